This design comes from an exercise in tuning for small area and a short achievable clock period on the open sky130 flow, not from production work. The RTL was checked by simulation tests, not by an equivalence proof against the original design. The runs stand in the order in which they began. Some may have run side by side, so a run need not build on the results above it, and the first need not be the original design. The series may have gaps, and a smaller design here may also do less where the tests do not look. Power is estimated from default activity; no workload was simulated.

$ cat design.v
module ddr2_cmd_responder #(
  parameter int BA_BITS      = 3,
  parameter int ADDR_BITS    = 13,
  parameter int DQ_BITS      = 16,
  parameter int DM_BITS      = 2,
  parameter int COL_IDX_BITS = 4
) (
  input  logic                 clk,
  input  logic                 rst,
  input  logic                 cke,
  input  logic                 cs_n,
  input  logic                 ras_n,
  input  logic                 cas_n,
  input  logic                 we_n,
  input  logic [BA_BITS-1:0]   ba,
  input  logic [ADDR_BITS-1:0] addr,
  input  logic [DQ_BITS-1:0]   dq_in,
  input  logic [DM_BITS-1:0]   dm,
  output logic [DQ_BITS-1:0]   dq_out,
  output logic                 dq_oe,
  output logic                 ready,
  output logic                 err,
  output logic [2:0]           err_code
);
  localparam int NBANK  = 1 << BA_BITS;
  localparam int MEM_AW = BA_BITS + COL_IDX_BITS;
  localparam int DEPTH  = 1 << MEM_AW;
  localparam int BYTE_W = DQ_BITS / DM_BITS;
  localparam logic [2:0] C_MRS = 3'b000, C_REF = 3'b001, C_PRE = 3'b010, C_ACT = 3'b011;
  localparam logic [2:0] C_WR  = 3'b100, C_RD  = 3'b101, C_NOP = 3'b111;
  localparam logic [2:0] E_NOT_INIT = 3'd1, E_BAD_MODE = 3'd2, E_ACT_OPEN = 3'd3;
  localparam logic [2:0] E_REF_OPEN = 3'd4, E_CLOSED   = 3'd5, E_OVERLAP  = 3'd6;
  typedef enum logic [1:0] {PWRUP, WAIT_PREA, WAIT_MRS, READY} state_t;
  state_t                  state_q, state_d;
  logic                    ready_q, ready_d;
  logic [2:0]              cl_q, cl_d;
  logic                    bl8_q, bl8_d;
  logic [NBANK-1:0]        open_q, open_d;
  logic [NBANK-1:0][ADDR_BITS-1:0] row_q;
  logic [NBANK-1:0][ADDR_BITS-1:0] row_d;
  logic                    busy_q, busy_d;
  logic                    rd_q, rd_d;
  logic                    bbl8_q, bbl8_d;
  logic [2:0]              wait_q, wait_d;
  logic [2:0]              beat_q, beat_d;
  logic [BA_BITS-1:0]      bank_q, bank_d;
  logic [COL_IDX_BITS-1:0] start_q, start_d;
  logic                    err_q, err_d;
  logic [2:0]              code_q, code_d;
  logic                    dq_oe_q, dq_oe_d;
  logic [DQ_BITS-1:0]      dq_out_q, dq_out_d;
  logic [DQ_BITS-1:0]      mem_q [DEPTH];
  logic                    mem_we;
  logic [MEM_AW-1:0]       mem_idx;
  logic [DQ_BITS-1:0]      mem_wdata;
  logic [2:0]              cmd;
  logic [COL_IDX_BITS-1:0] col_mask;
  logic [COL_IDX_BITS-1:0] beat_col;
  logic                    mode_ok;
  logic                    new_err;
  logic [2:0]              new_code;
  assign cmd      = (!cs_n && cke) ? {ras_n, cas_n, we_n} : C_NOP;
  assign col_mask = bbl8_q ? COL_IDX_BITS'(7) : COL_IDX_BITS'(3);
  assign beat_col = (start_q & ~col_mask) | ((start_q + COL_IDX_BITS'(beat_q)) & col_mask);
  assign mem_idx  = {bank_q, beat_col};
  assign mode_ok  = (addr[6:4] == 3'd3 || addr[6:4] == 3'd4 || addr[6:4] == 3'd5)
                    && (addr[2:1] == 2'b01);
  always_comb begin
    mem_wdata = mem_q[mem_idx];
    for (int b = 0; b < DM_BITS; b++) begin
      if (!dm[b]) mem_wdata[b*BYTE_W +: BYTE_W] = dq_in[b*BYTE_W +: BYTE_W];
    end
  end
  always_comb begin
    state_d  = state_q;
    cl_d     = cl_q;
    bl8_d    = bl8_q;
    open_d   = open_q;
    row_d    = row_q;
    busy_d   = busy_q;
    rd_d     = rd_q;
    bbl8_d   = bbl8_q;
    wait_d   = wait_q;
    beat_d   = beat_q;
    bank_d   = bank_q;
    start_d  = start_q;
    err_d    = err_q;
    code_d   = code_q;
    dq_oe_d  = 1'b0;
    dq_out_d = '0;
    mem_we   = 1'b0;
    new_err  = 1'b0;
    new_code = 3'd0;
    if (busy_q) begin
      if (wait_q != 3'd0) begin
        wait_d = wait_q - 3'd1;
      end else begin
        if (rd_q) begin
          dq_oe_d  = 1'b1;
          dq_out_d = mem_q[mem_idx];
        end else begin
          mem_we = 1'b1;
        end
        beat_d = beat_q + 3'd1;
        if (beat_q == (bbl8_q ? 3'd7 : 3'd3)) busy_d = 1'b0;
      end
    end
    if (state_q == PWRUP && cke) state_d = WAIT_PREA;
    case (cmd)
      C_MRS: begin
        if (ba == '0) begin
          if (mode_ok) begin
            cl_d  = addr[6:4];
            bl8_d = addr[0];
          end else begin
            new_err  = 1'b1;
            new_code = E_BAD_MODE;
          end
          if (state_q == WAIT_MRS) state_d = READY;
        end
      end
      C_PRE: begin
        if (addr[10]) open_d = '0;
        else          open_d[ba] = 1'b0;
        if (state_q == WAIT_PREA && addr[10]) state_d = WAIT_MRS;
      end
      C_REF, C_ACT, C_WR, C_RD: begin
        if (state_q != READY) begin
          new_err  = 1'b1;
          new_code = E_NOT_INIT;
        end else if (cmd == C_REF) begin
          if (|open_q) begin
            new_err  = 1'b1;
            new_code = E_REF_OPEN;
          end
        end else if (cmd == C_ACT) begin
          if (open_q[ba]) begin
            new_err  = 1'b1;
            new_code = E_ACT_OPEN;
          end else begin
            open_d[ba] = 1'b1;
            row_d[ba]  = addr;
          end
        end else if (!open_q[ba]) begin
          new_err  = 1'b1;
          new_code = E_CLOSED;
        end else if (busy_q) begin
          new_err  = 1'b1;
          new_code = E_OVERLAP;
        end else begin
          busy_d  = 1'b1;
          rd_d    = (cmd == C_RD);
          wait_d  = (cmd == C_RD) ? cl_q - 3'd1 : cl_q - 3'd2;
          beat_d  = 3'd0;
          bank_d  = ba;
          start_d = addr[COL_IDX_BITS-1:0];
          bbl8_d  = bl8_q;
        end
      end
      default: ;
    endcase
    if (new_err && !err_q) begin
      err_d  = 1'b1;
      code_d = new_code;
    end
    ready_d = (state_d == READY);
  end
  always_ff @(posedge clk) begin
    if (rst) begin
      state_q  <= PWRUP;
      ready_q  <= 1'b0;
      cl_q     <= 3'd3;
      bl8_q    <= 1'b0;
      open_q   <= '0;
      busy_q   <= 1'b0;
      rd_q     <= 1'b0;
      bbl8_q   <= 1'b0;
      wait_q   <= 3'd0;
      beat_q   <= 3'd0;
      bank_q   <= '0;
      start_q  <= '0;
      err_q    <= 1'b0;
      code_q   <= 3'd0;
      dq_oe_q  <= 1'b0;
      dq_out_q <= '0;
    end else begin
      state_q  <= state_d;
      ready_q  <= ready_d;
      cl_q     <= cl_d;
      bl8_q    <= bl8_d;
      open_q   <= open_d;
      busy_q   <= busy_d;
      rd_q     <= rd_d;
      bbl8_q   <= bbl8_d;
      wait_q   <= wait_d;
      beat_q   <= beat_d;
      bank_q   <= bank_d;
      start_q  <= start_d;
      err_q    <= err_d;
      code_q   <= code_d;
      dq_oe_q  <= dq_oe_d;
      dq_out_q <= dq_out_d;
    end
  end
  always_ff @(posedge clk) begin
    row_q <= row_d;
    if (mem_we && !rst) mem_q[mem_idx] <= mem_wdata;
  end
  assign dq_out   = dq_out_q;
  assign dq_oe    = dq_oe_q;
  assign ready    = ready_q;
  assign err      = err_q;
  assign err_code = code_q;
endmodule
$ cat run.sh
#!/bin/bash
# synth_recipe.tcl (not shown) runs the flow's synth.tcl, then flattens the netlist and writes it again
# the make line also repeats each setting of config.mk as NAME=value (left out here)
make -C /OpenROAD-flow-scripts/flow DESIGN_CONFIG=/design/flow/config.mk WORK_HOME=/design/flow/orfs CLKGATE_MAP_FILE= SYNTH_SCRIPT=/design/flow/synth_recipe.tcl finish
$ cat config.mk
export PLATFORM = sky130hd
export DESIGN_NAME = ddr2_cmd_responder
export DESIGN_NICKNAME = ddr2_cmd_responder
export VERILOG_FILES = /design/flow/design.v
export SDC_FILE = /design/flow/constraint.sdc
export NUM_CORES = 4
export LEC_CHECK = 0
export CAP_MARGIN = 20
export CORE_MARGIN = 2
export CORE_UTILIZATION = 50
export PLACE_DENSITY = 0.6
export SLEW_MARGIN = 20
$ cat constraint.sdc
create_clock -name core_clock -period 5.5 [get_ports {clk}]
set_input_delay 1.1000 -clock core_clock [delete_from_list [all_inputs] [get_ports {clk}]]
set_output_delay 1.1000 -clock core_clock [all_outputs]
set_load 0.01 [all_outputs]
==> results of run 1 <==
routing by layer:
| layer | global-route usage (%) | share of wire [%] |
|---|---|---|
| met1 | 36.0 | 43 |
| met2 | 38.1 | 47 |
| met3 | 3.98 | 7.4 |
| met4 | 7.19 | 2.6 |
| met5 | 0 | 0.0054 |
cell usage in the layout (no fill, tap or decap), types with 3 or more instances in the layout:
master,instances
a211oi_1,4
a21oi_1,31
a21oi_4,16
a31oi_1,4
and2_1,3
and3_1,7
and4_1,16
buf_12,47
buf_4,288
bufinv_16,13
clkbuf_1,56
clkbuf_16,212
clkdlybuf4s50_1,57
clkinv_1,51
clkinv_2,36
clkinv_8,3
clkinvlp_4,6
dfxtp_1,52
diode_2,6
edfxtp_1,2048
ha_1,8
inv_1,16
inv_6,6
mux2i_1,265
mux4_2,512
nand2_1,549
nand2_2,4
nand3_1,9
nand4_1,4
nor2_1,194
nor2b_1,6
nor3_1,12
o21ai_0,7
o41ai_1,56
o41ai_2,7
xnor2_1,6
layout make-up:
type	count	area, um^2
Tap cell	2189	2740
Multi-Input combinational cell	1757	19000
Sequential cell	2100	62500
Timing Repair Buffer	392	3670
Fill cell	12200	69900
Clock buffer	268	5520
Inverter	16	60.1
Antenna cell	6	15.0
Clock inverter	117	948
worst min-delay path: cells and delay by family (launching register included):
family           cells  cell delay (ns)
AO/OA/AOI/OAI        1             0.05
flip-flops           1             0.31
AND/OR/NAND/NOR      1             0.05
cell families (layout without fill, tap and decap cells):
family	Yosys count	after routing	synth area share, %
muxes	777	777	17.2
xor gates and xnor gates	9	9	0.118
buffers and inverters	250	793	1.63
AOI/OAI and AO/OA	136	136	1.17
DFF	2100	2100	75.7
and+or+nand+nor	825	825	4.03
other	0	6	0
adders and majority gates	10	10	0.161
worst paths after layout:
kind                        start  slack, ns                     end  depth (start not counted)
max          beat_q[0]$_SDFF_PP0_       0.27  mem_q[66][5]$_DFFE_PP_                         13
min            bl8_q$_SDFFE_PP0P_       0.46     bbl8_q$_SDFFE_PP0P_                          2
max reg2reg  beat_q[0]$_SDFF_PP0_       0.27  mem_q[66][5]$_DFFE_PP_                         13
min reg2reg    bl8_q$_SDFFE_PP0P_       0.46     bbl8_q$_SDFFE_PP0P_                          2
where the power goes:
group | switching, mW | leakage [nW] | internal [mW]
combinational | 0.369 | 9.36 | 0.0892
clock | 5.94 | 3.15 | 7.67
sequential | 0.00179 | 18.7 | 17.6
total | 6.31 | 31.3 | 25.3
cells in the mapped netlist, drive strengths merged, types with 3 or more instances:
cell type | count | area, um^2
a31oi | 4 | 25.0
nand2 | 553 | 2080
xnor2 | 6 | 52.6
nor3 | 13 | 70.1
xor2 | 3 | 45.1
inv | 16 | 60.1
clkbuf | 101 | 390
o21ai | 8 | 40.0
mux4 | 512 | 11500
buf | 131 | 861
a21oi | 47 | 235
nor2 | 195 | 732
dfxtp | 52 | 1040
and3 | 7 | 43.8
and2 | 4 | 25.0
edfxtp | 2048 | 61500
nand3 | 11 | 55.1
and4 | 16 | 140
ha | 9 | 113
nor2b | 10 | 62.6
a211oi | 4 | 30.0
mux2i | 265 | 2650
o41ai | 64 | 561
nand4 | 4 | 25.0
per-stage QoR:
step	setup WS [ns]	cells	util, %
after floorplan	-1.28	4107	-
after global placement	0.431	6454	53.5
after detailed placement	0.377	6454	53.5
after CTS	0.358	6839	57.5
after global routing	0.201	6839	57.5
final	0.267	6845	57.5
sequential cells by signal (all words and copies together) (netlist names):
register	count
beat_q	3
open_q	8
mem_q	2048
bl8_q	1
rd_q	1
ready_q	1
state_q	2
err_q	1
dq_out_q	16
start_q	4
code_q	3
wait_q	3
cl_q	3
dq_oe_q	1
busy_q	1
bbl8_q	1
bank_q	3
==> results.json, run 1 <==
{
  "path_class": "flop to flop",
  "layout_min_cycle_time_ns": 5.23,
  "max_cap_violations": 0,
  "peakVddDrop_v": 0.000336,
  "leakage_nw": 31.3,
  "syn-instance-count": 4107,
  "cts_resized": 0,
  "required_ns": 6.01,
  "grt_pass1_vias": 40700,
  "status": "complete, no violations",
  "design_area_mm2": 0.0945,
  "placed_area_mm2": 0.0880,
  "avgSynthCellArea_um2": 20.1,
  "critPathMaxStageDelay_ns": 0.92,
  "ctsHoldBuffers": 0,
  "synth_edf_count": 2048,
  "rows": 149,
  "finalNetCount": 4527,
  "holdWs_ns": 0.458,
  "end_kind": "flop",
  "via_per_inst": 6.01,
  "globalRouteOverflowTotal": 0,
  "cp_top_family": "compound AO/OA/AOI/OAI gates",
  "crit_buf_inv": 5,
  "path_clk_slew_ns": 0.06,
  "syn_area_mm2": 0.0826,
  "ant_nets": 0,
  "cp-start-kind": "flop",
  "dieArea_mm2": 0.168,
  "setup_viol": 0,
  "power_per_cell_area_mw_per_mm2": 335,
  "hold_class": "flop to flop",
  "routed_wl_mm": 204,
  "cts.sinks": 2100,
  "first_pass_iters": 5,
  "crit_chain": "ha_4 -> inv_1 -> fa_4 -> buf_12 -> buf_12 -> buf_12 -> mux4_2 -> nand2_1 -> mux2i_1 -> o41ai_2 -> and4_1 -> a21oi_4 -> buf_12",
  "floorplan.die.width_um": 410,
  "finalMaxSlewViolations": 0,
  "numCtsBuffers": 209,
  "cts_tree": "built",
  "yosysSeqAreaShare_pct": 75.7,
  "path_max_fanout": 74,
  "cts_buffer_depth": 3,
  "synth.distinct_cells": 52,
  "place_congestion": 0.815,
  "tns_ns": 0,
  "hold_viol": 0,
  "dp.final_hpwl_mm": 123,
  "drive_gt1_share_pct": 25.1,
  "slew_headroom_pct": 21.8,
  "via_count": 41200,
  "portBuffers": 57,
  "cpMostUsedCell": "buf_12",
  "clk_latency_ns": 0.85,
  "drt_iter0_drc": 4576,
  "yosysWarnings": 1,
  "wire_per_inst_um": 29.9,
  "cts_setup_buffers": 0,
  "track_usage_pct": 24.5,
  "route.detailed.drc": 0,
  "synth_nets": 4158,
  "core-area_mm2": 0.164,
  "synthArstFlopShare_pct": 0,
  "initial_core_util_pct": 50.2,
  "dieHeight_um": 410,
  "grt_pass1_wl_mm": 293,
  "worstPathArrival_ns": 5.74,
  "pin_count": 63,
  "antenna_found_initial": 10,
  "worstMarginPinSlew_ns": 1.16,
  "cts_root_buf": "clkbuf_16",
  "syn2layout_area_growth_pct": 14.4,
  "skew_ns": 0.0299,
  "rsz0062_at_grt": "false",
  "power_mw": 31.7,
  "max_freq_mhz": 191,
  "cp_slowest_cell": "fa_4",
  "ys.flop_type": "edfxtp_1",
  "period_share_pct": 95.1,
  "grt_max_degree": 129,
  "htreeDepth": 4,
  "ys_ff_latch": 2100
}
==> run 2, diff against run 1 <==
==> design.v (replaced) <==
module ddr2_cmd_responder #(
  parameter int BA_BITS      = 3,
  parameter int ADDR_BITS    = 13,
  parameter int DQ_BITS      = 16,
  parameter int DM_BITS      = 2,
  parameter int COL_IDX_BITS = 4
) (
  input  logic                 clk,
  input  logic                 rst,
  input  logic                 cke,
  input  logic                 cs_n,
  input  logic                 ras_n,
  input  logic                 cas_n,
  input  logic                 we_n,
  input  logic [BA_BITS-1:0]   ba,
  input  logic [ADDR_BITS-1:0] addr,
  input  logic [DQ_BITS-1:0]   dq_in,
  input  logic [DM_BITS-1:0]   dm,
  output logic [DQ_BITS-1:0]   dq_out,
  output logic                 dq_oe,
  output logic                 ready,
  output logic                 err,
  output logic [2:0]           err_code
);
  localparam int NBANK  = 1 << BA_BITS;
  localparam int NCOL   = 1 << COL_IDX_BITS;
  localparam int DEPTH  = NBANK * NCOL;
  localparam int BYTE_W = DQ_BITS / DM_BITS;
  logic cmd_v, c_mrs, c_ref, c_pre, c_act, c_rw;
  assign cmd_v = !cs_n && cke;
  assign c_mrs = cmd_v && !ras_n && !cas_n && !we_n;
  assign c_ref = cmd_v && !ras_n && !cas_n &&  we_n;
  assign c_pre = cmd_v && !ras_n &&  cas_n && !we_n;
  assign c_act = cmd_v && !ras_n &&  cas_n &&  we_n;
  assign c_rw  = cmd_v &&  ras_n && !cas_n;           
  logic ba0, mode_ok;
  assign ba0     = (ba == '0);
  assign mode_ok = (addr[6:4] == 3'd3 || addr[6:4] == 3'd4 || addr[6:4] == 3'd5)
                   && (addr[2:1] == 2'b01);
  logic pw_q, wm_q, rdy_q, wpa;
  assign wpa = !pw_q && !wm_q && !rdy_q;
  logic [1:0]       clm2_q;           
  logic             bl8_q;
  logic [NBANK-1:0] open_q;
  logic             busy_q, aact_q, rd_q, bbl8_q;
  logic [1:0]       wait_q;
  logic [2:0]       beat_q;
  logic [BA_BITS-1:0]      bank_q;
  logic [COL_IDX_BITS-1:0] start_q;
  logic             err_q;
  logic [2:0]       code_q;
  logic             rv_q;             
  logic [NBANK-1:0] rbank_q;          
  logic [NBANK-1:0][DM_BITS-1:0] wbank_q;   
  logic [NCOL-1:0]  col_q;            
  logic [DQ_BITS-1:0] wdata_q;
  logic             dq_oe_q;
  logic [DQ_BITS-1:0] dq_out_q;
  logic open_ba;
  assign open_ba = open_q[ba];
  logic e_ninit, e_mode, e_ref, e_act, e_closed, e_ovl, new_err;
  logic [2:0] new_code;
  assign e_ninit  = (c_ref || c_act || c_rw) && !rdy_q;
  assign e_mode   = c_mrs && ba0 && !mode_ok;
  assign e_ref    = c_ref && rdy_q && (|open_q);
  assign e_act    = c_act && rdy_q && open_ba;
  assign e_closed = c_rw && rdy_q && !open_ba;
  assign e_ovl    = c_rw && rdy_q && open_ba && busy_q;
  assign new_err  = e_ninit || e_mode || e_ref || e_act || e_closed || e_ovl;
  assign new_code = {e_ref || e_closed || e_ovl,
                     e_mode || e_act || e_ovl,
                     e_ninit || e_act || e_closed};
  logic accept, aev, last;
  logic [COL_IDX_BITS-1:0] mask, bcol;
  assign accept = c_rw && rdy_q && open_ba && !busy_q;
  assign aev    = aact_q && (wait_q == 2'd0);
  assign last   = (beat_q[1:0] == 2'b11) && (beat_q[2] || !bbl8_q);
  assign mask   = bbl8_q ? COL_IDX_BITS'(7) : COL_IDX_BITS'(3);
  assign bcol   = (start_q & ~mask) | ((start_q + COL_IDX_BITS'(beat_q)) & mask);
  always_ff @(posedge clk) begin
    if (rst) begin
      pw_q    <= 1'b1;
      wm_q    <= 1'b0;
      rdy_q   <= 1'b0;
      clm2_q  <= 2'd1;
      bl8_q   <= 1'b0;
      open_q  <= '0;
      busy_q  <= 1'b0;
      aact_q  <= 1'b0;
      err_q   <= 1'b0;
      code_q  <= 3'd0;
    end else begin
      pw_q  <= pw_q && !cke;
      wm_q  <= (wm_q && !(c_mrs && ba0)) || (wpa && c_pre && addr[10]);
      rdy_q <= rdy_q || (wm_q && c_mrs && ba0);
      if (c_mrs && ba0 && mode_ok) begin
        clm2_q <= 2'(addr[6:4] - 3'd2);
        bl8_q  <= addr[0];
      end
      for (int b = 0; b < NBANK; b++) begin
        if (c_pre && (addr[10] || ba == BA_BITS'(b))) open_q[b] <= 1'b0;
        else if (c_act && rdy_q && ba == BA_BITS'(b)) open_q[b] <= 1'b1;
      end
      if (!busy_q) begin
        busy_q <= accept;
        aact_q <= accept;
      end else begin
        if (aev && last) aact_q <= 1'b0;
        if ((aev && last && !rd_q) || !aact_q) busy_q <= 1'b0;
      end
      if (!err_q) begin
        err_q  <= new_err;
        code_q <= new_code;
      end
    end
  end
  always_ff @(posedge clk) begin
    if (!busy_q) begin
      rd_q    <= we_n;
      bank_q  <= ba;
      start_q <= addr[COL_IDX_BITS-1:0];
      bbl8_q  <= bl8_q;
      wait_q  <= clm2_q;
      beat_q  <= 3'd0;
    end else if (aact_q) begin
      if (wait_q != 2'd0) wait_q <= wait_q - 2'd1;
      else                beat_q <= beat_q + 3'd1;
    end
  end
  always_ff @(posedge clk) begin
    rv_q    <= aev && rd_q && !rst;
    for (int b = 0; b < NBANK; b++) begin
      rbank_q[b] <= aev && rd_q && !rst && bank_q == BA_BITS'(b);
      for (int y = 0; y < DM_BITS; y++)
        wbank_q[b][y] <= aev && !rd_q && !rst && bank_q == BA_BITS'(b) && !dm[y];
    end
    for (int c = 0; c < NCOL; c++) col_q[c] <= (bcol == COL_IDX_BITS'(c));
    wdata_q <= dq_in;
  end
  logic [DEPTH-1:0][DQ_BITS-1:0] mem_q;
  logic [DQ_BITS-1:0] rdat;
  always_ff @(posedge clk) begin
    for (int w = 0; w < DEPTH; w++)
      for (int y = 0; y < DM_BITS; y++)
        if (wbank_q[w / NCOL][y] && col_q[w % NCOL])
          mem_q[w][y*BYTE_W +: BYTE_W] <= wdata_q[y*BYTE_W +: BYTE_W];
  end
  always_comb begin
    rdat = '0;
    for (int w = 0; w < DEPTH; w++)
      if (rbank_q[w / NCOL] && col_q[w % NCOL]) rdat = rdat | mem_q[w];
  end
  always_ff @(posedge clk) begin
    if (rst) begin
      dq_oe_q  <= 1'b0;
      dq_out_q <= '0;
    end else begin
      dq_oe_q  <= rv_q;
      dq_out_q <= rdat;
    end
  end
  assign dq_out   = dq_out_q;
  assign dq_oe    = dq_oe_q;
  assign ready    = rdy_q;
  assign err      = err_q;
  assign err_code = code_q;
endmodule
==> results.json, run 2 <==
{
  "synth_nets": 4746,
  "largest_register_ffs": 2048,
  "path_class": "flop to flop",
  "syn2layout_area_growth_pct": 12.2,
  "synth-xor-area-share_pct": 0.0548,
  "cp_slowest_cell": "a222oi_1",
  "synth-compound-area-share_pct": 12.3,
  "required_ns": 6.14,
  "globalRouteOverflowTotal": 0,
  "setup_viol": 0,
  "fin_cells": 6996,
  "cts_root_buf": "clkbuf_16",
  "yosysMostFrequentCell": "edfxtp_1",
  "ys_ff_latch": 2156,
  "layout_min_cycle_time_ns": 3.66,
  "yosys.area_share.simple_pct": 5.82,
  "drt_iter0_drc": 9175,
  "slew_headroom_pct": 12.0,
  "dieHeight_um": 404,
  "via_per_inst": 7.16,
  "cts_tree": "built",
  "worstPathArrival_ns": 4.30,
  "fin_util_pct": 56.5,
  "end_kind": "flop",
  "avgSynthCellArea_um2": 17.0,
  "finalNetCount": 4779,
  "holdWs_ns": 0.439,
  "cp-startpoint": "col_q[12]$_DFF_P_",
  "syn-instance-count": 4701,
  "core-area_mm2": 0.159,
  "crit_buf_inv": 0,
  "hold_class": "flop to flop",
  "clk_latency_ns": 0.86,
  "hold_end": "bbl8_q$_DFFE_PN_",
  "htreeDepth": 4,
  "rrSetupSlack_ns": 1.84,
  "r2r_cells": 6,
  "floorplan.die.width_um": 404,
  "hold_viol": 0,
  "tns_ns": 0,
  "synthArstFlopShare_pct": 0,
  "routed_wl_mm": 298,
  "skew_ns": 0.0356,
  "yosys.area.top_type_share_pct": 77.4,
  "cts_resized": 0,
  "initial_core_util_pct": 50.4,
  "antenna_found_initial": 9,
  "numCtsBuffers": 208,
  "regMostFlops": "mem_q",
  "period_share_pct": 66.6,
  "status": "complete, no violations",
  "synth_common_cells": "2059 x edfxtp_1, 675 x a22oi_1, 270 x and2_1, 255 x clkbuf_1, 213 x nand3_1",
  "yosysWarnings": 1,
  "cp_top_family": "compound AO/OA/AOI/OAI gates",
  "ys.flop_type": "edfxtp_1",
  "power_mw": 32.9,
  "peakVddDrop_v": 0.000355,
  "synthMuxAreaShare_pct": 0.110,
  "synth_top_cell_by_area": "edfxtp_1",
  "crit_chain": "a222oi_1 -> nor2_1 -> nor3_1 -> o2111ai_1 -> nor4_1 -> a41oi_1",
  "grt_pass1_vias": 46600,
  "dp.final_hpwl_mm": 185,
  "cts.sinks": 2156,
  "layout_commonest_cell": "edfxtp_1",
  "wire_per_inst_um": 42.5,
  "dieArea_mm2": 0.163,
  "cp-start-kind": "flop",
  "cts_setup_buffers": 0,
  "netlist_top_cells_area": "edfxtp_1 77%, a22oi_1 6.3%, dfxtp_1 2.4%",
  "route.detailed.drc": 0,
  "hold_start": "bl8_q$_SDFFE_PP0P_",
  "hold_depth": 0,
  "critPathMaxStageDelay_ns": 0.98,
  "power_per_cell_area_mw_per_mm2": 367,
  "yosysSeqAreaShare_pct": 79.8,
  "leakage_nw": 26.8,
  "finalMaxSlewViolations": 0,
  "place_congestion": 1.00,
  "grt_pass1_wl_mm": 401,
  "worstMarginPinSlew_ns": 1.29,
  "via_count": 50100,
  "ctsHoldBuffers": 0,
  "dpl.cell_count": 6596,
  "max_freq_mhz": 273,
  "rsz0062_at_grt": "false",
  "max_cap_violations": 0,
  "pin_count": 63,
  "syn_area_mm2": 0.0799,
  "portBuffers": 57,
  "synth-adder-area-share_pct": 0.0721,
  "cts_buffer_depth": 3,
  "synth.distinct_cells": 65,
  "path_clk_slew_ns": 0.06,
  "rr_startpoint": "col_q[12]$_DFF_P_",
  "synth_edf_count": 2059,
  "ant_nets": 0,
  "drive_gt1_share_pct": 9.46,
  "path_max_fanout": 25,
  "track_usage_pct": 36.2,
  "grt_max_degree": 87,
  "r2r-end": "dq_out_q[2]$_SDFF_PP0_",
  "synth_comb_area_leader": "compound AO/OA/AOI/OAI gates",
  "first_pass_iters": 8,
  "rows": 146,
  "layout_common_cells": "2059 x edfxtp_1, 675 x a22oi_1, 270 x and2_1, 213 x nand3_1, 212 x clkbuf_16"
}
==> run 2: cell count changes after synthesis, sizes merged, moves of 104 or more <==
cell,delta
a22oi,+675
mux4,-510
nand2,-507
and2,+267
mux2i,-263
nand3,+202
clkbuf,+154
nor2,-111
o22ai,+104
==> run 2: per-stage QoR <==
| step | setup WS, ns | area, um^2 |
|---|---|---|
| after floorplan | 2.77 | 79900 |
| after global placement | 1.96 | 82900 |
| after detailed placement | 1.92 | 82900 |
| after CTS | 1.85 | 89600 |
| after global routing | 1.88 | 89600 |
| final | 1.84 | 89600 |
==> run 2: worst max path at each step <==
stage / cells after the start / end / slack, ns
floorplan: 7 / code_q[2]$_SDFFE_PP0N_ / 2.77
global placement: 6 / dq_out_q[2]$_SDFF_PP0_ / 1.96
detailed placement: 6 / dq_out_q[2]$_SDFF_PP0_ / 1.92
CTS: 6 / dq_out_q[2]$_SDFF_PP0_ / 1.85
global route: 6 / dq_out_q[2]$_SDFF_PP0_ / 1.88
finish: 6 / dq_out_q[2]$_SDFF_PP0_ / 1.84
==> run 2: metal layers <==
layer	GRT usage, %	part of all wire (%)	vias to the layer above
li1	-	-	19500
met1	47.5	35	25500
met2	54.3	45	4229
met3	7.34	12	864
met4	25.7	8.6	8
met5	0	0.017	-
==> run 2: cell families (layout without fill, tap and decap cells) <==
group                    Yosys count  count (layout)
XOR/XNOR                           5               5
multiplexers                       6               6
other                              0               7
adder cells (fa/ha/maj)            4               4
AND/OR/NAND/NOR                  832             832
flip-flops                      2156            2156
AO/OA/AOI/OAI                   1315            1315
buffers and inverters            383             599
==> run 2: power by group <==
part | switching, mW | leakage (nW) | total (mW) | internal (mW)
clock | 6.20 | 3.27 | 14.2 | 7.99
combinational | 0.436 | 4.19 | 0.568 | 0.132
sequential | 0.187 | 19.3 | 18.2 | 18.0
==> run 2: area by class of cell <==
| type | instances | area (um^2) |
|---|---|---|
| clock buffers | 302 | 5900 |
| diodes | 7 | 17.5 |
| repair buffers | 173 | 1630 |
| multi-input cells | 2162 | 14600 |
| fillers | 12200 | 68900 |
| well taps | 2072 | 2590 |
| clock inverters | 91 | 793 |
| inverters | 33 | 124 |
| flip-flops and latches | 2156 | 63900 |
==> run 3, diff against run 2 <==
--- a/design.v
+++ b/design.v
@@ -51,7 +51,7 @@
   logic [2:0]       code_q;
   logic             rv_q;             
-  logic [NBANK-1:0] rbank_q;          
-  logic [NBANK-1:0][DM_BITS-1:0] wbank_q;   
-  logic [NCOL-1:0]  col_q;            
+  logic [NBANK-1:0] rbank_n;          
+  logic [NBANK-1:0][DM_BITS-1:0] wbank_n;   
+  logic [NCOL-1:0]  col_n;            
   logic [DQ_BITS-1:0] wdata_q;
   logic             dq_oe_q;
@@ -131,23 +131,55 @@
     rv_q    <= aev && rd_q && !rst;
     for (int b = 0; b < NBANK; b++) begin
-      rbank_q[b] <= aev && rd_q && !rst && bank_q == BA_BITS'(b);
+      rbank_n[b] <= !(aev && rd_q && !rst && bank_q == BA_BITS'(b));
       for (int y = 0; y < DM_BITS; y++)
-        wbank_q[b][y] <= aev && !rd_q && !rst && bank_q == BA_BITS'(b) && !dm[y];
-    end
-    for (int c = 0; c < NCOL; c++) col_q[c] <= (bcol == COL_IDX_BITS'(c));
+        wbank_n[b][y] <= !(aev && !rd_q && !rst && bank_q == BA_BITS'(b) && !dm[y]);
+    end
+    for (int c = 0; c < NCOL; c++) col_n[c] <= (bcol != COL_IDX_BITS'(c));
     wdata_q <= dq_in;
   end
   logic [DEPTH-1:0][DQ_BITS-1:0] mem_q;
+  logic [DEPTH-1:0]              rsel;
+  logic [DEPTH-1:0][DM_BITS-1:0] wen;
+  for (genvar w = 0; w < DEPTH; w++) begin : g_word
+    ddr2_nor2 u_rs (.a(rbank_n[w / NCOL]), .b(col_n[w % NCOL]), .y(rsel[w]));
+    for (genvar y = 0; y < DM_BITS; y++) begin : g_byte
+      ddr2_nor2 u_we (.a(wbank_n[w / NCOL][y]), .b(col_n[w % NCOL]), .y(wen[w][y]));
+      always_ff @(posedge clk)
+        if (wen[w][y]) mem_q[w][y*BYTE_W +: BYTE_W] <= wdata_q[y*BYTE_W +: BYTE_W];
+    end
+  end
+  localparam int N1 = (DEPTH + 2) / 3;       
+  localparam int N2 = (N1 + 3) / 4;          
+  localparam int N3 = (N2 + 3) / 4;          
   logic [DQ_BITS-1:0] rdat;
-  always_ff @(posedge clk) begin
-    for (int w = 0; w < DEPTH; w++)
-      for (int y = 0; y < DM_BITS; y++)
-        if (wbank_q[w / NCOL][y] && col_q[w % NCOL])
-          mem_q[w][y*BYTE_W +: BYTE_W] <= wdata_q[y*BYTE_W +: BYTE_W];
-  end
-  always_comb begin
-    rdat = '0;
-    for (int w = 0; w < DEPTH; w++)
-      if (rbank_q[w / NCOL] && col_q[w % NCOL]) rdat = rdat | mem_q[w];
+  for (genvar b = 0; b < DQ_BITS; b++) begin : g_bit
+    logic [N1-1:0] l1;
+    logic [N2-1:0] l2;
+    logic [N3-1:0] l3;
+    for (genvar g = 0; g < N1; g++) begin : g_l1
+      if (3*g + 2 < DEPTH) begin : g_3
+        ddr2_aoi222 u (.a0(rsel[3*g]),   .b0(mem_q[3*g][b]),
+                       .a1(rsel[3*g+1]), .b1(mem_q[3*g+1][b]),
+                       .a2(rsel[3*g+2]), .b2(mem_q[3*g+2][b]), .y(l1[g]));
+      end else begin : g_2
+        ddr2_aoi22 u (.a0(rsel[3*g]),   .b0(mem_q[3*g][b]),
+                      .a1(rsel[3*g+1]), .b1(mem_q[3*g+1][b]), .y(l1[g]));
+      end
+    end
+    for (genvar g = 0; g < N2; g++) begin : g_l2
+      if (4*g + 3 < N1) begin : g_4
+        ddr2_nand4 u (.a(l1[4*g]), .b(l1[4*g+1]), .c(l1[4*g+2]), .d(l1[4*g+3]), .y(l2[g]));
+      end else begin : g_3
+        ddr2_nand3 u (.a(l1[4*g]), .b(l1[4*g+1]), .c(l1[4*g+2]), .y(l2[g]));
+      end
+    end
+    for (genvar g = 0; g < N3; g++) begin : g_l3
+      if (4*g + 3 < N2) begin : g_4
+        ddr2_nor4 u (.a(l2[4*g]), .b(l2[4*g+1]), .c(l2[4*g+2]), .d(l2[4*g+3]), .y(l3[g]));
+      end else begin : g_3
+        ddr2_nor3 u (.a(l2[4*g]), .b(l2[4*g+1]), .c(l2[4*g+2]), .y(l3[g]));
+      end
+    end
+    assign rdat[b] = !(&l3);
   end
   always_ff @(posedge clk) begin
@@ -166,2 +198,23 @@
   assign err_code = code_q;
 endmodule
+module ddr2_nor2 (input logic a, b, output logic y);
+  assign y = !(a || b);
+endmodule
+module ddr2_aoi222 (input logic a0, b0, a1, b1, a2, b2, output logic y);
+  assign y = !((a0 && b0) || (a1 && b1) || (a2 && b2));
+endmodule
+module ddr2_aoi22 (input logic a0, b0, a1, b1, output logic y);
+  assign y = !((a0 && b0) || (a1 && b1));
+endmodule
+module ddr2_nand4 (input logic a, b, c, d, output logic y);
+  assign y = !(a && b && c && d);
+endmodule
+module ddr2_nand3 (input logic a, b, c, output logic y);
+  assign y = !(a && b && c);
+endmodule
+module ddr2_nor4 (input logic a, b, c, d, output logic y);
+  assign y = !(a || b || c || d);
+endmodule
+module ddr2_nor3 (input logic a, b, c, output logic y);
+  assign y = !(a || b || c);
+endmodule
--- a/config.mk
+++ b/config.mk
@@ -10,3 +10,6 @@
 export CORE_UTILIZATION = 50
 export PLACE_DENSITY = 0.6
+export SETUP_SLACK_MARGIN = 3.0
 export SLEW_MARGIN = 20
+export SYNTH_HIERARCHICAL = 1
+export SYNTH_MINIMUM_KEEP_SIZE = 0
==> results.json, run 3 <==
{
  "status": "complete, no violations",
  "core-area_mm2": 0.149,
  "cp-start-kind": "flop",
  "yosysMostFrequentCell": "edfxtp_1",
  "ys_ff_latch": 2156,
  "routed_wl_mm": 205,
  "finalMaxSlewViolations": 0,
  "finalNetCount": 4240,
  "route.detailed.drc": 0,
  "setup_viol": 0,
  "synthArstFlopShare_pct": 0,
  "period_share_pct": 50.1,
  "regArea_mm2": 0.0640,
  "rrSetupSlack_ns": 2.75,
  "drive_gt1_share_pct": 17.5,
  "place_congestion": 0.859,
  "tns_ns": 0,
  "power_per_cell_area_mw_per_mm2": 367,
  "cts.sinks": 2156,
  "dieHeight_um": 391,
  "cts_tree": "built",
  "path_clk_slew_ns": 0.06,
  "cpMostUsedCell": "buf_6",
  "via_count": 42100,
  "htreeDepth": 4,
  "rows": 142,
  "fillers": 11000,
  "synth_nets": 3712,
  "grt_pass1_vias": 40500,
  "required_ns": 6.17,
  "layout_commonest_cell": "edfxtp_1",
  "drt_iter0_drc": 7388,
  "hold_depth": 0,
  "floorplan.die.width_um": 391,
  "synth_edf_count": 2059,
  "synth_common_cells": "2059 x edfxtp_1, 672 x a222oi_1, 409 x nor2_1, 160 x nand4_1, 97 x dfxtp_1",
  "crit_chain": "buf_6 -> nor2_4 -> buf_6 -> buf_8 -> a222oi_1 -> nand4_1 -> nor4_4 -> a31oi_2",
  "wire_per_inst_um": 32.1,
  "diodes": 0,
  "hold_class": "flop to flop",
  "yosys.area.top_type_share_pct": 82.4,
  "syn-instance-count": 3667,
  "fin_util_pct": 58.9,
  "worstPathArrival_ns": 3.42,
  "numCtsBuffers": 205,
  "critPathMaxStageDelay_ns": 0.52,
  "power_mw": 32.3,
  "dieArea_mm2": 0.153,
  "hold_viol": 0,
  "yosysWarnings": 7,
  "worstMarginPinSlew_ns": 1.11,
  "synth.distinct_cells": 47,
  "ys.flop_type": "edfxtp_1",
  "layout_min_cycle_time_ns": 2.75,
  "syn_area_mm2": 0.0750,
  "via_per_inst": 6.59,
  "rr_startpoint": "col_n[12]$_DFF_P_",
  "grt_max_degree": 85,
  "leakage_nw": 27.2,
  "end_kind": "flop",
  "globalRouteOverflowTotal": 0,
  "layout_common_cells": "2059 x edfxtp_1, 672 x a222oi_1, 374 x nor2_1, 212 x buf_4, 208 x clkbuf_16",
  "max_freq_mhz": 363,
  "synth_top_cell_by_area": "edfxtp_1",
  "peakVddDrop_v": 0.000359,
  "r2r_cells": 8,
  "path_class": "flop to flop",
  "cp_slowest_cell": "dfxtp_4",
  "hold_start": "bl8_q$_SDFFE_PP0P_",
  "slew_headroom_pct": 26.3,
  "holdWs_ns": 0.442,
  "avgSynthCellArea_um2": 20.5,
  "post-place-ws_ns": 1.93,
  "largest_register_ffs": 2048,
  "ant_nets": 0,
  "grt_pass1_wl_mm": 288,
  "portBuffers": 57,
  "setup_ws_ns": 2.75,
  "clk_latency_ns": 0.86,
  "dp.final_hpwl_mm": 125,
  "path_max_fanout": 7,
  "cts_root_buf": "clkbuf_16",
  "track_usage_pct": 26.5,
  "skew_ns": 0.0708,
  "multi_input_area_mm2": 0.0116,
  "antenna_found_initial": 5,
  "netlist_top_cells_area": "edfxtp_1 82%, a222oi_1 9.0%, dfxtp_1 2.6%",
  "initial_core_util_pct": 50.2,
  "regMostFlops": "mem_q",
  "syn2layout_area_growth_pct": 17.2,
  "rsz0062_at_grt": "true",
  "first_pass_iters": 10,
  "pin_count": 63,
  "hold_end": "bbl8_q$_DFFE_PN_",
  "yosysSeqAreaShare_pct": 85.0,
  "cts_buffer_depth": 3,
  "r2r-end": "dq_out_q[4]$_SDFF_PP0_",
  "max_cap_violations": 0
}
## run 3: cell types whose count changed in the layout (fill, tap and decap cells not counted), moves of 46 or more
cell      delta
nand3_1    -188
a221oi_1    -47
buf_4      +113
a222oi_1   +631
a32oi_1     -50
and2_1     -266
a21oi_1    -125
a22o_1      -84
nor2_1     +290
buf_6       +46
o22ai_1    -104
a22oi_1    -673
nand4_1    +100
## run 3: cells by family (layout without fill, tap and decap cells)
group                      Yosys count  after routing  share of synthesized area (%)
AOI/OAI and AO/OA                  749            749                           9.78
xor gates and xnor gates             5              5                         0.0584
adders and majority gates            4              4                         0.0767
buffers and inverters               19            724                         0.0951
DFF                               2156           2156                           85.0
muxes                                4              4                         0.0584
and+or+nand+nor                    730            730                           4.91
## run 3: metrics by stage
stage	instance area, um^2	instances
global route	87900	6388
finish	87900	6388
detailed placement	79300	5886
CTS	87600	6362
floorplan	75000	3667
global placement	79300	5886
## run 3: where the power goes
part / switching (mW) / internal [mW] / total [mW]
Combinational: 0.244 / 0.0793 / 0.323
Sequential: 0.163 / 18.0 / 18.1
Clock: 6.05 / 7.81 / 13.9
Total: 6.45 / 25.8 / 32.3
## run 3: layout make-up
| cell class | instances | area share (%) |
|---|---|---|
| sequential | 2156 | 72.7 |
| inverter | 9 | 0.0384 |
| clock buffer | 268 | 6.28 |
| multi-input combinational | 1492 | 13.2 |
| timing repair buffer | 331 | 3.51 |
| clock inverter | 116 | 1.31 |
| tap | 2016 | 2.87 |
## run 3: how the worst max path moves through the flow
stage	from	to	slack, ns	cells after the start
6_report	col_n[12]$_DFF_P_	dq_out_q[4]$_SDFF_PP0_	2.75	8
5_1_grt	col_n[12]$_DFF_P_	dq_out_q[4]$_SDFF_PP0_	2.74	8
4_1_cts	col_n[12]$_DFF_P_	dq_out_q[15]$_SDFF_PP0_	2.85	6
3_5_place_dp	rbank_n[2]$_DFF_P_	dq_out_q[2]$_SDFF_PP0_	1.93	5
3_3_place_gp	rbank_n[2]$_DFF_P_	dq_out_q[2]$_SDFF_PP0_	2.07	5
2_1_floorplan	cs_n	code_q[1]$_SDFFE_PP0N_	3.04	3
## run 3: what timing repair did
action                     CTS  global route
cloned                       4             1
setup endpoints to repair   38            24
setup buffers               88            25
pin swaps                  145            87
hold buffers                 0             0
gates resized for setup    297            32
## run 3: Yosys stat by module (local to each module, per instance)
module	area, um^2	times used	cells inside	flops+latches
ddr2_nand3	5.00	16	1	0
ddr2_aoi22	12.5	16	1	0
ddr2_aoi222	10.0	672	1	0
ddr2_cmd_responder	65000	1	2371	2156
ddr2_nor3	10.0	16	1	0
ddr2_nor4	12.5	32	1	0
ddr2_nand4	6.26	160	1	0
ddr2_nor2	3.75	384	1	0
## run 3: worst max-delay path, delay by kind of cell, from the launching register on
kind / cells / cell delay, ns
buf+inv: 3 / 0.42
simple gates: 3 / 0.96
flops: 1 / 0.52
compound gates: 2 / 0.64
## run 3: routing by layer
| layer | GRT usage (%) | part of all wire (%) | vias up | wire length [um] |
|---|---|---|---|---|
| li1 | - | - | 17700 | - |
| met1 | 37.5 | 39 | 21800 | 80500 |
| met2 | 42.1 | 48 | 2240 | 98300 |
| met3 | 4.75 | 9.6 | 305 | 19600 |
| met4 | 8.80 | 3.1 | 0 | 6430 |
| met5 | 0 | 0 | - | 0 |
==> run 4, diff against run 3 <==
--- a/design.v
+++ b/design.v
@@ -53,5 +53,6 @@
   logic [NBANK-1:0] rbank_n;          
   logic [NBANK-1:0][DM_BITS-1:0] wbank_n;   
-  logic [NCOL-1:0]  col_n;            
+  logic [NCOL-1:0]  rcol_n;           
+  logic [NCOL-1:0]  wcol_n;           
   logic [DQ_BITS-1:0] wdata_q;
   logic             dq_oe_q;
@@ -135,5 +136,8 @@
         wbank_n[b][y] <= !(aev && !rd_q && !rst && bank_q == BA_BITS'(b) && !dm[y]);
     end
-    for (int c = 0; c < NCOL; c++) col_n[c] <= (bcol != COL_IDX_BITS'(c));
+    for (int c = 0; c < NCOL; c++) begin
+      rcol_n[c] <= !( rd_q && bcol == COL_IDX_BITS'(c));
+      wcol_n[c] <= !(!rd_q && bcol == COL_IDX_BITS'(c));
+    end
     wdata_q <= dq_in;
   end
@@ -142,7 +146,7 @@
   logic [DEPTH-1:0][DM_BITS-1:0] wen;
   for (genvar w = 0; w < DEPTH; w++) begin : g_word
-    ddr2_nor2 u_rs (.a(rbank_n[w / NCOL]), .b(col_n[w % NCOL]), .y(rsel[w]));
+    ddr2_nor2 u_rs (.a(rbank_n[w / NCOL]), .b(rcol_n[w % NCOL]), .y(rsel[w]));
     for (genvar y = 0; y < DM_BITS; y++) begin : g_byte
-      ddr2_nor2 u_we (.a(wbank_n[w / NCOL][y]), .b(col_n[w % NCOL]), .y(wen[w][y]));
+      ddr2_nor2 u_we (.a(wbank_n[w / NCOL][y]), .b(wcol_n[w % NCOL]), .y(wen[w][y]));
       always_ff @(posedge clk)
         if (wen[w][y]) mem_q[w][y*BYTE_W +: BYTE_W] <= wdata_q[y*BYTE_W +: BYTE_W];
==> results.json, run 4 <==
{
  "status": "complete, no violations",
  "first_pass_iters": 10,
  "finalNetCount": 4257,
  "drive_gt1_share_pct": 17.2,
  "cts_root_buf": "clkbuf_16",
  "synth_top_cell_by_area": "edfxtp_1",
  "required_ns": 6.17,
  "ys_ff_latch": 2172,
  "yosysMostFrequentCell": "edfxtp_1",
  "drt_iter0_drc": 8250,
  "power_per_cell_area_mw_per_mm2": 367,
  "numCtsBuffers": 207,
  "cp-start-kind": "flop",
  "netlist_top_cells_area": "edfxtp_1 82%, a222oi_1 8.9%, dfxtp_1 3.0%",
  "regMostFlops": "mem_q",
  "dieHeight_um": 392,
  "layout_common_cells": "2059 x edfxtp_1, 672 x a222oi_1, 370 x nor2_1, 214 x clkbuf_16, 178 x buf_4",
  "place_congestion": 0.831,
  "path_clk_slew_ns": 0.06,
  "syn_area_mm2": 0.0755,
  "layout_min_cycle_time_ns": 2.76,
  "grt_max_degree": 93,
  "clk_latency_ns": 0.85,
  "track_usage_pct": 26.9,
  "largest_register_ffs": 2048,
  "period_share_pct": 50.3,
  "peakVddDrop_v": 0.000267,
  "synthArstFlopShare_pct": 0,
  "cts_buffer_depth": 3,
  "path_class": "flop to flop",
  "combPwrFrac_pct": 0.8,
  "pin_count": 63,
  "sequentialPowerShare_pct": 56.4,
  "worstPathArrival_ns": 3.44,
  "ctsHoldBuffers": 0,
  "yosysSeqAreaShare_pct": 84.9,
  "dp.final_hpwl_mm": 128,
  "htreeDepth": 4,
  "slew_headroom_pct": 21.1,
  "rsz0062_at_grt": "true",
  "synth_nets": 3749,
  "finalMaxSlewViolations": 0,
  "clkPwrFrac_pct": 42.8,
  "portBuffers": 57,
  "fin_util_pct": 58.8,
  "grt_pass1_wl_mm": 292,
  "grt_pass1_vias": 40200,
  "skew_ns": 0.0260,
  "antenna_found_initial": 6,
  "hold_class": "flop to flop",
  "max_freq_mhz": 362,
  "switching_share_pct": 19.6,
  "dieArea_mm2": 0.154,
  "avgSynthCellArea_um2": 20.4,
  "cts.sinks": 2172,
  "rows": 142,
  "via_per_inst": 6.63,
  "end_kind": "flop",
  "path_max_fanout": 8,
  "routed_wl_mm": 209,
  "floorplan.die.width_um": 392,
  "ys.flop_type": "edfxtp_1",
  "ant_nets": 0,
  "holdWs_ns": 0.435,
  "yosys.area.top_type_share_pct": 81.9,
  "yosysWarnings": 7,
  "hold_viol": 0,
  "core-area_mm2": 0.150,
  "syn2layout_area_growth_pct": 16.8,
  "internal_power_mw": 26.0,
  "leakage_nw": 27.2,
  "power.switching_mw": 6.36,
  "route.detailed.drc": 0,
  "wire_per_inst_um": 32.7,
  "max_cap_violations": 0,
  "via_count": 42500,
  "synth.distinct_cells": 53,
  "layout_commonest_cell": "edfxtp_1",
  "globalRouteOverflowTotal": 0,
  "synth_edf_count": 2059,
  "power_mw": 32.4,
  "initial_core_util_pct": 50.4,
  "cts_tree": "built",
  "worstMarginPinSlew_ns": 1.18,
  "syn-instance-count": 3704,
  "setup_viol": 0,
  "synth_common_cells": "2059 x edfxtp_1, 672 x a222oi_1, 404 x nor2_1, 160 x nand4_1, 113 x dfxtp_1",
  "tns_ns": 0
}
## run 4: worst max-delay path, cell delays in order, from the launching register on
cell and delay (ns):
dfxtp_4 0.44, buf_12 0.16, buf_6 0.10, nor2_4 0.04, buf_8 0.16, a222oi_1 0.36
nand4_1 0.34, nor4_4 0.79, a31oi_1 0.19
## run 4: path summary, 6_finish.rpt
kind / depth (start not counted) / start / to / slack (ns)
setup / recovery: 8 / rbank_n[1]$_DFF_P_ / dq_out_q[15]$_SDFF_PP0_ / 2.74
hold / removal: 0 / bl8_q$_SDFFE_PP0P_ / bbl8_q$_DFFE_PN_ / 0.43
setup reg to reg: 8 / rbank_n[1]$_DFF_P_ / dq_out_q[15]$_SDFF_PP0_ / 2.74
hold reg to reg: 0 / bl8_q$_SDFFE_PP0P_ / bbl8_q$_DFFE_PN_ / 0.43
## run 4: metal layers
metal | wire [um] | track usage (%) | part of all wire [%] | vias up
met1 | 79700 | 37.8 | 38 | 21800
met4 | 7430 | 9.32 | 3.5 | 0
met2 | 100000 | 42.6 | 48 | 2518
met3 | 22200 | 4.91 | 11 | 347
li1 | - | - | - | 17800
met5 | 0 | 0 | 0 | -
## run 4: cell families after synthesis
family / synth area share [%]
buffers and inverters: 0.136
adder cells (fa/ha/maj): 0.0763
AND/OR/NAND/NOR: 4.91
AO/OA/AOI/OAI: 9.79
XOR/XNOR: 0.0348
flip-flops: 84.9
multiplexers: 0.111
## run 4: cell type report
type                            count  area [um^2]
Sequential cell                  2172        64300
Fill cell                       10900        61700
Multi-Input combinational cell   1507        11700
Clock buffer                      257         5630
Timing Repair Buffer              314         2910
Tap cell                         2016         2520
Clock inverter                    128         1040
Inverter                           10         37.5
Antenna cell                        2         5.00
## run 4: modules after synthesis (local to each module, per instance)
module,flops+latches,copies in the design
ddr2_nor2,0,384
ddr2_nor4,0,32
ddr2_nor3,0,16
ddr2_cmd_responder,2172,1
ddr2_nand3,0,16
ddr2_aoi22,0,16
ddr2_nand4,0,160
ddr2_aoi222,0,672
## run 4: what timing repair did
action / in CTS / in global routing
gates cloned: 4 / 4
resized for setup: 255 / 56
pin swaps: 86 / 86
setup buffers: 71 / 26
setup endpoints to repair: 38 / 36
## run 4: power by group through the flow
stage / sequential (mW) / combinational, mW / clock [mW]
after floorplan: 18.6 / 0.0361 / 0
after detailed placement: 18.6 / 0.243 / 0
after global routing: 18.3 / 0.270 / 14.6
after global placement: 18.6 / 0.235 / 0
after CTS: 18.3 / 0.253 / 14.0
final: 18.3 / 0.260 / 13.9
## run 4: stage by stage
step                      setup WS (ns)  cell area (um^2)  instances
after CTS                          2.84             87600       6374
after detailed placement           1.89             79700       5914
after global routing               2.74             88100       6404
after floorplan                    2.97             75500       3704
after global placement             1.95             79700       5913
final                              2.74             88100       6406
==> run 5, diff against run 4 <==
--- a/design.v
+++ b/design.v
@@ -53,6 +53,5 @@
   logic [NBANK-1:0] rbank_n;          
   logic [NBANK-1:0][DM_BITS-1:0] wbank_n;   
-  logic [NCOL-1:0]  rcol_n;           
-  logic [NCOL-1:0]  wcol_n;           
+  logic [NCOL-1:0]  col_n;            
   logic [DQ_BITS-1:0] wdata_q;
   logic             dq_oe_q;
@@ -136,8 +135,5 @@
         wbank_n[b][y] <= !(aev && !rd_q && !rst && bank_q == BA_BITS'(b) && !dm[y]);
     end
-    for (int c = 0; c < NCOL; c++) begin
-      rcol_n[c] <= !( rd_q && bcol == COL_IDX_BITS'(c));
-      wcol_n[c] <= !(!rd_q && bcol == COL_IDX_BITS'(c));
-    end
+    for (int c = 0; c < NCOL; c++) col_n[c] <= (bcol != COL_IDX_BITS'(c));
     wdata_q <= dq_in;
   end
@@ -146,7 +142,7 @@
   logic [DEPTH-1:0][DM_BITS-1:0] wen;
   for (genvar w = 0; w < DEPTH; w++) begin : g_word
-    ddr2_nor2 u_rs (.a(rbank_n[w / NCOL]), .b(rcol_n[w % NCOL]), .y(rsel[w]));
+    ddr2_nor2 u_rs (.a(rbank_n[w / NCOL]), .b(col_n[w % NCOL]), .y(rsel[w]));
     for (genvar y = 0; y < DM_BITS; y++) begin : g_byte
-      ddr2_nor2 u_we (.a(wbank_n[w / NCOL][y]), .b(wcol_n[w % NCOL]), .y(wen[w][y]));
+      ddr2_nor2 u_we (.a(wbank_n[w / NCOL][y]), .b(col_n[w % NCOL]), .y(wen[w][y]));
       always_ff @(posedge clk)
         if (wen[w][y]) mem_q[w][y*BYTE_W +: BYTE_W] <= wdata_q[y*BYTE_W +: BYTE_W];
--- a/config.mk
+++ b/config.mk
@@ -9,4 +9,6 @@
 export CORE_MARGIN = 2
 export CORE_UTILIZATION = 50
+export CTS_CLUSTER_DIAMETER = 60
+export CTS_CLUSTER_SIZE = 26
 export PLACE_DENSITY = 0.6
 export SETUP_SLACK_MARGIN = 3.0
==> results.json, run 5 <==
{
  "status": "complete, no violations",
  "place_congestion": 0.859,
  "regMostFlops": "mem_q",
  "finalNetCount": 4178,
  "setup_viol": 0,
  "cts_buffer_depth": 3,
  "rsz0062_at_grt": "true",
  "avgSynthCellArea_um2": 20.5,
  "numCtsBuffers": 133,
  "cts.sinks": 2156,
  "yosysSeqAreaShare_pct": 85.0,
  "via_count": 41800,
  "path_clk_slew_ns": 0.10,
  "core-area_mm2": 0.149,
  "portBuffers": 57,
  "syn2layout_area_growth_pct": 14.8,
  "worstPathArrival_ns": 3.33,
  "worstMarginPinSlew_ns": 1.12,
  "synth_edf_count": 2059,
  "dieArea_mm2": 0.153,
  "slew_headroom_pct": 25.5,
  "synth_top_cell_by_area": "edfxtp_1",
  "peakVddDrop_v": 0.000338,
  "ys_ff_latch": 2156,
  "drive_gt1_share_pct": 16.8,
  "setup_ws_ns": 2.78,
  "required_ns": 6.11,
  "synth.distinct_cells": 47,
  "fin_cells": 6259,
  "hold_viol": 0,
  "path_class": "flop to flop",
  "layout_commonest_cell": "edfxtp_1",
  "ant_nets": 0,
  "path_max_fanout": 7,
  "syn-instance-count": 3667,
  "wire_per_inst_um": 32.6,
  "yosysMostFrequentCell": "edfxtp_1",
  "cts_root_buf": "clkbuf_16",
  "ys.flop_type": "edfxtp_1",
  "finalMaxSlewViolations": 0,
  "yosys.area.top_type_share_pct": 82.4,
  "power_per_cell_area_mw_per_mm2": 343,
  "fillers": 11100,
  "post-place-ws_ns": 1.93,
  "grt_max_degree": 85,
  "hold_class": "flop to flop",
  "synth_nets": 3712,
  "max_freq_mhz": 368,
  "dp.final_hpwl_mm": 125,
  "regArea_mm2": 0.0640,
  "routed_wl_mm": 204,
  "yosysWarnings": 7,
  "leakage_nw": 26.3,
  "multi_input_area_mm2": 0.0117,
  "power_mw": 29.5,
  "dpl.cell_count": 5886,
  "rrSetupSlack_ns": 2.78,
  "grt_pass1_wl_mm": 285,
  "cp-start-kind": "flop",
  "first_pass_iters": 7,
  "via_per_inst": 6.67,
  "largest_register_ffs": 2048,
  "period_share_pct": 49.4,
  "layout_common_cells": "2059 x edfxtp_1, 672 x a222oi_1, 367 x nor2_1, 199 x buf_4, 160 x nand4_1",
  "cts_tree": "built",
  "initial_core_util_pct": 50.2,
  "htreeDepth": 4,
  "max_cap_violations": 0,
  "layout_min_cycle_time_ns": 2.72,
  "skew_ns": 0.0397,
  "synth_common_cells": "2059 x edfxtp_1, 672 x a222oi_1, 409 x nor2_1, 160 x nand4_1, 97 x dfxtp_1",
  "netlist_top_cells_area": "edfxtp_1 82%, a222oi_1 9.0%, dfxtp_1 2.6%",
  "synthArstFlopShare_pct": 0,
  "drt_iter0_drc": 7353,
  "globalRouteOverflowTotal": 0,
  "syn_area_mm2": 0.0750,
  "floorplan.die.width_um": 391,
  "end_kind": "flop",
  "ctsHoldBuffers": 0,
  "route.detailed.drc": 0,
  "pin_count": 63,
  "dieHeight_um": 391,
  "grt_pass1_vias": 39700,
  "track_usage_pct": 26.3,
  "antenna_found_initial": 3,
  "tns_ns": 0,
  "clk_latency_ns": 0.79,
  "rows": 142
}
-- run 5: area by class of cell --
type / count / area share (%)
clock buffer: 147 / 4.06
antenna: 5 / 0.0145
clock inverter: 93 / 1.39
sequential: 2156 / 74.3
tap: 2016 / 2.93
inverter: 9 / 0.0392
timing repair buffer: 341 / 3.73
multi-input combinational: 1492 / 13.5
-- run 5: report_power, final --
| part | switching (mW) | leakage [nW] | total [mW] | internal [mW] |
|---|---|---|---|---|
| Combinational | 0.249 | 4.77 | 0.332 | 0.0836 |
| Clock | 5.71 | 2.24 | 11.1 | 5.38 |
| Sequential | 0.161 | 19.3 | 18.1 | 17.9 |
-- run 5: Yosys stat by module (local to each module, per instance) --
module | copies in the design | cells | area [um^2] | flip-flops and latches
ddr2_aoi22 | 16 | 1 | 12.5 | 0
ddr2_nor2 | 384 | 1 | 3.75 | 0
ddr2_nor4 | 32 | 1 | 12.5 | 0
ddr2_nor3 | 16 | 1 | 10.0 | 0
ddr2_cmd_responder | 1 | 2371 | 65000 | 2156
ddr2_aoi222 | 672 | 1 | 10.0 | 0
ddr2_nand4 | 160 | 1 | 6.26 | 0
ddr2_nand3 | 16 | 1 | 5.00 | 0
-- run 5: worst max-delay path, cell delays in order (launching register included) --
cell,delay (ns)
dfxtp_4,0.45
buf_12,0.13
nor2_2,0.04
buf_6,0.13
clkbuf_4,0.18
a222oi_1,0.39
nand4_1,0.48
nor4_4,0.54
a31oi_1,0.19
-- run 5: through the flow --
stage                     instance area, um^2  hold slack [ns]  util, %
after global placement                  79300            0.413     53.1
after CTS                               85700            0.462     57.3
after detailed placement                79300            0.431     53.1
after global routing                    86100            0.473     57.6
final                                   86100            0.456     57.6
after floorplan                         75000            0.408        -
-- run 5: path summary, 6_finish.rpt --
check / endpoint / from / cells past startpoint
min: bbl8_q$_DFFE_PN_ / bl8_q$_SDFFE_PP0P_ / 0
max reg2reg: dq_out_q[1]$_SDFF_PP0_ / col_n[6]$_DFF_P_ / 8
max: dq_out_q[1]$_SDFF_PP0_ / col_n[6]$_DFF_P_ / 8
min reg2reg: bbl8_q$_DFFE_PN_ / bl8_q$_SDFFE_PP0P_ / 0
-- run 5: what timing repair did --
item,4_1_cts,5_1_grt
setup buffers,97,25
pin swaps,135,88
cloned,4,2
gates resized for setup,269,48
endpoints found under the setup margin,39,27
-- run 5: cell families (layout without fill, tap and decap cells) --
group                    after synthesis  in the layout  share of synthesized area, %
flip-flops                          2156           2156                          85.0
XOR/XNOR                               5              5                        0.0584
adder cells (fa/ha/maj)                4              4                        0.0767
other                                  0              5                             0
buffers and inverters                 19            590                        0.0951
AO/OA/AOI/OAI                        749            749                          9.78
multiplexers                           4              4                        0.0584
AND/OR/NAND/NOR                      730            730                          4.91
-- run 5: layer usage --
| layer | vias up | part of all wire, % | global-route usage (%) |
|---|---|---|---|
| met5 | - | 0 | 0 |
| met1 | 21700 | 39 | 37.3 |
| met2 | 2255 | 48 | 41.6 |
| met4 | 0 | 3.4 | 8.86 |
| met3 | 286 | 9.5 | 4.28 |
| li1 | 17600 | - | - |
==> run 6, diff against run 5 <==
--- a/design.v
+++ b/design.v
@@ -51,7 +51,7 @@
   logic [2:0]       code_q;
   logic             rv_q;             
-  logic [NBANK-1:0] rbank_n;          
   logic [NBANK-1:0][DM_BITS-1:0] wbank_n;   
   logic [NCOL-1:0]  col_n;            
+  logic [DEPTH-1:0] rsel;             
   logic [DQ_BITS-1:0] wdata_q;
   logic             dq_oe_q;
@@ -131,16 +131,15 @@
     rv_q    <= aev && rd_q && !rst;
     for (int b = 0; b < NBANK; b++) begin
-      rbank_n[b] <= !(aev && rd_q && !rst && bank_q == BA_BITS'(b));
       for (int y = 0; y < DM_BITS; y++)
         wbank_n[b][y] <= !(aev && !rd_q && !rst && bank_q == BA_BITS'(b) && !dm[y]);
     end
     for (int c = 0; c < NCOL; c++) col_n[c] <= (bcol != COL_IDX_BITS'(c));
+    for (int w = 0; w < DEPTH; w++)
+      rsel[w] <= aev && rd_q && !rst && bank_q == BA_BITS'(w / NCOL) && bcol == COL_IDX_BITS'(w % NCOL);
     wdata_q <= dq_in;
   end
   logic [DEPTH-1:0][DQ_BITS-1:0] mem_q;
-  logic [DEPTH-1:0]              rsel;
   logic [DEPTH-1:0][DM_BITS-1:0] wen;
   for (genvar w = 0; w < DEPTH; w++) begin : g_word
-    ddr2_nor2 u_rs (.a(rbank_n[w / NCOL]), .b(col_n[w % NCOL]), .y(rsel[w]));
     for (genvar y = 0; y < DM_BITS; y++) begin : g_byte
       ddr2_nor2 u_we (.a(wbank_n[w / NCOL][y]), .b(col_n[w % NCOL]), .y(wen[w][y]));
==> results.json, run 6 <==
{
  "syn-instance-count": 3795,
  "syn_area_mm2": 0.0775,
  "antenna_found_initial": 9,
  "regArea_mm2": 0.0664,
  "synth_edf_count": 2059,
  "yosysSeqAreaShare_pct": 85.4,
  "route.detailed.drc": 0,
  "globalRouteOverflowTotal": 0,
  "status": "complete, no violations",
  "pin_count": 63,
  "rsz0062_at_grt": "true",
  "yosysMostFrequentCell": "edfxtp_1",
  "drive_gt1_share_pct": 12.5,
  "placed_area_mm2": 0.0810,
  "grt_max_degree": 91,
  "synth.distinct_cells": 44,
  "peakVddDrop_v": 0.000314,
  "power_per_cell_area_mw_per_mm2": 354,
  "dieHeight_um": 398,
  "htreeDepth": 4,
  "period_share_pct": 47.3,
  "avgSynthCellArea_um2": 20.4,
  "drt_iter0_drc": 8079,
  "ant_nets": 0,
  "slew_headroom_pct": 17.6,
  "synth_common_cells": "2059 x edfxtp_1, 672 x a222oi_1, 406 x nor2_1, 217 x dfxtp_1, 162 x nand4_1",
  "layout_commonest_cell": "edfxtp_1",
  "layout_min_cycle_time_ns": 2.60,
  "dieArea_mm2": 0.158,
  "layout_common_cells": "2059 x edfxtp_1, 672 x a222oi_1, 406 x nor2_1, 162 x nand4_1, 147 x clkbuf_16",
  "cts_buffer_depth": 3,
  "worstMarginPinSlew_ns": 1.24,
  "setup_viol": 0,
  "synth_nets": 3840,
  "numCtsBuffers": 134,
  "end_kind": "flop",
  "hold_viol": 0,
  "syn2layout_area_growth_pct": 11.7,
  "core-area_mm2": 0.154,
  "leakage_nw": 26.1,
  "cts_root_buf": "clkbuf_16",
  "cts.sinks": 2276,
  "floorplan.die.width_um": 398,
  "ys_ff_latch": 2276,
  "yosys.area.top_type_share_pct": 79.8,
  "hold_class": "flop to flop",
  "finalNetCount": 4096,
  "portBuffers": 57,
  "regMostFlops": "mem_q",
  "ys.flop_type": "edfxtp_1",
  "clk_latency_ns": 0.81,
  "place_congestion": 0.835,
  "synthArstFlopShare_pct": 0,
  "r2r_cells": 6,
  "initial_core_util_pct": 50.3,
  "via_count": 42000,
  "reg.largest.list": "mem_q x2048, rsel x128",
  "worstPathArrival_ns": 3.26,
  "grt_pass1_wl_mm": 294,
  "yosysWarnings": 7,
  "path_max_fanout": 7,
  "rows": 144,
  "grt_pass1_vias": 39700,
  "via_per_inst": 6.77,
  "netlist_top_cells_area": "edfxtp_1 80%, a222oi_1 8.7%, dfxtp_1 5.6%",
  "path_class": "flop to flop",
  "synth_top_cell_by_area": "edfxtp_1",
  "wire_per_inst_um": 34.0,
  "max_cap_violations": 0,
  "dp.final_hpwl_mm": 130,
  "cts_tree": "built",
  "fillers": 11600,
  "tns_ns": 0,
  "power_mw": 30.6,
  "skew_ns": 0.0353,
  "cp-start-kind": "flop",
  "routed_wl_mm": 211,
  "max_freq_mhz": 384,
  "largest_register_ffs": 2048,
  "track_usage_pct": 26.4,
  "required_ns": 6.15,
  "path_clk_slew_ns": 0.09,
  "design_area_mm2": 0.0866,
  "multi_input_area_mm2": 0.0116,
  "ctsHoldBuffers": 0,
  "finalMaxSlewViolations": 0,
  "first_pass_iters": 10,
  "hold_depth": 1
}
[run 6: cell count changes after synthesis, sizes merged, moves of 3 or more]
cell    change
nor2        -3
buf         +3
nand2      -11
a21oi       +9
dfxtp     +120
clkbuf      +9
a31oi       -4
nand3b      +7
[run 6: final timing paths]
kind	from	end	slack, ns
worst max-delay path	rsel[33]$_DFF_P_	dq_out_q[2]$_SDFF_PP0_	2.90
worst min-delay path	pw_q$_SDFF_PP1_	pw_q$_SDFF_PP1_	0.48
worst max register to register	rsel[33]$_DFF_P_	dq_out_q[2]$_SDFF_PP0_	2.90
worst min register to register	pw_q$_SDFF_PP1_	pw_q$_SDFF_PP1_	0.48
[run 6: where the power goes]
group	switching, mW	leakage, nW	total [mW]	internal, mW
Sequential	0.164	20.3	19.0	18.8
Combinational	0.245	3.48	0.304	0.0587
Clock	5.88	2.31	11.3	5.46
Total	6.29	26.1	30.6	24.3
[run 6: through the flow]
step                      setup WS, ns  utilization [%]  std cells  hold WS, ns
final                             2.90             56.2       6204        0.477
after global routing              2.89             56.2       6202        0.513
after CTS                         2.61             56.0       6183        0.481
after detailed placement          2.00             52.6       5927        0.460
after global placement            2.02             52.6       5925        0.451
after floorplan                   3.03                -       3795        0.408
[run 6: kinds of logic (layout without fill, tap and decap cells)]
kind of cell	count (synthesis)	count (layout)	synth area share, %
and+or+nand+nor	721	721	4.73
other	0	2	0
DFF	2276	2276	85.4
AOI/OAI and AO/OA	751	751	9.45
adders and majority gates	4	4	0.0743
muxes	6	6	0.113
xor gates and xnor gates	5	5	0.0759
buffers and inverters	32	395	0.160
[run 6: layout make-up]
type	instances	share of cell area, %
Clock buffer	162	4.37
Sequential cell	2276	76.6
Multi-Input combinational cell	1487	13.4
Tap cell	2044	2.95
Antenna cell	2	0.00578
Inverter	10	0.0433
Clock inverter	81	1.11
Timing Repair Buffer	142	1.49
[run 6: Yosys stat by module (local to each module, per instance)]
module              area, um^2  cells  flops+latches  copies in the design
ddr2_nor4                 12.5      1              0                    32
ddr2_nand4                6.26      1              0                   160
ddr2_aoi22                12.5      1              0                    16
ddr2_nand3                5.00      1              0                    16
ddr2_nor2                 3.75      1              0                   256
ddr2_aoi222               10.0      1              0                   672
ddr2_nor3                 10.0      1              0                    16
ddr2_cmd_responder       68000   2627           2276                     1
[run 6: layer usage]
layer / GRT usage (%) / vias up / routed length, um
met2: 41.2 / 2370 / 99100
met3: 5.11 / 266 / 22300
li1: - / 17500 / -
met5: 0 / - / 0
met4: 7.65 / 0 / 5980
met1: 38.2 / 21900 / 83300
[run 6: timing repair]
item	CTS	global route
gates resized for setup	177	54
setup buffers	13	17
pin swaps	49	55
endpoints found under the setup margin	162	120
[run 6: critical path, stage by stage (launching register included)]
cell and delay, ns:
dfxtp_4 0.39, buf_6 0.14, buf_6 0.11, a222oi_1 0.43
nand4_1 0.55, nor4_4 0.68, a31oi_1 0.14
==> run 7, diff against run 6 <==
--- a/design.v
+++ b/design.v
@@ -49,4 +49,5 @@
   logic [COL_IDX_BITS-1:0] start_q;
   logic             err_q;
+  logic             ready_o, err_o;   
   logic [2:0]       code_q;
   logic             rv_q;             
@@ -90,8 +91,12 @@
       err_q   <= 1'b0;
       code_q  <= 3'd0;
+      ready_o <= 1'b0;
+      err_o   <= 1'b0;
     end else begin
       pw_q  <= pw_q && !cke;
       wm_q  <= (wm_q && !(c_mrs && ba0)) || (wpa && c_pre && addr[10]);
       rdy_q <= rdy_q || (wm_q && c_mrs && ba0);
+      ready_o <= ready_o || (wm_q && c_mrs && ba0);
+      err_o   <= err_o || new_err;
       if (c_mrs && ba0 && mode_ok) begin
         clm2_q <= 2'(addr[6:4] - 3'd2);
@@ -193,6 +198,6 @@
   assign dq_out   = dq_out_q;
   assign dq_oe    = dq_oe_q;
-  assign ready    = rdy_q;
-  assign err      = err_q;
+  assign ready    = ready_o;
+  assign err      = err_o;
   assign err_code = code_q;
 endmodule
==> results.json, run 7 <==
{
  "status": "complete, no violations",
  "core-area_mm2": 0.154,
  "yosysSeqAreaShare_pct": 85.3,
  "fillers": 11600,
  "dpl.cell_count": 5928,
  "syn2layout_area_growth_pct": 11.3,
  "path_clk_slew_ns": 0.09,
  "hold_viol": 0,
  "dieArea_mm2": 0.158,
  "setup_ws_ns": 2.79,
  "first_pass_iters": 9,
  "cts.sinks": 2278,
  "via_count": 42300,
  "synth_top_cell_by_area": "edfxtp_1",
  "cts_tree": "built",
  "yosys.area.top_type_share_pct": 79.7,
  "netlist_top_cells_area": "edfxtp_1 80%, a222oi_1 8.7%, dfxtp_1 5.6%",
  "cp-startpoint": "rsel[39]$_DFF_P_",
  "ys_ff_latch": 2278,
  "globalRouteOverflowTotal": 0,
  "cts_root_buf": "clkbuf_16",
  "placed_area_mm2": 0.0810,
  "dp.final_hpwl_mm": 130,
  "portBuffers": 57,
  "grt_max_degree": 82,
  "route.detailed.drc": 0,
  "period_share_pct": 49.3,
  "yosysMostFrequentCell": "edfxtp_1",
  "hold_start": "ready_o$_SDFF_PP0_",
  "syn_area_mm2": 0.0776,
  "cp-start-kind": "flop",
  "peakVddDrop_v": 0.000310,
  "via_per_inst": 6.81,
  "fin_cells": 6210,
  "hold_class": "flop to flop",
  "numCtsBuffers": 133,
  "htreeDepth": 4,
  "drive_gt1_share_pct": 11.8,
  "post-place-ws_ns": 2.10,
  "met1_length_mm": 84.9,
  "worstPathArrival_ns": 3.36,
  "finalNetCount": 4097,
  "ys.flop_type": "edfxtp_1",
  "grt_pass1_vias": 40000,
  "path_class": "flop to flop",
  "layout_min_cycle_time_ns": 2.71,
  "rr_startpoint": "rsel[39]$_DFF_P_",
  "track_usage_pct": 26.5,
  "setup_viol": 0,
  "cp_top_family": "simple AND/OR/NAND/NOR gates",
  "path_max_fanout": 6,
  "synth.distinct_cells": 49,
  "highest-signal-layer": "met5",
  "power_per_cell_area_mw_per_mm2": 351,
  "cp_slowest_cell": "nor4_4",
  "dr_wl_met3_mm": 22.5,
  "avgSynthCellArea_um2": 20.3,
  "pin_count": 63,
  "synthArstFlopShare_pct": 0,
  "cts_buffer_depth": 3,
  "regMostFlops": "mem_q",
  "dieHeight_um": 398,
  "tns_ns": 0,
  "clk_latency_ns": 0.82,
  "largest_register_ffs": 2048,
  "synth_edf_count": 2059,
  "layout_commonest_cell": "edfxtp_1",
  "drt_iter0_drc": 8466,
  "antenna_found_initial": 4,
  "crit_cells": 4,
  "yosysWarnings": 7,
  "crit_chain": "a222oi_1 -> nand4_1 -> nor4_4 -> a31oi_2",
  "end_kind": "flop",
  "design_area_mm2": 0.0864,
  "reg.largest.list": "mem_q x2048, rsel x128",
  "ant_nets": 0,
  "floorplan.die.width_um": 398,
  "max_freq_mhz": 369,
  "layout_common_cells": "2059 x edfxtp_1, 672 x a222oi_1, 405 x nor2_1, 165 x nand4_1, 143 x dfxtp_1",
  "place_congestion": 0.841,
  "leakage_nw": 25.9,
  "crit_buf_inv": 0,
  "grt_pass1_wl_mm": 297,
  "routed_wl_mm": 212,
  "worstMarginPinSlew_ns": 1.19,
  "required_ns": 6.15,
  "synth_common_cells": "2059 x edfxtp_1, 672 x a222oi_1, 405 x nor2_1, 219 x dfxtp_1, 165 x nand4_1",
  "finalMaxSlewViolations": 0,
  "synth_nets": 3861,
  "fin_util_pct": 56.1,
  "skew_ns": 0.0404,
  "rsz0062_at_grt": "true",
  "r2r_cells": 4,
  "wire_per_inst_um": 34.2,
  "max_cap_violations": 0,
  "hold_depth": 2,
  "dr_wl_met2_mm": 98.9,
  "critPathMaxStageDelay_ns": 0.70,
  "initial_core_util_pct": 50.4,
  "slew_headroom_pct": 20.6,
  "rows": 144,
  "syn-instance-count": 3816
}
[run 7: cell count changes after synthesis, moves of 3 or more]
cell,before,now
nand4_1,162,165
nor3_1,8,4
a22oi_1,1,4
a21o_1,6,2
nor4bb_1,0,3
nand3_1,27,30
nand2b_1,7,3
mux2i_1,2,5
a211oi_1,7,2
o21ai_0,4,10
buf_2,3,9
nor3b_1,0,4
[run 7: power by group]
part           leakage (nW)  switching [mW]  internal, mW
logic                  3.42           0.233        0.0503
registers              20.3           0.182          18.8
clock network          2.21            5.90          5.12
total                  25.9            6.31          24.0
[run 7: worst paths after layout]
check,to,slack [ns]
max reg2reg,dq_out_q[9]$_SDFF_PP0_,2.79
max,dq_out_q[9]$_SDFF_PP0_,2.79
min reg2reg,ready_o$_SDFF_PP0_,0.47
min,ready_o$_SDFF_PP0_,0.47
[run 7: modules after synthesis (local to each module, per instance)]
module | cells | times used | area (um^2)
ddr2_cmd_responder | 2648 | 1 | 68100
ddr2_aoi222 | 1 | 672 | 10.0
ddr2_nand4 | 1 | 160 | 6.26
ddr2_nor4 | 1 | 32 | 12.5
ddr2_nand3 | 1 | 16 | 5.00
ddr2_nor3 | 1 | 16 | 10.0
ddr2_aoi22 | 1 | 16 | 12.5
ddr2_nor2 | 1 | 256 | 3.75
[run 7: per-layer routing]
metal  GRT usage, %  up-vias
met2           40.7     2344
met4           7.85        2
met1           38.6    22200
met3           5.45      282
li1               -    17500
met5              0        -
[run 7: cell families after synthesis]
family,Yosys count,share of synthesized area (%)
flip-flops,2278,85.3
AO/OA/AOI/OAI,754,9.46
AND/OR/NAND/NOR,729,4.78
buffers and inverters,40,0.214
multiplexers,6,0.0790
XOR/XNOR,5,0.0758
adder cells (fa/ha/maj),4,0.0742
[run 7: layout make-up]
class / count / area [um^2] / area share, %
Multi-Input combinational cell: 1498 / 11800 / 13.6
Clock inverter: 91 / 956 / 1.11
Timing Repair Buffer: 129 / 1080 / 1.25
Sequential cell: 2278 / 66400 / 76.9
Inverter: 12 / 45.0 / 0.0522
Antenna cell: 1 / 2.50 / 0.00290
Tap cell: 2044 / 2560 / 2.96
Clock buffer: 157 / 3580 / 4.14
[run 7: worst reg2reg max path, cell delays in order, from the launching register on]
cell	delay [ns]
dfxtp_4	0.39
a222oi_1	0.54
nand4_1	0.69
nor4_4	0.71
a31oi_2	0.22
[run 7: what timing repair did]
action / in CTS / in global routing
setup endpoints to repair: 161 / 126
gates resized for setup: 193 / 29
hold buffers: 0 / 0
setup buffers: 29 / 4
pin swaps: 83 / 34
[run 7: through the flow]
stage,hold slack (ns),power (mW)
after CTS,0.467,30.5
final,0.467,30.3
after detailed placement,0.446,19.7
after global placement,0.444,19.7
after floorplan,0.408,19.4
after global routing,0.487,31.1
==> run 8, diff against run 7 <==
--- a/config.mk
+++ b/config.mk
@@ -8,9 +8,9 @@
 export CAP_MARGIN = 20
 export CORE_MARGIN = 2
-export CORE_UTILIZATION = 50
+export CORE_UTILIZATION = 55
 export CTS_CLUSTER_DIAMETER = 60
 export CTS_CLUSTER_SIZE = 26
-export PLACE_DENSITY = 0.6
-export SETUP_SLACK_MARGIN = 3.0
+export PLACE_DENSITY = 0.65
+export SETUP_SLACK_MARGIN = 3.25
 export SLEW_MARGIN = 20
 export SYNTH_HIERARCHICAL = 1
==> results.json, run 8 <==
{
  "skew_ns": 0.0363,
  "ys.flop_type": "edfxtp_1",
  "grt_pass1_vias": 39800,
  "path_max_fanout": 6,
  "cts_root_buf": "clkbuf_16",
  "synth_top_cell_by_area": "edfxtp_1",
  "track_usage_pct": 28.3,
  "hold_class": "flop to flop",
  "dieArea_mm2": 0.144,
  "first_pass_iters": 9,
  "yosysMostFrequentCell": "edfxtp_1",
  "yosys.area.top_type_share_pct": 79.7,
  "dieHeight_um": 380,
  "synth_edf_count": 2059,
  "core-area_mm2": 0.140,
  "globalRouteOverflowTotal": 0,
  "layout_min_cycle_time_ns": 2.60,
  "wire_per_inst_um": 34.5,
  "rr_startpoint": "rsel[56]$_DFF_P_",
  "hold_viol": 0,
  "sequentialPowerShare_pct": 62.2,
  "leakage_nw": 26.7,
  "max_freq_mhz": 385,
  "netlist_top_cells_area": "edfxtp_1 80%, a222oi_1 8.7%, dfxtp_1 5.6%",
  "r2r_cells": 5,
  "end_kind": "flop",
  "design_area_mm2": 0.0881,
  "hold_start": "bl8_q$_SDFFE_PP0P_",
  "power_per_cell_area_mw_per_mm2": 347,
  "rows": 137,
  "grt_pass1_wl_mm": 291,
  "largest_register_ffs": 2048,
  "hold_end": "bbl8_q$_DFFE_PN_",
  "syn_area_mm2": 0.0776,
  "via_count": 42800,
  "clkPwrFrac_pct": 36.7,
  "initial_core_util_pct": 55.6,
  "place_congestion": 0.854,
  "status": "complete, no violations",
  "synth.distinct_cells": 49,
  "dp.final_hpwl_mm": 128,
  "portBuffers": 57,
  "worstMarginPinSlew_ns": 1.24,
  "ctsHoldBuffers": 0,
  "layout_common_cells": "2059 x edfxtp_1, 672 x a222oi_1, 315 x nor2_1, 165 x nand4_1, 143 x clkbuf_16",
  "cp-start-kind": "flop",
  "path_clk_slew_ns": 0.09,
  "layout_commonest_cell": "edfxtp_1",
  "clk_latency_ns": 0.81,
  "r2r-end": "dq_out_q[12]$_SDFF_PP0_",
  "tns_ns": 0,
  "path_class": "flop to flop",
  "max_cap_violations": 0,
  "routed_wl_mm": 211,
  "holdWs_ns": 0.431,
  "drt_iter0_drc": 8871,
  "cts_tree": "built",
  "rsz0062_at_grt": "true",
  "setup_viol": 0,
  "numCtsBuffers": 132,
  "floorplan.die.width_um": 380,
  "rrSetupSlack_ns": 2.90,
  "synth_nets": 3861,
  "slew_headroom_pct": 17.6,
  "via_per_inst": 7.00,
  "finalMaxSlewViolations": 0,
  "drive_gt1_share_pct": 17.0,
  "htreeDepth": 4,
  "reg.largest.list": "mem_q x2048, rsel x128",
  "syn2layout_area_growth_pct": 13.5,
  "combPwrFrac_pct": 1.1,
  "synth_common_cells": "2059 x edfxtp_1, 672 x a222oi_1, 405 x nor2_1, 219 x dfxtp_1, 165 x nand4_1",
  "cts.sinks": 2278,
  "period_share_pct": 47.3,
  "ys_ff_latch": 2278,
  "power_mw": 30.5,
  "placed_area_mm2": 0.0808,
  "peakVddDrop_v": 0.000271,
  "yosysWarnings": 7,
  "worstPathArrival_ns": 3.24,
  "setup_ws_ns": 2.90,
  "syn-instance-count": 3816,
  "pin_count": 63,
  "switching_share_pct": 20.6,
  "yosysSeqAreaShare_pct": 85.3,
  "ant_nets": 0,
  "synthArstFlopShare_pct": 0,
  "antenna_found_initial": 5,
  "regMostFlops": "mem_q",
  "hold_depth": 0,
  "internal_power_mw": 24.3,
  "avgSynthCellArea_um2": 20.3,
  "route.detailed.drc": 0,
  "post-place-ws_ns": 2.08,
  "power.switching_mw": 6.28,
  "grt_max_degree": 82,
  "required_ns": 6.14,
  "cts_buffer_depth": 3,
  "finalNetCount": 4165
}
## run 8: timing repair
item	4_1_cts	5_1_grt
pin swaps	149	154
gates cloned	2	5
endpoints found under the setup margin	196	190
gates resized for setup	356	215
setup buffers	59	38
## run 8: kinds of logic (layout without fill, tap and decap cells)
family	Yosys count	after routing	synth area share, %
other cells	0	1	0
compound gates	754	754	9.46
xor+xnor	5	5	0.0758
fa+ha+maj	4	4	0.0742
mux	6	6	0.0790
buf+inv	40	453	0.214
simple gates	729	731	4.78
flops	2278	2278	85.3
## run 8: Yosys stat by module (local to each module, per instance)
module	cells inside	area, um^2
ddr2_nor3	1	10.0
ddr2_nor4	1	12.5
ddr2_nand3	1	5.00
ddr2_aoi222	1	10.0
ddr2_nand4	1	6.26
ddr2_nor2	1	3.75
ddr2_cmd_responder	2648	68100
ddr2_aoi22	1	12.5
## run 8: area by class of cell
| class | count | area (um^2) |
|---|---|---|
| Sequential cell | 2278 | 66500 |
| Fill cell | 9446 | 51600 |
| Multi-Input combinational cell | 1500 | 12500 |
| Clock buffer | 155 | 3590 |
| Tap cell | 1876 | 2350 |
| Timing Repair Buffer | 196 | 2090 |
| Clock inverter | 90 | 1060 |
| Inverter | 12 | 45.0 |
| Antenna cell | 1 | 2.50 |
## run 8: power groups by stage
stage	Clock (mW)	Combinational (mW)	Sequential [mW]
after floorplan	0	0.0396	19.4
after global placement	0	0.267	19.4
after detailed placement	0	0.277	19.4
after CTS	11.3	0.306	19.0
after global routing	11.9	0.351	19.0
final	11.2	0.344	19.0
## run 8: critical path, stage by stage (launching register included)
cell and delay, ns:
dfxtp_4 0.38, buf_4 0.15, a222oi_1 0.54, nand4_1 0.45
nor4_4 0.70, a31oi_4 0.21
## run 8: how the worst max path moves through the flow
stage / from / to / depth (start not counted)
floorplan: ba[0] / err_q$_SDFF_PP0_ / 5
global placement: rst / rsel[64]$_DFF_P_ / 4
detailed placement: ba[0] / bl8_q$_SDFFE_PP0P_ / 6
CTS: code_q[2]$_SDFFE_PP0N_ / err_code[2] / 1
global route: rsel[54]$_DFF_P_ / dq_out_q[12]$_SDFF_PP0_ / 5
finish: rsel[56]$_DFF_P_ / dq_out_q[12]$_SDFF_PP0_ / 5
## run 8: metrics by stage
| stage | util (%) | std cells |
|---|---|---|
| after global placement | 57.8 | 5756 |
| after global routing | 63.1 | 6107 |
| final | 63.1 | 6108 |
| after floorplan | - | 3816 |
| after detailed placement | 57.8 | 5758 |
| after CTS | 62.2 | 6064 |
## run 8: routing by layer
layer  vias up  share of wire, %  wire length (um)  global-route usage [%]
met1     22000                38             79600                    40.9
met4         6               3.9              8120                    10.7
met2      2756                47             98500                    43.6
met3       332                12             24300                    5.02
li1      17700                 -                 -                       -
met5         -             0.022                47                       0
==> run 9, diff against run 8 <==
--- a/design.v
+++ b/design.v
@@ -52,4 +52,6 @@
   logic [2:0]       code_q;
   logic             rv_q;             
+  logic             rv2_q;            
+  logic [DQ_BITS-1:0] rdat_q;         
   logic [NBANK-1:0][DM_BITS-1:0] wbank_n;   
   logic [NCOL-1:0]  col_n;            
@@ -112,5 +114,5 @@
       end else begin
         if (aev && last) aact_q <= 1'b0;
-        if ((aev && last && !rd_q) || !aact_q) busy_q <= 1'b0;
+        if ((aev && last && !rd_q) || (!aact_q && !rv_q)) busy_q <= 1'b0;
       end
       if (!err_q) begin
@@ -126,5 +128,5 @@
       start_q <= addr[COL_IDX_BITS-1:0];
       bbl8_q  <= bl8_q;
-      wait_q  <= clm2_q;
+      wait_q  <= we_n ? clm2_q - 2'd1 : clm2_q;    
       beat_q  <= 3'd0;
     end else if (aact_q) begin
@@ -192,7 +194,11 @@
       dq_out_q <= '0;
     end else begin
-      dq_oe_q  <= rv_q;
-      dq_out_q <= rdat;
-    end
+      dq_oe_q  <= rv2_q;
+      dq_out_q <= rdat_q;
+    end
+  end
+  always_ff @(posedge clk) begin
+    rv2_q  <= rv_q && !rst;
+    rdat_q <= rst ? '0 : rdat;
   end
   assign dq_out   = dq_out_q;
--- a/config.mk
+++ b/config.mk
@@ -8,9 +8,9 @@
 export CAP_MARGIN = 20
 export CORE_MARGIN = 2
-export CORE_UTILIZATION = 55
+export CORE_UTILIZATION = 50
 export CTS_CLUSTER_DIAMETER = 60
 export CTS_CLUSTER_SIZE = 26
-export PLACE_DENSITY = 0.65
-export SETUP_SLACK_MARGIN = 3.25
+export PLACE_DENSITY = 0.6
+export SETUP_SLACK_MARGIN = 3.0
 export SLEW_MARGIN = 20
 export SYNTH_HIERARCHICAL = 1
==> results.json, run 9 <==
{
  "synth.distinct_cells": 57,
  "track_usage_pct": 25.7,
  "power_mw": 30.8,
  "ant_nets": 0,
  "critPathMaxStageDelay_ns": 0.73,
  "ctsHoldBuffers": 0,
  "post-place-ws_ns": 1.93,
  "cp_top_family": "simple AND/OR/NAND/NOR gates",
  "portBuffers": 57,
  "crit_buf_inv": 0,
  "layout_min_cycle_time_ns": 2.58,
  "wire_per_inst_um": 33.3,
  "yosysSeqAreaShare_pct": 85.3,
  "leakage_nw": 26.2,
  "dieHeight_um": 399,
  "end_kind": "flop",
  "synth_common_cells": "2059 x edfxtp_1, 672 x a222oi_1, 399 x nor2_1, 236 x dfxtp_1, 162 x nand4_1",
  "synthMuxAreaShare_pct": 0.0785,
  "period_share_pct": 46.9,
  "yosys.area_share.simple_pct": 4.85,
  "status": "complete, no violations",
  "worstMarginPinSlew_ns": 1.18,
  "ys.flop_type": "edfxtp_1",
  "layout_common_cells": "2059 x edfxtp_1, 672 x a222oi_1, 399 x nor2_1, 162 x nand4_1, 152 x dfxtp_1",
  "rows": 145,
  "synth_nets": 3878,
  "htreeDepth": 4,
  "power_per_cell_area_mw_per_mm2": 355,
  "synth_comb_area_leader": "compound AO/OA/AOI/OAI gates",
  "rr_startpoint": "rsel[5]$_DFF_P_",
  "layout_commonest_cell": "edfxtp_1",
  "cts.sinks": 2295,
  "fillers": 11800,
  "grt_pass1_vias": 39400,
  "via_per_inst": 6.72,
  "floorplan.die.width_um": 399,
  "dp.final_hpwl_mm": 129,
  "cp-startpoint": "rsel[5]$_DFF_P_",
  "first_pass_iters": 9,
  "numCtsBuffers": 136,
  "skew_ns": 0.0273,
  "yosys.area.top_type_share_pct": 79.2,
  "tns_ns": 0,
  "core-area_mm2": 0.156,
  "max_freq_mhz": 388,
  "globalRouteOverflowTotal": 0,
  "initial_core_util_pct": 50.2,
  "largest_register_ffs": 2048,
  "cp-start-kind": "flop",
  "yosysWarnings": 7,
  "route.detailed.drc": 0,
  "path_max_fanout": 16,
  "holdWs_ns": 0.444,
  "synth-adder-area-share_pct": 0.0737,
  "ys_ff_latch": 2295,
  "setup_ws_ns": 2.92,
  "cts_buffer_depth": 3,
  "diodes": 0,
  "netlist_top_cells_area": "edfxtp_1 79%, a222oi_1 8.6%, dfxtp_1 6.1%",
  "via_count": 42000,
  "hold_viol": 0,
  "worstPathArrival_ns": 3.23,
  "synth-xor-area-share_pct": 0.0978,
  "grt_pass1_wl_mm": 290,
  "required_ns": 6.16,
  "synthArstFlopShare_pct": 0,
  "hold_class": "flop to flop",
  "cts_root_buf": "clkbuf_16",
  "finalNetCount": 4114,
  "fin_util_pct": 55.8,
  "clk_latency_ns": 0.81,
  "reg.largest.list": "mem_q x2048, rsel x128",
  "avgSynthCellArea_um2": 20.4,
  "peakVddDrop_v": 0.000257,
  "grt_max_degree": 90,
  "routed_wl_mm": 208,
  "yosysMostFrequentCell": "edfxtp_1",
  "synth_top_cell_by_area": "edfxtp_1",
  "drive_gt1_share_pct": 12.1,
  "syn_area_mm2": 0.0781,
  "place_congestion": 0.831,
  "pin_count": 63,
  "setup_viol": 0,
  "path_clk_slew_ns": 0.09,
  "synth-compound-area-share_pct": 9.47,
  "slew_headroom_pct": 21.4,
  "max_cap_violations": 0,
  "path_class": "flop to flop",
  "drt_iter0_drc": 8063,
  "finalMaxSlewViolations": 0,
  "rsz0062_at_grt": "true",
  "crit_chain": "a222oi_1 -> nand4_1 -> nor4_4 -> a31oi_1",
  "syn-instance-count": 3833,
  "dieArea_mm2": 0.159,
  "cp_slowest_cell": "nor4_4",
  "antenna_found_initial": 4,
  "synth_edf_count": 2059,
  "cts_tree": "built",
  "regMostFlops": "mem_q",
  "syn2layout_area_growth_pct": 11.3,
  "hold_start": "rdat_q[5]$_SDFF_PP0_"
}
run 9: cell types whose count changed after synthesis, moves of 4 or more:
cell | before | now
nor2b_1 | 10 | 27
a211oi_1 | 2 | 8
dfxtp_1 | 219 | 236
o21ai_0 | 10 | 4
buf_2 | 9 | 3
a21oi_1 | 17 | 7
a21o_1 | 2 | 7
nor2_1 | 405 | 399
nor3b_1 | 4 | 0
nand3_1 | 30 | 25
run 9: metal layers:
metal / global-route usage, % / share of wire, % / wire length (um) / vias up
met5: 0 / 0 / 0 / -
met4: 8.85 / 3.6 / 7420 / 0
met3: 4.26 / 9.4 / 19500 / 269
met2: 39.5 / 47 / 97100 / 2216
met1: 37.8 / 40 / 84000 / 21900
li1: - / - / - / 17600
run 9: final timing paths:
check | end | slack (ns) | cells after the start
setup / recovery | rdat_q[4]$_SDFF_PP0_ | 2.92 | 4
hold / removal | dq_out_q[5]$_SDFF_PP0_ | 0.44 | 1
setup reg to reg | rdat_q[4]$_SDFF_PP0_ | 2.92 | 4
hold reg to reg | dq_out_q[5]$_SDFF_PP0_ | 0.44 | 1
run 9: per-module statistics from Yosys (local to each module, per instance):
module	flip-flops and latches	copies in the design	cell area, um^2	cells inside
ddr2_aoi22	0	16	12.5	1
ddr2_aoi222	0	672	10.0	1
ddr2_cmd_responder	2295	1	68500	2665
ddr2_nand3	0	16	5.00	1
ddr2_nand4	0	160	6.26	1
ddr2_nor2	0	256	3.75	1
ddr2_nor3	0	16	10.0	1
ddr2_nor4	0	32	12.5	1
run 9: power by group:
group	leakage, nW	switching [mW]	total, mW	internal [mW]
Sequential	20.5	0.172	19.1	18.9
Clock	2.31	5.96	11.4	5.44
Combinational	3.46	0.240	0.297	0.0565
Total	26.2	6.37	30.8	24.4
run 9: cell families after synthesis:
family | Yosys count
simple gates | 732
buf+inv | 36
mux | 6
compound gates | 753
flops | 2295
fa+ha+maj | 4
xor+xnor | 7
run 9: cell type report:
cell class                      count  area, um^2  area share, %
Clock inverter                     96        1110           1.28
Inverter                           12        45.0         0.0518
Tap cell                         2058        2570           2.96
Multi-Input combinational cell   1502       11800           13.6
Sequential cell                  2295       66700           76.8
Clock buffer                      155        3650           4.21
Timing Repair Buffer              122        1010           1.17
run 9: what timing repair did:
action	4_1_cts	5_1_grt
endpoints found under the setup margin	164	104
setup buffers	12	20
gates resized for setup	160	61
pin swaps	42	31
run 9: worst reg2reg max path, cell delays in order (launching register included):
cell and delay (ns):
dfxtp_1 0.59, a222oi_1 0.68, nand4_1 0.25, nor4_4 0.73, a31oi_1 0.19
run 9: stage by stage:
step,instances,cell area (um^2)
after floorplan,3833,78100
after global routing,6240,86900
final,6240,86900
after global placement,5955,81400
after CTS,6220,86600
after detailed placement,5957,81400
==> run 10, diff against run 9 <==
--- a/config.mk
+++ b/config.mk
@@ -6,12 +6,12 @@
 export NUM_CORES = 4
 export LEC_CHECK = 0
-export CAP_MARGIN = 20
+export CAP_MARGIN = 0
 export CORE_MARGIN = 2
 export CORE_UTILIZATION = 50
-export CTS_CLUSTER_DIAMETER = 60
-export CTS_CLUSTER_SIZE = 26
+export CTS_CLUSTER_DIAMETER = 70
+export CTS_CLUSTER_SIZE = 30
 export PLACE_DENSITY = 0.6
 export SETUP_SLACK_MARGIN = 3.0
-export SLEW_MARGIN = 20
+export SLEW_MARGIN = 0
 export SYNTH_HIERARCHICAL = 1
 export SYNTH_MINIMUM_KEEP_SIZE = 0
==> results.json, run 10 <==
{
  "tns_ns": 0,
  "ctsHoldBuffers": 0,
  "skew_ns": 0.0467,
  "status": "complete, no violations",
  "synth.distinct_cells": 57,
  "path_class": "flop to flop",
  "clk_latency_ns": 0.78,
  "cp_slowest_cell": "nor4_4",
  "routed_wl_mm": 207,
  "cts.sinks": 2295,
  "rows": 145,
  "peakVddDrop_v": 0.000341,
  "yosysSeqAreaShare_pct": 85.3,
  "period_share_pct": 47.7,
  "syn_area_mm2": 0.0781,
  "netlist_top_cells_area": "edfxtp_1 79%, a222oi_1 8.6%, dfxtp_1 6.1%",
  "drt_iter0_drc": 7594,
  "floorplan.die.width_um": 399,
  "dp.final_hpwl_mm": 129,
  "yosys.area.top_type_share_pct": 79.2,
  "hold_viol": 0,
  "cp_top_family": "simple AND/OR/NAND/NOR gates",
  "cts_tree": "built",
  "max_freq_mhz": 382,
  "pin_count": 63,
  "layout_common_cells": "2059 x edfxtp_1, 672 x a222oi_1, 399 x nor2_1, 162 x nand4_1, 157 x dfxtp_1",
  "cp-start-kind": "flop",
  "fillers": 11800,
  "route.detailed.drc": 0,
  "first_pass_iters": 7,
  "worstMarginPinSlew_ns": 1.19,
  "reg.largest.list": "mem_q x2048, rsel x128",
  "numCtsBuffers": 117,
  "track_usage_pct": 25.6,
  "diodes": 0,
  "syn2layout_area_growth_pct": 10.8,
  "portBuffers": 57,
  "antenna_found_initial": 6,
  "end_kind": "flop",
  "layout_min_cycle_time_ns": 2.62,
  "setup_viol": 0,
  "synth_edf_count": 2059,
  "initial_core_util_pct": 50.2,
  "hold_class": "flop to flop",
  "layout_commonest_cell": "edfxtp_1",
  "dieArea_mm2": 0.159,
  "leakage_nw": 26.0,
  "critPathMaxStageDelay_ns": 0.77,
  "slew_headroom_pct": 20.4,
  "dieHeight_um": 399,
  "crit_buf_inv": 0,
  "htreeDepth": 3,
  "required_ns": 6.14,
  "ys.flop_type": "edfxtp_1",
  "crit_chain": "a222oi_1 -> nand4_1 -> nor4_4 -> a31oi_1",
  "cts_buffer_depth": 3,
  "yosysWarnings": 7,
  "finalMaxSlewViolations": 0,
  "synth_common_cells": "2059 x edfxtp_1, 672 x a222oi_1, 399 x nor2_1, 236 x dfxtp_1, 162 x nand4_1",
  "core-area_mm2": 0.156,
  "synth_top_cell_by_area": "edfxtp_1",
  "wire_per_inst_um": 33.4,
  "place_congestion": 0.831,
  "path_max_fanout": 16,
  "regMostFlops": "mem_q",
  "rsz0062_at_grt": "true",
  "grt_pass1_vias": 39100,
  "grt_pass1_wl_mm": 289,
  "via_count": 41800,
  "grt_max_degree": 90,
  "finalNetCount": 4096,
  "worstPathArrival_ns": 3.26,
  "via_per_inst": 6.72,
  "post-place-ws_ns": 1.92,
  "ys_ff_latch": 2295,
  "syn-instance-count": 3833,
  "setup_ws_ns": 2.88,
  "globalRouteOverflowTotal": 0,
  "ant_nets": 0,
  "multi_input_area_mm2": 0.0118,
  "max_cap_violations": 0,
  "yosysMostFrequentCell": "edfxtp_1",
  "avgSynthCellArea_um2": 20.4,
  "drive_gt1_share_pct": 11.2,
  "synth_nets": 3878,
  "regArea_mm2": 0.0667,
  "synthArstFlopShare_pct": 0,
  "power_per_cell_area_mw_per_mm2": 346,
  "path_clk_slew_ns": 0.09,
  "largest_register_ffs": 2048,
  "cts_root_buf": "clkbuf_16"
}
==> run 10: area by class of cell <==
type                            count  share of cell area, %
Clock buffer                      131                   3.61
Clock inverter                     90                   1.26
Inverter                           12                 0.0521
Multi-Input combinational cell   1502                   13.6
Sequential cell                  2295                   77.2
Tap cell                         2058                   2.98
Timing Repair Buffer              123                   1.32
==> run 10: through the flow <==
stage / instances / cell area [um^2] / power, mW / utilization (%) / hold slack (ns)
global route: 6211 / 86500 / 30.7 / 55.5 / 0.459
floorplan: 3833 / 78100 / 19.5 / - / 0.408
CTS: 6187 / 86100 / 30.1 / 55.3 / 0.437
finish: 6211 / 86500 / 29.9 / 55.5 / 0.445
detailed placement: 5955 / 81400 / 19.8 / 52.3 / 0.416
global placement: 5955 / 81400 / 19.8 / 52.3 / 0.418
==> run 10: worst paths after layout <==
| check | startpoint | end | slack [ns] | cells after the start |
|---|---|---|---|---|
| max | rsel[13]$_DFF_P_ | rdat_q[7]$_SDFF_PP0_ | 2.88 | 4 |
| max reg2reg | rsel[13]$_DFF_P_ | rdat_q[7]$_SDFF_PP0_ | 2.88 | 4 |
| min | rdat_q[5]$_SDFF_PP0_ | dq_out_q[5]$_SDFF_PP0_ | 0.45 | 1 |
| min reg2reg | rdat_q[5]$_SDFF_PP0_ | dq_out_q[5]$_SDFF_PP0_ | 0.45 | 1 |
==> run 10: timing repair <==
action | in CTS | in global routing
pin swaps | 44 | 36
resized for setup | 135 | 49
gates cloned | 0 | 0
setup buffers | 11 | 24
endpoints found under the setup margin | 177 | 133
==> run 10: per-module statistics from Yosys (local to each module, per instance) <==
module	flip-flops and latches	cells	area, um^2	times used
ddr2_nor2	0	1	3.75	256
ddr2_aoi222	0	1	10.0	672
ddr2_cmd_responder	2295	2665	68500	1
ddr2_nand4	0	1	6.26	160
ddr2_aoi22	0	1	12.5	16
ddr2_nand3	0	1	5.00	16
ddr2_nor3	0	1	10.0	16
ddr2_nor4	0	1	12.5	32
==> run 10: power by group <==
| group | internal (mW) | total (mW) | leakage, nW | switching [mW] |
|---|---|---|---|---|
| clock network | 4.64 | 10.5 | 2.05 | 5.88 |
| registers | 18.9 | 19.1 | 20.5 | 0.173 |
| logic | 0.0599 | 0.301 | 3.46 | 0.241 |
==> run 10: kinds of logic (layout without fill, tap and decap cells) <==
| group | count (synthesis) | in the layout | share of synthesized area (%) |
|---|---|---|---|
| buf+inv | 36 | 356 | 0.178 |
| compound gates | 753 | 753 | 9.47 |
| flops | 2295 | 2295 | 85.3 |
| xor+xnor | 7 | 7 | 0.0978 |
| mux | 6 | 6 | 0.0785 |
| fa+ha+maj | 4 | 4 | 0.0737 |
| simple gates | 732 | 732 | 4.85 |
==> run 10: worst reg2reg max path: cells and delay by family (launching register included) <==
| family | cells | cell delay, ns |
|---|---|---|
| flops | 1 | 0.54 |
| simple gates | 2 | 1.21 |
| compound gates | 2 | 0.73 |
==> run 10: per-layer routing <==
layer,vias up,wire [um],global-route usage [%]
met3,239,19900,3.87
met2,2239,97200,39.4
met5,-,0,0
met1,21700,82800,37.5
met4,0,7140,8.94
li1,17600,-,-
==> run 11, diff against run 10 <==
--- a/design.v
+++ b/design.v
@@ -47,5 +47,5 @@
   logic [2:0]       beat_q;
   logic [BA_BITS-1:0]      bank_q;
-  logic [COL_IDX_BITS-1:0] start_q;
+  logic [COL_IDX_BITS-1:0] bcol_q;    
   logic             err_q;
   logic             ready_o, err_o;   
@@ -75,10 +75,11 @@
                      e_ninit || e_act || e_closed};
   logic accept, aev, last;
-  logic [COL_IDX_BITS-1:0] mask, bcol;
+  logic [COL_IDX_BITS-1:0] mask, bcol, bnext;
   assign accept = c_rw && rdy_q && open_ba && !busy_q;
   assign aev    = aact_q && (wait_q == 2'd0);
   assign last   = (beat_q[1:0] == 2'b11) && (beat_q[2] || !bbl8_q);
   assign mask   = bbl8_q ? COL_IDX_BITS'(7) : COL_IDX_BITS'(3);
-  assign bcol   = (start_q & ~mask) | ((start_q + COL_IDX_BITS'(beat_q)) & mask);
+  assign bcol   = bcol_q;
+  assign bnext  = (bcol_q & ~mask) | ((bcol_q + COL_IDX_BITS'(1)) & mask);
   always_ff @(posedge clk) begin
     if (rst) begin
@@ -126,5 +127,5 @@
       rd_q    <= we_n;
       bank_q  <= ba;
-      start_q <= addr[COL_IDX_BITS-1:0];
+      bcol_q  <= addr[COL_IDX_BITS-1:0];
       bbl8_q  <= bl8_q;
       wait_q  <= we_n ? clm2_q - 2'd1 : clm2_q;    
@@ -132,5 +133,8 @@
     end else if (aact_q) begin
       if (wait_q != 2'd0) wait_q <= wait_q - 2'd1;
-      else                beat_q <= beat_q + 3'd1;
+      else begin
+        beat_q <= beat_q + 3'd1;
+        bcol_q <= bnext;
+      end
     end
   end
--- a/config.mk
+++ b/config.mk
@@ -6,12 +6,12 @@
 export NUM_CORES = 4
 export LEC_CHECK = 0
-export CAP_MARGIN = 0
+export CAP_MARGIN = 20
 export CORE_MARGIN = 2
 export CORE_UTILIZATION = 50
-export CTS_CLUSTER_DIAMETER = 70
-export CTS_CLUSTER_SIZE = 30
+export CTS_CLUSTER_DIAMETER = 60
+export CTS_CLUSTER_SIZE = 26
 export PLACE_DENSITY = 0.6
 export SETUP_SLACK_MARGIN = 3.0
-export SLEW_MARGIN = 0
+export SLEW_MARGIN = 20
 export SYNTH_HIERARCHICAL = 1
 export SYNTH_MINIMUM_KEEP_SIZE = 0
==> results.json, run 11 <==
{
  "hold_start": "bl8_q$_SDFFE_PP0P_",
  "reg.largest.list": "mem_q x2048, rsel x128",
  "max_cap_violations": 0,
  "dieHeight_um": 400,
  "floorplan.die.width_um": 400,
  "yosysMostFrequentCell": "edfxtp_1",
  "synth_edf_count": 2059,
  "via_per_inst": 6.73,
  "ys_ff_latch": 2295,
  "cp_top_family": "simple AND/OR/NAND/NOR gates",
  "synth_nets": 3898,
  "leakage_nw": 26.1,
  "dr_wl_met2_mm": 98.7,
  "pin_count": 63,
  "synth_top_cell_by_area": "edfxtp_1",
  "worstPathArrival_ns": 3.29,
  "layout_commonest_cell": "edfxtp_1",
  "grt_pass1_wl_mm": 291,
  "syn-instance-count": 3851,
  "route.detailed.drc": 0,
  "synth.distinct_cells": 65,
  "multi_input_area_mm2": 0.0119,
  "holdWs_ns": 0.444,
  "syn_area_mm2": 0.0784,
  "cts.sinks": 2295,
  "first_pass_iters": 9,
  "ctsHoldBuffers": 0,
  "regMostFlops": "mem_q",
  "htreeDepth": 4,
  "wire_per_inst_um": 33.5,
  "dr_wl_met3_mm": 21.5,
  "largest_register_ffs": 2048,
  "path_max_fanout": 6,
  "ys.flop_type": "edfxtp_1",
  "fin_cells": 6235,
  "cts_tree": "built",
  "crit_cells": 5,
  "dieArea_mm2": 0.160,
  "layout_min_cycle_time_ns": 2.65,
  "internal_power_mw": 24.3,
  "path_clk_slew_ns": 0.09,
  "dpl.cell_count": 5975,
  "ant_nets": 0,
  "track_usage_pct": 25.9,
  "layout_common_cells": "2059 x edfxtp_1, 672 x a222oi_1, 340 x nor2_1, 180 x dfxtp_1, 161 x nand4_1",
  "cts_root_buf": "clkbuf_16",
  "grt_max_degree": 89,
  "via_count": 42000,
  "hold_depth": 0,
  "rows": 145,
  "peakVddDrop_v": 0.000335,
  "grt_pass1_vias": 39800,
  "rsz0062_at_grt": "true",
  "hold_end": "bbl8_q$_DFFE_PN_",
  "initial_core_util_pct": 50.3,
  "netlist_top_cells_area": "edfxtp_1 79%, a222oi_1 8.6%, dfxtp_1 6.0%",
  "syn2layout_area_growth_pct": 10.8,
  "setup_ws_ns": 2.85,
  "r2r-end": "rdat_q[7]$_SDFF_PP0_",
  "crit_buf_inv": 1,
  "yosys.area.top_type_share_pct": 78.8,
  "clk_latency_ns": 0.81,
  "slew_headroom_pct": 20.9,
  "dp.final_hpwl_mm": 131,
  "routed_wl_mm": 209,
  "max_freq_mhz": 377,
  "regArea_mm2": 0.0667,
  "crit_chain": "buf_6 -> a222oi_1 -> nand4_1 -> nor4_4 -> a31oi_2",
  "hold_viol": 0,
  "post-place-ws_ns": 2.06,
  "numCtsBuffers": 135,
  "drt_iter0_drc": 7844,
  "rrSetupSlack_ns": 2.85,
  "drive_gt1_share_pct": 12.6,
  "switching_share_pct": 21.0,
  "worstMarginPinSlew_ns": 1.18,
  "clkPwrFrac_pct": 36.9,
  "critPathMaxStageDelay_ns": 0.68,
  "avgSynthCellArea_um2": 20.4,
  "rr_startpoint": "rsel[24]$_DFF_P_",
  "tns_ns": 0,
  "yosysWarnings": 7,
  "highest-signal-layer": "met5",
  "core-area_mm2": 0.156,
  "cp_slowest_cell": "nor4_4",
  "combPwrFrac_pct": 0.9,
  "status": "complete, no violations",
  "power.switching_mw": 6.45,
  "path_class": "flop to flop",
  "r2r_cells": 5,
  "diodes": 0,
  "hold_class": "flop to flop",
  "cts_buffer_depth": 3,
  "portBuffers": 57,
  "setup_viol": 0,
  "cp-start-kind": "flop",
  "yosysSeqAreaShare_pct": 84.9,
  "end_kind": "flop",
  "globalRouteOverflowTotal": 0,
  "skew_ns": 0.0425,
  "fillers": 11800,
  "finalNetCount": 4111,
  "antenna_found_initial": 7,
  "required_ns": 6.14,
  "sequentialPowerShare_pct": 62.2,
  "power_per_cell_area_mw_per_mm2": 354,
  "finalMaxSlewViolations": 0,
  "synthArstFlopShare_pct": 0,
  "met1_length_mm": 83.1,
  "synth_common_cells": "2059 x edfxtp_1, 672 x a222oi_1, 340 x nor2_1, 236 x dfxtp_1, 161 x nand4_1",
  "place_congestion": 0.832,
  "period_share_pct": 48.2
}
run 11: cell types whose count changed in the layout (fill, tap and decap cells not counted), sizes merged, moves of 4 or more:
cell,previous run,this run
nand2,35,47
o21ai,4,8
clkinvlp,2,13
clkinv,36,43
clkbuf,132,159
buf,71,55
nor2,399,408
nand3b,7,1
clkdlybuf4s15,17,11
inv,59,45
run 11: kinds of logic after synthesis:
group	Yosys count	share of synthesized area, %
flops	2295	84.9
compound gates	755	9.46
simple gates	746	5.15
buf+inv	39	0.309
fa+ha+maj	6	0.0957
xor+xnor	5	0.0558
mux	5	0.0670
run 11: routing by layer:
metal | global-route usage [%] | vias to the layer above
met2 | 40.2 | 2256
met3 | 4.93 | 255
li1 | - | 17600
met1 | 37.6 | 21900
met4 | 7.65 | 2
met5 | 0 | -
run 11: per-module statistics from Yosys, one instance, submodules excluded:
module	copies in the design	area (um^2)
ddr2_nor4	32	12.5
ddr2_nand4	160	6.26
ddr2_nor2	256	3.75
ddr2_cmd_responder	1	68900
ddr2_aoi22	16	12.5
ddr2_nor3	16	10.0
ddr2_aoi222	672	10.0
ddr2_nand3	16	5.00
run 11: worst max-delay path by stage:
stage	from	to	slack, ns
5_1_grt	rsel[24]$_DFF_P_	rdat_q[0]$_SDFF_PP0_	2.85
3_5_place_dp	ba[1]	clm2_q[0]$_SDFFE_PP1P_	2.06
6_report	rsel[24]$_DFF_P_	rdat_q[7]$_SDFF_PP0_	2.85
4_1_cts	code_q[1]$_SDFFE_PP0N_	err_code[1]	2.87
2_1_floorplan	wdata_q[0]$_DFF_P_	mem_q[0]$_DFFE_PP_	3.15
3_3_place_gp	ba[1]	clm2_q[0]$_SDFFE_PP1P_	2.06
run 11: layout make-up:
| cell class | count | share of cell area [%] |
|---|---|---|
| timing repair buffer | 102 | 1.04 |
| sequential | 2295 | 76.7 |
| multi-input combinational | 1517 | 13.7 |
| inverter | 13 | 0.0562 |
| clock inverter | 93 | 1.29 |
| tap | 2058 | 2.96 |
| clock buffer | 157 | 4.20 |
run 11: power groups by stage:
| stage | clock network (mW) | registers [mW] | logic (mW) |
|---|---|---|---|
| 2_1_floorplan | 0 | 19.5 | 0.0482 |
| 3_3_place_gp | 0 | 19.5 | 0.270 |
| 3_5_place_dp | 0 | 19.5 | 0.276 |
| 4_1_cts | 11.5 | 19.1 | 0.275 |
| 5_1_grt | 12.1 | 19.1 | 0.300 |
| 6_report | 11.3 | 19.1 | 0.289 |
run 11: repair_timing:
item / CTS / global route
resized for setup: 131 / 32
setup buffers: 9 / 0
endpoints found under the setup margin: 47 / 20
pin swaps: 22 / 34
run 11: stage by stage:
step	area, um^2	util (%)	total power [mW]
final	86900	55.7	30.8
after global routing	86900	55.7	31.5
after CTS	86800	55.6	30.9
after detailed placement	81700	52.4	19.8
after global placement	81700	52.4	19.8
after floorplan	78400	-	19.6
==> run 12, diff against run 11 <==
--- a/design.v
+++ b/design.v
@@ -53,5 +53,4 @@
   logic             rv_q;             
   logic             rv2_q;            
-  logic [DQ_BITS-1:0] rdat_q;         
   logic [NBANK-1:0][DM_BITS-1:0] wbank_n;   
   logic [NCOL-1:0]  col_n;            
@@ -162,5 +161,5 @@
   localparam int N2 = (N1 + 3) / 4;          
   localparam int N3 = (N2 + 3) / 4;          
-  logic [DQ_BITS-1:0] rdat;
+  logic [DQ_BITS-1:0][N3-1:0] l3_q;    
   for (genvar b = 0; b < DQ_BITS; b++) begin : g_bit
     logic [N1-1:0] l1;
@@ -191,5 +190,5 @@
       end
     end
-    assign rdat[b] = !(&l3);
+    always_ff @(posedge clk) l3_q[b] <= l3;
   end
   always_ff @(posedge clk) begin
@@ -199,10 +198,9 @@
     end else begin
       dq_oe_q  <= rv2_q;
-      dq_out_q <= rdat_q;
+      for (int b = 0; b < DQ_BITS; b++) dq_out_q[b] <= rv2_q && !(&l3_q[b]);
     end
   end
   always_ff @(posedge clk) begin
     rv2_q  <= rv_q && !rst;
-    rdat_q <= rst ? '0 : rdat;
   end
   assign dq_out   = dq_out_q;
--- a/config.mk
+++ b/config.mk
@@ -6,5 +6,5 @@
 export NUM_CORES = 4
 export LEC_CHECK = 0
-export CAP_MARGIN = 20
+export CAP_MARGIN = 0
 export CORE_MARGIN = 2
 export CORE_UTILIZATION = 50
@@ -13,5 +13,5 @@
 export PLACE_DENSITY = 0.6
 export SETUP_SLACK_MARGIN = 3.0
-export SLEW_MARGIN = 20
+export SLEW_MARGIN = 0
 export SYNTH_HIERARCHICAL = 1
 export SYNTH_MINIMUM_KEEP_SIZE = 0
==> results.json, run 12 <==
{
  "synthMuxAreaShare_pct": 0.132,
  "cts_setup_buffers": 0,
  "path_clk_slew_ns": 0.10,
  "yosys.area_share.simple_pct": 4.66,
  "power_mw": 31.0,
  "avgSynthCellArea_um2": 20.4,
  "drive_gt1_share_pct": 10.7,
  "finalNetCount": 4134,
  "routed_wl_mm": 216,
  "fin_util_pct": 55.6,
  "dieHeight_um": 401,
  "leakage_nw": 26.2,
  "synth_nets": 3910,
  "synth-adder-area-share_pct": 0.0954,
  "hold_start": "l3_q[4]$_DFF_P_",
  "path_max_fanout": 16,
  "worstMarginPinSlew_ns": 1.40,
  "track_usage_pct": 26.5,
  "synth_top_cell_by_area": "edfxtp_1",
  "yosysWarnings": 7,
  "r2r_cells": 3,
  "rr_startpoint": "rsel[36]$_DFF_P_",
  "layout_min_cycle_time_ns": 2.53,
  "max_cap_violations": 0,
  "synth.distinct_cells": 63,
  "yosys.area.top_type_share_pct": 78.6,
  "drt_iter0_drc": 8178,
  "grt_pass1_wl_mm": 301,
  "place_congestion": 0.835,
  "tns_ns": 0,
  "required_ns": 6.16,
  "ys_ff_latch": 2327,
  "pin_count": 63,
  "dpl.cell_count": 6005,
  "clk_latency_ns": 0.82,
  "cts_buffer_depth": 3,
  "setup_ws_ns": 2.97,
  "combPwrFrac_pct": 0.9,
  "dieArea_mm2": 0.161,
  "layout_common_cells": "2059 x edfxtp_1, 672 x a222oi_1, 402 x nor2_1, 215 x dfxtp_1, 160 x nand4_1",
  "slew_headroom_pct": 6.29,
  "cts.sinks": 2327,
  "fin_cells": 6258,
  "rrSetupSlack_ns": 2.97,
  "grt_max_degree": 84,
  "synthArstFlopShare_pct": 0,
  "clkPwrFrac_pct": 36.6,
  "cp-start-kind": "flop",
  "setup_viol": 0,
  "power.switching_mw": 6.45,
  "end_kind": "flop",
  "antenna_found_initial": 9,
  "first_pass_iters": 8,
  "rows": 145,
  "syn-instance-count": 3863,
  "htreeDepth": 4,
  "dp.final_hpwl_mm": 133,
  "via_count": 42600,
  "synth_comb_area_leader": "compound AO/OA/AOI/OAI gates",
  "syn2layout_area_growth_pct": 10.5,
  "hold_viol": 0,
  "via_per_inst": 6.80,
  "core-area_mm2": 0.156,
  "syn_area_mm2": 0.0787,
  "synth-compound-area-share_pct": 9.40,
  "reg.largest.list": "mem_q x2048, rsel x128, l3_q x48",
  "skew_ns": 0.0521,
  "rsz0062_at_grt": "true",
  "numCtsBuffers": 138,
  "status": "complete, no violations",
  "synth-xor-area-share_pct": 0.0557,
  "ys.flop_type": "edfxtp_1",
  "hold_class": "flop to flop",
  "ctsHoldBuffers": 0,
  "post-place-ws_ns": 2.10,
  "finalMaxSlewViolations": 0,
  "hold_end": "dq_out_q[1]$_SDFF_PP0_",
  "peakVddDrop_v": 0.000298,
  "initial_core_util_pct": 50.4,
  "synth_edf_count": 2059,
  "path_class": "flop to flop",
  "floorplan.die.width_um": 401,
  "sequentialPowerShare_pct": 62.4,
  "internal_power_mw": 24.6,
  "max_freq_mhz": 395,
  "power_per_cell_area_mw_per_mm2": 357,
  "globalRouteOverflowTotal": 0,
  "hold_depth": 1,
  "worstPathArrival_ns": 3.20,
  "grt_pass1_vias": 40100,
  "regMostFlops": "mem_q",
  "synth_common_cells": "2059 x edfxtp_1, 672 x a222oi_1, 402 x nor2_1, 268 x dfxtp_1, 160 x nand4_1",
  "switching_share_pct": 20.8,
  "layout_commonest_cell": "edfxtp_1",
  "largest_register_ffs": 2048,
  "portBuffers": 57,
  "r2r-end": "l3_q[15]$_DFF_P_",
  "cts_root_buf": "clkbuf_16",
  "ant_nets": 0,
  "period_share_pct": 46.0,
  "route.detailed.drc": 0,
  "yosysMostFrequentCell": "edfxtp_1",
  "netlist_top_cells_area": "edfxtp_1 79%, a222oi_1 8.6%, dfxtp_1 6.8%",
  "yosysSeqAreaShare_pct": 85.4,
  "cts_tree": "built",
  "wire_per_inst_um": 34.5
}
## run 12: changes by cell type in the layout (fill, tap and decap cells not counted), moves of 7 or more
cell,before,now
a31oi_1,16,23
buf_2,7,20
buf_4,42,52
clkdlybuf4s15_2,10,0
dfxtp_1,180,215
inv_6,14,24
nand2_4,8,0
nor2_1,340,402
nor2_2,68,0
nor2b_1,30,12
nor4_2,5,25
nor4_4,28,8
## run 12: logic make-up after synthesis
kind of cell             after synthesis
AO/OA/AOI/OAI                        756
XOR/XNOR                               5
adder cells (fa/ha/maj)                6
buffers and inverters                 40
flip-flops                          2327
multiplexers                           6
AND/OR/NAND/NOR                      723
## run 12: layout make-up
cell class	count	area, um^2
inverters	15	56.3
clock buffers	155	3660
repair buffers	109	866
fillers	11900	69300
flip-flops and latches	2327	67300
diodes	5	12.5
clock inverters	93	1030
well taps	2058	2570
multi-input cells	1496	11400
## run 12: power groups by stage
stage                     clock network, mW  registers, mW  logic, mW
final                                  11.4           19.4      0.288
after floorplan                           0           19.7     0.0419
after detailed placement                  0           19.8      0.287
after global placement                    0           19.8      0.277
after CTS                              11.5           19.4      0.287
after global routing                   12.1           19.4      0.298
## run 12: worst max-delay path by stage
stage,depth (start not counted),from,slack (ns),to
floorplan,5,ba[0],3.03,code_q[0]$_SDFFE_PP0N_
global placement,6,rst,2.12,rsel[59]$_DFF_P_
detailed placement,6,rst,2.10,rsel[58]$_DFF_P_
CTS,1,dq_out_q[8]$_SDFF_PP0_,2.87,dq_out[8]
global route,1,dq_out_q[8]$_SDFF_PP0_,2.95,dq_out[8]
finish,3,rsel[36]$_DFF_P_,2.97,l3_q[15]$_DFF_P_
## run 12: repair_timing
item | in CTS | in global routing
endpoints found under the hold margin | 0 | 0
pin swaps | 6 | 6
resized for setup | 128 | 11
setup endpoints to repair | 61 | 91
## run 12: metal layers
| metal | GRT usage, % | share of wire, % | up-vias | routed length, um |
|---|---|---|---|---|
| met5 | 0 | 0 | - | 0 |
| met4 | 7.93 | 2.9 | 0 | 6250 |
| met3 | 4.75 | 11 | 273 | 23000 |
| met2 | 41.5 | 47 | 2443 | 102000 |
| met1 | 38.3 | 39 | 22200 | 84800 |
| li1 | - | - | 17600 | - |
## run 12: metrics by stage
step,cell area (um^2),hold slack [ns]
finish,86900,0.425
floorplan,78700,0.399
global placement,82100,0.411
global route,86900,0.436
detailed placement,82100,0.413
CTS,86900,0.422
## run 12: modules after synthesis (local to each module, per instance)
| module | flops+latches | copies in the design | cells inside | cell area, um^2 |
|---|---|---|---|---|
| ddr2_nand4 | 0 | 160 | 1 | 6.26 |
| ddr2_nor2 | 0 | 256 | 1 | 3.75 |
| ddr2_cmd_responder | 2327 | 1 | 2695 | 69100 |
| ddr2_nand3 | 0 | 16 | 1 | 5.00 |
| ddr2_aoi222 | 0 | 672 | 1 | 10.0 |
| ddr2_nor4 | 0 | 32 | 1 | 12.5 |
| ddr2_nor3 | 0 | 16 | 1 | 10.0 |
| ddr2_aoi22 | 0 | 16 | 1 | 12.5 |
## run 12: worst max-delay path, stage by stage (launching register included)
cell and delay [ns]:
dfxtp_1 0.56, a222oi_1 0.59, nand4_1 0.62, nor4_4 0.61
==> run 13, diff against run 12 <==
--- a/config.mk
+++ b/config.mk
@@ -8,8 +8,8 @@
 export CAP_MARGIN = 0
 export CORE_MARGIN = 2
-export CORE_UTILIZATION = 50
+export CORE_UTILIZATION = 56
 export CTS_CLUSTER_DIAMETER = 60
 export CTS_CLUSTER_SIZE = 26
-export PLACE_DENSITY = 0.6
+export PLACE_DENSITY = 0.66
 export SETUP_SLACK_MARGIN = 3.0
 export SLEW_MARGIN = 0
==> results.json, run 13 <==
{
  "cts_tree": "built",
  "netlist_top_cells_area": "edfxtp_1 79%, a222oi_1 8.6%, dfxtp_1 6.8%",
  "dpl.cell_count": 5814,
  "multi_input_area_mm2": 0.0113,
  "path_max_fanout": 16,
  "layout_min_cycle_time_ns": 2.55,
  "end_kind": "flop",
  "ys.flop_type": "edfxtp_1",
  "synth_edf_count": 2059,
  "ys_ff_latch": 2327,
  "setup_viol": 0,
  "clk_latency_ns": 0.81,
  "rows": 137,
  "hold_class": "flop to flop",
  "sequentialPowerShare_pct": 63.0,
  "tns_ns": 0,
  "cp_slowest_cell": "nor4_2",
  "layout_common_cells": "2059 x edfxtp_1, 672 x a222oi_1, 402 x nor2_1, 218 x dfxtp_1, 160 x nand4_1",
  "layout_commonest_cell": "edfxtp_1",
  "rsz0062_at_grt": "true",
  "fillers": 9822,
  "dieArea_mm2": 0.143,
  "track_usage_pct": 28.6,
  "antenna_found_initial": 11,
  "max_cap_violations": 0,
  "synthArstFlopShare_pct": 0,
  "cts.sinks": 2327,
  "combPwrFrac_pct": 0.9,
  "internal_power_mw": 24.5,
  "hold_viol": 0,
  "dp.final_hpwl_mm": 127,
  "crit_chain": "buf_4 -> a222oi_1 -> nand4_1 -> nor4_2",
  "worstPathArrival_ns": 3.18,
  "crit_buf_inv": 1,
  "reg.largest.list": "mem_q x2048, rsel x128, l3_q x48",
  "power.switching_mw": 6.25,
  "core-area_mm2": 0.140,
  "largest_register_ffs": 2048,
  "wire_per_inst_um": 33.8,
  "grt_pass1_wl_mm": 288,
  "first_pass_iters": 10,
  "routed_wl_mm": 205,
  "yosysMostFrequentCell": "edfxtp_1",
  "pin_count": 63,
  "synth_nets": 3910,
  "initial_core_util_pct": 56.4,
  "place_congestion": 0.829,
  "drt_iter0_drc": 8203,
  "cp_top_family": "simple AND/OR/NAND/NOR gates",
  "syn-instance-count": 3863,
  "period_share_pct": 46.4,
  "skew_ns": 0.0367,
  "portBuffers": 57,
  "htreeDepth": 4,
  "synth_common_cells": "2059 x edfxtp_1, 672 x a222oi_1, 402 x nor2_1, 268 x dfxtp_1, 160 x nand4_1",
  "syn_area_mm2": 0.0787,
  "avgSynthCellArea_um2": 20.4,
  "critPathMaxStageDelay_ns": 0.82,
  "status": "complete, no violations",
  "peakVddDrop_v": 0.000389,
  "drive_gt1_share_pct": 10.1,
  "fin_cells": 6059,
  "fin_util_pct": 61.9,
  "synth_top_cell_by_area": "edfxtp_1",
  "path_clk_slew_ns": 0.09,
  "globalRouteOverflowTotal": 0,
  "floorplan.die.width_um": 379,
  "cp-start-kind": "flop",
  "slew_headroom_pct": 16.6,
  "path_class": "flop to flop",
  "via_count": 42400,
  "grt_max_degree": 88,
  "leakage_nw": 26.0,
  "max_freq_mhz": 392,
  "ant_nets": 0,
  "worstMarginPinSlew_ns": 1.25,
  "syn2layout_area_growth_pct": 9.82,
  "cts_buffer_depth": 3,
  "regArea_mm2": 0.0673,
  "finalNetCount": 4122,
  "via_per_inst": 6.99,
  "yosys.area.top_type_share_pct": 78.6,
  "finalMaxSlewViolations": 0,
  "required_ns": 6.13,
  "synth.distinct_cells": 63,
  "yosysWarnings": 7,
  "regMostFlops": "mem_q",
  "yosysSeqAreaShare_pct": 85.4,
  "clkPwrFrac_pct": 36.1,
  "grt_pass1_vias": 39700,
  "route.detailed.drc": 0,
  "switching_share_pct": 20.3,
  "dieHeight_um": 379,
  "numCtsBuffers": 134,
  "power_per_cell_area_mw_per_mm2": 356,
  "cts_root_buf": "clkbuf_16"
}
==> run 13: cell counts after synthesis <==
Identical to the previous run, type by type.
==> run 13: worst reg2reg max path, stage by stage (launching register included) <==
cell and delay (ns):
dfxtp_1 0.31, buf_4 0.20, a222oi_1 0.60, nand4_1 0.45
nor4_2 0.82
==> run 13: modules after synthesis, one instance, submodules excluded <==
module,flops+latches,copies in the design,cells inside
ddr2_cmd_responder,2327,1,2695
ddr2_aoi22,0,16,1
ddr2_nand3,0,16,1
ddr2_nor3,0,16,1
ddr2_nand4,0,160,1
ddr2_nor4,0,32,1
ddr2_aoi222,0,672,1
ddr2_nor2,0,256,1
==> run 13: final cells by class <==
cell class / count / share of cell area [%]
clock buffer: 155 / 4.21
tap: 1876 / 2.72
clock inverter: 88 / 1.09
inverter: 15 / 0.0652
multi-input combinational: 1496 / 13.1
sequential: 2327 / 77.9
antenna: 1 / 0.00290
timing repair buffer: 101 / 0.915
==> run 13: worst paths after layout <==
kind	start	slack, ns	cells past startpoint	endpoint
max	rsel[21]$_DFF_P_	2.95	4	l3_q[0]$_DFF_P_
min	l3_q[25]$_DFF_P_	0.42	1	dq_out_q[8]$_SDFF_PP0_
max reg2reg	rsel[21]$_DFF_P_	2.95	4	l3_q[0]$_DFF_P_
min reg2reg	l3_q[25]$_DFF_P_	0.42	1	dq_out_q[8]$_SDFF_PP0_
==> run 13: metal layers <==
layer | wire, um | vias to the layer above | global-route usage [%] | share of wire, %
met3 | 22900 | 314 | 5.57 | 11
met4 | 6310 | 10 | 9.05 | 3.1
met1 | 79100 | 21800 | 41.5 | 39
met5 | 62 | - | 0 | 0.030
met2 | 96700 | 2586 | 44.2 | 47
li1 | - | 17600 | - | -
==> run 13: metrics by stage <==
| stage | hold slack [ns] | total power, mW | worst slack (ns) | instance area, um^2 |
|---|---|---|---|---|
| after floorplan | 0.399 | 19.8 | 3.03 | 78700 |
| after global placement | 0.410 | 20.0 | 2.26 | 81800 |
| after detailed placement | 0.413 | 20.0 | 2.21 | 81800 |
| after CTS | 0.415 | 30.8 | 2.99 | 86400 |
| after global routing | 0.425 | 31.4 | 2.95 | 86400 |
| final | 0.416 | 30.7 | 2.95 | 86400 |
==> run 13: what timing repair did <==
item	CTS	global route
pin swaps	0	4
endpoints found under the hold margin	0	0
gates resized for setup	116	5
setup endpoints to repair	23	19
hold buffers	0	0
setup buffers	1	0
gates cloned	0	0
==> run 13: power by group through the flow <==
stage	sequential (mW)	combinational, mW	clock, mW
6_report	19.4	0.280	11.1
5_1_grt	19.4	0.292	11.8
4_1_cts	19.4	0.277	11.2
3_5_place_dp	19.8	0.278	0
3_3_place_gp	19.8	0.268	0
2_1_floorplan	19.7	0.0419	0
==> run 13: logic make-up (layout without fill, tap and decap cells) <==
kind of cell / Yosys count / after routing / share of synthesized area (%)
AOI/OAI and AO/OA: 756 / 756 / 9.40
adders and majority gates: 6 / 6 / 0.0954
muxes: 6 / 6 / 0.132
other: 0 / 1 / 0
buffers and inverters: 40 / 359 / 0.239
and+or+nand+nor: 723 / 723 / 4.66
xor gates and xnor gates: 5 / 5 / 0.0557
DFF: 2327 / 2327 / 85.4
==> run 14, diff against run 13 <==
--- a/design.v
+++ b/design.v
@@ -146,5 +146,5 @@
     for (int c = 0; c < NCOL; c++) col_n[c] <= (bcol != COL_IDX_BITS'(c));
     for (int w = 0; w < DEPTH; w++)
-      rsel[w] <= aev && rd_q && !rst && bank_q == BA_BITS'(w / NCOL) && bcol == COL_IDX_BITS'(w % NCOL);
+      rsel[w] <= aev && rd_q && bank_q == BA_BITS'(w / NCOL) && bcol == COL_IDX_BITS'(w % NCOL);
     wdata_q <= dq_in;
   end
--- a/config.mk
+++ b/config.mk
@@ -8,8 +8,8 @@
 export CAP_MARGIN = 0
 export CORE_MARGIN = 2
-export CORE_UTILIZATION = 56
+export CORE_UTILIZATION = 50
 export CTS_CLUSTER_DIAMETER = 60
 export CTS_CLUSTER_SIZE = 26
-export PLACE_DENSITY = 0.66
+export PLACE_DENSITY = 0.6
 export SETUP_SLACK_MARGIN = 3.0
 export SLEW_MARGIN = 0
==> results.json, run 14 <==
{
  "syn-instance-count": 3882,
  "rr_startpoint": "rsel[27]$_DFF_P_",
  "layout_min_cycle_time_ns": 2.48,
  "avgSynthCellArea_um2": 20.3,
  "fillers": 11800,
  "yosysSeqAreaShare_pct": 85.5,
  "status": "complete, no violations",
  "combPwrFrac_pct": 0.9,
  "syn_area_mm2": 0.0786,
  "power_per_cell_area_mw_per_mm2": 361,
  "initial_core_util_pct": 50.3,
  "pin_count": 63,
  "clkPwrFrac_pct": 37.6,
  "routed_wl_mm": 211,
  "yosysMostFrequentCell": "edfxtp_1",
  "leakage_nw": 26.4,
  "dieHeight_um": 401,
  "cts_tree": "built",
  "dieArea_mm2": 0.160,
  "setup_viol": 0,
  "cts_setup_buffers": 0,
  "cp-start-kind": "flop",
  "synth_common_cells": "2059 x edfxtp_1, 672 x a222oi_1, 415 x nor2_1, 268 x dfxtp_1, 162 x nand4_1",
  "grt_pass1_vias": 39700,
  "layout_common_cells": "2059 x edfxtp_1, 672 x a222oi_1, 414 x nor2_1, 217 x dfxtp_1, 162 x nand4_1",
  "grt_pass1_wl_mm": 296,
  "antenna_found_initial": 7,
  "floorplan.die.width_um": 401,
  "globalRouteOverflowTotal": 0,
  "via_count": 42300,
  "cts_buffer_depth": 3,
  "htreeDepth": 4,
  "hold_viol": 0,
  "hold_start": "l3_q[46]$_DFF_P_",
  "synthArstFlopShare_pct": 0,
  "max_cap_violations": 0,
  "track_usage_pct": 25.9,
  "hold_class": "flop to flop",
  "layout_commonest_cell": "edfxtp_1",
  "cts_root_buf": "clkbuf_16",
  "drive_gt1_share_pct": 10.7,
  "peakVddDrop_v": 0.000288,
  "ctsHoldBuffers": 0,
  "wire_per_inst_um": 33.6,
  "ant_nets": 0,
  "sequentialPowerShare_pct": 61.5,
  "internal_power_mw": 25.0,
  "via_per_inst": 6.73,
  "slew_headroom_pct": 15.4,
  "syn2layout_area_growth_pct": 11.0,
  "max_freq_mhz": 403,
  "worstPathArrival_ns": 3.14,
  "route.detailed.drc": 0,
  "rows": 145,
  "required_ns": 6.16,
  "synth_nets": 3929,
  "synth_edf_count": 2059,
  "portBuffers": 57,
  "path_max_fanout": 16,
  "drt_iter0_drc": 8295,
  "switching_share_pct": 20.7,
  "yosysWarnings": 7,
  "numCtsBuffers": 139,
  "skew_ns": 0.0385,
  "rsz0062_at_grt": "true",
  "period_share_pct": 45.1,
  "cts.sinks": 2327,
  "finalNetCount": 4158,
  "synth.distinct_cells": 52,
  "synth_top_cell_by_area": "edfxtp_1",
  "netlist_top_cells_area": "edfxtp_1 79%, a222oi_1 8.6%, dfxtp_1 6.8%",
  "path_clk_slew_ns": 0.09,
  "reg.largest.list": "mem_q x2048, rsel x128, l3_q x48",
  "end_kind": "flop",
  "tns_ns": 0,
  "core-area_mm2": 0.156,
  "first_pass_iters": 7,
  "place_congestion": 0.836,
  "largest_register_ffs": 2048,
  "fin_util_pct": 55.9,
  "worstMarginPinSlew_ns": 1.27,
  "power.switching_mw": 6.52,
  "yosys.area.top_type_share_pct": 78.6,
  "ys_ff_latch": 2327,
  "dp.final_hpwl_mm": 130,
  "clk_latency_ns": 0.82,
  "ys.flop_type": "edfxtp_1",
  "finalMaxSlewViolations": 0,
  "path_class": "flop to flop",
  "regMostFlops": "mem_q",
  "cp-startpoint": "rsel[27]$_DFF_P_",
  "grt_max_degree": 90
}
run 14: cells by family after synthesis:
kind of cell	after synthesis	share of synthesized area, %
and+or+nand+nor	743	4.76
adders and majority gates	6	0.0955
AOI/OAI and AO/OA	754	9.35
muxes	5	0.0653
buffers and inverters	42	0.202
DFF	2327	85.5
xor gates and xnor gates	5	0.0557
run 14: cell type report:
type                    count  area (um^2)  share of cell area (%)
clock inverters            98         1200                    1.38
clock buffers             162         3820                    4.38
repair buffers            116          915                    1.05
diodes                      3         7.51                 0.00860
multi-input cells        1513        11400                    13.0
flip-flops and latches   2327        67300                    77.1
well taps                2058         2570                    2.95
inverters                  14         52.6                  0.0602
run 14: per-stage QoR:
stage	total power [mW]	cells	area (um^2)	hold WS, ns	worst slack, ns
after detailed placement	20.0	6028	82200	0.408	2.19
after CTS	31.6	6288	87200	0.424	2.84
after global placement	20.0	6028	82200	0.416	2.24
after floorplan	19.8	3882	78600	0.399	3.04
final	31.5	6291	87200	0.421	3.02
after global routing	32.3	6288	87200	0.438	2.94
run 14: power groups by stage:
stage	Sequential [mW]	Clock, mW	Combinational, mW
2_1_floorplan	19.7	0	0.0375
3_3_place_gp	19.8	0	0.265
3_5_place_dp	19.8	0	0.270
4_1_cts	19.4	12.0	0.269
5_1_grt	19.4	12.6	0.283
6_report	19.4	11.8	0.270
run 14: path summary, 6_finish.rpt:
kind	end	slack, ns	cells past startpoint
worst max register to register	l3_q[15]$_DFF_P_	3.02	3
worst max-delay path	l3_q[15]$_DFF_P_	3.02	3
worst min-delay path	dq_out_q[15]$_SDFF_PP0_	0.42	1
worst min register to register	dq_out_q[15]$_SDFF_PP0_	0.42	1
run 14: worst max-delay path, cell delays in order, from the launching register on:
cell	delay (ns)
dfxtp_1	0.58
a222oi_1	0.62
nand4_1	0.57
nor4_4	0.54
run 14: modules after synthesis (local to each module, per instance):
module	times used	area [um^2]	flops+latches	cells inside
ddr2_aoi222	672	10.0	0	1
ddr2_aoi22	16	12.5	0	1
ddr2_nor3	16	10.0	0	1
ddr2_nor2	256	3.75	0	1
ddr2_nand4	160	6.26	0	1
ddr2_nor4	32	12.5	0	1
ddr2_nand3	16	5.00	0	1
ddr2_cmd_responder	1	69100	2327	2714
run 14: repair_timing:
action / CTS / global route
gates resized for setup: 114 / 15
setup endpoints to repair: 32 / 29
cloned: 0 / 0
pin swaps: 0 / 6
run 14: per-layer routing:
metal	global-route usage (%)	share of wire, %	up-vias
li1	-	-	17700
met1	37.2	40	22100
met2	40.8	48	2256
met3	4.83	9.8	262
met4	7.48	2.9	0
met5	0	0	-
==> run 15, diff against run 14 <==
--- a/config.mk
+++ b/config.mk
@@ -8,8 +8,8 @@
 export CAP_MARGIN = 0
 export CORE_MARGIN = 2
-export CORE_UTILIZATION = 50
+export CORE_UTILIZATION = 56
 export CTS_CLUSTER_DIAMETER = 60
 export CTS_CLUSTER_SIZE = 26
-export PLACE_DENSITY = 0.6
+export PLACE_DENSITY = 0.66
 export SETUP_SLACK_MARGIN = 3.0
 export SLEW_MARGIN = 0
==> results.json, run 15 <==
{
  "reg.largest.list": "mem_q x2048, rsel x128, l3_q x48",
  "grt_pass1_wl_mm": 290,
  "critPathMaxStageDelay_ns": 0.77,
  "slew_headroom_pct": 15.1,
  "drive_gt1_share_pct": 10.1,
  "cts_setup_buffers": 0,
  "peakVddDrop_v": 0.000358,
  "via_per_inst": 7.01,
  "routed_wl_mm": 208,
  "largest_register_ffs": 2048,
  "yosysMostFrequentCell": "edfxtp_1",
  "layout_common_cells": "2059 x edfxtp_1, 672 x a222oi_1, 415 x nor2_1, 218 x dfxtp_1, 162 x nand4_1",
  "yosys.area.top_type_share_pct": 78.6,
  "wire_per_inst_um": 34.2,
  "yosysWarnings": 7,
  "portBuffers": 57,
  "cp-start-kind": "flop",
  "floorplan.die.width_um": 379,
  "antenna_found_initial": 7,
  "layout_commonest_cell": "edfxtp_1",
  "switching_share_pct": 20.1,
  "power_per_cell_area_mw_per_mm2": 361,
  "power.switching_mw": 6.29,
  "finalMaxSlewViolations": 0,
  "setup_viol": 0,
  "path_clk_slew_ns": 0.09,
  "core-area_mm2": 0.139,
  "syn_area_mm2": 0.0786,
  "route.detailed.drc": 0,
  "crit_chain": "a222oi_1 -> nand4_1 -> nor4_2",
  "drt_iter0_drc": 8386,
  "cp_top_family": "simple AND/OR/NAND/NOR gates",
  "initial_core_util_pct": 56.4,
  "leakage_nw": 26.2,
  "syn-instance-count": 3882,
  "pin_count": 63,
  "ys.flop_type": "edfxtp_1",
  "end_kind": "flop",
  "numCtsBuffers": 138,
  "cts_buffer_depth": 3,
  "hold_viol": 0,
  "finalNetCount": 4137,
  "grt_pass1_vias": 40200,
  "dpl.cell_count": 5826,
  "worstMarginPinSlew_ns": 1.27,
  "sequentialPowerShare_pct": 61.8,
  "crit_buf_inv": 0,
  "path_class": "flop to flop",
  "status": "complete, no violations",
  "rsz0062_at_grt": "true",
  "period_share_pct": 45.5,
  "synth_common_cells": "2059 x edfxtp_1, 672 x a222oi_1, 415 x nor2_1, 268 x dfxtp_1, 162 x nand4_1",
  "hold_class": "flop to flop",
  "synth.distinct_cells": 52,
  "fin_util_pct": 62.2,
  "skew_ns": 0.0348,
  "globalRouteOverflowTotal": 0,
  "regArea_mm2": 0.0673,
  "dieHeight_um": 379,
  "rows": 137,
  "internal_power_mw": 25.0,
  "synth_nets": 3929,
  "grt_max_degree": 92,
  "worstPathArrival_ns": 3.15,
  "path_max_fanout": 16,
  "via_count": 42600,
  "syn2layout_area_growth_pct": 10.3,
  "synth_top_cell_by_area": "edfxtp_1",
  "track_usage_pct": 28.9,
  "avgSynthCellArea_um2": 20.3,
  "synth_edf_count": 2059,
  "dp.final_hpwl_mm": 128,
  "yosysSeqAreaShare_pct": 85.5,
  "htreeDepth": 4,
  "required_ns": 6.15,
  "combPwrFrac_pct": 0.9,
  "dieArea_mm2": 0.143,
  "ctsHoldBuffers": 0,
  "max_cap_violations": 0,
  "layout_min_cycle_time_ns": 2.50,
  "cts_tree": "built",
  "regMostFlops": "mem_q",
  "netlist_top_cells_area": "edfxtp_1 79%, a222oi_1 8.6%, dfxtp_1 6.8%",
  "place_congestion": 0.839,
  "clk_latency_ns": 0.81,
  "fin_cells": 6076,
  "ant_nets": 0,
  "first_pass_iters": 7,
  "cts_root_buf": "clkbuf_16",
  "multi_input_area_mm2": 0.0113,
  "fillers": 9592,
  "ys_ff_latch": 2327,
  "cts.sinks": 2327,
  "tns_ns": 0,
  "cp_slowest_cell": "a222oi_1",
  "post-place-ws_ns": 2.21,
  "max_freq_mhz": 400,
  "synthArstFlopShare_pct": 0,
  "clkPwrFrac_pct": 37.3,
  "setup_ws_ns": 3.00
}
[run 15: changes by cell type in the layout (fill, tap and decap cells not counted), moves of 4 or more]
cell and change:
inv_8 -6, clkinvlp_4 -6, clkbuf_1 -4, clkbuf_8 +4, clkbuf_16 -4, buf_4 -20, nor4_2 +4, nor4_4 -4
bufinv_16 +5
[run 15: worst paths after layout]
path         cells past startpoint  slack, ns              from                 endpoint
min                              1       0.41  l3_q[37]$_DFF_P_  dq_out_q[12]$_SDFF_PP0_
max reg2reg                      3       3.00   rsel[0]$_DFF_P_         l3_q[24]$_DFF_P_
max                              3       3.00   rsel[0]$_DFF_P_         l3_q[24]$_DFF_P_
min reg2reg                      1       0.41  l3_q[37]$_DFF_P_  dq_out_q[12]$_SDFF_PP0_
[run 15: modules after synthesis, one instance, submodules excluded]
module	times used	cell area [um^2]
ddr2_aoi22	16	12.5
ddr2_nor4	32	12.5
ddr2_nor2	256	3.75
ddr2_nand4	160	6.26
ddr2_nand3	16	5.00
ddr2_aoi222	672	10.0
ddr2_cmd_responder	1	69100
ddr2_nor3	16	10.0
[run 15: power groups by stage]
stage	sequential, mW	clock [mW]	combinational (mW)
6_report	19.3	11.7	0.290
5_1_grt	19.4	12.4	0.299
4_1_cts	19.3	11.8	0.285
3_5_place_dp	19.8	0	0.286
3_3_place_gp	19.7	0	0.276
2_1_floorplan	19.7	0	0.0375
[run 15: cell families after synthesis]
kind of cell	share of synthesized area, %
AO/OA/AOI/OAI	9.35
XOR/XNOR	0.0557
adder cells (fa/ha/maj)	0.0955
buffers and inverters	0.202
flip-flops	85.5
multiplexers	0.0653
AND/OR/NAND/NOR	4.76
[run 15: timing repair]
action | 4_1_cts | 5_1_grt
pin swaps | 1 | 8
hold endpoints to repair | 0 | 0
cloned | 0 | 0
resized for setup | 115 | 16
endpoints found under the setup margin | 31 | 45
[run 15: per-layer routing]
| metal | vias to the layer above | share of wire, % | track usage, % |
|---|---|---|---|
| li1 | 17700 | - | - |
| met1 | 22000 | 38 | 40.9 |
| met2 | 2679 | 47 | 44.8 |
| met3 | 291 | 12 | 6.79 |
| met4 | 0 | 3.1 | 9.09 |
| met5 | - | 0 | 0 |
[run 15: final cells by class]
type	instances	share of cell area [%]
inverter	14	0.0606
sequential	2327	77.6
multi-input combinational	1513	13.1
antenna	5	0.0144
tap	1876	2.71
clock buffer	158	4.33
timing repair buffer	96	0.889
clock inverter	87	1.28
[run 15: through the flow]
stage	instance area (um^2)	total power [mW]	hold slack (ns)
floorplan	78600	19.8	0.399
global placement	81800	20.0	0.411
detailed placement	81800	20.0	0.411
CTS	86700	31.4	0.413
global route	86700	32.1	0.428
finish	86700	31.3	0.412
[run 15: worst reg2reg max path, stage by stage (launching register included)]
cell	delay, ns
dfxtp_1	0.55
a222oi_1	0.78
nand4_1	0.42
nor4_2	0.60
==> run 16, diff against run 15 <==
--- a/config.mk
+++ b/config.mk
@@ -8,8 +8,8 @@
 export CAP_MARGIN = 0
 export CORE_MARGIN = 2
-export CORE_UTILIZATION = 56
-export CTS_CLUSTER_DIAMETER = 60
-export CTS_CLUSTER_SIZE = 26
-export PLACE_DENSITY = 0.66
+export CORE_UTILIZATION = 50
+export CTS_CLUSTER_DIAMETER = 70
+export CTS_CLUSTER_SIZE = 30
+export PLACE_DENSITY = 0.6
 export SETUP_SLACK_MARGIN = 3.0
 export SLEW_MARGIN = 0
==> results.json, run 16 <==
{
  "ys.flop_type": "edfxtp_1",
  "cp_slowest_cell": "nor4_4",
  "clk_latency_ns": 0.80,
  "synth_common_cells": "2059 x edfxtp_1, 672 x a222oi_1, 415 x nor2_1, 268 x dfxtp_1, 162 x nand4_1",
  "hold_start": "l3_q[22]$_DFF_P_",
  "path_max_fanout": 16,
  "hold_class": "flop to flop",
  "largest_register_ffs": 2048,
  "track_usage_pct": 25.9,
  "drt_iter0_drc": 8041,
  "yosys.area.top_type_share_pct": 78.6,
  "antenna_found_initial": 7,
  "globalRouteOverflowTotal": 0,
  "dp.final_hpwl_mm": 130,
  "place_congestion": 0.836,
  "period_share_pct": 45.2,
  "pin_count": 63,
  "avgSynthCellArea_um2": 20.3,
  "synthArstFlopShare_pct": 0,
  "wire_per_inst_um": 33.7,
  "fin_util_pct": 55.5,
  "crit_chain": "a222oi_1 -> nand4_1 -> nor4_4",
  "first_pass_iters": 7,
  "max_cap_violations": 0,
  "initial_core_util_pct": 50.3,
  "status": "complete, no violations",
  "htreeDepth": 4,
  "synth_nets": 3929,
  "setup_viol": 0,
  "layout_commonest_cell": "edfxtp_1",
  "max_freq_mhz": 402,
  "tns_ns": 0,
  "grt_max_degree": 90,
  "rr_startpoint": "rsel[42]$_DFF_P_",
  "core-area_mm2": 0.156,
  "layout_common_cells": "2059 x edfxtp_1, 672 x a222oi_1, 415 x nor2_1, 224 x dfxtp_1, 162 x nand4_1",
  "ant_nets": 0,
  "power_per_cell_area_mw_per_mm2": 354,
  "syn-instance-count": 3882,
  "finalNetCount": 4149,
  "hold_viol": 0,
  "portBuffers": 57,
  "critPathMaxStageDelay_ns": 0.63,
  "via_per_inst": 6.73,
  "syn2layout_area_growth_pct": 10.4,
  "hold_depth": 1,
  "leakage_nw": 26.1,
  "dieHeight_um": 401,
  "synth_edf_count": 2059,
  "grt_pass1_vias": 39600,
  "cts_buffer_depth": 3,
  "syn_area_mm2": 0.0786,
  "dieArea_mm2": 0.160,
  "numCtsBuffers": 130,
  "cp-start-kind": "flop",
  "rsz0062_at_grt": "true",
  "grt_pass1_wl_mm": 295,
  "holdWs_ns": 0.420,
  "path_clk_slew_ns": 0.09,
  "power_mw": 30.7,
  "r2r-end": "l3_q[15]$_DFF_P_",
  "skew_ns": 0.0414,
  "reg.largest.list": "mem_q x2048, rsel x128, l3_q x48",
  "via_count": 42200,
  "hold_end": "dq_out_q[7]$_SDFF_PP0_",
  "crit_buf_inv": 0,
  "worstPathArrival_ns": 3.13,
  "ys_ff_latch": 2327,
  "synth.distinct_cells": 52,
  "required_ns": 6.15,
  "yosysWarnings": 7,
  "route.detailed.drc": 0,
  "ctsHoldBuffers": 0,
  "end_kind": "flop",
  "cts_tree": "built",
  "rrSetupSlack_ns": 3.01,
  "regMostFlops": "mem_q",
  "fillers": 11800,
  "r2r_cells": 3,
  "dpl.cell_count": 6028,
  "cts.sinks": 2327,
  "yosysSeqAreaShare_pct": 85.5,
  "drive_gt1_share_pct": 9.68,
  "cp_top_family": "simple AND/OR/NAND/NOR gates",
  "floorplan.die.width_um": 401,
  "layout_min_cycle_time_ns": 2.49,
  "routed_wl_mm": 212,
  "finalMaxSlewViolations": 0,
  "worstMarginPinSlew_ns": 1.27,
  "slew_headroom_pct": 15.2,
  "cts_root_buf": "clkbuf_16",
  "path_class": "flop to flop",
  "synth_top_cell_by_area": "edfxtp_1",
  "netlist_top_cells_area": "edfxtp_1 79%, a222oi_1 8.6%, dfxtp_1 6.8%",
  "peakVddDrop_v": 0.000258,
  "fin_cells": 6271,
  "yosysMostFrequentCell": "edfxtp_1",
  "rows": 145
}
==> run 16: through the flow <==
step	instance area [um^2]	setup WS, ns
floorplan	78600	3.04
global placement	82200	2.24
detailed placement	82200	2.19
CTS	86700	2.85
global route	86700	2.97
finish	86800	3.01
==> run 16: worst max-delay path by stage <==
stage	startpoint	to	slack [ns]	cells past startpoint
floorplan	cas_n	code_q[1]$_SDFFE_PP0N_	3.04	5
global placement	ba[1]	code_q[1]$_SDFFE_PP0N_	2.24	6
detailed placement	ba[1]	err_q$_SDFF_PP0_	2.19	6
CTS	dq_out_q[15]$_SDFF_PP0_	dq_out[15]	2.85	1
global route	wait_q[0]$_DFFE_PP_	rsel[53]$_DFF_P_	2.97	7
finish	rsel[42]$_DFF_P_	l3_q[15]$_DFF_P_	3.01	3
==> run 16: final cells by class <==
type                    instances  area (um^2)  area share (%)
diodes                          8         20.0          0.0231
inverters                      14         52.6          0.0606
repair buffers                116          952            1.10
multi-input cells            1513        11400            13.1
flip-flops and latches       2327        67300            77.6
clock inverters                74          877            1.01
clock buffers                 161         3610            4.16
well taps                    2058         2570            2.97
==> run 16: per-layer routing <==
layer,up-vias,GRT usage [%],wire [um]
met5,-,0,0
met4,0,7.89,6390
met3,265,4.77,20600
met2,2276,40.6,100000
met1,22000,37.2,84300
li1,17700,-,-
==> run 16: kinds of logic after synthesis <==
logic type      count (synthesis)  synth area share, %
simple gates                  743                 4.76
mux                             5               0.0653
buf+inv                        42                0.202
flops                        2327                 85.5
xor+xnor                        5               0.0557
fa+ha+maj                       6               0.0955
compound gates                754                 9.35
==> run 16: modules after synthesis (local to each module, per instance) <==
| module | cells inside | cell area [um^2] |
|---|---|---|
| ddr2_aoi22 | 1 | 12.5 |
| ddr2_nor2 | 1 | 3.75 |
| ddr2_cmd_responder | 2714 | 69100 |
| ddr2_nand3 | 1 | 5.00 |
| ddr2_nor4 | 1 | 12.5 |
| ddr2_aoi222 | 1 | 10.0 |
| ddr2_nand4 | 1 | 6.26 |
| ddr2_nor3 | 1 | 10.0 |
==> run 16: power breakdown <==
part           leakage (nW)  switching, mW  internal (mW)
registers              20.7          0.181           19.2
clock network          2.17           5.75           5.33
logic                  3.24          0.222         0.0485
total                  26.1           6.15           24.6
==> run 16: timing repair <==
item / CTS / global route
setup buffers: 0 / 0
cloned: 0 / 0
gates resized for setup: 104 / 11
hold endpoints to repair: 0 / 0
endpoints found under the setup margin: 32 / 23
pin swaps: 0 / 2

## re-timing with driven ports
How much do the figures lean on ideal ports? The routed layouts below were timed once more, with nothing changed but the port constraints.
Step 1, drivers: a clkbuf_16 drives clk and a buf_2 each remaining input, both assumed.
Step 2 also shifts input and output timing later by t, the mid clock arrival at the registers, as if the neighbouring blocks saw the same clock.
Slacks: ideal / step 1 / step 2; pairs: ideal / step 1.
| run | t (ns) | slack for setup (ns) | hold WS [ns] | worst data-port slew with drivers (ns) | pins driven straight from the clock port |
|---|---|---|---|---|---|
| run 1 | 0.917 | 0.267 / 0.267 / 0.267 | 0.458 / 0.458 / 0.458 | 0.05 | 1 |
| run 2 | 0.925 | 1.836 / 1.836 / 1.836 | 0.439 / 0.439 / 0.439 | 0.04 | 1 |
| run 3 | 0.904 | 2.745 / 2.745 / 2.275 | 0.442 / 0.442 / 0.442 | 0.07 | 1 |
| run 4 | 0.922 | 2.736 / 2.736 / 2.218 | 0.435 / 0.435 / 0.435 | 0.07 | 1 |
| run 5 | 0.859 | 2.784 / 2.784 / 2.263 | 0.456 / 0.456 / 0.456 | 0.07 | 1 |
| run 6 | 0.869 | 2.896 / 2.896 / 2.231 | 0.477 / 0.477 / 0.477 | 0.12 | 1 |
| run 7 | 0.879 | 2.790 / 2.790 / 2.360 | 0.467 / 0.467 / 0.467 | 0.04 | 1 |
| run 8 | 0.873 | 2.899 / 2.899 / 2.418 | 0.431 / 0.431 / 0.431 | 0.07 | 1 |
| run 9 | 0.878 | 2.922 / 2.922 / 2.176 | 0.444 / 0.444 / 0.444 | 0.18 | 1 |
| run 10 | 0.852 | 2.879 / 2.879 / 2.362 | 0.445 / 0.445 / 0.445 | 0.16 | 1 |
| run 11 | 0.863 | 2.850 / 2.850 / 2.222 | 0.444 / 0.444 / 0.444 | 0.13 | 1 |
| run 12 | 0.875 | 2.968 / 2.918 / 2.179 | 0.425 / 0.425 / 0.425 | 0.05 | 1 |
| run 13 | 0.868 | 2.950 / 2.947 / 2.205 | 0.416 / 0.416 / 0.416 | 0.05 | 1 |
| run 14 | 0.887 | 3.018 / 2.961 / 2.259 | 0.421 / 0.421 / 0.421 | 0.04 | 1 |
| run 15 | 0.867 | 2.999 / 2.991 / 2.257 | 0.412 / 0.412 / 0.412 | 0.04 | 1 |
| run 16 | 0.869 | 3.015 / 2.971 / 2.302 | 0.420 / 0.420 / 0.420 | 0.05 | 1 |
After both steps every run listed still meets setup and hold. The setup slack of run 12, which loses most, moves by -0.050 ns with the drivers and by -0.789 ns with both steps.
